Source: an optimization exercise on an open RTL-to-GDS flow (aim: small area, a short achievable clock period and few clock cycles per item). Production flows keep margins and buffers that such runs may drop.
Where RTL was checked, it was by simulation tests only, not by an equivalence proof against the original.
Runs are listed by start time; runs that overlapped did not see each other's results, and the first one shown may already differ from the original design.
The series may have gaps, and a smaller design here may also do less where the tests do not look.
The RTL of runs 1, 2, 9 and 15 was laid out without a check of its function.
No driver is modelled on the clock port, so clocking that relies on it looks cheaper here than on a real chip.
Power is estimated from default activity; no workload was simulated.

### design/flow/design.v
package sp_octet_pkg;
   localparam int DW_DEF = 16;
endpackage
module sp_tg_lane (
   input  logic [23:0] enc0,    
   input  logic [23:0] enc1,    
   input  logic [15:0] b0,
   input  logic [15:0] b1,
   input  logic [15:0] fb0,
   input  logic [15:0] fb1,
   output logic [15:0] row0,
   output logic [15:0] row1
);
   logic [7:0] nx0, nx1;
   logic [15:0] pp0_0;
   logic [13:0] pp0_1;
   logic [11:0] pp0_2;
   logic [9:0] pp0_3;
   logic [7:0] pp0_4;
   logic [5:0] pp0_5;
   logic [3:0] pp0_6;
   logic [1:0] pp0_7;
   logic [15:0] pp1_0;
   logic [13:0] pp1_1;
   logic [11:0] pp1_2;
   logic [9:0] pp1_3;
   logic [7:0] pp1_4;
   logic [5:0] pp1_5;
   logic [3:0] pp1_6;
   logic [1:0] pp1_7;
   logic s9_0, c9_0, s10_1, c10_1, s11_2, c11_2, s11_3, c11_3, s12_4, c12_4, s12_5, c12_5, s12_6, c12_6, s13_7, c13_7, s13_8, c13_8, s13_9, c13_9, s13_10, c13_10, s14_11, c14_11, s14_12, c14_12, s14_13, c14_13, s14_14, c14_14, s14_15, c14_15, s5_16, c5_16, s6_17, c6_17, s7_18, c7_18, s7_19, c7_19, s8_20, c8_20, s8_21, c8_21, s8_22, c8_22, s9_23, c9_23, s9_24, c9_24, s9_25, c9_25, s9_26, c9_26, s10_27, c10_27, s10_28, c10_28, s10_29, c10_29, s10_30, c10_30, s11_31, c11_31, s11_32, c11_32, s11_33, c11_33, s11_34, c11_34, s12_35, c12_35, s12_36, c12_36, s12_37, c12_37, s12_38, c12_38, s13_39, c13_39, s13_40, c13_40, s13_41, c13_41, s13_42, c13_42, s14_43, c14_43, s14_44, c14_44, s14_45, c14_45, s14_46, c14_46, s3_47, c3_47, s4_48, c4_48, s4_49, c4_49, s5_50, c5_50, s5_51, c5_51, s5_52, c5_52, s6_53, c6_53, s6_54, c6_54, s6_55, c6_55, s7_56, c7_56, s7_57, c7_57, s7_58, c7_58, s8_59, c8_59, s8_60, c8_60, s8_61, c8_61, s9_62, c9_62, s9_63, c9_63, s9_64, c9_64, s10_65, c10_65, s10_66, c10_66, s10_67, c10_67, s11_68, c11_68, s11_69, c11_69, s11_70, c11_70, s12_71, c12_71, s12_72, c12_72, s12_73, c12_73, s13_74, c13_74, s13_75, c13_75, s13_76, c13_76, s14_77, c14_77, s14_78, c14_78, s14_79, c14_79, s1_80, c1_80, s2_81, c2_81, s2_82, c2_82, s3_83, c3_83, s3_84, c3_84, s4_85, c4_85, s4_86, c4_86, s5_87, c5_87, s5_88, c5_88, s6_89, c6_89, s6_90, c6_90, s7_91, c7_91, s7_92, c7_92, s8_93, c8_93, s8_94, c8_94, s9_95, c9_95, s9_96, c9_96, s10_97, c10_97, s10_98, c10_98, s11_99, c11_99, s11_100, c11_100, s12_101, c12_101, s12_102, c12_102, s13_103, c13_103, s13_104, c13_104, s14_105, c14_105, s14_106, c14_106, s0_107, c0_107, s1_108, c1_108, s2_109, c2_109, s3_110, c3_110, s4_111, c4_111, s5_112, c5_112, s6_113, c6_113, s7_114, c7_114, s8_115, c8_115, s9_116, c9_116, s10_117, c10_117, s11_118, c11_118, s12_119, c12_119, s13_120, c13_120, s14_121, c14_121, s0_122, c0_122, s1_123, c1_123, s2_124, c2_124, s3_125, c3_125, s4_126, c4_126, s5_127, c5_127, s6_128, c6_128, s7_129, c7_129, s8_130, c8_130, s9_131, c9_131, s10_132, c10_132, s11_133, c11_133, s12_134, c12_134, s13_135, c13_135, s14_136, c14_136, x15_0, x15_1, x15_2, x15_3, x15_4, x15_5, x15_6, x15_7, x15_8, x15_9, x15_10, x15_11, x15_12, x15_13, x15_14, x15_15, x15_16, x15_17, x15_18, x15_19, x15_20, x15_21, x15_22, x15_23, x15_24, x15_25, x15_26, x15_27, x15_28, x15_29, x15_30, x15_31, x15_32, x15_33;
   for (genvar j = 0; j < 8; j++) begin : g_pp0
      logic one, two, neg;
      logic [16:0] bx;
      logic [15-2*j:0] row;
      assign one = enc0[3*j];
      assign two = enc0[3*j+1];
      assign neg = enc0[3*j+2];
      assign bx = {b0, 1'b0};
      assign row[0] = one & bx[1];
      for (genvar k = 1; k < 16 - 2*j; k++) begin : g_bit
         assign row[k] = ((one & bx[k+1]) | (two & bx[k])) ^ neg;
      end
      assign nx0[j] = neg & ~row[0];
      if (j == 0) assign pp0_0 = row;
      if (j == 1) assign pp0_1 = row;
      if (j == 2) assign pp0_2 = row;
      if (j == 3) assign pp0_3 = row;
      if (j == 4) assign pp0_4 = row;
      if (j == 5) assign pp0_5 = row;
      if (j == 6) assign pp0_6 = row;
      if (j == 7) assign pp0_7 = row;
   end
   for (genvar j = 0; j < 8; j++) begin : g_pp1
      logic one, two, neg;
      logic [16:0] bx;
      logic [15-2*j:0] row;
      assign one = enc1[3*j];
      assign two = enc1[3*j+1];
      assign neg = enc1[3*j+2];
      assign bx = {b1, 1'b0};
      assign row[0] = one & bx[1];
      for (genvar k = 1; k < 16 - 2*j; k++) begin : g_bit
         assign row[k] = ((one & bx[k+1]) | (two & bx[k])) ^ neg;
      end
      assign nx1[j] = neg & ~row[0];
      if (j == 0) assign pp1_0 = row;
      if (j == 1) assign pp1_1 = row;
      if (j == 2) assign pp1_2 = row;
      if (j == 3) assign pp1_3 = row;
      if (j == 4) assign pp1_4 = row;
      if (j == 5) assign pp1_5 = row;
      if (j == 6) assign pp1_6 = row;
      if (j == 7) assign pp1_7 = row;
   end
   sp_ha u_ha0 (.a(fb1[9]), .b(pp0_0[9]), .s(s9_0), .co(c9_0));
   sp_fa u_fa1 (.a(fb1[10]), .b(pp0_0[10]), .c(pp0_1[8]), .s(s10_1), .co(c10_1));
   sp_fa u_fa2 (.a(fb1[11]), .b(pp0_0[11]), .c(pp0_1[9]), .s(s11_2), .co(c11_2));
   sp_fa u_fa3 (.a(pp0_2[7]), .b(pp0_3[5]), .c(pp0_4[3]), .s(s11_3), .co(c11_3));
   sp_fa u_fa4 (.a(fb1[12]), .b(pp0_0[12]), .c(pp0_1[10]), .s(s12_4), .co(c12_4));
   sp_fa u_fa5 (.a(pp0_2[8]), .b(pp0_3[6]), .c(pp0_4[4]), .s(s12_5), .co(c12_5));
   sp_ha u_ha6 (.a(pp0_5[2]), .b(pp0_6[0]), .s(s12_6), .co(c12_6));
   sp_fa u_fa7 (.a(fb1[13]), .b(pp0_0[13]), .c(pp0_1[11]), .s(s13_7), .co(c13_7));
   sp_fa u_fa8 (.a(pp0_2[9]), .b(pp0_3[7]), .c(pp0_4[5]), .s(s13_8), .co(c13_8));
   sp_fa u_fa9 (.a(pp0_5[3]), .b(pp0_6[1]), .c(nx0[6]), .s(s13_9), .co(c13_9));
   sp_fa u_fa10 (.a(pp1_0[13]), .b(pp1_1[11]), .c(pp1_2[9]), .s(s13_10), .co(c13_10));
   sp_fa u_fa11 (.a(fb1[14]), .b(pp0_0[14]), .c(pp0_1[12]), .s(s14_11), .co(c14_11));
   sp_fa u_fa12 (.a(pp0_2[10]), .b(pp0_3[8]), .c(pp0_4[6]), .s(s14_12), .co(c14_12));
   sp_fa u_fa13 (.a(pp0_5[4]), .b(pp0_6[2]), .c(pp0_7[0]), .s(s14_13), .co(c14_13));
   sp_fa u_fa14 (.a(pp1_0[14]), .b(pp1_1[12]), .c(pp1_2[10]), .s(s14_14), .co(c14_14));
   sp_ha u_ha15 (.a(pp1_3[8]), .b(pp1_4[6]), .s(s14_15), .co(c14_15));
   sp_ha u_ha16 (.a(fb1[5]), .b(pp0_0[5]), .s(s5_16), .co(c5_16));
   sp_fa u_fa17 (.a(fb1[6]), .b(pp0_0[6]), .c(pp0_1[4]), .s(s6_17), .co(c6_17));
   sp_fa u_fa18 (.a(fb1[7]), .b(pp0_0[7]), .c(pp0_1[5]), .s(s7_18), .co(c7_18));
   sp_fa u_fa19 (.a(pp0_2[3]), .b(pp0_3[1]), .c(nx0[3]), .s(s7_19), .co(c7_19));
   sp_fa u_fa20 (.a(fb1[8]), .b(pp0_0[8]), .c(pp0_1[6]), .s(s8_20), .co(c8_20));
   sp_fa u_fa21 (.a(pp0_2[4]), .b(pp0_3[2]), .c(pp0_4[0]), .s(s8_21), .co(c8_21));
   sp_ha u_ha22 (.a(pp1_0[8]), .b(pp1_1[6]), .s(s8_22), .co(c8_22));
   sp_fa u_fa23 (.a(pp0_1[7]), .b(pp0_2[5]), .c(pp0_3[3]), .s(s9_23), .co(c9_23));
   sp_fa u_fa24 (.a(pp0_4[1]), .b(nx0[4]), .c(pp1_0[9]), .s(s9_24), .co(c9_24));
   sp_fa u_fa25 (.a(pp1_1[7]), .b(pp1_2[5]), .c(pp1_3[3]), .s(s9_25), .co(c9_25));
   sp_ha u_ha26 (.a(pp1_4[1]), .b(nx1[4]), .s(s9_26), .co(c9_26));
   sp_fa u_fa27 (.a(pp0_2[6]), .b(pp0_3[4]), .c(pp0_4[2]), .s(s10_27), .co(c10_27));
   sp_fa u_fa28 (.a(pp0_5[0]), .b(pp1_0[10]), .c(pp1_1[8]), .s(s10_28), .co(c10_28));
   sp_fa u_fa29 (.a(pp1_2[6]), .b(pp1_3[4]), .c(pp1_4[2]), .s(s10_29), .co(c10_29));
   sp_fa u_fa30 (.a(pp1_5[0]), .b(c9_0), .c(s10_1), .s(s10_30), .co(c10_30));
   sp_fa u_fa31 (.a(pp0_5[1]), .b(nx0[5]), .c(pp1_0[11]), .s(s11_31), .co(c11_31));
   sp_fa u_fa32 (.a(pp1_1[9]), .b(pp1_2[7]), .c(pp1_3[5]), .s(s11_32), .co(c11_32));
   sp_fa u_fa33 (.a(pp1_4[3]), .b(pp1_5[1]), .c(nx1[5]), .s(s11_33), .co(c11_33));
   sp_fa u_fa34 (.a(c10_1), .b(s11_2), .c(s11_3), .s(s11_34), .co(c11_34));
   sp_fa u_fa35 (.a(pp1_0[12]), .b(pp1_1[10]), .c(pp1_2[8]), .s(s12_35), .co(c12_35));
   sp_fa u_fa36 (.a(pp1_3[6]), .b(pp1_4[4]), .c(pp1_5[2]), .s(s12_36), .co(c12_36));
   sp_fa u_fa37 (.a(pp1_6[0]), .b(s12_6), .c(c11_2), .s(s12_37), .co(c12_37));
   sp_fa u_fa38 (.a(c11_3), .b(s12_4), .c(s12_5), .s(s12_38), .co(c12_38));
   sp_fa u_fa39 (.a(pp1_3[7]), .b(pp1_4[5]), .c(pp1_5[3]), .s(s13_39), .co(c13_39));
   sp_fa u_fa40 (.a(pp1_6[1]), .b(nx1[6]), .c(c12_6), .s(s13_40), .co(c13_40));
   sp_fa u_fa41 (.a(c12_4), .b(c12_5), .c(s13_7), .s(s13_41), .co(c13_41));
   sp_fa u_fa42 (.a(s13_8), .b(s13_9), .c(s13_10), .s(s13_42), .co(c13_42));
   sp_fa u_fa43 (.a(pp1_5[4]), .b(pp1_6[2]), .c(pp1_7[0]), .s(s14_43), .co(c14_43));
   sp_fa u_fa44 (.a(s14_15), .b(c13_7), .c(c13_8), .s(s14_44), .co(c14_44));
   sp_fa u_fa45 (.a(c13_9), .b(c13_10), .c(s14_11), .s(s14_45), .co(c14_45));
   sp_fa u_fa46 (.a(s14_12), .b(s14_13), .c(s14_14), .s(s14_46), .co(c14_46));
   sp_fa u_fa47 (.a(fb1[3]), .b(pp0_0[3]), .c(pp0_1[1]), .s(s3_47), .co(c3_47));
   sp_fa u_fa48 (.a(fb1[4]), .b(pp0_0[4]), .c(pp0_1[2]), .s(s4_48), .co(c4_48));
   sp_ha u_ha49 (.a(pp0_2[0]), .b(pp1_0[4]), .s(s4_49), .co(c4_49));
   sp_fa u_fa50 (.a(pp0_1[3]), .b(pp0_2[1]), .c(nx0[2]), .s(s5_50), .co(c5_50));
   sp_fa u_fa51 (.a(pp1_0[5]), .b(pp1_1[3]), .c(pp1_2[1]), .s(s5_51), .co(c5_51));
   sp_ha u_ha52 (.a(nx1[2]), .b(s5_16), .s(s5_52), .co(c5_52));
   sp_fa u_fa53 (.a(pp0_2[2]), .b(pp0_3[0]), .c(pp1_0[6]), .s(s6_53), .co(c6_53));
   sp_fa u_fa54 (.a(pp1_1[4]), .b(pp1_2[2]), .c(pp1_3[0]), .s(s6_54), .co(c6_54));
   sp_fa u_fa55 (.a(c5_16), .b(s6_17), .c(fb0[6]), .s(s6_55), .co(c6_55));
   sp_fa u_fa56 (.a(pp1_0[7]), .b(pp1_1[5]), .c(pp1_2[3]), .s(s7_56), .co(c7_56));
   sp_fa u_fa57 (.a(pp1_3[1]), .b(nx1[3]), .c(c6_17), .s(s7_57), .co(c7_57));
   sp_fa u_fa58 (.a(s7_18), .b(s7_19), .c(fb0[7]), .s(s7_58), .co(c7_58));
   sp_fa u_fa59 (.a(pp1_2[4]), .b(pp1_3[2]), .c(pp1_4[0]), .s(s8_59), .co(c8_59));
   sp_fa u_fa60 (.a(s8_22), .b(c7_18), .c(c7_19), .s(s8_60), .co(c8_60));
   sp_fa u_fa61 (.a(s8_20), .b(s8_21), .c(fb0[8]), .s(s8_61), .co(c8_61));
   sp_fa u_fa62 (.a(c8_22), .b(s9_26), .c(s9_0), .s(s9_62), .co(c9_62));
   sp_fa u_fa63 (.a(c8_20), .b(c8_21), .c(s9_23), .s(s9_63), .co(c9_63));
   sp_fa u_fa64 (.a(s9_24), .b(s9_25), .c(fb0[9]), .s(s9_64), .co(c9_64));
   sp_fa u_fa65 (.a(c9_26), .b(c9_23), .c(c9_24), .s(s10_65), .co(c10_65));
   sp_fa u_fa66 (.a(c9_25), .b(s10_27), .c(s10_28), .s(s10_66), .co(c10_66));
   sp_fa u_fa67 (.a(s10_29), .b(s10_30), .c(fb0[10]), .s(s10_67), .co(c10_67));
   sp_fa u_fa68 (.a(c10_27), .b(c10_28), .c(c10_29), .s(s11_68), .co(c11_68));
   sp_fa u_fa69 (.a(s11_31), .b(s11_32), .c(s11_33), .s(s11_69), .co(c11_69));
   sp_fa u_fa70 (.a(c10_30), .b(s11_34), .c(fb0[11]), .s(s11_70), .co(c11_70));
   sp_fa u_fa71 (.a(c11_31), .b(c11_32), .c(c11_33), .s(s12_71), .co(c12_71));
   sp_fa u_fa72 (.a(s12_35), .b(s12_36), .c(c11_34), .s(s12_72), .co(c12_72));
   sp_fa u_fa73 (.a(s12_37), .b(s12_38), .c(fb0[12]), .s(s12_73), .co(c12_73));
   sp_fa u_fa74 (.a(c12_35), .b(c12_36), .c(s13_39), .s(s13_74), .co(c13_74));
   sp_fa u_fa75 (.a(s13_40), .b(c12_37), .c(c12_38), .s(s13_75), .co(c13_75));
   sp_fa u_fa76 (.a(s13_41), .b(s13_42), .c(fb0[13]), .s(s13_76), .co(c13_76));
   sp_fa u_fa77 (.a(c13_39), .b(s14_43), .c(c13_40), .s(s14_77), .co(c14_77));
   sp_fa u_fa78 (.a(c13_41), .b(c13_42), .c(s14_44), .s(s14_78), .co(c14_78));
   sp_fa u_fa79 (.a(s14_45), .b(s14_46), .c(fb0[14]), .s(s14_79), .co(c14_79));
   sp_fa u_fa80 (.a(fb1[1]), .b(pp0_0[1]), .c(nx0[0]), .s(s1_80), .co(c1_80));
   sp_fa u_fa81 (.a(fb1[2]), .b(pp0_0[2]), .c(pp0_1[0]), .s(s2_81), .co(c2_81));
   sp_ha u_ha82 (.a(pp1_0[2]), .b(pp1_1[0]), .s(s2_82), .co(c2_82));
   sp_fa u_fa83 (.a(nx0[1]), .b(pp1_0[3]), .c(pp1_1[1]), .s(s3_83), .co(c3_83));
   sp_fa u_fa84 (.a(nx1[1]), .b(s3_47), .c(fb0[3]), .s(s3_84), .co(c3_84));
   sp_fa u_fa85 (.a(pp1_1[2]), .b(pp1_2[0]), .c(s4_49), .s(s4_85), .co(c4_85));
   sp_fa u_fa86 (.a(c3_47), .b(s4_48), .c(fb0[4]), .s(s4_86), .co(c4_86));
   sp_fa u_fa87 (.a(c4_49), .b(c4_48), .c(s5_50), .s(s5_87), .co(c5_87));
   sp_fa u_fa88 (.a(s5_51), .b(s5_52), .c(fb0[5]), .s(s5_88), .co(c5_88));
   sp_fa u_fa89 (.a(c5_50), .b(c5_51), .c(s6_53), .s(s6_89), .co(c6_89));
   sp_fa u_fa90 (.a(s6_54), .b(c5_52), .c(s6_55), .s(s6_90), .co(c6_90));
   sp_fa u_fa91 (.a(c6_53), .b(c6_54), .c(s7_56), .s(s7_91), .co(c7_91));
   sp_fa u_fa92 (.a(s7_57), .b(c6_55), .c(s7_58), .s(s7_92), .co(c7_92));
   sp_fa u_fa93 (.a(c7_56), .b(s8_59), .c(c7_57), .s(s8_93), .co(c8_93));
   sp_fa u_fa94 (.a(s8_60), .b(c7_58), .c(s8_61), .s(s8_94), .co(c8_94));
   sp_fa u_fa95 (.a(c8_59), .b(s9_62), .c(c8_60), .s(s9_95), .co(c9_95));
   sp_fa u_fa96 (.a(s9_63), .b(c8_61), .c(s9_64), .s(s9_96), .co(c9_96));
   sp_fa u_fa97 (.a(c9_62), .b(c9_63), .c(s10_65), .s(s10_97), .co(c10_97));
   sp_fa u_fa98 (.a(s10_66), .b(c9_64), .c(s10_67), .s(s10_98), .co(c10_98));
   sp_fa u_fa99 (.a(c10_65), .b(c10_66), .c(s11_68), .s(s11_99), .co(c11_99));
   sp_fa u_fa100 (.a(s11_69), .b(c10_67), .c(s11_70), .s(s11_100), .co(c11_100));
   sp_fa u_fa101 (.a(c11_68), .b(c11_69), .c(s12_71), .s(s12_101), .co(c12_101));
   sp_fa u_fa102 (.a(s12_72), .b(c11_70), .c(s12_73), .s(s12_102), .co(c12_102));
   sp_fa u_fa103 (.a(c12_71), .b(s13_74), .c(c12_72), .s(s13_103), .co(c13_103));
   sp_fa u_fa104 (.a(s13_75), .b(c12_73), .c(s13_76), .s(s13_104), .co(c13_104));
   sp_fa u_fa105 (.a(c13_74), .b(s14_77), .c(c13_75), .s(s14_105), .co(c14_105));
   sp_fa u_fa106 (.a(s14_78), .b(c13_76), .c(s14_79), .s(s14_106), .co(c14_106));
   sp_ha u_ha107 (.a(fb1[0]), .b(pp0_0[0]), .s(s0_107), .co(c0_107));
   sp_fa u_fa108 (.a(pp1_0[1]), .b(nx1[0]), .c(s1_80), .s(s1_108), .co(c1_108));
   sp_fa u_fa109 (.a(s2_82), .b(c1_80), .c(s2_81), .s(s2_109), .co(c2_109));
   sp_fa u_fa110 (.a(c2_82), .b(c2_81), .c(s3_83), .s(s3_110), .co(c3_110));
   sp_fa u_fa111 (.a(c3_83), .b(s4_85), .c(c3_84), .s(s4_111), .co(c4_111));
   sp_fa u_fa112 (.a(c4_85), .b(s5_87), .c(c4_86), .s(s5_112), .co(c5_112));
   sp_fa u_fa113 (.a(c5_87), .b(s6_89), .c(c5_88), .s(s6_113), .co(c6_113));
   sp_fa u_fa114 (.a(c6_89), .b(s7_91), .c(c6_90), .s(s7_114), .co(c7_114));
   sp_fa u_fa115 (.a(c7_91), .b(s8_93), .c(c7_92), .s(s8_115), .co(c8_115));
   sp_fa u_fa116 (.a(c8_93), .b(s9_95), .c(c8_94), .s(s9_116), .co(c9_116));
   sp_fa u_fa117 (.a(c9_95), .b(s10_97), .c(c9_96), .s(s10_117), .co(c10_117));
   sp_fa u_fa118 (.a(c10_97), .b(s11_99), .c(c10_98), .s(s11_118), .co(c11_118));
   sp_fa u_fa119 (.a(c11_99), .b(s12_101), .c(c11_100), .s(s12_119), .co(c12_119));
   sp_fa u_fa120 (.a(c12_101), .b(s13_103), .c(c12_102), .s(s13_120), .co(c13_120));
   sp_fa u_fa121 (.a(c13_103), .b(s14_105), .c(c13_104), .s(s14_121), .co(c14_121));
   sp_ha u_ha122 (.a(pp1_0[0]), .b(s0_107), .s(s0_122), .co(c0_122));
   sp_fa u_fa123 (.a(c0_107), .b(s1_108), .c(fb0[1]), .s(s1_123), .co(c1_123));
   sp_fa u_fa124 (.a(c1_108), .b(s2_109), .c(fb0[2]), .s(s2_124), .co(c2_124));
   sp_fa u_fa125 (.a(c2_109), .b(s3_110), .c(s3_84), .s(s3_125), .co(c3_125));
   sp_fa u_fa126 (.a(c3_110), .b(s4_86), .c(s4_111), .s(s4_126), .co(c4_126));
   sp_fa u_fa127 (.a(s5_88), .b(c4_111), .c(s5_112), .s(s5_127), .co(c5_127));
   sp_fa u_fa128 (.a(c5_112), .b(s6_113), .c(s6_90), .s(s6_128), .co(c6_128));
   sp_fa u_fa129 (.a(c6_113), .b(s7_92), .c(s7_114), .s(s7_129), .co(c7_129));
   sp_fa u_fa130 (.a(s8_94), .b(c7_114), .c(s8_115), .s(s8_130), .co(c8_130));
   sp_fa u_fa131 (.a(s9_96), .b(c8_115), .c(s9_116), .s(s9_131), .co(c9_131));
   sp_fa u_fa132 (.a(s10_98), .b(c9_116), .c(s10_117), .s(s10_132), .co(c10_132));
   sp_fa u_fa133 (.a(s11_100), .b(c10_117), .c(s11_118), .s(s11_133), .co(c11_133));
   sp_fa u_fa134 (.a(s12_102), .b(c11_118), .c(s12_119), .s(s12_134), .co(c12_134));
   sp_fa u_fa135 (.a(s13_104), .b(c12_119), .c(s13_120), .s(s13_135), .co(c13_135));
   sp_fa u_fa136 (.a(s14_106), .b(c13_120), .c(s14_121), .s(s14_136), .co(c14_136));
   assign x15_0 = fb1[15] ^ pp0_0[15];
   assign x15_1 = pp0_1[13] ^ pp0_2[11];
   assign x15_2 = pp0_3[9] ^ pp0_4[7];
   assign x15_3 = pp0_5[5] ^ pp0_6[3];
   assign x15_4 = pp0_7[1] ^ nx0[7];
   assign x15_5 = pp1_0[15] ^ pp1_1[13];
   assign x15_6 = pp1_2[11] ^ pp1_3[9];
   assign x15_7 = pp1_4[7] ^ pp1_5[5];
   assign x15_8 = pp1_6[3] ^ pp1_7[1];
   assign x15_9 = nx1[7] ^ x15_0;
   assign x15_10 = x15_1 ^ x15_2;
   assign x15_11 = x15_3 ^ x15_4;
   assign x15_12 = x15_5 ^ x15_6;
   assign x15_13 = x15_7 ^ x15_8;
   assign x15_14 = c14_15 ^ c14_11;
   assign x15_15 = c14_12 ^ c14_13;
   assign x15_16 = c14_14 ^ c14_43;
   assign x15_17 = x15_9 ^ x15_10;
   assign x15_18 = x15_11 ^ x15_12;
   assign x15_19 = x15_13 ^ x15_14;
   assign x15_20 = x15_15 ^ x15_16;
   assign x15_21 = x15_17 ^ x15_18;
   assign x15_22 = c14_44 ^ x15_19;
   assign x15_23 = x15_20 ^ c14_45;
   assign x15_24 = c14_46 ^ x15_21;
   assign x15_25 = c14_77 ^ x15_22;
   assign x15_26 = x15_23 ^ x15_24;
   assign x15_27 = fb0[15] ^ c14_78;
   assign x15_28 = x15_25 ^ x15_26;
   assign x15_29 = x15_27 ^ x15_28;
   assign x15_30 = c14_79 ^ c14_105;
   assign x15_31 = x15_29 ^ x15_30;
   assign x15_32 = c14_106 ^ x15_31;
   assign x15_33 = x15_32 ^ c14_121;
   assign row0 = {c14_136, c13_135, c12_134, c11_133, c10_132, c9_131, c8_130, c7_129, c6_128, c5_127, c4_126, c3_125, c2_124, c1_123, c0_122, s0_122};
   assign row1 = {x15_33, s14_136, s13_135, s12_134, s11_133, s10_132, s9_131, s8_130, s7_129, s6_128, s5_127, s4_126, s3_125, s2_124, s1_123, fb0[0]};
endmodule
module sp_fa (input logic a, b, c, output logic s, co);
   assign s  = a ^ b ^ c;
   assign co = (a & b) | (a & c) | (b & c);
endmodule
module sp_ha (input logic a, b, output logic s, co);
   assign s  = a ^ b;
   assign co = a & b;
endmodule
module sp_octet_tiled
#(
   parameter int NUM_TG = 2,
   parameter int DW     = sp_octet_pkg::DW_DEF,
   parameter int KW     = 8
)
(
   input  logic                   clk,
   input  logic                   rstn,
   input  logic                   start,
   input  logic [KW-1:0]          k_steps,
   output logic                   busy,
   input  logic                   c_valid,
   output logic                   c_ready,
   input  logic [NUM_TG*4*DW-1:0] c_data,
   input  logic                   ab_valid,
   output logic                   ab_ready,
   input  logic [NUM_TG*4*DW-1:0] a_data,
   input  logic [NUM_TG*8-1:0]    idx_data,
   input  logic [8*DW-1:0]        b_data,
   output logic                   out_valid,
   input  logic                   out_ready,
   output logic [NUM_TG*4*DW-1:0] out_data
);
   logic          cur_v, cur_first, nxt_v;
   logic [KW-1:0] cur_rem, nxt_k, k_eff;
   logic          cur_last;
   logic          st_acc, ab_hs, out_hs;
   logic          x_v, x_first, x_last;
   logic          y_fin;        
   logic          drain;        
   logic          c_seen;       
   logic          cur_v_n, cur_first_n, nxt_v_n;
   logic [KW-1:0] cur_rem_n, nxt_k_n;
   logic          x_v_n, x_first_n, x_last_n, y_fin_n, c_seen_n, out_valid_n;
   logic          c_ready_n, ab_ready_n, out_block_n, c_ok_n, cur_last_n;
   assign k_eff    = (k_steps == '0) ? KW'(1) : k_steps;
   assign cur_last = (cur_rem == KW'(1));
   assign busy     = nxt_v;
   assign st_acc   = start & ~nxt_v;
   assign ab_hs    = ab_valid & ab_ready;
   assign out_hs   = out_valid & out_ready;
   assign drain    = y_fin & (~out_valid | out_ready);
   always_comb begin
      cur_v_n     = cur_v;
      cur_first_n = cur_first;
      cur_rem_n   = cur_rem;
      nxt_v_n     = nxt_v;
      nxt_k_n     = nxt_k;
      if (!cur_v || (ab_hs && cur_last)) begin
         if (nxt_v) begin
            cur_v_n     = 1'b1;
            cur_first_n = 1'b1;
            cur_rem_n   = nxt_k;
            nxt_v_n     = 1'b0;
         end else if (start) begin
            cur_v_n     = 1'b1;
            cur_first_n = 1'b1;
            cur_rem_n   = k_eff;
         end else begin
            cur_v_n     = 1'b0;
         end
      end else begin
         if (ab_hs) begin
            cur_first_n = 1'b0;
            cur_rem_n   = cur_rem - KW'(1);
         end
         if (st_acc) begin
            nxt_v_n = 1'b1;
            nxt_k_n = k_eff;
         end
      end
      cur_last_n = (cur_rem_n == KW'(1));
      x_v_n     = ab_hs;
      x_first_n = cur_first;
      x_last_n  = cur_last;
      y_fin_n   = (x_v && x_last) ? 1'b1 : drain ? 1'b0 : y_fin;
      c_ready_n = x_v_n & x_first_n;
      c_seen_n  = c_valid & ~c_ready;
      c_ok_n    = c_seen_n & ~c_ready_n;
      out_valid_n = drain ? 1'b1 : out_hs ? 1'b0 : out_valid;
      out_block_n = (y_fin_n & out_valid_n) | (x_v_n & x_last_n & (out_valid_n | y_fin_n));
      ab_ready_n  = cur_v_n & (~cur_first_n | c_ok_n) & ~out_block_n;
   end
   always_ff @(posedge clk) begin
      if (!rstn) begin
         cur_v     <= 1'b0;
         cur_first <= 1'b0;
         cur_rem   <= '0;
         nxt_v     <= 1'b0;
         nxt_k     <= '0;
         x_v       <= 1'b0;
         x_first   <= 1'b0;
         x_last    <= 1'b0;
         y_fin     <= 1'b0;
         c_seen    <= 1'b0;
         out_valid <= 1'b0;
         c_ready   <= 1'b0;
         ab_ready  <= 1'b0;
      end else begin
         cur_v     <= cur_v_n;
         cur_first <= cur_first_n;
         cur_rem   <= cur_rem_n;
         nxt_v     <= nxt_v_n;
         nxt_k     <= nxt_k_n;
         x_v       <= x_v_n;
         x_first   <= x_first_n;
         x_last    <= x_last_n;
         y_fin     <= y_fin_n;
         c_seen    <= c_seen_n;
         out_valid <= out_valid_n;
         c_ready   <= c_ready_n;
         ab_ready  <= ab_ready_n;
      end
   end
   logic [8*24-1:0]        enc_in, xenc;
   logic [16*DW-1:0]       bsel_in, xbsel;
   logic [8*DW-1:0]        y0, y1, r0, r1, res;
   for (genvar w = 0; w < 8; w++) begin : g_enc
      logic [16:0] wx;
      assign wx = {a_data[w*DW +: DW], 1'b0};
      for (genvar j = 0; j < 8; j++) begin : g_dig
         logic x2, x1, x0;
         assign x2 = wx[2*j+2];
         assign x1 = wx[2*j+1];
         assign x0 = wx[2*j];
         assign enc_in[24*w+3*j] = x1 ^ x0;
         assign enc_in[24*w+3*j+1] = (x2 & ~x1 & ~x0) | (~x2 & x1 & x0);
         assign enc_in[24*w+3*j+2] = x2;
      end
   end
   for (genvar q = 0; q < 8; q++) begin : g_sel
      for (genvar c = 0; c < 2; c++) begin : g_col
         logic [1:0] i;
         assign i = idx_data[2*q +: 2];
         assign bsel_in[(2*q+c)*DW +: DW] = b_data[(4*c + i)*DW +: DW];
      end
   end
   always_ff @(posedge clk) begin
      xenc  <= enc_in;
      xbsel <= bsel_in;
   end
   logic [8*DW-1:0] fb0, fb1;
   assign fb0 = x_first ? c_data : y0;
   assign fb1 = x_first ? '0 : y1;
   for (genvar t = 0; t < NUM_TG; t++) begin : g_tg
      for (genvar r = 0; r < 2; r++) begin : g_row
         for (genvar c = 0; c < 2; c++) begin : g_col
            localparam int L = 4*t + 2*r + c;
            localparam int Q = 4*t + 2*r;
            sp_tg_lane u_lane (
               .enc0 (xenc[24*Q +: 24]),
               .enc1 (xenc[24*(Q+1) +: 24]),
               .b0   (xbsel[(2*Q + c)*DW +: DW]),
               .b1   (xbsel[(2*(Q+1) + c)*DW +: DW]),
               .fb0  (fb0[L*DW +: DW]),
               .fb1  (fb1[L*DW +: DW]),
               .row0 (r0[L*DW +: DW]),
               .row1 (r1[L*DW +: DW])
            );
         end
      end
   end
   always_ff @(posedge clk) begin
      if (x_v) begin
         y0 <= r0;
         y1 <= r1;
      end
   end
   for (genvar l = 0; l < 8; l++) begin : g_res
      always_ff @(posedge clk) begin
         if (drain) res[l*DW +: DW] <= y0[l*DW +: DW] + y1[l*DW +: DW];
      end
   end
   assign out_data = res;
endmodule
### design/flow/constraint.sdc
create_clock -name core_clock -period 12.0 [get_ports {clk}]
set_input_delay 2.4000 -clock core_clock [delete_from_list [all_inputs] [get_ports {clk}]]
set_output_delay 2.4000 -clock core_clock [all_outputs]
set_load 0.01 [all_outputs]
### design/flow/config.mk
export PLATFORM = sky130hd
export DESIGN_NAME = sp_octet_tiled
export DESIGN_NICKNAME = sp_octet_tiled
export VERILOG_FILES = /design/flow/design.v
export SDC_FILE = /design/flow/constraint.sdc
export NUM_CORES = 4
export LEC_CHECK = 0
export CAP_MARGIN = 20
export CORE_MARGIN = 2
export CORE_UTILIZATION = 40
export SLEW_MARGIN = 20
export SYNTH_HIERARCHICAL = 1
export SYNTH_MINIMUM_KEEP_SIZE = 0
### design/flow/run.sh
#!/bin/bash
# synth_recipe.tcl (not shown) runs the flow's synth.tcl, then flattens the netlist and writes it again
# the make line also repeats each setting of config.mk as NAME=value (left out here)
make -C /OpenROAD-flow-scripts/flow DESIGN_CONFIG=/design/flow/config.mk WORK_HOME=/design/flow/orfs CLKGATE_MAP_FILE= SYNTH_SCRIPT=/design/flow/synth_recipe.tcl finish
==> flow_summary.toml, run 1 <==
[status]
outcome = "finished clean"

[yosys]
synth_compound_gate_area_share_pct = 11.99
synth_xor_area_share_pct = 15.66
seq_area_frac_synth_pct = 25.46
synth_area_mm2 = 0.08256
synth_area_leaders = "fa_1 25%, edfxtp_1 14%, xnor2_1 13%"
synth_top_area_cell = "fa_1"
ys_seq_elements = 858
synth_comb_area_leader = "adder cells"
synth.area.mux_share_pct = 8.914
synthArstFlopShare_pct = 0
syn-num-nets = 8426
syn-instance-count = 6786
synth-edff-count = 384
ys_types = 70
synthAdderAreaFrac_pct = 27.82
syn_area_per_cell_um2 = 12.17
synth-main-ff-cell = "dfxtp_1"
yosysTopAreaCellShare_pct = 24.64
synth-simple-area-share_pct = 5.077
yosysMostFrequentCell = "xnor2_1"
yosys-top-cells-count = "1,257 x xnor2_1, 1,026 x a22oi_1, 1,016 x fa_1"
ys_warn_count = 7

[critical_path]
r2r-start = "x_first"
slowest_delay_ns = 0.59
r2r_slack_ns = 6.53
endpoint_kind = "register"
cp.arrival_ns = 5.99
reg2reg_to = "y1[111]"
crit_fanout = 42
cpMostUsedCell = "fa_1"
crit_chain = "buf_4 > buf_4 > nor2b_1 > fa_1 > fa_1 > fa_1 > fa_1 > fa_1 > xnor2_1 > xnor2_1 > xnor2_1 > xnor2_1 > xnor3_1"
critPathKind = "register to register"
ff2ff_path_depth = 13
cp-start-kind = "register"
crit_required_ns = 12.52
cp_slowest_cell = "buf_4"

[grt]
grtUsageMet3_pct = 5.415
grt_antenna_before_repair = 112
busiest_layer = "met2"
grt.overflow.total = 0
use_met2_pct = 45.57
grt_max_degree = 116
grt_pass1_wl_um = 433600
use_met1_pct = 35.21
grt.total_usage_pct = 28.35
grt_pass1_vias = 60610

[finish]
area_growth_pct = 11.38
drive_above_1_share_pct = 10.55
design_area_mm2 = 0.09196
final_cell_count_no_fill = 9650
fin_nets = 8434
fin_util_pct = 44.90

[sta]
finalCritPeriodShare_pct = 45.57
min_period_ns = 5.469
fin_tns_setup_ns = 0
drv_slew = 0
maxSlewHeadroom_pct = 25.09
hold_viol = 0
rsz0062_at_grt = "no"
max_freq_mhz = 182.9
holdWs_ns = 0.4877
tightestPinTransition_ns = 1.122
fin_skew_ns = 0.04588
finalSetupViolCount = 0

[floorplan]
coreArea_mm2 = 0.2048
num_rows = 166
die_area_mm2 = 0.2101
start_util_pct = 40.32
die_x_um = 458.3
ios = 546
die_h_um = 458.3

[place]
port_buffers = 545
dp.cells = 9373
place_area_mm2 = 0.08813
gp_congestion = 1.010
dp_hpwl_um = 226100

[routing]
drt_pass1_iterations = 6
drt_iter0_markers = 6510
antenna_left = 0
drc = 0
vias = 58100
wl_per_cell_um = 31.06
finalWirelength_um = 299700
viasPerCell = 6.020

[clock_network]
insertion_delay_ns = 0.79
htreeDepth = 3
cts-resized-gates = 0
cts_tree = "built"
cts_buffers = 107
ctsHoldBuffers = 0
clk_pin_slew_ns = 0.06
cts-root-buf = "clkbuf_16"
numClockSinks = 858
post-cts-setup-buffer-count = 0
clock_path_buffers = 3

[power]
ir_drop_uv = 374.9
leakage_uw = 0.03217
power.density_mw_per_mm2 = 302.5

[hold_path]
hold_path_end = "nxt_k[0]"
hold_depth = 2
min_path_type = "register to register"
worstHoldStart = "nxt_k[0]"

[flow_run]
drv_cap = 0
[worst max path at each step]
stage                           from       end  slack, ns  cells after the start
after detailed placement  c_data[29]    y1[31]       6.22                     10
after global routing         x_first   y1[111]       6.27                     13
after CTS                    x_first   y1[111]       6.53                     13
final                        x_first   y1[111]       6.53                     13
after floorplan                  x_v  ab_ready       5.03                      4
after global placement    c_data[29]    y1[31]       6.24                     10
[Yosys stat by module (local to each module, per instance)]
module | cells | copies in the design
sp_fa | 1 | 1008
sp_tg_lane | 401 | 8
sp_octet_tiled | 2482 | 1
sp_ha | 1 | 88
[layout by cell type (no fill, tap or decap), drive strengths merged, types with 9 or more instances in the layout]
cell and n:
xnor2 1257, a22oi 1026, fa 1016, clkdlybuf4s50 532, dfxtp 474, edfxtp 384
mux4 256, nor2b 256, ha 210, clkbuf 149, xor2 137, and2 133
buf 133, mux2 130, o21ai 110, a21oi 96, diode 74, nor2 70
nand2b 65, nand3b 59, nand2 58, a21o 44, inv 42, xnor3 32
clkinv 27, nand3 26, a211oi 15, mux2i 13, a31oi 11, nor3 11
and3 10, a21boi 9
[flip-flops by register name (all words and copies together), names as in the netlist]
signal and flops:
out_valid 1, nxt_v 1, y0 128, xbsel 256, res 128, y1 128
x_v 1, cur_rem 8, cur_first 1, x_first 1, nxt_k 8, y_fin 1
ab_ready 1, x_last 1, c_ready 1, xenc 192, cur_v 1
[cells by family (layout without fill, tap and decap cells)]
| kind of cell | Yosys count | count (layout) |
|---|---|---|
| AOI/OAI and AO/OA | 1379 | 1379 |
| xor gates and xnor gates | 1426 | 1426 |
| adders and majority gates | 1226 | 1226 |
| buffers and inverters | 787 | 889 |
| DFF | 858 | 858 |
| muxes | 399 | 399 |
| other | 0 | 74 |
| and+or+nand+nor | 711 | 711 |
[area by class of cell]
| class | count | area [um2] |
|---|---|---|
| fill | 18810 | 112800 |
| timing repair buffer | 665 | 6304 |
| antenna | 74 | 185.2 |
| sequential | 858 | 21040 |
| tap | 2688 | 3363 |
| clock buffer | 149 | 3118 |
| clock inverter | 54 | 523.0 |
| inverter | 21 | 78.83 |
| multi-input combinational | 5141 | 57350 |
[where the power goes]
group	internal, uW	switching [uW]
combinational	9450	9120
clock	1920	1440
sequential	5170	721
total	16500	11300
[metal layers]
metal,vias to the layer above,share of wire (%),routed length [um]
met3,752,8.2,24500
met1,30120,37,111900
met4,8,6.7,20150
met2,3192,48,143100
met5,-,0.016,48
li1,24030,-,-
[metrics by stage]
step / worst slack, ns / total power [uW]
2_1_floorplan: 5.029 / 25960
3_3_place_gp: 6.235 / 24070
3_5_place_dp: 6.219 / 24510
4_1_cts: 6.527 / 28130
5_1_grt: 6.266 / 30450
6_report: 6.531 / 27820
[critical path: cells and delay by family, from the launching register on]
family / cells / cell delay, ns
simple gates: 1 / 0.16
buf+inv: 2 / 1.02
fa+ha+maj: 5 / 2.34
xor+xnor: 5 / 1.06
flops: 1 / 0.58
==> run 2, diff against run 1 <==
--- a/design/flow/config.mk
+++ b/design/flow/config.mk
@@ -6,4 +6,5 @@
 export NUM_CORES = 4
 export LEC_CHECK = 0
+export ABC_CLOCK_PERIOD_IN_PS = 3000
 export CAP_MARGIN = 20
 export CORE_MARGIN = 2
==> flow_summary.toml, run 2 <==
[status]
outcome = "finished clean"

[critical_path]
endpoint_kind = "register"
critPathKind = "register to register"
crit_fanout = 42
crit_required_ns = 12.52
cp.arrival_ns = 5.99
cp-start-kind = "register"

[sta]
hold_viol = 0
finalSetupViolCount = 0
fin_tns_setup_ns = 0
fin_skew_ns = 0.04588
tightestPinTransition_ns = 1.122
rsz0062_at_grt = "no"
min_period_ns = 5.469
max_freq_mhz = 182.9
drv_slew = 0
maxSlewHeadroom_pct = 25.09
finalCritPeriodShare_pct = 45.57
holdWs_ns = 0.4877

[finish]
design_area_mm2 = 0.09196
largest_reg_flops = 256
fillers = 18810
fin_nets = 8434
top_register = "xbsel"
final_cell_count_no_fill = 9650
final_common_cell = "xnor2_1"
layout_common_cells = "1,257 x xnor2_1, 1,026 x a22oi_1, 1,016 x fa_1"
fin_util_pct = 44.90
area_growth_pct = 11.38
drive_above_1_share_pct = 10.55
reg_top3 = "xbsel (256), xenc (192)"

[yosys]
yosys-top-cells-count = "1,257 x xnor2_1, 1,026 x a22oi_1, 1,016 x fa_1"
yosysTopAreaCellShare_pct = 24.64
synth-edff-count = 384
seq_area_frac_synth_pct = 25.46
syn-num-nets = 8426
syn-instance-count = 6786
synthArstFlopShare_pct = 0
syn_area_per_cell_um2 = 12.17
ys_warn_count = 7
yosysMostFrequentCell = "xnor2_1"
synth_area_leaders = "fa_1 25%, edfxtp_1 14%, xnor2_1 13%"
ys_seq_elements = 858
ys_types = 70
synth_top_area_cell = "fa_1"
synth-main-ff-cell = "dfxtp_1"
synth_area_mm2 = 0.08256

[clock_network]
htreeDepth = 3
clk_pin_slew_ns = 0.06
cts-root-buf = "clkbuf_16"
numClockSinks = 858
post-cts-setup-buffer-count = 0
ctsHoldBuffers = 0
cts_tree = "built"
clock_path_buffers = 3
cts_buffers = 107
insertion_delay_ns = 0.79
cts-resized-gates = 0

[routing]
wl_met3_um = 24500
drc = 0
viasPerCell = 6.020
vias = 58100
antenna_left = 0
highest_layer = "met5"
wl_met2_um = 143100
drt_pass1_iterations = 6
wl_per_cell_um = 31.06
finalWirelength_um = 299700
drt_iter0_markers = 6510
wl_met1_um = 111900

[grt]
grt.total_usage_pct = 28.35
grt_antenna_before_repair = 112
grt_max_degree = 116
grt_pass1_vias = 60610
grt.overflow.total = 0
grt_pass1_wl_um = 433600

[place]
gp_congestion = 1.010
dp_hpwl_um = 226100
port_buffers = 545
place_area_mm2 = 0.08813
dp.cells = 9373

[power]
combPwrFrac_pct = 66.7
power.internal_uw = 16540
p_seq_share_pct = 21.2
leakage_uw = 0.03217
power.density_mw_per_mm2 = 302.5
switching_share_pct = 40.55
ir_drop_uv = 374.9
power.share.clock_pct = 12.1
power_switching_uw = 11280

[floorplan]
start_util_pct = 40.32
die_h_um = 458.3
num_rows = 166
die_area_mm2 = 0.2101
ios = 546
coreArea_mm2 = 0.2048
die_x_um = 458.3

[hold_path]
min_path_type = "register to register"

[flow_run]
drv_cap = 0
## run 2: cell counts after synthesis
No cell type changed its count.
## run 2: kinds of logic (layout without fill, tap and decap cells)
logic type | after synthesis | count (layout) | share of synthesized area (%)
adder cells (fa/ha/maj) | 1226 | 1226 | 27.82
other | 0 | 74 | 0
buffers and inverters | 787 | 889 | 5.084
AND/OR/NAND/NOR | 711 | 711 | 5.077
AO/OA/AOI/OAI | 1379 | 1379 | 11.99
XOR/XNOR | 1426 | 1426 | 15.66
multiplexers | 399 | 399 | 8.914
flip-flops | 858 | 858 | 25.46
## run 2: layout make-up
type                       instances  area [um2]  share of cell area, %
tap                             2688        3363                  3.657
sequential                       858       21040                  22.88
antenna                           74       185.2                 0.2014
clock inverter                    54       523.0                 0.5687
timing repair buffer             665        6304                  6.855
multi-input combinational       5141       57350                  62.36
clock buffer                     149        3118                  3.391
inverter                          21       78.83                0.08572
## run 2: layer usage
layer  GRT usage [%]  vias to the layer above
li1                -                    24030
met1           35.21                    30120
met4           17.72                        8
met2           45.57                     3192
met3           5.415                      752
met5               0                        -
## run 2: worst paths after layout
check	startpoint	to	slack [ns]	depth (start not counted)
hold reg to reg	nxt_k[0]	nxt_k[0]	0.49	2
setup / recovery	x_first	y1[111]	6.53	13
setup reg to reg	x_first	y1[111]	6.53	13
hold / removal	nxt_k[0]	nxt_k[0]	0.49	2
## run 2: per-module statistics from Yosys (local to each module, per instance)
module          cells  times used  area [um2]
sp_fa               1        1008       20.02
sp_tg_lane        401           8        3058
sp_ha               1          88       12.51
sp_octet_tiled   2482           1       36820
## run 2: metrics by stage
step                      power (uW)  worst slack, ns
after floorplan                25960            5.029
after global placement         24070            6.235
after detailed placement       24510            6.219
after CTS                      28130            6.527
after global routing           30450            6.266
final                          27820            6.531
## run 2: power groups by stage
| stage | Clock [uW] | Sequential [uW] | Combinational (uW) |
|---|---|---|---|
| global placement | 0 | 5910 | 18200 |
| CTS | 3440 | 5860 | 18800 |
| finish | 3360 | 5890 | 18600 |
| detailed placement | 0 | 5910 | 18600 |
| floorplan | 0 | 5490 | 20500 |
| global route | 3540 | 5910 | 21000 |
## run 2: worst max-delay path: stages (launching register included)
cell     delay [ns]
dfxtp_4        0.58
buf_4          0.43
buf_4          0.59
nor2b_1        0.16
fa_1           0.58
fa_1           0.46
fa_1           0.51
fa_1           0.40
fa_1           0.39
xnor2_1        0.15
xnor2_1        0.21
xnor2_1        0.16
xnor2_1        0.14
xnor3_1        0.40
==> run 3, diff against run 2 <==
--- a/design/flow/design.v
+++ b/design/flow/design.v
@@ -74,64 +74,64 @@
       if (j == 7) assign pp1_7 = row;
    end
-   sp_ha u_ha0 (.a(fb1[9]), .b(pp0_0[9]), .s(s9_0), .co(c9_0));
-   sp_fa u_fa1 (.a(fb1[10]), .b(pp0_0[10]), .c(pp0_1[8]), .s(s10_1), .co(c10_1));
-   sp_fa u_fa2 (.a(fb1[11]), .b(pp0_0[11]), .c(pp0_1[9]), .s(s11_2), .co(c11_2));
-   sp_fa u_fa3 (.a(pp0_2[7]), .b(pp0_3[5]), .c(pp0_4[3]), .s(s11_3), .co(c11_3));
-   sp_fa u_fa4 (.a(fb1[12]), .b(pp0_0[12]), .c(pp0_1[10]), .s(s12_4), .co(c12_4));
-   sp_fa u_fa5 (.a(pp0_2[8]), .b(pp0_3[6]), .c(pp0_4[4]), .s(s12_5), .co(c12_5));
-   sp_ha u_ha6 (.a(pp0_5[2]), .b(pp0_6[0]), .s(s12_6), .co(c12_6));
-   sp_fa u_fa7 (.a(fb1[13]), .b(pp0_0[13]), .c(pp0_1[11]), .s(s13_7), .co(c13_7));
-   sp_fa u_fa8 (.a(pp0_2[9]), .b(pp0_3[7]), .c(pp0_4[5]), .s(s13_8), .co(c13_8));
-   sp_fa u_fa9 (.a(pp0_5[3]), .b(pp0_6[1]), .c(nx0[6]), .s(s13_9), .co(c13_9));
-   sp_fa u_fa10 (.a(pp1_0[13]), .b(pp1_1[11]), .c(pp1_2[9]), .s(s13_10), .co(c13_10));
-   sp_fa u_fa11 (.a(fb1[14]), .b(pp0_0[14]), .c(pp0_1[12]), .s(s14_11), .co(c14_11));
-   sp_fa u_fa12 (.a(pp0_2[10]), .b(pp0_3[8]), .c(pp0_4[6]), .s(s14_12), .co(c14_12));
-   sp_fa u_fa13 (.a(pp0_5[4]), .b(pp0_6[2]), .c(pp0_7[0]), .s(s14_13), .co(c14_13));
-   sp_fa u_fa14 (.a(pp1_0[14]), .b(pp1_1[12]), .c(pp1_2[10]), .s(s14_14), .co(c14_14));
-   sp_ha u_ha15 (.a(pp1_3[8]), .b(pp1_4[6]), .s(s14_15), .co(c14_15));
-   sp_ha u_ha16 (.a(fb1[5]), .b(pp0_0[5]), .s(s5_16), .co(c5_16));
-   sp_fa u_fa17 (.a(fb1[6]), .b(pp0_0[6]), .c(pp0_1[4]), .s(s6_17), .co(c6_17));
-   sp_fa u_fa18 (.a(fb1[7]), .b(pp0_0[7]), .c(pp0_1[5]), .s(s7_18), .co(c7_18));
-   sp_fa u_fa19 (.a(pp0_2[3]), .b(pp0_3[1]), .c(nx0[3]), .s(s7_19), .co(c7_19));
-   sp_fa u_fa20 (.a(fb1[8]), .b(pp0_0[8]), .c(pp0_1[6]), .s(s8_20), .co(c8_20));
-   sp_fa u_fa21 (.a(pp0_2[4]), .b(pp0_3[2]), .c(pp0_4[0]), .s(s8_21), .co(c8_21));
-   sp_ha u_ha22 (.a(pp1_0[8]), .b(pp1_1[6]), .s(s8_22), .co(c8_22));
-   sp_fa u_fa23 (.a(pp0_1[7]), .b(pp0_2[5]), .c(pp0_3[3]), .s(s9_23), .co(c9_23));
-   sp_fa u_fa24 (.a(pp0_4[1]), .b(nx0[4]), .c(pp1_0[9]), .s(s9_24), .co(c9_24));
-   sp_fa u_fa25 (.a(pp1_1[7]), .b(pp1_2[5]), .c(pp1_3[3]), .s(s9_25), .co(c9_25));
-   sp_ha u_ha26 (.a(pp1_4[1]), .b(nx1[4]), .s(s9_26), .co(c9_26));
-   sp_fa u_fa27 (.a(pp0_2[6]), .b(pp0_3[4]), .c(pp0_4[2]), .s(s10_27), .co(c10_27));
-   sp_fa u_fa28 (.a(pp0_5[0]), .b(pp1_0[10]), .c(pp1_1[8]), .s(s10_28), .co(c10_28));
-   sp_fa u_fa29 (.a(pp1_2[6]), .b(pp1_3[4]), .c(pp1_4[2]), .s(s10_29), .co(c10_29));
-   sp_fa u_fa30 (.a(pp1_5[0]), .b(c9_0), .c(s10_1), .s(s10_30), .co(c10_30));
-   sp_fa u_fa31 (.a(pp0_5[1]), .b(nx0[5]), .c(pp1_0[11]), .s(s11_31), .co(c11_31));
-   sp_fa u_fa32 (.a(pp1_1[9]), .b(pp1_2[7]), .c(pp1_3[5]), .s(s11_32), .co(c11_32));
-   sp_fa u_fa33 (.a(pp1_4[3]), .b(pp1_5[1]), .c(nx1[5]), .s(s11_33), .co(c11_33));
+   sp_ha u_ha0 (.a(pp0_0[9]), .b(pp0_1[7]), .s(s9_0), .co(c9_0));
+   sp_fa u_fa1 (.a(pp0_0[10]), .b(pp0_1[8]), .c(pp0_2[6]), .s(s10_1), .co(c10_1));
+   sp_fa u_fa2 (.a(pp0_0[11]), .b(pp0_1[9]), .c(pp0_2[7]), .s(s11_2), .co(c11_2));
+   sp_fa u_fa3 (.a(pp0_3[5]), .b(pp0_4[3]), .c(pp0_5[1]), .s(s11_3), .co(c11_3));
+   sp_fa u_fa4 (.a(pp0_0[12]), .b(pp0_1[10]), .c(pp0_2[8]), .s(s12_4), .co(c12_4));
+   sp_fa u_fa5 (.a(pp0_3[6]), .b(pp0_4[4]), .c(pp0_5[2]), .s(s12_5), .co(c12_5));
+   sp_ha u_ha6 (.a(pp0_6[0]), .b(pp1_0[12]), .s(s12_6), .co(c12_6));
+   sp_fa u_fa7 (.a(pp0_0[13]), .b(pp0_1[11]), .c(pp0_2[9]), .s(s13_7), .co(c13_7));
+   sp_fa u_fa8 (.a(pp0_3[7]), .b(pp0_4[5]), .c(pp0_5[3]), .s(s13_8), .co(c13_8));
+   sp_fa u_fa9 (.a(pp0_6[1]), .b(nx0[6]), .c(pp1_0[13]), .s(s13_9), .co(c13_9));
+   sp_fa u_fa10 (.a(pp1_1[11]), .b(pp1_2[9]), .c(pp1_3[7]), .s(s13_10), .co(c13_10));
+   sp_fa u_fa11 (.a(pp0_0[14]), .b(pp0_1[12]), .c(pp0_2[10]), .s(s14_11), .co(c14_11));
+   sp_fa u_fa12 (.a(pp0_3[8]), .b(pp0_4[6]), .c(pp0_5[4]), .s(s14_12), .co(c14_12));
+   sp_fa u_fa13 (.a(pp0_6[2]), .b(pp0_7[0]), .c(pp1_0[14]), .s(s14_13), .co(c14_13));
+   sp_fa u_fa14 (.a(pp1_1[12]), .b(pp1_2[10]), .c(pp1_3[8]), .s(s14_14), .co(c14_14));
+   sp_ha u_ha15 (.a(pp1_4[6]), .b(pp1_5[4]), .s(s14_15), .co(c14_15));
+   sp_ha u_ha16 (.a(pp0_0[5]), .b(pp0_1[3]), .s(s5_16), .co(c5_16));
+   sp_fa u_fa17 (.a(pp0_0[6]), .b(pp0_1[4]), .c(pp0_2[2]), .s(s6_17), .co(c6_17));
+   sp_fa u_fa18 (.a(pp0_0[7]), .b(pp0_1[5]), .c(pp0_2[3]), .s(s7_18), .co(c7_18));
+   sp_fa u_fa19 (.a(pp0_3[1]), .b(nx0[3]), .c(pp1_0[7]), .s(s7_19), .co(c7_19));
+   sp_fa u_fa20 (.a(pp0_0[8]), .b(pp0_1[6]), .c(pp0_2[4]), .s(s8_20), .co(c8_20));
+   sp_fa u_fa21 (.a(pp0_3[2]), .b(pp0_4[0]), .c(pp1_0[8]), .s(s8_21), .co(c8_21));
+   sp_ha u_ha22 (.a(pp1_1[6]), .b(pp1_2[4]), .s(s8_22), .co(c8_22));
+   sp_fa u_fa23 (.a(pp0_2[5]), .b(pp0_3[3]), .c(pp0_4[1]), .s(s9_23), .co(c9_23));
+   sp_fa u_fa24 (.a(nx0[4]), .b(pp1_0[9]), .c(pp1_1[7]), .s(s9_24), .co(c9_24));
+   sp_fa u_fa25 (.a(pp1_2[5]), .b(pp1_3[3]), .c(pp1_4[1]), .s(s9_25), .co(c9_25));
+   sp_ha u_ha26 (.a(nx1[4]), .b(fb1[9]), .s(s9_26), .co(c9_26));
+   sp_fa u_fa27 (.a(pp0_3[4]), .b(pp0_4[2]), .c(pp0_5[0]), .s(s10_27), .co(c10_27));
+   sp_fa u_fa28 (.a(pp1_0[10]), .b(pp1_1[8]), .c(pp1_2[6]), .s(s10_28), .co(c10_28));
+   sp_fa u_fa29 (.a(pp1_3[4]), .b(pp1_4[2]), .c(pp1_5[0]), .s(s10_29), .co(c10_29));
+   sp_fa u_fa30 (.a(fb1[10]), .b(c9_0), .c(s10_1), .s(s10_30), .co(c10_30));
+   sp_fa u_fa31 (.a(nx0[5]), .b(pp1_0[11]), .c(pp1_1[9]), .s(s11_31), .co(c11_31));
+   sp_fa u_fa32 (.a(pp1_2[7]), .b(pp1_3[5]), .c(pp1_4[3]), .s(s11_32), .co(c11_32));
+   sp_fa u_fa33 (.a(pp1_5[1]), .b(nx1[5]), .c(fb1[11]), .s(s11_33), .co(c11_33));
    sp_fa u_fa34 (.a(c10_1), .b(s11_2), .c(s11_3), .s(s11_34), .co(c11_34));
-   sp_fa u_fa35 (.a(pp1_0[12]), .b(pp1_1[10]), .c(pp1_2[8]), .s(s12_35), .co(c12_35));
-   sp_fa u_fa36 (.a(pp1_3[6]), .b(pp1_4[4]), .c(pp1_5[2]), .s(s12_36), .co(c12_36));
-   sp_fa u_fa37 (.a(pp1_6[0]), .b(s12_6), .c(c11_2), .s(s12_37), .co(c12_37));
+   sp_fa u_fa35 (.a(pp1_1[10]), .b(pp1_2[8]), .c(pp1_3[6]), .s(s12_35), .co(c12_35));
+   sp_fa u_fa36 (.a(pp1_4[4]), .b(pp1_5[2]), .c(pp1_6[0]), .s(s12_36), .co(c12_36));
+   sp_fa u_fa37 (.a(fb1[12]), .b(s12_6), .c(c11_2), .s(s12_37), .co(c12_37));
    sp_fa u_fa38 (.a(c11_3), .b(s12_4), .c(s12_5), .s(s12_38), .co(c12_38));
-   sp_fa u_fa39 (.a(pp1_3[7]), .b(pp1_4[5]), .c(pp1_5[3]), .s(s13_39), .co(c13_39));
-   sp_fa u_fa40 (.a(pp1_6[1]), .b(nx1[6]), .c(c12_6), .s(s13_40), .co(c13_40));
+   sp_fa u_fa39 (.a(pp1_4[5]), .b(pp1_5[3]), .c(pp1_6[1]), .s(s13_39), .co(c13_39));
+   sp_fa u_fa40 (.a(nx1[6]), .b(fb1[13]), .c(c12_6), .s(s13_40), .co(c13_40));
    sp_fa u_fa41 (.a(c12_4), .b(c12_5), .c(s13_7), .s(s13_41), .co(c13_41));
    sp_fa u_fa42 (.a(s13_8), .b(s13_9), .c(s13_10), .s(s13_42), .co(c13_42));
-   sp_fa u_fa43 (.a(pp1_5[4]), .b(pp1_6[2]), .c(pp1_7[0]), .s(s14_43), .co(c14_43));
+   sp_fa u_fa43 (.a(pp1_6[2]), .b(pp1_7[0]), .c(fb1[14]), .s(s14_43), .co(c14_43));
    sp_fa u_fa44 (.a(s14_15), .b(c13_7), .c(c13_8), .s(s14_44), .co(c14_44));
    sp_fa u_fa45 (.a(c13_9), .b(c13_10), .c(s14_11), .s(s14_45), .co(c14_45));
    sp_fa u_fa46 (.a(s14_12), .b(s14_13), .c(s14_14), .s(s14_46), .co(c14_46));
-   sp_fa u_fa47 (.a(fb1[3]), .b(pp0_0[3]), .c(pp0_1[1]), .s(s3_47), .co(c3_47));
-   sp_fa u_fa48 (.a(fb1[4]), .b(pp0_0[4]), .c(pp0_1[2]), .s(s4_48), .co(c4_48));
-   sp_ha u_ha49 (.a(pp0_2[0]), .b(pp1_0[4]), .s(s4_49), .co(c4_49));
-   sp_fa u_fa50 (.a(pp0_1[3]), .b(pp0_2[1]), .c(nx0[2]), .s(s5_50), .co(c5_50));
-   sp_fa u_fa51 (.a(pp1_0[5]), .b(pp1_1[3]), .c(pp1_2[1]), .s(s5_51), .co(c5_51));
-   sp_ha u_ha52 (.a(nx1[2]), .b(s5_16), .s(s5_52), .co(c5_52));
-   sp_fa u_fa53 (.a(pp0_2[2]), .b(pp0_3[0]), .c(pp1_0[6]), .s(s6_53), .co(c6_53));
-   sp_fa u_fa54 (.a(pp1_1[4]), .b(pp1_2[2]), .c(pp1_3[0]), .s(s6_54), .co(c6_54));
+   sp_fa u_fa47 (.a(pp0_0[3]), .b(pp0_1[1]), .c(nx0[1]), .s(s3_47), .co(c3_47));
+   sp_fa u_fa48 (.a(pp0_0[4]), .b(pp0_1[2]), .c(pp0_2[0]), .s(s4_48), .co(c4_48));
+   sp_ha u_ha49 (.a(pp1_0[4]), .b(pp1_1[2]), .s(s4_49), .co(c4_49));
+   sp_fa u_fa50 (.a(pp0_2[1]), .b(nx0[2]), .c(pp1_0[5]), .s(s5_50), .co(c5_50));
+   sp_fa u_fa51 (.a(pp1_1[3]), .b(pp1_2[1]), .c(nx1[2]), .s(s5_51), .co(c5_51));
+   sp_ha u_ha52 (.a(fb1[5]), .b(s5_16), .s(s5_52), .co(c5_52));
+   sp_fa u_fa53 (.a(pp0_3[0]), .b(pp1_0[6]), .c(pp1_1[4]), .s(s6_53), .co(c6_53));
+   sp_fa u_fa54 (.a(pp1_2[2]), .b(pp1_3[0]), .c(fb1[6]), .s(s6_54), .co(c6_54));
    sp_fa u_fa55 (.a(c5_16), .b(s6_17), .c(fb0[6]), .s(s6_55), .co(c6_55));
-   sp_fa u_fa56 (.a(pp1_0[7]), .b(pp1_1[5]), .c(pp1_2[3]), .s(s7_56), .co(c7_56));
-   sp_fa u_fa57 (.a(pp1_3[1]), .b(nx1[3]), .c(c6_17), .s(s7_57), .co(c7_57));
+   sp_fa u_fa56 (.a(pp1_1[5]), .b(pp1_2[3]), .c(pp1_3[1]), .s(s7_56), .co(c7_56));
+   sp_fa u_fa57 (.a(nx1[3]), .b(fb1[7]), .c(c6_17), .s(s7_57), .co(c7_57));
    sp_fa u_fa58 (.a(s7_18), .b(s7_19), .c(fb0[7]), .s(s7_58), .co(c7_58));
-   sp_fa u_fa59 (.a(pp1_2[4]), .b(pp1_3[2]), .c(pp1_4[0]), .s(s8_59), .co(c8_59));
+   sp_fa u_fa59 (.a(pp1_3[2]), .b(pp1_4[0]), .c(fb1[8]), .s(s8_59), .co(c8_59));
    sp_fa u_fa60 (.a(s8_22), .b(c7_18), .c(c7_19), .s(s8_60), .co(c8_60));
    sp_fa u_fa61 (.a(s8_20), .b(s8_21), .c(fb0[8]), .s(s8_61), .co(c8_61));
@@ -141,23 +141,23 @@
    sp_fa u_fa65 (.a(c9_26), .b(c9_23), .c(c9_24), .s(s10_65), .co(c10_65));
    sp_fa u_fa66 (.a(c9_25), .b(s10_27), .c(s10_28), .s(s10_66), .co(c10_66));
-   sp_fa u_fa67 (.a(s10_29), .b(s10_30), .c(fb0[10]), .s(s10_67), .co(c10_67));
+   sp_fa u_fa67 (.a(s10_29), .b(fb0[10]), .c(s10_30), .s(s10_67), .co(c10_67));
    sp_fa u_fa68 (.a(c10_27), .b(c10_28), .c(c10_29), .s(s11_68), .co(c11_68));
    sp_fa u_fa69 (.a(s11_31), .b(s11_32), .c(s11_33), .s(s11_69), .co(c11_69));
-   sp_fa u_fa70 (.a(c10_30), .b(s11_34), .c(fb0[11]), .s(s11_70), .co(c11_70));
+   sp_fa u_fa70 (.a(c10_30), .b(fb0[11]), .c(s11_34), .s(s11_70), .co(c11_70));
    sp_fa u_fa71 (.a(c11_31), .b(c11_32), .c(c11_33), .s(s12_71), .co(c12_71));
    sp_fa u_fa72 (.a(s12_35), .b(s12_36), .c(c11_34), .s(s12_72), .co(c12_72));
-   sp_fa u_fa73 (.a(s12_37), .b(s12_38), .c(fb0[12]), .s(s12_73), .co(c12_73));
+   sp_fa u_fa73 (.a(s12_37), .b(fb0[12]), .c(s12_38), .s(s12_73), .co(c12_73));
    sp_fa u_fa74 (.a(c12_35), .b(c12_36), .c(s13_39), .s(s13_74), .co(c13_74));
    sp_fa u_fa75 (.a(s13_40), .b(c12_37), .c(c12_38), .s(s13_75), .co(c13_75));
-   sp_fa u_fa76 (.a(s13_41), .b(s13_42), .c(fb0[13]), .s(s13_76), .co(c13_76));
+   sp_fa u_fa76 (.a(fb0[13]), .b(s13_41), .c(s13_42), .s(s13_76), .co(c13_76));
    sp_fa u_fa77 (.a(c13_39), .b(s14_43), .c(c13_40), .s(s14_77), .co(c14_77));
    sp_fa u_fa78 (.a(c13_41), .b(c13_42), .c(s14_44), .s(s14_78), .co(c14_78));
-   sp_fa u_fa79 (.a(s14_45), .b(s14_46), .c(fb0[14]), .s(s14_79), .co(c14_79));
-   sp_fa u_fa80 (.a(fb1[1]), .b(pp0_0[1]), .c(nx0[0]), .s(s1_80), .co(c1_80));
-   sp_fa u_fa81 (.a(fb1[2]), .b(pp0_0[2]), .c(pp0_1[0]), .s(s2_81), .co(c2_81));
-   sp_ha u_ha82 (.a(pp1_0[2]), .b(pp1_1[0]), .s(s2_82), .co(c2_82));
-   sp_fa u_fa83 (.a(nx0[1]), .b(pp1_0[3]), .c(pp1_1[1]), .s(s3_83), .co(c3_83));
-   sp_fa u_fa84 (.a(nx1[1]), .b(s3_47), .c(fb0[3]), .s(s3_84), .co(c3_84));
-   sp_fa u_fa85 (.a(pp1_1[2]), .b(pp1_2[0]), .c(s4_49), .s(s4_85), .co(c4_85));
+   sp_fa u_fa79 (.a(fb0[14]), .b(s14_45), .c(s14_46), .s(s14_79), .co(c14_79));
+   sp_fa u_fa80 (.a(pp0_0[1]), .b(nx0[0]), .c(pp1_0[1]), .s(s1_80), .co(c1_80));
+   sp_fa u_fa81 (.a(pp0_0[2]), .b(pp0_1[0]), .c(pp1_0[2]), .s(s2_81), .co(c2_81));
+   sp_ha u_ha82 (.a(pp1_1[0]), .b(fb1[2]), .s(s2_82), .co(c2_82));
+   sp_fa u_fa83 (.a(pp1_0[3]), .b(pp1_1[1]), .c(nx1[1]), .s(s3_83), .co(c3_83));
+   sp_fa u_fa84 (.a(fb1[3]), .b(s3_47), .c(fb0[3]), .s(s3_84), .co(c3_84));
+   sp_fa u_fa85 (.a(pp1_2[0]), .b(fb1[4]), .c(s4_49), .s(s4_85), .co(c4_85));
    sp_fa u_fa86 (.a(c3_47), .b(s4_48), .c(fb0[4]), .s(s4_86), .co(c4_86));
    sp_fa u_fa87 (.a(c4_49), .b(c4_48), .c(s5_50), .s(s5_87), .co(c5_87));
@@ -169,5 +169,5 @@
    sp_fa u_fa93 (.a(c7_56), .b(s8_59), .c(c7_57), .s(s8_93), .co(c8_93));
    sp_fa u_fa94 (.a(s8_60), .b(c7_58), .c(s8_61), .s(s8_94), .co(c8_94));
-   sp_fa u_fa95 (.a(c8_59), .b(s9_62), .c(c8_60), .s(s9_95), .co(c9_95));
+   sp_fa u_fa95 (.a(c8_59), .b(c8_60), .c(s9_62), .s(s9_95), .co(c9_95));
    sp_fa u_fa96 (.a(s9_63), .b(c8_61), .c(s9_64), .s(s9_96), .co(c9_96));
    sp_fa u_fa97 (.a(c9_62), .b(c9_63), .c(s10_65), .s(s10_97), .co(c10_97));
@@ -176,11 +176,11 @@
    sp_fa u_fa100 (.a(s11_69), .b(c10_67), .c(s11_70), .s(s11_100), .co(c11_100));
    sp_fa u_fa101 (.a(c11_68), .b(c11_69), .c(s12_71), .s(s12_101), .co(c12_101));
-   sp_fa u_fa102 (.a(s12_72), .b(c11_70), .c(s12_73), .s(s12_102), .co(c12_102));
+   sp_fa u_fa102 (.a(c11_70), .b(s12_72), .c(s12_73), .s(s12_102), .co(c12_102));
    sp_fa u_fa103 (.a(c12_71), .b(s13_74), .c(c12_72), .s(s13_103), .co(c13_103));
-   sp_fa u_fa104 (.a(s13_75), .b(c12_73), .c(s13_76), .s(s13_104), .co(c13_104));
+   sp_fa u_fa104 (.a(c12_73), .b(s13_75), .c(s13_76), .s(s13_104), .co(c13_104));
    sp_fa u_fa105 (.a(c13_74), .b(s14_77), .c(c13_75), .s(s14_105), .co(c14_105));
-   sp_fa u_fa106 (.a(s14_78), .b(c13_76), .c(s14_79), .s(s14_106), .co(c14_106));
-   sp_ha u_ha107 (.a(fb1[0]), .b(pp0_0[0]), .s(s0_107), .co(c0_107));
-   sp_fa u_fa108 (.a(pp1_0[1]), .b(nx1[0]), .c(s1_80), .s(s1_108), .co(c1_108));
+   sp_fa u_fa106 (.a(c13_76), .b(s14_78), .c(s14_79), .s(s14_106), .co(c14_106));
+   sp_ha u_ha107 (.a(pp0_0[0]), .b(pp1_0[0]), .s(s0_107), .co(c0_107));
+   sp_fa u_fa108 (.a(nx1[0]), .b(fb1[1]), .c(s1_80), .s(s1_108), .co(c1_108));
    sp_fa u_fa109 (.a(s2_82), .b(c1_80), .c(s2_81), .s(s2_109), .co(c2_109));
    sp_fa u_fa110 (.a(c2_82), .b(c2_81), .c(s3_83), .s(s3_110), .co(c3_110));
@@ -196,7 +196,7 @@
    sp_fa u_fa120 (.a(c12_101), .b(s13_103), .c(c12_102), .s(s13_120), .co(c13_120));
    sp_fa u_fa121 (.a(c13_103), .b(s14_105), .c(c13_104), .s(s14_121), .co(c14_121));
-   sp_ha u_ha122 (.a(pp1_0[0]), .b(s0_107), .s(s0_122), .co(c0_122));
-   sp_fa u_fa123 (.a(c0_107), .b(s1_108), .c(fb0[1]), .s(s1_123), .co(c1_123));
-   sp_fa u_fa124 (.a(c1_108), .b(s2_109), .c(fb0[2]), .s(s2_124), .co(c2_124));
+   sp_ha u_ha122 (.a(fb1[0]), .b(s0_107), .s(s0_122), .co(c0_122));
+   sp_fa u_fa123 (.a(c0_107), .b(fb0[1]), .c(s1_108), .s(s1_123), .co(c1_123));
+   sp_fa u_fa124 (.a(c1_108), .b(fb0[2]), .c(s2_109), .s(s2_124), .co(c2_124));
    sp_fa u_fa125 (.a(c2_109), .b(s3_110), .c(s3_84), .s(s3_125), .co(c3_125));
    sp_fa u_fa126 (.a(c3_110), .b(s4_86), .c(s4_111), .s(s4_126), .co(c4_126));
@@ -211,38 +211,38 @@
    sp_fa u_fa135 (.a(s13_104), .b(c12_119), .c(s13_120), .s(s13_135), .co(c13_135));
    sp_fa u_fa136 (.a(s14_106), .b(c13_120), .c(s14_121), .s(s14_136), .co(c14_136));
-   assign x15_0 = fb1[15] ^ pp0_0[15];
-   assign x15_1 = pp0_1[13] ^ pp0_2[11];
-   assign x15_2 = pp0_3[9] ^ pp0_4[7];
-   assign x15_3 = pp0_5[5] ^ pp0_6[3];
-   assign x15_4 = pp0_7[1] ^ nx0[7];
-   assign x15_5 = pp1_0[15] ^ pp1_1[13];
-   assign x15_6 = pp1_2[11] ^ pp1_3[9];
-   assign x15_7 = pp1_4[7] ^ pp1_5[5];
-   assign x15_8 = pp1_6[3] ^ pp1_7[1];
-   assign x15_9 = nx1[7] ^ x15_0;
-   assign x15_10 = x15_1 ^ x15_2;
-   assign x15_11 = x15_3 ^ x15_4;
-   assign x15_12 = x15_5 ^ x15_6;
-   assign x15_13 = x15_7 ^ x15_8;
-   assign x15_14 = c14_15 ^ c14_11;
-   assign x15_15 = c14_12 ^ c14_13;
-   assign x15_16 = c14_14 ^ c14_43;
-   assign x15_17 = x15_9 ^ x15_10;
-   assign x15_18 = x15_11 ^ x15_12;
-   assign x15_19 = x15_13 ^ x15_14;
-   assign x15_20 = x15_15 ^ x15_16;
-   assign x15_21 = x15_17 ^ x15_18;
-   assign x15_22 = c14_44 ^ x15_19;
-   assign x15_23 = x15_20 ^ c14_45;
-   assign x15_24 = c14_46 ^ x15_21;
-   assign x15_25 = c14_77 ^ x15_22;
-   assign x15_26 = x15_23 ^ x15_24;
-   assign x15_27 = fb0[15] ^ c14_78;
-   assign x15_28 = x15_25 ^ x15_26;
-   assign x15_29 = x15_27 ^ x15_28;
-   assign x15_30 = c14_79 ^ c14_105;
-   assign x15_31 = x15_29 ^ x15_30;
-   assign x15_32 = c14_106 ^ x15_31;
-   assign x15_33 = x15_32 ^ c14_121;
+   sp_x2 u_x1 (.a(pp0_0[15]), .b(pp0_1[13]), .y(x15_0));
+   sp_x2 u_x2 (.a(pp0_2[11]), .b(pp0_3[9]), .y(x15_1));
+   sp_x2 u_x3 (.a(pp0_4[7]), .b(pp0_5[5]), .y(x15_2));
+   sp_x2 u_x4 (.a(pp0_6[3]), .b(pp0_7[1]), .y(x15_3));
+   sp_x2 u_x5 (.a(nx0[7]), .b(pp1_0[15]), .y(x15_4));
+   sp_x2 u_x6 (.a(pp1_1[13]), .b(pp1_2[11]), .y(x15_5));
+   sp_x2 u_x7 (.a(pp1_3[9]), .b(pp1_4[7]), .y(x15_6));
+   sp_x2 u_x8 (.a(pp1_5[5]), .b(pp1_6[3]), .y(x15_7));
+   sp_x2 u_x9 (.a(pp1_7[1]), .b(nx1[7]), .y(x15_8));
+   sp_x2 u_x10 (.a(fb1[15]), .b(x15_0), .y(x15_9));
+   sp_x2 u_x11 (.a(x15_1), .b(x15_2), .y(x15_10));
+   sp_x2 u_x12 (.a(x15_3), .b(x15_4), .y(x15_11));
+   sp_x2 u_x13 (.a(x15_5), .b(x15_6), .y(x15_12));
+   sp_x2 u_x14 (.a(x15_7), .b(x15_8), .y(x15_13));
+   sp_x2 u_x15 (.a(c14_15), .b(c14_11), .y(x15_14));
+   sp_x2 u_x16 (.a(c14_12), .b(c14_13), .y(x15_15));
+   sp_x2 u_x17 (.a(c14_14), .b(c14_43), .y(x15_16));
+   sp_x2 u_x18 (.a(x15_9), .b(x15_10), .y(x15_17));
+   sp_x2 u_x19 (.a(x15_11), .b(x15_12), .y(x15_18));
+   sp_x2 u_x20 (.a(x15_13), .b(x15_14), .y(x15_19));
+   sp_x2 u_x21 (.a(x15_15), .b(x15_16), .y(x15_20));
+   sp_x2 u_x22 (.a(x15_17), .b(x15_18), .y(x15_21));
+   sp_x2 u_x23 (.a(c14_44), .b(x15_19), .y(x15_22));
+   sp_x2 u_x24 (.a(x15_20), .b(x15_21), .y(x15_23));
+   sp_x2 u_x25 (.a(fb0[15]), .b(c14_45), .y(x15_24));
+   sp_x2 u_x26 (.a(c14_46), .b(c14_77), .y(x15_25));
+   sp_x2 u_x27 (.a(x15_22), .b(x15_23), .y(x15_26));
+   sp_x2 u_x28 (.a(x15_24), .b(x15_25), .y(x15_27));
+   sp_x2 u_x29 (.a(c14_78), .b(x15_26), .y(x15_28));
+   sp_x2 u_x30 (.a(c14_79), .b(x15_27), .y(x15_29));
+   sp_x2 u_x31 (.a(x15_28), .b(c14_105), .y(x15_30));
+   sp_x2 u_x32 (.a(x15_29), .b(c14_106), .y(x15_31));
+   sp_x2 u_x33 (.a(x15_30), .b(x15_31), .y(x15_32));
+   sp_x2 u_x34 (.a(c14_121), .b(x15_32), .y(x15_33));
    assign row0 = {c14_136, c13_135, c12_134, c11_133, c10_132, c9_131, c8_130, c7_129, c6_128, c5_127, c4_126, c3_125, c2_124, c1_123, c0_122, s0_122};
    assign row1 = {x15_33, s14_136, s13_135, s12_134, s11_133, s10_132, s9_131, s8_130, s7_129, s6_128, s5_127, s4_126, s3_125, s2_124, s1_123, fb0[0]};
@@ -252,4 +252,7 @@
    assign co = (a & b) | (a & c) | (b & c);
 endmodule
+module sp_x2 (input logic a, b, output logic y);
+   assign y = a ^ b;
+endmodule
 module sp_ha (input logic a, b, output logic s, co);
    assign s  = a ^ b;
@@ -330,5 +333,5 @@
       cur_last_n = (cur_rem_n == KW'(1));
       x_v_n     = ab_hs;
-      x_first_n = cur_first;
+      x_first_n = cur_first & ab_hs;
       x_last_n  = cur_last;
       y_fin_n   = (x_v && x_last) ? 1'b1 : drain ? 1'b0 : y_fin;
@@ -395,5 +398,5 @@
    end
    always_ff @(posedge clk) begin
-      xenc  <= enc_in;
+      xenc  <= ab_hs ? enc_in : '0;
       xbsel <= bsel_in;
    end
@@ -420,8 +423,6 @@
    end
    always_ff @(posedge clk) begin
-      if (x_v) begin
-         y0 <= r0;
-         y1 <= r1;
-      end
+      y0 <= r0;
+      y1 <= r1;
    end
    for (genvar l = 0; l < 8; l++) begin : g_res
--- a/design/flow/config.mk
+++ b/design/flow/config.mk
@@ -6,5 +6,4 @@
 export NUM_CORES = 4
 export LEC_CHECK = 0
-export ABC_CLOCK_PERIOD_IN_PS = 3000
 export CAP_MARGIN = 20
 export CORE_MARGIN = 2
==> flow_summary.toml, run 3 <==
[floorplan]
num_rows = 166
start_util_pct = 40.31
die_area_mm2 = 0.2102
die_h_um = 458.5
coreArea_mm2 = 0.2050
ios = 546
die_x_um = 458.5

[finish]
top_register = "xbsel"
reg_top3 = "xbsel (256), xenc (192)"
layout_common_cells = "1,155 x xnor2_1, 1,016 x fa_1, 923 x a22oi_1"
regArea_mm2 = 0.01848
multi_input_comb_area_mm2 = 0.05899
fin_nets = 8641
drive_above_1_share_pct = 12.60
largest_reg_flops = 256
final_common_cell = "xnor2_1"
area_growth_pct = 10.29
final_cell_count_no_fill = 9869
fillers = 18960

[clock_network]
cts-resized-gates = 0
clock_path_buffers = 3
post-cts-setup-buffer-count = 0
numClockSinks = 858
ctsHoldBuffers = 0
cts_buffers = 107
insertion_delay_ns = 0.80
clk_pin_slew_ns = 0.06
cts-root-buf = "clkbuf_16"
cts_tree = "built"
htreeDepth = 3

[yosys]
synth_area_leaders = "fa_1 25%, dfxtp_1 18%, xnor2_1 12%"
syn_area_per_cell_um2 = 11.74
syn-instance-count = 7036
ys_seq_elements = 858
synth_area_mm2 = 0.08264
synth_top_area_cell = "fa_1"
synthArstFlopShare_pct = 0
synth-edff-count = 128
ys_warn_count = 7
yosysTopAreaCellShare_pct = 24.61
syn-num-nets = 8676
yosysMostFrequentCell = "xnor2_1"
ys_types = 75
synth-main-ff-cell = "dfxtp_1"
seq_area_frac_synth_pct = 22.34
yosys-top-cells-count = "1,155 x xnor2_1, 1,016 x fa_1, 923 x a22oi_1"

[power]
ir_drop_uv = 121.1
power.density_mw_per_mm2 = 185.1
leakage_uw = 0.03519

[critical_path]
crit_required_ns = 12.66
crit_fanout = 56
slowest_delay_ns = 0.85
path_delay_family = "adder cells"
cp-start-kind = "register"
ff2ff_path_depth = 8
r2r-start = "x_first"
r2r_slack_ns = 7.09
cpMostUsedCell = "fa_1"
reg2reg_to = "y1[78]"
endpoint_kind = "register"
critPathBufInv = 2
crit_chain = "buf_4 > buf_4 > nor2b_1 > fa_1 > fa_1 > fa_1 > fa_1 > fa_1"
cp.arrival_ns = 5.57
critPathKind = "register to register"
cp_slowest_cell = "dfxtp_4"

[sta]
fin_tns_setup_ns = 0
holdWs_ns = 0.4674
min_period_ns = 4.910
fin_skew_ns = 0.05852
tightestPinTransition_ns = 1.231
max_freq_mhz = 203.7
drv_slew = 0
rsz0062_at_grt = "no"
hold_viol = 0
finalSetupViolCount = 0
finalCritPeriodShare_pct = 40.92
maxSlewHeadroom_pct = 17.83

[place]
gp_congestion = 1.002
dp_hpwl_um = 233700
dp.cells = 9580
port_buffers = 545

[status]
outcome = "finished clean"

[hold_path]
min_path_type = "register to register"
hold_path_end = "cur_rem[6]"
hold_depth = 2
worstHoldStart = "cur_rem[6]"

[routing]
viasPerCell = 6.039
wl_per_cell_um = 30.95
antenna_left = 0
drc = 0
vias = 59600
finalWirelength_um = 305500
drt_pass1_iterations = 6
drt_iter0_markers = 6950

[grt]
grt_antenna_before_repair = 122
grt.overflow.total = 0
grt.total_usage_pct = 28.85
grt_pass1_wl_um = 442700
grt_max_degree = 114
grt_pass1_vias = 60390

[flow_run]
drv_cap = 0
==> run 3: cell count changes after synthesis, sizes merged, moves of 102 or more <==
cell,delta
buf,+253
clkbuf,-220
dfxtp,+256
edfxtp,-256
xnor2,-102
xor2,+167
==> run 3: report_power, final <==
| part | leakage (uW) | internal, uW | switching [uW] |
|---|---|---|---|
| combinational | 0.0261 | 4100 | 4750 |
| clock | 0.00186 | 2040 | 1480 |
| sequential | 0.00723 | 3780 | 717 |
==> run 3: cell families (layout without fill, tap and decap cells) <==
| family | Yosys count | after routing | synth area share [%] |
|---|---|---|---|
| AO/OA/AOI/OAI | 1424 | 1424 | 13.05 |
| flip-flops | 858 | 858 | 22.34 |
| AND/OR/NAND/NOR | 853 | 853 | 6.190 |
| XOR/XNOR | 1459 | 1459 | 15.46 |
| other | 0 | 87 | 0 |
| multiplexers | 396 | 396 | 8.867 |
| buffers and inverters | 820 | 878 | 6.296 |
| adder cells (fa/ha/maj) | 1226 | 1226 | 27.79 |
==> run 3: how the worst max path moves through the flow <==
stage / end / cells after the start / startpoint / slack [ns]
after floorplan: res[0] / 2 / out_ready / 6.02
after global placement: y1[14] / 6 / c_data[13] / 6.86
after detailed placement: y1[14] / 6 / c_data[13] / 6.83
after CTS: y1[78] / 8 / x_first / 7.09
after global routing: y1[78] / 8 / x_first / 6.91
final: y1[78] / 8 / x_first / 7.09
==> run 3: through the flow <==
stage | power (uW) | worst slack (ns) | utilization [%] | instance area [um2]
global placement | 13050 | 6.857 | 42.50 | 87120
global route | 18280 | 6.906 | 44.45 | 91130
detailed placement | 13370 | 6.826 | 42.50 | 87120
floorplan | 13360 | 6.022 | - | 82640
CTS | 16990 | 7.091 | 44.35 | 90920
finish | 16870 | 7.090 | 44.46 | 91140
==> run 3: final cells by class <==
cell class	instances	share of cell area, %
antenna	87	0.2389
clock inverter	51	0.7248
sequential	858	20.28
inverter	21	0.08649
clock buffer	151	3.444
timing repair buffer	655	6.817
multi-input combinational	5358	64.72
tap	2688	3.690
==> run 3: layer usage <==
metal / wire length, um / vias up / part of all wire [%] / GRT usage, %
li1: - / 24630 / - / -
met1: 121400 / 30720 / 40 / 38.37
met2: 137400 / 3451 / 45 / 43.51
met3: 26810 / 757 / 8.8 / 5.583
met4: 19650 / 34 / 6.4 / 17.44
met5: 231 / - / 0.076 / 0
==> run 3: per-module statistics from Yosys, one instance, submodules excluded <==
| module | cells | copies in the design | area [um2] |
|---|---|---|---|
| sp_octet_tiled | 2692 | 1 | 35580 |
| sp_x2 | 1 | 272 | 8.758 |
| sp_fa | 1 | 1008 | 20.02 |
| sp_ha | 1 | 88 | 12.51 |
| sp_tg_lane | 372 | 8 | 2924 |
==> run 3: worst reg2reg max path: cells and delay by family (launching register included) <==
family / cells / cell delay [ns]
adder cells (fa/ha/maj): 5 / 2.42
buffers and inverters: 2 / 1.36
flip-flops: 1 / 0.85
AND/OR/NAND/NOR: 1 / 0.18
Testbench counts for the RTL of run 3, summed over its fixed seeds: cycles 4,491, tiles 512.
==> run 4, diff against run 3 <==
==> design/flow/flow/run.sh (new file) <==
#!/bin/bash
# The standard layout (standard.sh: its synthesis, steps and constraints unchanged) with
# two settings of how the layout is made, read from flow/settings.txt:
#   SETUP_SLACK_MARGIN: ORFS's timing repair aims for this much setup slack at the design's
#     clock period, so it keeps improving the critical paths past what 12 ns needs.
#   BUFFER_PORTS_ARGS: the buffer cell that buffer_ports puts on every input and output port.
# Each tool's full output is in ORFS's log folder (orfs/logs/...); make's own output is kept in
# make.log here.
set -euo pipefail
source flow/settings.txt
bash standard.sh SETUP_SLACK_MARGIN="$MARGIN" BUFFER_PORTS_ARGS="-buffer_cell $PORT_BUF" finish > make.log 2>&1
==> design/flow/flow/settings.txt (new file) <==
MARGIN=10
PORT_BUF=sky130_fd_sc_hd__buf_1
==> design/flow/standard.sh (new file) <==
#!/bin/bash
# synth_recipe.tcl (not shown) runs the flow's synth.tcl, then flattens the netlist and writes it again
# the make line also repeats each setting of config.mk as NAME=value (left out here)
make -C /OpenROAD-flow-scripts/flow DESIGN_CONFIG=/design/flow/config.mk WORK_HOME=/design/flow/orfs CLKGATE_MAP_FILE= SYNTH_SCRIPT=/design/flow/synth_recipe.tcl "${@:-finish}"
removed: design/flow/run.sh
==> flow_summary.toml, run 4 <==
[yosys]
yosysMostFrequentCell = "xnor2_1"
syn-num-nets = 8676
synth-main-ff-cell = "dfxtp_1"
synthArstFlopShare_pct = 0
synth-edff-count = 128
yosys-top-cells-count = "1,155 x xnor2_1, 1,016 x fa_1, 923 x a22oi_1"
ys_seq_elements = 858
seq_area_frac_synth_pct = 22.34
syn-instance-count = 7036
syn_area_per_cell_um2 = 11.74
synth_area_mm2 = 0.08264
yosysTopAreaCellShare_pct = 24.61
synth_area_leaders = "fa_1 25%, dfxtp_1 18%, xnor2_1 12%"
synth_top_area_cell = "fa_1"
ys_types = 75
ys_warn_count = 7

[clock_network]
cts_buffers = 106
cts_tree = "built"
clock_path_buffers = 3
insertion_delay_ns = 0.76
htreeDepth = 3
cts-root-buf = "clkbuf_16"
ctsHoldBuffers = 0
numClockSinks = 858
clk_pin_slew_ns = 0.06

[sta]
finalCritPeriodShare_pct = 33.17
finalSetupViolCount = 0
fin_ws_ns = 8.020
drv_slew = 0
tightestPinTransition_ns = 1.085
hold_viol = 0
fin_tns_setup_ns = 0
max_freq_mhz = 251.2
rsz0062_at_grt = "yes"
fin_skew_ns = 0.03335
maxSlewHeadroom_pct = 27.70
min_period_ns = 3.980

[finish]
layout_common_cells = "1,084 x xnor2_1, 749 x a22oi_1, 713 x fa_1"
area_growth_pct = 24.10
top_register = "xbsel"
drive_above_1_share_pct = 38.43
largest_reg_flops = 256
fillers = 17920
final_common_cell = "xnor2_1"
fin_nets = 9156
reg_top3 = "xbsel (256), xenc (192)"

[grt]
grt.overflow.total = 0
grt.total_usage_pct = 32.29
grt_pass1_wl_um = 487400
grt_antenna_before_repair = 125
grt_pass1_vias = 65910
grt_max_degree = 54

[critical_path]
reg2reg_to = "y1[124]"
path_delay_family = "adder cells"
r2r_slack_ns = 8.06
cp-start-kind = "primary input"
r2r-start = "xenc[150]"
critPathKind = "primary input to register"
critPathBufInv = 1
ff2ff_path_depth = 9
cp_num_cells = 6
crit_fanout = 1
cpMostUsedCell = "fa_2"
cp_slowest_cell = "fa_1"
worstSetupStartpoint = "c_data[12]"
endpoint_kind = "register"
cp.arrival_ns = 4.60
slowest_delay_ns = 0.54
crit_chain = "buf_1 > mux2_4 > fa_2 > fa_2 > fa_1 > fa_2"
endpoint = "y1[13]"
crit_required_ns = 12.62

[place]
dp_worst_setup_slack_ns = 6.336
dp_hpwl_um = 222700
gp_congestion = 0.9904
port_buffers = 545

[floorplan]
die_area_mm2 = 0.2102
die_h_um = 458.5
coreArea_mm2 = 0.2050
die_x_um = 458.5
start_util_pct = 40.31
ios = 546
num_rows = 166

[routing]
viasPerCell = 6.176
drt_pass1_iterations = 9
vias = 64120
drt_iter0_markers = 7771
wl_per_cell_um = 33.36
antenna_left = 0
drc = 0
finalWirelength_um = 346300

[power]
total_power_uw = 18250
ir_drop_uv = 120.2
leakage_uw = 0.03932
power.density_mw_per_mm2 = 178.0

[hold_path]
worstHoldStart = "cur_rem[6]"
min_path_type = "register to register"

[status]
outcome = "finished clean"

[flow_run]
drv_cap = 0
-- run 4: cell counts after synthesis --
Identical to the previous run, type by type.
-- run 4: logic make-up after synthesis --
group           synth area share, %
compound gates                13.05
xor+xnor                      15.46
fa+ha+maj                     27.79
buf+inv                       6.296
flops                         22.34
mux                           8.867
simple gates                  6.190
-- run 4: per-stage QoR --
step	hold WS, ns	cells	utilization, %	instance area, um2
2_1_floorplan	0.4426	7036	-	84770
5_1_grt	0.5008	10360	50.00	102500
3_5_place_dp	0.4781	9578	41.40	84870
6_report	0.4934	10380	50.02	102600
4_1_cts	0.4902	10160	48.15	98710
3_3_place_gp	0.4762	9578	41.40	84870
-- run 4: modules after synthesis, one instance, submodules excluded --
module          flops+latches  times used  cells
sp_octet_tiled            858           1   2692
sp_tg_lane                  0           8    372
sp_fa                       0        1008      1
sp_ha                       0          88      1
sp_x2                       0         272      1
-- run 4: layout make-up --
class                           count  area (um2)  area share (%)
Tap cell                         2688        3363           3.280
Multi-Input combinational cell   5373       64050           62.46
Inverter                           21       78.83         0.07687
Timing Repair Buffer             1156       11900           11.61
Clock buffer                      145        3176           3.097
Clock inverter                     50       462.9          0.4514
Antenna cell                       90       225.2          0.2196
Sequential cell                   858       19290           18.81
-- run 4: what timing repair did --
action / in CTS / in global routing
setup buffers: 284 / 123
cloned: 105 / 6
setup endpoints to repair: 1042 / 1031
pin swaps: 313 / 248
resized for setup: 1581 / 664
-- run 4: worst register-to-register path, stage by stage, from the launching register on --
cell	delay (ns)
dfxtp_4	0.36
buf_12	0.15
a22oi_2	0.27
xnor2_2	0.14
fa_1	0.46
fa_2	0.64
fa_2	0.46
fa_2	0.36
fa_2	0.55
fa_2	0.43
-- run 4: worst min path at each step --
stage	to	cells after the start
2_1_floorplan	cur_rem[6]	2
3_3_place_gp	y1[96]	1
3_5_place_dp	cur_rem[6]	2
4_1_cts	cur_rem[6]	2
5_1_grt	cur_rem[6]	2
6_report	cur_rem[6]	2
-- run 4: power by group --
| group | leakage [uW] | switching (uW) | total, uW | internal (uW) |
|---|---|---|---|---|
| clock | 0.00177 | 1420 | 3390 | 1960 |
| combinational | 0.0302 | 5290 | 10300 | 5030 |
| sequential | 0.00735 | 738 | 4540 | 3800 |
-- run 4: per-layer routing --
layer	global-route usage [%]	part of all wire, %	up-vias	wire [um]
met5	0.1378	0.082	-	284
met4	23.76	8.4	46	29000
met3	8.758	11	1250	36380
met2	48.63	45	4366	154300
met1	39.70	36	32690	126300
li1	-	-	25760	-
==> run 5, diff against run 4 <==
--- a/design/flow/config.mk
+++ b/design/flow/config.mk
@@ -9,4 +9,5 @@
 export CORE_MARGIN = 2
 export CORE_UTILIZATION = 40
+export CTS_BUF_LIST = sky130_fd_sc_hd__clkbuf_8
 export SLEW_MARGIN = 20
 export SYNTH_HIERARCHICAL = 1
==> flow_summary.toml, run 5 <==
[finish]
layout_common_cells = "1,062 x xnor2_1, 680 x a22oi_1, 636 x fa_1"
drive_above_1_share_pct = 40.74
largest_reg_flops = 256
top_register = "xbsel"
final_common_cell = "xnor2_1"
fin_nets = 9253
reg_top3 = "xbsel (256), xenc (192)"
design_area_mm2 = 0.1033
fin_util_pct = 50.38
final_cell_count_no_fill = 10540
area_growth_pct = 24.99

[clock_network]
cts_tree = "built"
cts_buffers = 169
cts-root-buf = "clkbuf_8"
numClockSinks = 858
clk_pin_slew_ns = 0.06
clock_path_buffers = 3
ctsHoldBuffers = 0
htreeDepth = 4
insertion_delay_ns = 0.99

[routing]
viasPerCell = 6.139
drt_iter0_markers = 7934
wl_met2_um = 156500
vias = 64720
drt_pass1_iterations = 6
wl_per_cell_um = 33.19
finalWirelength_um = 349900
highest_layer = "met5"
wl_met1_um = 127500
wl_met3_um = 36860
drc = 0
antenna_left = 0

[grt]
grt_pass1_vias = 66710
grt.total_usage_pct = 32.60
grt_pass1_wl_um = 491700
grt_max_degree = 56
grt_antenna_before_repair = 138
grt.overflow.total = 0

[floorplan]
die_area_mm2 = 0.2102
coreArea_mm2 = 0.2050
ios = 546
start_util_pct = 40.31
die_x_um = 458.5
num_rows = 166
die_h_um = 458.5

[yosys]
ys_seq_elements = 858
yosysMostFrequentCell = "xnor2_1"
ys_types = 75
syn_area_per_cell_um2 = 11.74
ys_warn_count = 7
synth-main-ff-cell = "dfxtp_1"
synthArstFlopShare_pct = 0
seq_area_frac_synth_pct = 22.34
yosysTopAreaCellShare_pct = 24.61
synth_top_area_cell = "fa_1"
synth_area_leaders = "fa_1 25%, dfxtp_1 18%, xnor2_1 12%"
synth-edff-count = 128
syn-instance-count = 7036
synth_area_mm2 = 0.08264
yosys-top-cells-count = "1,155 x xnor2_1, 1,016 x fa_1, 923 x a22oi_1"
syn-num-nets = 8676

[critical_path]
endpoint_kind = "register"
crit_required_ns = 12.85
cp-start-kind = "register"
cp.arrival_ns = 4.81
critPathKind = "register to register"
crit_fanout = 11
r2r_slack_ns = 8.04

[power]
ir_drop_uv = 118.8
leakage_uw = 0.03962
power.density_mw_per_mm2 = 177.1

[sta]
max_freq_mhz = 252.5
hold_viol = 0
maxSlewHeadroom_pct = 38.62
fin_skew_ns = 0.05735
tightestPinTransition_ns = 0.9194
finalCritPeriodShare_pct = 33.00
holdWs_ns = 0.4797
min_period_ns = 3.960
drv_slew = 0
rsz0062_at_grt = "yes"
fin_tns_setup_ns = 0
finalSetupViolCount = 0

[place]
port_buffers = 545
dp.cells = 9578
gp_congestion = 0.9904
dp_hpwl_um = 222700
place_area_mm2 = 0.08487

[flow_run]
drv_cap = 0

[hold_path]
min_path_type = "register to register"

[status]
outcome = "finished clean"
-- run 5: per-layer routing --
metal / up-vias / GRT usage (%)
met5: - / 0.1607
met2: 4409 / 49.11
met4: 52 / 23.88
met3: 1317 / 9.043
li1: 26010 / -
met1: 32930 / 39.97
-- run 5: cell type report --
class | count | area (um2)
antenna | 98 | 245.2
clock buffer | 205 | 2821
clock inverter | 110 | 920.9
fill | 17850 | 101700
inverter | 21 | 78.83
multi-input combinational | 5375 | 64610
sequential | 858 | 19290
tap | 2688 | 3363
timing repair buffer | 1188 | 11960
-- run 5: final timing paths --
kind,startpoint,to,cells after the start
max,xenc[96],y1[75],10
min,cur_rem[6],cur_rem[6],2
max reg2reg,xenc[96],y1[75],10
min reg2reg,cur_rem[6],cur_rem[6],2
-- run 5: worst max-delay path, stage by stage, from the launching register on --
cell     delay (ns)
dfxtp_4        0.36
buf_12         0.15
buf_4          0.14
a22oi_2        0.17
xnor2_1        0.17
fa_2           0.53
fa_2           0.56
fa_1           0.43
fa_2           0.36
fa_2           0.54
fa_2           0.42
-- run 5: timing repair --
| item | CTS | global route |
|---|---|---|
| resized for setup | 1702 | 615 |
| pin swaps | 526 | 325 |
| gates cloned | 103 | 7 |
| setup buffers | 298 | 144 |
| endpoints found under the setup margin | 1036 | 1001 |
-- run 5: modules after synthesis, one instance, submodules excluded --
module,cell area (um2),flip-flops and latches
sp_octet_tiled,35580,858
sp_fa,20.02,0
sp_tg_lane,2924,0
sp_ha,12.51,0
sp_x2,8.758,0
-- run 5: through the flow --
stage | worst slack, ns | power [uW]
after floorplan | 7.413 | 13800
after global placement | 6.362 | 13220
final | 8.040 | 18290
after global routing | 7.990 | 19700
after detailed placement | 6.336 | 13460
after CTS | 7.980 | 17850
-- run 5: cell families after synthesis --
logic type                 after synthesis  share of synthesized area [%]
and+or+nand+nor                        853                          6.190
xor gates and xnor gates              1459                          15.46
muxes                                  396                          8.867
DFF                                    858                          22.34
adders and majority gates             1226                          27.79
AOI/OAI and AO/OA                     1424                          13.05
buffers and inverters                  820                          6.296
-- run 5: where the power goes --
| part | leakage [uW] | switching [uW] | internal [uW] |
|---|---|---|---|
| clock network | 0.00212 | 1480 | 1880 |
| logic | 0.0302 | 5350 | 5050 |
| registers | 0.00734 | 731 | 3800 |
| total | 0.0396 | 7560 | 10700 |
==> run 6, diff against run 5 <==
==> design/flow/flow/settings.txt (replaced) <==
MARGIN=8
PORT_BUF=sky130_fd_sc_hd__buf_1
--- a/design/flow/config.mk
+++ b/design/flow/config.mk
@@ -9,5 +9,5 @@
 export CORE_MARGIN = 2
 export CORE_UTILIZATION = 40
-export CTS_BUF_LIST = sky130_fd_sc_hd__clkbuf_8
+export CTS_CLUSTER_SIZE = 30
 export SLEW_MARGIN = 20
 export SYNTH_HIERARCHICAL = 1
==> flow_summary.toml, run 6 <==
[finish]
fin_util_pct = 44.23
area_growth_pct = 9.736
layout_common_cells = "1,150 x xnor2_1, 902 x a22oi_1, 872 x fa_1"
top_register = "xbsel"
fillers = 19060
regArea_mm2 = 0.01894
final_common_cell = "xnor2_1"
fin_nets = 8721
multi_input_comb_area_mm2 = 0.05958
reg_top3 = "xbsel (256), xenc (192)"
drive_above_1_share_pct = 18.41
largest_reg_flops = 256

[yosys]
synthArstFlopShare_pct = 0
synthAdderAreaFrac_pct = 27.79
syn_area_per_cell_um2 = 11.74
synth_xor_area_share_pct = 15.46
seq_area_frac_synth_pct = 22.34
syn-instance-count = 7036
ys_seq_elements = 858
synth_area_mm2 = 0.08264
synth_top_area_cell = "fa_1"
synth.area.mux_share_pct = 8.867
synth-edff-count = 128
ys_types = 75
yosys-top-cells-count = "1,155 x xnor2_1, 1,016 x fa_1, 923 x a22oi_1"
synth_compound_gate_area_share_pct = 13.05
synth_comb_area_leader = "adder cells"
synth_area_leaders = "fa_1 25%, dfxtp_1 18%, xnor2_1 12%"
yosysTopAreaCellShare_pct = 24.61
synth-simple-area-share_pct = 6.190
yosysMostFrequentCell = "xnor2_1"
syn-num-nets = 8676
ys_warn_count = 7
synth-main-ff-cell = "dfxtp_1"

[routing]
antenna_left = 0
drt_pass1_iterations = 9
vias = 59670
drt_iter0_markers = 6533
viasPerCell = 5.983
finalWirelength_um = 301600
drc = 0
wl_per_cell_um = 30.24

[floorplan]
die_area_mm2 = 0.2102
coreArea_mm2 = 0.2050
die_h_um = 458.5
die_x_um = 458.5
num_rows = 166
ios = 546
start_util_pct = 40.31

[sta]
max_freq_mhz = 250.8
finalSetupViolCount = 0
tightestPinTransition_ns = 1.160
drv_slew = 0
finalCritPeriodShare_pct = 33.22
maxSlewHeadroom_pct = 22.69
min_period_ns = 3.987
rsz0062_at_grt = "yes"
fin_skew_ns = 0.03590
hold_viol = 0
fin_tns_setup_ns = 0

[power]
combPwrFrac_pct = 53.0
leakage_uw = 0.03440
power_switching_uw = 6878
ir_drop_uv = 126.1
power.density_mw_per_mm2 = 186.8
power.internal_uw = 10060
p_seq_share_pct = 26.5
switching_share_pct = 40.60
power.share.clock_pct = 20.6

[status]
outcome = "finished clean"

[clock_network]
ctsHoldBuffers = 0
clock_path_buffers = 3
htreeDepth = 3
numClockSinks = 858
cts-root-buf = "clkbuf_16"
insertion_delay_ns = 0.79
clk_pin_slew_ns = 0.06
cts_buffers = 107
cts_tree = "built"

[critical_path]
crit_required_ns = 12.65
critPathKind = "primary input to register"
cp-start-kind = "primary input"
endpoint_kind = "register"
cp.arrival_ns = 4.64
crit_fanout = 1

[place]
gp_congestion = 0.9862
port_buffers = 545
dp_hpwl_um = 220500

[flow_run]
drv_cap = 0

[grt]
grt_max_degree = 85
grt.total_usage_pct = 27.79
grt_antenna_before_repair = 142
grt.overflow.total = 0
grt_pass1_vias = 60810
grt_pass1_wl_um = 428200

[hold_path]
min_path_type = "register to register"
run 6: cell counts after synthesis:
Identical to the previous run, type by type.
run 6: kinds of logic (layout without fill, tap and decap cells):
| kind of cell | Yosys count | in the layout |
|---|---|---|
| other | 0 | 116 |
| muxes | 396 | 396 |
| buffers and inverters | 820 | 954 |
| DFF | 858 | 858 |
| xor gates and xnor gates | 1459 | 1459 |
| and+or+nand+nor | 853 | 853 |
| AOI/OAI and AO/OA | 1424 | 1424 |
| adders and majority gates | 1226 | 1226 |
run 6: critical path, stage by stage:
cell	delay, ns
buf_1	0.15
mux2_2	0.32
fa_1	0.48
fa_2	0.36
fa_1	0.51
fa_1	0.41
run 6: layout make-up:
type	instances	area share, %
flip-flops and latches	858	20.89
clock inverters	43	0.6430
inverters	21	0.08693
multi-input cells	5358	65.71
repair buffers	735	5.149
diodes	116	0.3201
well taps	2688	3.709
clock buffers	155	3.499
run 6: power by group through the flow:
stage / registers, uW / clock network, uW / logic, uW
finish: 4480 / 3480 / 8980
global route: 4520 / 3660 / 10200
CTS: 4450 / 3550 / 9010
detailed placement: 4510 / 0 / 8880
global placement: 4510 / 0 / 8560
floorplan: 4090 / 0 / 9490
run 6: worst paths after layout:
| check | from | to | slack, ns | cells past startpoint |
|---|---|---|---|---|
| max | c_data[61] | y1[62] | 8.01 | 6 |
| min | cur_rem[6] | cur_rem[6] | 0.47 | 2 |
| max reg2reg | xenc[11] | y1[28] | 8.05 | 8 |
| min reg2reg | cur_rem[6] | cur_rem[6] | 0.47 | 2 |
run 6: stage by stage:
stage          hold slack [ns]  cells  power [uW]  instance area (um2)  setup WS, ns
3_3_place_gp            0.4713   9581       13070                84240         6.782
6_report                0.4714   9974       16940                90680         8.013
4_1_cts                 0.4760   9795       17010                88680         7.919
2_1_floorplan           0.4340   7036       13580                83080         7.413
5_1_grt                 0.4989   9963       18370                90650         7.950
3_5_place_dp            0.4655   9581       13390                84240         6.769
run 6: per-layer routing:
layer	global-route usage, %	up-vias	part of all wire, %
met5	0.1837	-	0.035
met4	18.35	18	7.6
met3	5.800	872	8.6
met2	42.68	3432	46
met1	35.42	30510	38
li1	-	24840	-
run 6: what timing repair did:
item,in CTS,in global routing
gates resized for setup,201,287
cloned,1,20
setup buffers,15,43
pin swaps,1,50
setup endpoints to repair,175,72
run 6: Yosys stat by module, one instance, submodules excluded:
module          copies in the design  flip-flops and latches  cell area, um2
sp_x2                            272                       0           8.758
sp_octet_tiled                     1                     858           35580
sp_fa                           1008                       0           20.02
sp_ha                             88                       0           12.51
sp_tg_lane                         8                       0            2924
==> run 7, diff against run 6 <==
--- a/design/flow/config.mk
+++ b/design/flow/config.mk
@@ -9,5 +9,4 @@
 export CORE_MARGIN = 2
 export CORE_UTILIZATION = 40
-export CTS_CLUSTER_SIZE = 30
 export SLEW_MARGIN = 20
 export SYNTH_HIERARCHICAL = 1
==> flow_summary.toml, run 7 <==
[grt]
grt_pass1_vias = 60810
grt_antenna_before_repair = 142
grt.total_usage_pct = 27.79
grt_max_degree = 85
grt.overflow.total = 0
grt_pass1_wl_um = 428200

[critical_path]
crit_required_ns = 12.65
cp.arrival_ns = 4.64
cp_num_cells = 6
endpoint = "y1[62]"
reg2reg_to = "y1[28]"
worstSetupStartpoint = "c_data[61]"
path_delay_family = "adder cells"
endpoint_kind = "register"
crit_fanout = 1
cp-start-kind = "primary input"
cpMostUsedCell = "fa_1"
critPathKind = "primary input to register"
critPathBufInv = 1
r2r_slack_ns = 8.05
ff2ff_path_depth = 8
r2r-start = "xenc[11]"
slowest_delay_ns = 0.51
cp_slowest_cell = "fa_1"
crit_chain = "buf_1 > mux2_2 > fa_1 > fa_2 > fa_1 > fa_1"

[finish]
drive_above_1_share_pct = 18.41
top_register = "xbsel"
area_growth_pct = 9.736
largest_reg_flops = 256
fin_util_pct = 44.23
fin_nets = 8721
final_cell_count_no_fill = 9974
fillers = 19060
reg_top3 = "xbsel (256), xenc (192)"
layout_common_cells = "1,150 x xnor2_1, 902 x a22oi_1, 872 x fa_1"
final_common_cell = "xnor2_1"

[yosys]
syn-instance-count = 7036
synthArstFlopShare_pct = 0
ys_seq_elements = 858
synth-main-ff-cell = "dfxtp_1"
synth_area_mm2 = 0.08264
syn-num-nets = 8676
synth_top_area_cell = "fa_1"
syn_area_per_cell_um2 = 11.74
yosysTopAreaCellShare_pct = 24.61
seq_area_frac_synth_pct = 22.34
ys_types = 75
synth-edff-count = 128
ys_warn_count = 7
yosys-top-cells-count = "1,155 x xnor2_1, 1,016 x fa_1, 923 x a22oi_1"
synth_area_leaders = "fa_1 25%, dfxtp_1 18%, xnor2_1 12%"
yosysMostFrequentCell = "xnor2_1"

[sta]
finalCritPeriodShare_pct = 33.22
finalSetupViolCount = 0
min_period_ns = 3.987
drv_slew = 0
max_freq_mhz = 250.8
maxSlewHeadroom_pct = 22.69
rsz0062_at_grt = "yes"
hold_viol = 0
fin_skew_ns = 0.03590
fin_tns_setup_ns = 0
holdWs_ns = 0.4714
tightestPinTransition_ns = 1.160

[place]
dp.cells = 9581
dp_hpwl_um = 220500
gp_congestion = 0.9862
port_buffers = 545

[clock_network]
numClockSinks = 858
htreeDepth = 3
cts_buffers = 107
insertion_delay_ns = 0.79
cts_tree = "built"
clk_pin_slew_ns = 0.06
clock_path_buffers = 3
cts-root-buf = "clkbuf_16"

[floorplan]
die_area_mm2 = 0.2102
die_x_um = 458.5
die_h_um = 458.5
ios = 546
start_util_pct = 40.31
coreArea_mm2 = 0.2050
num_rows = 166

[power]
total_power_uw = 16940
leakage_uw = 0.03440
power.density_mw_per_mm2 = 186.8
ir_drop_uv = 126.1

[routing]
vias = 59670
drt_pass1_iterations = 9
antenna_left = 0
drt_iter0_markers = 6533
viasPerCell = 5.983
wl_per_cell_um = 30.24
drc = 0
finalWirelength_um = 301600

[status]
outcome = "finished clean"

[hold_path]
min_path_type = "register to register"

[flow_run]
drv_cap = 0
[run 7: cell counts after synthesis]
Identical to the previous run, type by type.
[run 7: where the power goes]
part           leakage [uW]  internal [uW]  switching, uW  total [uW]
Clock               0.00183           2060           1430        3480
Sequential          0.00729           3780            698        4480
Combinational        0.0253           4220           4750        8980
Total                0.0344          10100           6880       16900
[run 7: tightest hold or removal path, stage by stage (launching register included)]
cell	delay (ns)
dfxtp_1	0.31
nand3_1	0.06
nand2_1	0.05
[run 7: cell type report]
| class | instances | area [um2] | share of cell area (%) |
|---|---|---|---|
| Clock inverter | 43 | 583.1 | 0.6430 |
| Multi-Input combinational cell | 5358 | 59580 | 65.71 |
| Sequential cell | 858 | 18940 | 20.89 |
| Tap cell | 2688 | 3363 | 3.709 |
| Inverter | 21 | 78.83 | 0.08693 |
| Antenna cell | 116 | 290.3 | 0.3201 |
| Clock buffer | 155 | 3173 | 3.499 |
| Timing Repair Buffer | 735 | 4669 | 5.149 |
[run 7: metal layers]
layer / vias to the layer above / GRT usage (%) / part of all wire (%)
li1: 24840 / - / -
met5: - / 0.1837 / 0.035
met4: 18 / 18.35 / 7.6
met2: 3432 / 42.68 / 46
met3: 872 / 5.800 / 8.6
met1: 30510 / 35.42 / 38
[run 7: per-stage QoR]
stage               worst slack [ns]  cell area [um2]
floorplan                      7.413            83080
CTS                            7.919            88680
global placement               6.782            84240
detailed placement             6.769            84240
global route                   7.950            90650
finish                         8.013            90680
[run 7: cell families (layout without fill, tap and decap cells)]
| group | after synthesis | in the layout | synth area share (%) |
|---|---|---|---|
| xor gates and xnor gates | 1459 | 1459 | 15.46 |
| AOI/OAI and AO/OA | 1424 | 1424 | 13.05 |
| adders and majority gates | 1226 | 1226 | 27.79 |
| DFF | 858 | 858 | 22.34 |
| and+or+nand+nor | 853 | 853 | 6.190 |
| buffers and inverters | 820 | 954 | 6.296 |
| muxes | 396 | 396 | 8.867 |
| other | 0 | 116 | 0 |
[run 7: modules after synthesis (local to each module, per instance)]
| module | times used | cell area (um2) | cells inside | flops+latches |
|---|---|---|---|---|
| sp_tg_lane | 8 | 2924 | 372 | 0 |
| sp_octet_tiled | 1 | 35580 | 2692 | 858 |
| sp_fa | 1008 | 20.02 | 1 | 0 |
| sp_x2 | 272 | 8.758 | 1 | 0 |
| sp_ha | 88 | 12.51 | 1 | 0 |
[run 7: worst min path at each step]
stage | cells after the start | slack [ns] | start | end
3_3_place_gp | 1 | 0.47 | y0[112] | y1[112]
4_1_cts | 2 | 0.48 | cur_rem[6] | cur_rem[6]
5_1_grt | 2 | 0.50 | cur_rem[6] | cur_rem[6]
2_1_floorplan | 2 | 0.43 | cur_rem[6] | cur_rem[6]
3_5_place_dp | 2 | 0.47 | cur_rem[6] | cur_rem[6]
6_report | 2 | 0.47 | cur_rem[6] | cur_rem[6]
[run 7: timing repair]
item / in CTS / in global routing
gates cloned: 1 / 20
setup buffers: 15 / 43
resized for setup: 201 / 287
hold endpoints to repair: 0 / 0
hold buffers: 0 / 0
pin swaps: 1 / 50
endpoints found under the setup margin: 175 / 72
==> run 8, diff against run 7 <==
--- a/design/flow/config.mk
+++ b/design/flow/config.mk
@@ -8,5 +8,5 @@
 export CAP_MARGIN = 20
 export CORE_MARGIN = 2
-export CORE_UTILIZATION = 40
+export CORE_UTILIZATION = 70
 export SLEW_MARGIN = 20
 export SYNTH_HIERARCHICAL = 1
==> flow_summary.toml, run 8 <==
[yosys]
synth_area_leaders = "fa_1 25%, dfxtp_1 18%, xnor2_1 12%"
synth-main-ff-cell = "dfxtp_1"
ys_warn_count = 7
seq_area_frac_synth_pct = 22.34
yosys-top-cells-count = "1,155 x xnor2_1, 1,016 x fa_1, 923 x a22oi_1"
synth-edff-count = 128
syn-num-nets = 8676
ys_types = 75
yosysTopAreaCellShare_pct = 24.61
syn_area_per_cell_um2 = 11.74
ys_seq_elements = 858
syn-instance-count = 7036
synthArstFlopShare_pct = 0
synth_area_mm2 = 0.08264
synth_top_area_cell = "fa_1"
yosysMostFrequentCell = "xnor2_1"

[sta]
finalSetupViolCount = 0
hold_viol = 0
fin_skew_ns = 0.03216
max_freq_mhz = 244.8
tightestPinTransition_ns = 1.290
rsz0062_at_grt = "yes"
maxSlewHeadroom_pct = 13.99
min_period_ns = 4.085
finalCritPeriodShare_pct = 34.04
fin_tns_setup_ns = 0
holdWs_ns = 0.4734
drv_slew = 0

[hold_path]
min_path_type = "register to register"

[finish]
final_common_cell = "xnor2_1"
layout_common_cells = "1,149 x xnor2_1, 904 x a22oi_1, 871 x fa_1"
fin_nets = 8688
area_growth_pct = 6.679
regArea_mm2 = 0.01885
multi_input_comb_area_mm2 = 0.05959
fillers = 7957
largest_reg_flops = 256
top_register = "xbsel"
drive_above_1_share_pct = 17.78
reg_top3 = "xbsel (256), xenc (192)"

[clock_network]
htreeDepth = 3
cts_tree = "built"
numClockSinks = 858
insertion_delay_ns = 0.75
cts_buffers = 97
clk_pin_slew_ns = 0.06
clock_path_buffers = 3
cts-root-buf = "clkbuf_16"

[critical_path]
cp-start-kind = "register"
cp.arrival_ns = 4.68
crit_required_ns = 12.60
endpoint_kind = "register"
crit_fanout = 14
critPathKind = "register to register"

[place]
port_buffers = 545
gp_congestion = 1.027
dp_hpwl_um = 201900

[power]
ir_drop_uv = 159.7
power.density_mw_per_mm2 = 188.6
leakage_uw = 0.03403

[status]
outcome = "finished clean"

[floorplan]
die_area_mm2 = 0.1208
die_x_um = 347.6
num_rows = 126
coreArea_mm2 = 0.1176
ios = 546
die_h_um = 347.6
start_util_pct = 70.26

[routing]
drc = 0
antenna_left = 0
viasPerCell = 7.123
vias = 61980
finalWirelength_um = 277700
drt_pass1_iterations = 9
drt_iter0_markers = 8924
wl_per_cell_um = 31.92

[grt]
grt_max_degree = 79
grt.total_usage_pct = 45.23
grt_antenna_before_repair = 81
grt_pass1_wl_um = 406700
grt_pass1_vias = 63210
grt.overflow.total = 0

[flow_run]
drv_cap = 0
[run 8: cell counts after synthesis]
Identical to the previous run, type by type.
[run 8: critical path: stages (launching register included)]
cell     delay (ns)
dfxtp_1        0.86
a22oi_1        0.24
xnor2_1        0.40
fa_1           0.49
fa_1           0.50
fa_1           0.51
fa_1           0.54
fa_1           0.40
[run 8: cells by family after synthesis]
family | after synthesis | share of synthesized area [%]
buffers and inverters | 820 | 6.296
AND/OR/NAND/NOR | 853 | 6.190
AO/OA/AOI/OAI | 1424 | 13.05
adder cells (fa/ha/maj) | 1226 | 27.79
XOR/XNOR | 1459 | 15.46
multiplexers | 396 | 8.867
flip-flops | 858 | 22.34
[run 8: worst paths after layout]
| check | startpoint | end | slack, ns | cells past startpoint |
|---|---|---|---|---|
| max reg2reg | xbsel[178] | y1[94] | 7.92 | 7 |
| min | cur_rem[6] | cur_rem[6] | 0.47 | 2 |
| min reg2reg | cur_rem[6] | cur_rem[6] | 0.47 | 2 |
| max | xbsel[178] | y1[94] | 7.92 | 7 |
[run 8: what timing repair did]
item	in CTS	in global routing
setup endpoints to repair	112	59
setup buffers	16	31
endpoints found under the hold margin	0	0
gates resized for setup	230	197
hold buffers	0	0
cloned	3	15
pin swaps	7	41
[run 8: metrics by stage]
stage	area [um2]	util, %	setup WS (ns)	instances	total power [uW]
after global placement	82710	70.33	7.039	8420	12920
after floorplan	83080	-	7.413	7036	13580
after detailed placement	82710	70.33	7.024	8420	13320
final	88150	74.96	7.915	8702	16620
after CTS	86820	73.82	7.958	8621	16520
after global routing	88090	74.90	7.915	8675	17890
[run 8: layout make-up]
class                   instances  share of cell area, %
multi-input cells            5358                  67.60
repair buffers                712                  4.924
well taps                    1536                  2.180
clock buffers                 128                  3.141
inverters                      21                0.08942
diodes                         35                0.09935
clock inverters                54                 0.5805
flip-flops and latches        858                  21.39
[run 8: report_power, final]
| part | internal [uW] | switching [uW] | leakage (uW) |
|---|---|---|---|
| combinational | 4230 | 4810 | 0.0251 |
| sequential | 3780 | 712 | 0.00729 |
| clock | 1750 | 1350 | 0.00162 |
[run 8: routing by layer]
metal	part of all wire, %	vias to the layer above	GRT usage [%]
met2	43	5146	66.47
met4	6.3	118	22.19
li1	-	24670	-
met5	0.34	-	0.6803
met1	35	30790	58.23
met3	15	1253	18.23
[run 8: per-module statistics from Yosys (local to each module, per instance)]
module,copies in the design,cell area [um2]
sp_octet_tiled,1,35580
sp_tg_lane,8,2924
sp_fa,1008,20.02
sp_ha,88,12.51
sp_x2,272,8.758
==> run 9, diff against run 8 <==
--- a/design/flow/design.v
+++ b/design/flow/design.v
@@ -397,6 +397,12 @@
       end
    end
+   for (genvar d = 0; d < 8*8; d++) begin : g_xenc
+      always_ff @(posedge clk) begin
+         xenc[3*d]   <= ab_hs & enc_in[3*d];
+         xenc[3*d+1] <= ab_hs & enc_in[3*d+1];
+         xenc[3*d+2] <= enc_in[3*d+2];
+      end
+   end
    always_ff @(posedge clk) begin
-      xenc  <= ab_hs ? enc_in : '0;
       xbsel <= bsel_in;
    end
--- a/design/flow/config.mk
+++ b/design/flow/config.mk
@@ -8,5 +8,5 @@
 export CAP_MARGIN = 20
 export CORE_MARGIN = 2
-export CORE_UTILIZATION = 70
+export CORE_UTILIZATION = 60
 export SLEW_MARGIN = 20
 export SYNTH_HIERARCHICAL = 1
==> flow_summary.toml, run 9 <==
[routing]
viasPerCell = 6.626
finalWirelength_um = 278800
drc = 0
antenna_left = 0
wl_per_cell_um = 30.76
vias = 60050
drt_pass1_iterations = 6
drt_iter0_markers = 6920

[sta]
maxSlewHeadroom_pct = 12.34
fin_tns_setup_ns = 0
finalSetupViolCount = 0
drv_slew = 0
finalCritPeriodShare_pct = 33.17
max_freq_mhz = 251.2
min_period_ns = 3.980
hold_viol = 0
tightestPinTransition_ns = 1.315
fin_skew_ns = 0.03199
rsz0062_at_grt = "yes"

[grt]
grt.overflow.total = 0
grt_pass1_wl_um = 400600
grt_antenna_before_repair = 84
grt.total_usage_pct = 38.47
grt_pass1_vias = 60150
grt_max_degree = 71

[yosys]
syn-num-nets = 8735
synth-edff-count = 128
synth_top_area_cell = "fa_1"
yosys-top-cells-count = "1,139 x xnor2_1, 1,016 x fa_1, 922 x a22oi_1"
ys_warn_count = 7
syn_area_per_cell_um2 = 11.60
synth_area_mm2 = 0.08227
synth-main-ff-cell = "dfxtp_1"
synth_area_leaders = "fa_1 25%, dfxtp_1 18%, xnor2_1 12%"
ys_seq_elements = 858
seq_area_frac_synth_pct = 22.44
yosysTopAreaCellShare_pct = 24.72
syn-instance-count = 7095
yosysMostFrequentCell = "xnor2_1"
synthArstFlopShare_pct = 0
ys_types = 84

[critical_path]
r2r-start = "xbsel[214]"
r2r_slack_ns = 8.02
cp.arrival_ns = 4.60
critPathBufInv = 0
cpMostUsedCell = "fa_2"
ff2ff_path_depth = 8
endpoint_kind = "register"
reg2reg_to = "y1[125]"
critPathKind = "register to register"
cp_slowest_cell = "fa_2"
path_delay_family = "adder cells"
slowest_delay_ns = 0.65
crit_chain = "a22oi_1 > xnor2_1 > fa_1 > fa_2 > fa_2 > fa_2 > fa_2 > fa_2"
crit_required_ns = 12.62
crit_fanout = 10
cp-start-kind = "register"

[power]
leakage_uw = 0.03121
power.density_mw_per_mm2 = 238.6
ir_drop_uv = 279.5

[finish]
reg_top3 = "xbsel (256), xenc (192)"
fin_util_pct = 65.88
top_register = "xbsel"
layout_common_cells = "1,127 x xnor2_1, 896 x a22oi_1, 776 x fa_1"
final_common_cell = "xnor2_1"
area_growth_pct = 8.752
fin_nets = 8794
drive_above_1_share_pct = 18.88
largest_reg_flops = 256

[clock_network]
clk_pin_slew_ns = 0.06
cts_tree = "built"
ctsHoldBuffers = 0
cts_buffers = 101
numClockSinks = 858
clock_path_buffers = 3
insertion_delay_ns = 0.76
htreeDepth = 3
cts-root-buf = "clkbuf_16"

[floorplan]
die_h_um = 374.3
start_util_pct = 60.58
ios = 546
die_x_um = 374.3
coreArea_mm2 = 0.1358
die_area_mm2 = 0.1401
num_rows = 135

[flow_run]
drv_cap = 0

[hold_path]
hold_path_end = "c_ready"
hold_depth = 1
min_path_type = "register to register"
worstHoldStart = "cur_first"

[place]
dp_hpwl_um = 203100
gp_congestion = 1.005
port_buffers = 545

[status]
outcome = "finished clean"
==> run 9: final cells by class <==
class,instances,area [um2]
Clock inverter,50,574.3
Fill cell,10540,46330
Tap cell,1781,2228
Clock buffer,138,2910
Inverter,34,127.6
Multi-Input combinational cell,5425,59770
Antenna cell,42,105.1
Sequential cell,858,18940
Timing Repair Buffer,734,4812
==> run 9: how the worst max path moves through the flow <==
stage                     from         end  slack [ns]  cells past startpoint
finish              xbsel[214]     y1[125]        8.02                      8
global route          xenc[81]      y1[46]        7.97                      9
CTS                   xenc[49]      y1[60]        7.92                      9
detailed placement    ab_valid  cur_rem[6]        7.08                      6
global placement      ab_valid  cur_rem[6]        7.13                      6
floorplan            out_ready      res[0]        7.24                      2
==> run 9: power by group <==
group	switching (uW)	leakage (uW)	internal, uW
registers	710	0.00731	4030
clock network	1380	0.00172	1900
logic	6960	0.0222	6370
==> run 9: cell families after synthesis <==
kind of cell               Yosys count  synth area share, %
xor gates and xnor gates          1449                15.43
AOI/OAI and AO/OA                 1416                13.10
adders and majority gates         1226                27.92
and+or+nand+nor                    937                5.890
DFF                                858                22.44
buffers and inverters              812                6.318
muxes                              397                8.918
==> run 9: stage by stage <==
stage / std cells / hold slack [ns] / setup WS, ns / total power [uW] / cell area, um2
floorplan: 7095 / 0.4374 / 7.242 / 19750 / 83400
global placement: 8747 / 0.4635 / 7.130 / 17400 / 83170
detailed placement: 8747 / 0.4723 / 7.083 / 17930 / 83170
CTS: 8945 / 0.4771 / 7.921 / 21380 / 87480
global route: 9043 / 0.5116 / 7.968 / 23320 / 89420
finish: 9062 / 0.4810 / 8.020 / 21350 / 89470
==> run 9: metal layers <==
metal	up-vias	GRT usage, %	wire, um
met3	804	14.13	37060
li1	24850	-	-
met4	74	14.92	13570
met2	3873	56.11	120200
met1	30450	52.16	107500
met5	-	0.3087	470
==> run 9: modules after synthesis (local to each module, per instance) <==
module          cell area [um2]  flip-flops and latches
sp_octet_tiled            35220                     858
sp_tg_lane                 2924                       0
sp_fa                     20.02                       0
sp_ha                     12.51                       0
sp_x2                     8.758                       0
==> run 9: repair_timing <==
item | in CTS | in global routing
gates resized for setup | 256 | 273
pin swaps | 9 | 67
setup endpoints to repair | 122 | 32
setup buffers | 7 | 53
cloned | 3 | 22
==> run 10, diff against run 9 <==
--- a/design/flow/design.v
+++ b/design/flow/design.v
@@ -397,12 +397,6 @@
       end
    end
-   for (genvar d = 0; d < 8*8; d++) begin : g_xenc
-      always_ff @(posedge clk) begin
-         xenc[3*d]   <= ab_hs & enc_in[3*d];
-         xenc[3*d+1] <= ab_hs & enc_in[3*d+1];
-         xenc[3*d+2] <= enc_in[3*d+2];
-      end
-   end
    always_ff @(posedge clk) begin
+      xenc  <= ab_hs ? enc_in : '0;
       xbsel <= bsel_in;
    end
==> flow_summary.toml, run 10 <==
[yosys]
syn_area_per_cell_um2 = 11.74
yosysTopAreaCellShare_pct = 24.61
synthArstFlopShare_pct = 0
synth-main-ff-cell = "dfxtp_1"
synth_top_area_cell = "fa_1"
synth_area_leaders = "fa_1 25%, dfxtp_1 18%, xnor2_1 12%"
yosys-top-cells-count = "1,155 x xnor2_1, 1,016 x fa_1, 923 x a22oi_1"
syn-num-nets = 8676
synth-edff-count = 128
seq_area_frac_synth_pct = 22.34
synth_area_mm2 = 0.08264
yosysMostFrequentCell = "xnor2_1"
ys_seq_elements = 858
ys_warn_count = 7
ys_types = 75
syn-instance-count = 7036

[critical_path]
ff2ff_path_depth = 9
endpoint_kind = "register"
cp-start-kind = "register"
cp.arrival_ns = 4.61
crit_required_ns = 12.62
worstSetupStartpoint = "xenc[51]"
crit_fanout = 12
r2r-start = "xenc[51]"
r2r_slack_ns = 8.01
critPathKind = "register to register"
reg2reg_to = "y1[46]"
endpoint = "y1[46]"

[status]
outcome = "finished clean"

[floorplan]
die_area_mm2 = 0.1407
die_x_um = 375.1
coreArea_mm2 = 0.1372
ios = 546
start_util_pct = 60.25
num_rows = 136
die_h_um = 375.1

[finish]
drive_above_1_share_pct = 18.22
fillers = 10890
largest_reg_flops = 256
regArea_mm2 = 0.01892
layout_common_cells = "1,145 x xnor2_1, 905 x a22oi_1, 868 x fa_1"
top_register = "xbsel"
fin_nets = 8700
final_common_cell = "xnor2_1"
multi_input_comb_area_mm2 = 0.05961
reg_top3 = "xbsel (256), xenc (192)"
design_area_mm2 = 0.08882
area_growth_pct = 7.481
final_cell_count_no_fill = 8980

[sta]
finalCritPeriodShare_pct = 33.29
hold_viol = 0
tightestPinTransition_ns = 1.275
fin_skew_ns = 0.03278
finalSetupViolCount = 0
max_freq_mhz = 250.3
rsz0062_at_grt = "yes"
min_period_ns = 3.995
holdWs_ns = 0.4627
drv_slew = 0
maxSlewHeadroom_pct = 14.99
fin_tns_setup_ns = 0

[flow_run]
drv_cap = 0

[routing]
finalWirelength_um = 287000
wl_per_cell_um = 31.96
drc = 0
drt_pass1_iterations = 6
drt_iter0_markers = 7271
vias = 60450
antenna_left = 0
viasPerCell = 6.731

[clock_network]
cts-root-buf = "clkbuf_16"
insertion_delay_ns = 0.74
ctsHoldBuffers = 0
clk_pin_slew_ns = 0.06
cts_buffers = 99
cts_tree = "built"
htreeDepth = 3
clock_path_buffers = 3
numClockSinks = 858

[grt]
grt_max_degree = 88
grt_antenna_before_repair = 98
grt_pass1_wl_um = 414400
grt.total_usage_pct = 39.93
grt_pass1_vias = 60720
grt.overflow.total = 0

[place]
dp.cells = 8687
port_buffers = 545
dp_hpwl_um = 211700
gp_congestion = 1.027
place_area_mm2 = 0.08311

[hold_path]
min_path_type = "register to register"

[power]
ir_drop_uv = 185.2
power.density_mw_per_mm2 = 187.0
leakage_uw = 0.03414
run 10: changes by cell type after synthesis, sizes merged, moves of 10 or more:
cell and delta:
nand3b +56, inv -13, nor2b +15, and3 +70
xnor2 +16, nor3b -10, a31oi +10, nand2 -44
nor2 -196, or3b +56, clkbuf +26, nor3 -15
run 10: kinds of logic after synthesis:
kind of cell | synth area share (%)
AO/OA/AOI/OAI | 13.05
XOR/XNOR | 15.46
adder cells (fa/ha/maj) | 27.79
buffers and inverters | 6.296
flip-flops | 22.34
multiplexers | 8.867
AND/OR/NAND/NOR | 6.190
run 10: worst max-delay path, stage by stage, from the launching register on:
cell and delay, ns:
dfxtp_4 0.40, buf_12 0.17, a22oi_1 0.24, xnor2_1 0.18, fa_1 0.47, fa_2 0.67, fa_1 0.47, fa_2 0.35
fa_1 0.50, fa_1 0.41
run 10: timing repair:
| action | CTS | global route |
|---|---|---|
| resized for setup | 232 | 247 |
| cloned | 3 | 21 |
| pin swaps | 4 | 51 |
| endpoints found under the setup margin | 93 | 58 |
| setup buffers | 2 | 40 |
run 10: through the flow:
step | utilization (%) | power, uW | setup slack [ns]
finish | 64.76 | 16610 | 8.005
global route | 64.72 | 17970 | 7.921
CTS | 63.51 | 16600 | 7.940
detailed placement | 60.60 | 13380 | 7.304
global placement | 60.60 | 13040 | 7.325
floorplan | - | 13580 | 7.413
run 10: power breakdown:
part,switching [uW],internal [uW]
logic,4780,4200
clock network,1370,1770
registers,706,3780
total,6850,9760
run 10: area by class of cell:
cell class	count	share of cell area [%]
multi-input cells	5358	67.12
flip-flops and latches	858	21.30
repair buffers	722	5.129
clock buffers	126	3.077
well taps	1794	2.527
clock inverters	57	0.6297
diodes	44	0.1240
inverters	21	0.08875
run 10: Yosys stat by module, one instance, submodules excluded:
| module | cell area (um2) | flops+latches |
|---|---|---|
| sp_fa | 20.02 | 0 |
| sp_x2 | 8.758 | 0 |
| sp_octet_tiled | 35580 | 858 |
| sp_tg_lane | 2924 | 0 |
| sp_ha | 12.51 | 0 |
run 10: worst min path at each step:
stage | start | to | slack [ns] | depth (start not counted)
floorplan | cur_rem[6] | cur_rem[6] | 0.43 | 2
global placement | cur_rem[6] | cur_rem[6] | 0.45 | 2
detailed placement | cur_rem[6] | cur_rem[6] | 0.45 | 2
CTS | cur_rem[6] | cur_rem[6] | 0.46 | 2
global route | cur_rem[6] | cur_rem[6] | 0.49 | 2
finish | cur_rem[6] | cur_rem[6] | 0.46 | 2
run 10: routing by layer:
metal  wire [um]  global-route usage (%)  vias to the layer above
li1            -                       -                    24690
met1      108100                   53.11                    30640
met2      123500                   58.40                     4136
met3       40360                   15.34                      864
met4       14200                   16.70                      116
met5         785                  0.6861                        -
Testbench counts for the RTL of run 10, summed over its fixed seeds: cycles 4,491, tiles 512.
==> run 11, diff against run 10 <==
--- a/design/flow/config.mk
+++ b/design/flow/config.mk
@@ -12,2 +12,3 @@
 export SYNTH_HIERARCHICAL = 1
 export SYNTH_MINIMUM_KEEP_SIZE = 0
+export TNS_END_PERCENT = 10
==> flow_summary.toml, run 11 <==
[status]
outcome = "finished clean"

[routing]
drc = 0
wl_per_cell_um = 31.85
drt_pass1_iterations = 8
vias = 60320
viasPerCell = 6.742
finalWirelength_um = 285000
drt_iter0_markers = 7544
antenna_left = 0

[sta]
fin_tns_setup_ns = 0
fin_skew_ns = 0.04739
drv_slew = 0
finalSetupViolCount = 0
holdWs_ns = 0.4730
min_period_ns = 4.065
maxSlewHeadroom_pct = 12.60
tightestPinTransition_ns = 1.311
finalCritPeriodShare_pct = 33.87
max_freq_mhz = 246.0
hold_viol = 0
rsz0062_at_grt = "yes"
fin_ws_ns = 7.935

[floorplan]
ios = 546
num_rows = 136
die_x_um = 375.1
coreArea_mm2 = 0.1372
start_util_pct = 60.25
die_h_um = 375.1
die_area_mm2 = 0.1407

[yosys]
ys_types = 75
synth_area_mm2 = 0.08264
yosys-top-cells-count = "1,155 x xnor2_1, 1,016 x fa_1, 923 x a22oi_1"
yosysTopAreaCellShare_pct = 24.61
syn-instance-count = 7036
ys_seq_elements = 858
synth-main-ff-cell = "dfxtp_1"
synth-edff-count = 128
seq_area_frac_synth_pct = 22.34
syn-num-nets = 8676
synth_area_leaders = "fa_1 25%, dfxtp_1 18%, xnor2_1 12%"
yosysMostFrequentCell = "xnor2_1"
synth_top_area_cell = "fa_1"
syn_area_per_cell_um2 = 11.74
ys_warn_count = 7
synthArstFlopShare_pct = 0

[clock_network]
cts_buffers = 100
cts-root-buf = "clkbuf_16"
clk_pin_slew_ns = 0.06
htreeDepth = 3
clock_path_buffers = 3
cts_tree = "built"
numClockSinks = 858
insertion_delay_ns = 0.75
ctsHoldBuffers = 0

[finish]
fillers = 10930
final_common_cell = "xnor2_1"
final_cell_count_no_fill = 8947
reg_top3 = "xbsel (256), xenc (192)"
top_register = "xbsel"
largest_reg_flops = 256
drive_above_1_share_pct = 15.80
area_growth_pct = 5.888
layout_common_cells = "1,152 x xnor2_1, 929 x fa_1, 923 x a22oi_1"
fin_nets = 8668

[grt]
grt.overflow.total = 0
grt_antenna_before_repair = 89
grt_pass1_wl_um = 415600
grt.total_usage_pct = 40.15
grt_max_degree = 129
grt_pass1_vias = 61710

[critical_path]
critPathKind = "register to register"
endpoint_kind = "register"
crit_required_ns = 12.61
cp-start-kind = "register"
cp.arrival_ns = 4.67
crit_fanout = 24

[power]
power_switching_uw = 6803
power.density_mw_per_mm2 = 188.6
power.internal_uw = 9697
ir_drop_uv = 148.1
p_seq_share_pct = 27.2
leakage_uw = 0.03380
power.share.clock_pct = 19.1
combPwrFrac_pct = 53.8
total_power_uw = 16500
switching_share_pct = 41.23

[place]
gp_congestion = 1.006
dp.cells = 8692
port_buffers = 545
dp_hpwl_um = 208500
dp_worst_setup_slack_ns = 6.828

[hold_path]
min_path_type = "register to register"

[flow_run]
drv_cap = 0
## run 11: cell counts after synthesis
No cell type changed its count.
## run 11: per-stage QoR
| step | instance area [um2] | util (%) |
|---|---|---|
| 2_1_floorplan | 82840 | - |
| 3_3_place_gp | 82940 | 60.47 |
| 3_5_place_dp | 82940 | 60.47 |
| 4_1_cts | 86680 | 63.20 |
| 5_1_grt | 87450 | 63.76 |
| 6_report | 87500 | 63.80 |
## run 11: area by class of cell
type	instances	area [um2]	share of cell area, %
Sequential cell	858	18750	21.43
Tap cell	1794	2245	2.565
Clock inverter	49	445.4	0.5091
Antenna cell	38	95.09	0.1087
Timing Repair Buffer	689	3767	4.305
Inverter	21	78.83	0.09008
Multi-Input combinational cell	5358	59230	67.70
Clock buffer	140	2888	3.300
## run 11: what timing repair did
action                                  in CTS  in global routing
gates cloned                                 0                  8
setup buffers                                2                 18
endpoints found under the setup margin     107                 75
gates resized for setup                    147                147
pin swaps                                    1                 10
## run 11: power by group through the flow
stage               Sequential [uW]  Clock, uW  Combinational [uW]
floorplan                      4090          0                9400
global placement               4500          0                8450
detailed placement             4490          0                8770
CTS                            4440       3170                8900
global route                   4520       3280               10100
finish                         4480       3140                8870
## run 11: cells by family after synthesis
| kind of cell | Yosys count | synth area share (%) |
|---|---|---|
| buffers and inverters | 820 | 6.296 |
| AO/OA/AOI/OAI | 1424 | 13.05 |
| flip-flops | 858 | 22.34 |
| AND/OR/NAND/NOR | 853 | 6.190 |
| multiplexers | 396 | 8.867 |
| XOR/XNOR | 1459 | 15.46 |
| adder cells (fa/ha/maj) | 1226 | 27.79 |
## run 11: worst max-delay path, stage by stage (launching register included)
cell     delay, ns
dfxtp_1       0.33
buf_6         0.27
a22oi_1       0.15
xnor2_1       0.18
fa_1          0.58
fa_2          0.65
fa_2          0.47
fa_2          0.35
fa_1          0.53
fa_1          0.42
## run 11: metal layers
metal	vias up	track usage (%)	part of all wire, %
li1	24630	-	-
met4	114	15.87	4.7
met1	30520	52.51	38
met3	916	16.62	14
met2	4134	59.25	43
met5	-	0.5832	0.26
## run 11: modules after synthesis, one instance, submodules excluded
module,cell area [um2],cells inside
sp_x2,8.758,1
sp_octet_tiled,35580,2692
sp_fa,20.02,1
sp_tg_lane,2924,372
sp_ha,12.51,1
## run 11: path summary, 6_finish.rpt
kind,end,depth (start not counted),from,slack (ns)
worst min register to register,cur_rem[6],2,cur_rem[6],0.47
worst min-delay path,cur_rem[6],2,cur_rem[6],0.47
worst max-delay path,y1[45],9,xenc[54],7.94
worst max register to register,y1[45],9,xenc[54],7.94
==> run 12, diff against run 11 <==
--- a/design/flow/config.mk
+++ b/design/flow/config.mk
@@ -9,6 +9,6 @@
 export CORE_MARGIN = 2
 export CORE_UTILIZATION = 60
+export CTS_BUF_LIST = sky130_fd_sc_hd__clkbuf_4 sky130_fd_sc_hd__clkbuf_8 sky130_fd_sc_hd__clkbuf_16
 export SLEW_MARGIN = 20
 export SYNTH_HIERARCHICAL = 1
 export SYNTH_MINIMUM_KEEP_SIZE = 0
-export TNS_END_PERCENT = 10
==> flow_summary.toml, run 12 <==
[clock_network]
cts_tree = "built"
clock_path_buffers = 3
ctsHoldBuffers = 0
insertion_delay_ns = 0.74
clk_pin_slew_ns = 0.06
htreeDepth = 3
numClockSinks = 858
cts_buffers = 99
cts-root-buf = "clkbuf_16"

[routing]
finalWirelength_um = 286600
drt_pass1_iterations = 6
wl_per_cell_um = 31.95
drt_iter0_markers = 6955
antenna_left = 0
viasPerCell = 6.725
vias = 60320
drc = 0

[power]
power.internal_uw = 9790
combPwrFrac_pct = 53.9
p_seq_share_pct = 27.0
power.density_mw_per_mm2 = 187.5
power.share.clock_pct = 19.1
ir_drop_uv = 191.4
switching_share_pct = 41.18
power_switching_uw = 6854
leakage_uw = 0.03416

[sta]
maxSlewHeadroom_pct = 17.87
fin_tns_setup_ns = 0
finalCritPeriodShare_pct = 33.28
drv_slew = 0
finalSetupViolCount = 0
max_freq_mhz = 250.4
rsz0062_at_grt = "yes"
min_period_ns = 3.994
tightestPinTransition_ns = 1.232
fin_skew_ns = 0.04147
hold_viol = 0

[yosys]
yosysMostFrequentCell = "xnor2_1"
synth-edff-count = 128
seq_area_frac_synth_pct = 22.34
syn-instance-count = 7036
ys_seq_elements = 858
synth_top_area_cell = "fa_1"
syn-num-nets = 8676
yosys-top-cells-count = "1,155 x xnor2_1, 1,016 x fa_1, 923 x a22oi_1"
ys_warn_count = 7
synth_area_leaders = "fa_1 25%, dfxtp_1 18%, xnor2_1 12%"
yosysTopAreaCellShare_pct = 24.61
synthArstFlopShare_pct = 0
ys_types = 75
synth_area_mm2 = 0.08264
syn_area_per_cell_um2 = 11.74
synth-main-ff-cell = "dfxtp_1"

[critical_path]
crit_fanout = 16
ff2ff_path_depth = 7
endpoint_kind = "register"
critPathKind = "register to register"
cp_slowest_cell = "dfxtp_1"
r2r-start = "xenc[132]"
cp-start-kind = "register"
r2r_slack_ns = 8.01
crit_chain = "a22oi_1 > xnor2_1 > fa_1 > fa_1 > fa_1 > fa_1 > fa_1"
slowest_delay_ns = 0.87
cpMostUsedCell = "fa_1"
reg2reg_to = "y1[93]"
crit_required_ns = 12.59
cp.arrival_ns = 4.59
worstSetupStartpoint = "xenc[132]"

[floorplan]
start_util_pct = 60.25
die_h_um = 375.1
num_rows = 136
die_x_um = 375.1
ios = 546
coreArea_mm2 = 0.1372
die_area_mm2 = 0.1407

[place]
gp_congestion = 1.027
dp_hpwl_um = 211700
port_buffers = 545
dp.cells = 8687
place_area_mm2 = 0.08311

[hold_path]
hold_path_end = "cur_rem[6]"
hold_depth = 2
min_path_type = "register to register"
worstHoldStart = "cur_rem[6]"

[finish]
drive_above_1_share_pct = 18.36
layout_common_cells = "1,146 x xnor2_1, 905 x a22oi_1, 869 x fa_1"
design_area_mm2 = 0.08878
multi_input_comb_area_mm2 = 0.05960
final_cell_count_no_fill = 8969
regArea_mm2 = 0.01892
fillers = 10890
area_growth_pct = 7.437
top_register = "xbsel"
fin_nets = 8698
reg_top3 = "xbsel (256), xenc (192)"
final_common_cell = "xnor2_1"
largest_reg_flops = 256

[grt]
grt_pass1_vias = 60680
grt.total_usage_pct = 39.93
use_met2_pct = 58.41
use_met1_pct = 53.13
grt_max_degree = 88
busiest_layer = "met2"
grt_pass1_wl_um = 414300
grtUsageMet3_pct = 15.26
grt.overflow.total = 0
grt_antenna_before_repair = 97

[flow_run]
drv_cap = 0

[status]
outcome = "finished clean"
[run 12: cell types whose count changed in the layout (fill, tap and decap cells not counted), moves of 16 or more]
cell	delta
dfxtp_4	+37
clkbuf_1	-21
mux2_4	+25
buf_12	+22
a22oi_2	+18
clkbuf_4	+16
a22oi_1	-18
dfxtp_1	-62
dfxtp_2	+25
fa_2	+60
fa_1	-60
mux2_2	-25
[run 12: modules after synthesis, one instance, submodules excluded]
module | cells | cell area (um2)
sp_x2 | 1 | 8.758
sp_ha | 1 | 12.51
sp_tg_lane | 372 | 2924
sp_fa | 1 | 20.02
sp_octet_tiled | 2692 | 35580
[run 12: stage by stage]
step                      hold WS, ns  total power (uW)  setup slack, ns  util [%]
after floorplan                0.4340             13580            7.413         -
after global placement         0.4451             13040            7.325     60.60
after detailed placement       0.4498             13380            7.304     60.60
after CTS                      0.4591             16640            7.940     63.55
after global routing           0.4928             18000            7.920     64.70
final                          0.4616             16640            8.006     64.73
[run 12: kinds of logic (layout without fill, tap and decap cells)]
group,Yosys count,count (layout),synth area share (%)
multiplexers,396,396,8.867
flip-flops,858,858,22.34
buffers and inverters,820,924,6.296
other,0,35,0
adder cells (fa/ha/maj),1226,1226,27.79
AO/OA/AOI/OAI,1424,1424,13.05
AND/OR/NAND/NOR,853,853,6.190
XOR/XNOR,1459,1459,15.46
[run 12: worst max path at each step]
stage / cells past startpoint / end / slack, ns
floorplan: 6 / y1[125] / 7.41
global placement: 6 / y1[46] / 7.33
detailed placement: 6 / y1[46] / 7.30
CTS: 9 / y1[46] / 7.94
global route: 9 / y1[46] / 7.92
finish: 7 / y1[93] / 8.01
[run 12: repair_timing]
| action | CTS | global route |
|---|---|---|
| cloned | 3 | 20 |
| setup buffers | 2 | 39 |
| pin swaps | 4 | 52 |
| endpoints found under the setup margin | 93 | 58 |
| gates resized for setup | 232 | 242 |
| hold endpoints to repair | 0 | 0 |
[run 12: worst max-delay path: cells and delay by family (launching register included)]
| kind | cells | cell delay (ns) |
|---|---|---|
| AOI/OAI and AO/OA | 1 | 0.23 |
| DFF | 1 | 0.87 |
| adders and majority gates | 5 | 2.54 |
| xor gates and xnor gates | 1 | 0.20 |
[run 12: power by group through the flow]
| stage | Sequential [uW] | Combinational (uW) | Clock (uW) |
|---|---|---|---|
| 3_3_place_gp | 4510 | 8530 | 0 |
| 3_5_place_dp | 4500 | 8880 | 0 |
| 2_1_floorplan | 4090 | 9490 | 0 |
| 5_1_grt | 4530 | 10200 | 3310 |
| 4_1_cts | 4450 | 8980 | 3200 |
| 6_report | 4490 | 8980 | 3170 |
[run 12: cell type report]
cell class | count | share of cell area (%)
multi-input cells | 5358 | 67.14
flip-flops and latches | 858 | 21.31
repair buffers | 720 | 5.068
clock buffers | 126 | 3.141
well taps | 1794 | 2.528
clock inverters | 57 | 0.6300
diodes | 35 | 0.09865
inverters | 21 | 0.08879
[run 12: per-layer routing]
layer | routed length (um) | vias to the layer above
met5 | 845 | -
met4 | 13860 | 124
met3 | 39440 | 854
met2 | 123900 | 4044
met1 | 108500 | 30620
li1 | - | 24670
==> run 13, diff against run 12 <==
==> design/flow/flow/run.sh (replaced) <==
#!/bin/bash
# The standard layout (standard.sh: its synthesis, steps and constraints unchanged) with
# settings of how the layout is made, read from flow/settings.txt:
#   MARGIN: SETUP_SLACK_MARGIN, the setup slack ORFS's timing repair aims for at the design's
#     clock period, so it keeps improving the critical paths past what 12 ns needs.
#   PORT_BUF: the buffer cell that buffer_ports puts on every input and output port.
#   CTS_ARGS: the arguments of clock_tree_synthesis.
# Each tool's full output is in ORFS's log folder (orfs/logs/...); make's own output is kept in
# make.log here.
set -euo pipefail
source flow/settings.txt
bash standard.sh SETUP_SLACK_MARGIN="$MARGIN" BUFFER_PORTS_ARGS="-buffer_cell $PORT_BUF" \
   CTS_ARGS="$CTS_ARGS" finish > make.log 2>&1
==> design/flow/flow/settings.txt (replaced) <==
MARGIN=8
PORT_BUF=sky130_fd_sc_hd__buf_1
CTS_ARGS="-sink_clustering_enable -repair_clock_nets -dont_use_dummy_load"
--- a/design/flow/config.mk
+++ b/design/flow/config.mk
@@ -9,5 +9,4 @@
 export CORE_MARGIN = 2
 export CORE_UTILIZATION = 60
-export CTS_BUF_LIST = sky130_fd_sc_hd__clkbuf_4 sky130_fd_sc_hd__clkbuf_8 sky130_fd_sc_hd__clkbuf_16
 export SLEW_MARGIN = 20
 export SYNTH_HIERARCHICAL = 1
==> flow_summary.toml, run 13 <==
[sta]
drv_slew = 0
tightestPinTransition_ns = 1.256
max_freq_mhz = 249.7
rsz0062_at_grt = "yes"
fin_tns_setup_ns = 0
hold_viol = 0
min_period_ns = 4.005
finalSetupViolCount = 0
finalCritPeriodShare_pct = 33.38
fin_skew_ns = 0.05299
maxSlewHeadroom_pct = 16.27
fin_ws_ns = 7.995

[routing]
vias = 60300
finalWirelength_um = 286800
drt_pass1_iterations = 6
viasPerCell = 6.775
wl_per_cell_um = 32.23
antenna_left = 0
drt_iter0_markers = 6952
drc = 0

[finish]
layout_common_cells = "1,147 x xnor2_1, 903 x a22oi_1, 866 x fa_1"
largest_reg_flops = 256
drive_above_1_share_pct = 17.62
area_growth_pct = 6.597
fin_nets = 8708
final_common_cell = "xnor2_1"
top_register = "xbsel"
fillers = 10990
reg_top3 = "xbsel (256), xenc (192)"

[yosys]
ys_warn_count = 7
syn-instance-count = 7036
seq_area_frac_synth_pct = 22.34
synth_area_leaders = "fa_1 25%, dfxtp_1 18%, xnor2_1 12%"
synth_top_area_cell = "fa_1"
synth-main-ff-cell = "dfxtp_1"
yosysTopAreaCellShare_pct = 24.61
synth_area_mm2 = 0.08264
yosysMostFrequentCell = "xnor2_1"
ys_seq_elements = 858
synth-edff-count = 128
yosys-top-cells-count = "1,155 x xnor2_1, 1,016 x fa_1, 923 x a22oi_1"
syn-num-nets = 8676
ys_types = 75
synthArstFlopShare_pct = 0
syn_area_per_cell_um2 = 11.74

[clock_network]
clk_pin_slew_ns = 0.06
ctsHoldBuffers = 0
cts_buffers = 99
numClockSinks = 858
insertion_delay_ns = 0.73
cts_tree = "built"

[critical_path]
critPathBufInv = 1
path_delay_family = "adder cells"
cp.arrival_ns = 4.59
crit_fanout = 14
critPathKind = "register to register"
cp_slowest_cell = "fa_2"
crit_chain = "buf_12 > a22oi_2 > xnor2_2 > fa_1 > fa_2 > fa_1 > fa_2 > fa_1 > fa_1"
cp-start-kind = "register"
crit_required_ns = 12.58
slowest_delay_ns = 0.71
cpMostUsedCell = "fa_1"
r2r_slack_ns = 7.99
endpoint_kind = "register"

[grt]
busiest_layer = "met2"
grt.overflow.total = 0
grt_pass1_wl_um = 413700
grt.total_usage_pct = 39.93
grt_antenna_before_repair = 97
use_met1_pct = 53.16
use_met2_pct = 58.46
grt_pass1_vias = 60680
grt_max_degree = 88
grtUsageMet3_pct = 15.21

[place]
port_buffers = 545
dp_worst_setup_slack_ns = 7.304
gp_congestion = 1.027
dp_hpwl_um = 211700

[power]
leakage_uw = 0.03379
power.density_mw_per_mm2 = 182.8
ir_drop_uv = 183.9

[floorplan]
coreArea_mm2 = 0.1372
start_util_pct = 60.25
die_h_um = 375.1
die_x_um = 375.1
ios = 546
die_area_mm2 = 0.1407
num_rows = 136

[flow_run]
drv_cap = 0

[status]
outcome = "finished clean"

[hold_path]
min_path_type = "register to register"
run 13: cell counts after synthesis:
No cell type changed its count.
run 13: power breakdown:
part / internal [uW] / switching, uW / leakage (uW)
Clock: 1430 / 1200 / 0.00122
Combinational: 4210 / 4780 / 0.0253
Sequential: 3790 / 706 / 0.00730
run 13: stage by stage:
stage / cells / utilization (%) / hold WS (ns) / power [uW] / cell area, um2
5_1_grt: 8881 / 64.19 / 0.4916 / 17450 / 88040
4_1_cts: 8792 / 62.95 / 0.4580 / 16090 / 86340
3_5_place_dp: 8687 / 60.60 / 0.4498 / 13380 / 83110
3_3_place_gp: 8687 / 60.60 / 0.4451 / 13040 / 83110
2_1_floorplan: 7036 / - / 0.4340 / 13580 / 83080
6_report: 8900 / 64.23 / 0.4552 / 16110 / 88090
run 13: logic make-up (layout without fill, tap and decap cells):
family | count (synthesis) | in the layout | synth area share [%]
XOR/XNOR | 1459 | 1459 | 15.46
AO/OA/AOI/OAI | 1424 | 1424 | 13.05
adder cells (fa/ha/maj) | 1226 | 1226 | 27.79
flip-flops | 858 | 858 | 22.34
AND/OR/NAND/NOR | 853 | 853 | 6.190
buffers and inverters | 820 | 850 | 6.296
multiplexers | 396 | 396 | 8.867
other | 0 | 40 | 0
run 13: metal layers:
layer / wire (um) / part of all wire (%)
met4: 13950 / 4.9
met2: 123900 / 43
met3: 39390 / 14
met5: 854 / 0.30
met1: 108800 / 38
run 13: worst min-delay path, delay by kind of cell, from the launching register on:
family	cells	cell delay, ns
DFF	1	0.31
and+or+nand+nor	2	0.10
run 13: worst paths after layout:
path              startpoint  cells after the start          to
setup reg to reg    xenc[48]                      9      y1[46]
setup / recovery    xenc[48]                      9      y1[46]
hold / removal    cur_rem[6]                      2  cur_rem[6]
hold reg to reg   cur_rem[6]                      2  cur_rem[6]
run 13: what timing repair did:
item	4_1_cts	5_1_grt
endpoints found under the setup margin	96	57
resized for setup	246	249
setup buffers	3	47
pin swaps	9	69
cloned	3	20
run 13: Yosys stat by module (local to each module, per instance):
module / copies in the design / flip-flops and latches / cells / area, um2
sp_ha: 88 / 0 / 1 / 12.51
sp_octet_tiled: 1 / 858 / 2692 / 35580
sp_x2: 272 / 0 / 1 / 8.758
sp_fa: 1008 / 0 / 1 / 20.02
sp_tg_lane: 8 / 0 / 372 / 2924
run 13: layout make-up:
cell class,instances,area (um2),area share (%)
clock buffer,99,2477,2.812
multi-input combinational,5358,59620,67.69
antenna,40,100.1,0.1136
sequential,858,18930,21.49
tap,1794,2245,2.548
timing repair buffer,730,4634,5.261
inverter,21,78.83,0.08949
==> run 14, diff against run 13 <==
--- a/design/flow/config.mk
+++ b/design/flow/config.mk
@@ -9,4 +9,5 @@
 export CORE_MARGIN = 2
 export CORE_UTILIZATION = 60
+export PLACE_DENSITY = 0.75
 export SLEW_MARGIN = 20
 export SYNTH_HIERARCHICAL = 1
==> flow_summary.toml, run 14 <==
[sta]
fin_tns_setup_ns = 0
tightestPinTransition_ns = 1.149
drv_slew = 0
maxSlewHeadroom_pct = 23.43
rsz0062_at_grt = "yes"
finalSetupViolCount = 0
hold_viol = 0
max_freq_mhz = 249.3
finalCritPeriodShare_pct = 33.42
fin_skew_ns = 0.06343
min_period_ns = 4.010

[critical_path]
cp-start-kind = "primary input"
cp_slowest_cell = "fa_1"
path_delay_family = "adder cells"
endpoint_kind = "register"
worstSetupStartpoint = "c_data[45]"
cpMostUsedCell = "fa_1"
slowest_delay_ns = 0.52
cp.arrival_ns = 4.60
critPathKind = "primary input to register"
crit_required_ns = 12.59
r2r-start = "xbsel[233]"
critPathBufInv = 1
crit_fanout = 1
crit_chain = "buf_1 > mux2_2 > fa_1 > fa_2 > fa_1 > fa_1"

[routing]
vias = 60430
antenna_left = 0
wl_per_cell_um = 31.36
drt_pass1_iterations = 6
drt_iter0_markers = 7857
viasPerCell = 6.805
drc = 0
finalWirelength_um = 278500

[clock_network]
cts_buffers = 98
insertion_delay_ns = 0.71
cts_tree = "built"
clk_pin_slew_ns = 0.06
ctsHoldBuffers = 0
numClockSinks = 858

[floorplan]
die_area_mm2 = 0.1407
coreArea_mm2 = 0.1372
die_h_um = 375.1
num_rows = 136
start_util_pct = 60.25
die_x_um = 375.1
ios = 546

[grt]
grt_pass1_vias = 60650
use_met1_pct = 49.95
grt.overflow.total = 0
use_met2_pct = 57.95
grt_max_degree = 64
grtUsageMet3_pct = 13.65
busiest_layer = "met2"
grt_antenna_before_repair = 85
grt.total_usage_pct = 38.42
grt_pass1_wl_um = 400600

[power]
power.density_mw_per_mm2 = 182.7
leakage_uw = 0.03366
ir_drop_uv = 156.1

[yosys]
synth_top_area_cell = "fa_1"
syn_area_per_cell_um2 = 11.74
ys_warn_count = 7
yosysTopAreaCellShare_pct = 24.61
synth-edff-count = 128
yosysMostFrequentCell = "xnor2_1"
ys_seq_elements = 858
syn-num-nets = 8676
syn-instance-count = 7036
synthArstFlopShare_pct = 0
seq_area_frac_synth_pct = 22.34
synth-main-ff-cell = "dfxtp_1"
synth_area_leaders = "fa_1 25%, dfxtp_1 18%, xnor2_1 12%"
ys_types = 75
yosys-top-cells-count = "1,155 x xnor2_1, 1,016 x fa_1, 923 x a22oi_1"
synth_area_mm2 = 0.08264

[place]
gp_congestion = 1.007
dp_hpwl_um = 204900
port_buffers = 545

[finish]
top_register = "xbsel"
layout_common_cells = "1,152 x xnor2_1, 910 x a22oi_1, 876 x fa_1"
reg_top3 = "xbsel (256), xenc (192)"
area_growth_pct = 6.185
drive_above_1_share_pct = 17.04
final_common_cell = "xnor2_1"
fin_nets = 8694
fillers = 10670
largest_reg_flops = 256
fin_util_pct = 63.98

[status]
outcome = "finished clean"

[hold_path]
worstHoldStart = "cur_rem[6]"
min_path_type = "register to register"

[flow_run]
drv_cap = 0
run 14: cell types whose count changed in the layout (fill, tap and decap cells not counted), sizes merged:
cell	delta
bufbuf	-1
diode	-5
buf	-6
clkbuf	-7
run 14: final cells by class:
type                       instances  area (um2)  area share [%]
multi-input combinational       5358       59540           67.86
sequential                       858       18930           21.58
timing repair buffer             717        4409           5.025
clock buffer                      98        2452           2.795
tap                             1794        2245           2.558
antenna                           35       87.58         0.09981
inverter                          21       78.83         0.08983
run 14: metal layers:
metal  vias to the layer above  part of all wire, %
met5                         -                 0.21
met4                        94                  5.8
met3                       952                   14
met2                      4267                   43
met1                     30520                   37
li1                      24600                    -
run 14: modules after synthesis (local to each module, per instance):
| module | flip-flops and latches | cell area [um2] |
|---|---|---|
| sp_octet_tiled | 858 | 35580 |
| sp_tg_lane | 0 | 2924 |
| sp_fa | 0 | 20.02 |
| sp_ha | 0 | 12.51 |
| sp_x2 | 0 | 8.758 |
run 14: metrics by stage:
| step | setup slack, ns | cell area, um2 | power (uW) | instances | hold WS, ns |
|---|---|---|---|---|---|
| finish | 7.990 | 87750 | 16030 | 8881 | 0.4777 |
| detailed placement | 6.894 | 82990 | 13330 | 8672 | 0.4653 |
| global placement | 6.917 | 82990 | 13000 | 8672 | 0.4737 |
| global route | 7.955 | 87680 | 17350 | 8854 | 0.5013 |
| CTS | 7.905 | 86220 | 16050 | 8786 | 0.4741 |
| floorplan | 7.413 | 83080 | 13580 | 7036 | 0.4340 |
run 14: logic make-up after synthesis:
family / synth area share (%)
DFF: 22.34
muxes: 8.867
xor gates and xnor gates: 15.46
AOI/OAI and AO/OA: 13.05
and+or+nand+nor: 6.190
buffers and inverters: 6.296
adders and majority gates: 27.79
run 14: worst paths after layout:
check / depth (start not counted) / to / slack, ns
max reg2reg: 8 / y1[110] / 8.03
min: 2 / cur_rem[6] / 0.48
max: 6 / y1[46] / 7.99
min reg2reg: 2 / cur_rem[6] / 0.48
run 14: worst register-to-register path, delay by kind of cell, from the launching register on:
kind / cells / cell delay, ns
AOI/OAI and AO/OA: 1 / 0.19
adders and majority gates: 6 / 2.76
DFF: 1 / 0.64
xor gates and xnor gates: 1 / 0.22
run 14: power by group:
group,total [uW],internal (uW),switching (uW)
Combinational,8950,4220,4730
Sequential,4490,3780,702
Clock,2600,1420,1180
Total,16000,9420,6610
run 14: repair_timing:
action,CTS,global route
endpoints found under the setup margin,207,63
resized for setup,223,232
gates cloned,2,14
setup buffers,14,46
pin swaps,2,37
==> run 15, diff against run 14 <==
--- a/design/flow/design.v
+++ b/design/flow/design.v
@@ -397,6 +397,12 @@
       end
    end
+   for (genvar d = 0; d < 8*8; d++) begin : g_xenc
+      always_ff @(posedge clk) begin
+         xenc[3*d]   <= ab_hs & enc_in[3*d];
+         xenc[3*d+1] <= ab_hs & enc_in[3*d+1];
+         xenc[3*d+2] <= enc_in[3*d+2];
+      end
+   end
    always_ff @(posedge clk) begin
-      xenc  <= ab_hs ? enc_in : '0;
       xbsel <= bsel_in;
    end
--- a/design/flow/config.mk
+++ b/design/flow/config.mk
@@ -9,5 +9,4 @@
 export CORE_MARGIN = 2
 export CORE_UTILIZATION = 60
-export PLACE_DENSITY = 0.75
 export SLEW_MARGIN = 20
 export SYNTH_HIERARCHICAL = 1
==> flow_summary.toml, run 15 <==
[status]
outcome = "finished clean"

[floorplan]
num_rows = 135
ios = 546
die_h_um = 374.3
die_area_mm2 = 0.1401
coreArea_mm2 = 0.1358
start_util_pct = 60.58
die_x_um = 374.3

[sta]
max_freq_mhz = 249.4
tightestPinTransition_ns = 1.325
finalSetupViolCount = 0
fin_tns_setup_ns = 0
finalCritPeriodShare_pct = 33.42
hold_viol = 0
drv_slew = 0
min_period_ns = 4.010
maxSlewHeadroom_pct = 11.67
holdWs_ns = 0.4800
rsz0062_at_grt = "yes"
fin_ws_ns = 7.990
fin_skew_ns = 0.05852

[yosys]
synth-main-ff-cell = "dfxtp_1"
synth_area_leaders = "fa_1 25%, dfxtp_1 18%, xnor2_1 12%"
ys_types = 84
syn-instance-count = 7095
yosysMostFrequentCell = "xnor2_1"
syn-num-nets = 8735
ys_warn_count = 7
seq_area_frac_synth_pct = 22.44
ys_seq_elements = 858
synthArstFlopShare_pct = 0
yosys-top-cells-count = "1,139 x xnor2_1, 1,016 x fa_1, 922 x a22oi_1"
synth_area_mm2 = 0.08227
syn_area_per_cell_um2 = 11.60
synth-edff-count = 128
synth_top_area_cell = "fa_1"
yosysTopAreaCellShare_pct = 24.72

[critical_path]
r2r_slack_ns = 7.99
worstSetupStartpoint = "c_data[73]"
endpoint_kind = "register"
endpoint = "y1[74]"
r2r-start = "xenc[180]"
reg2reg_to = "y1[125]"
crit_required_ns = 12.57
cp-start-kind = "primary input"
ff2ff_path_depth = 7
crit_fanout = 1
critPathKind = "primary input to register"
cp.arrival_ns = 4.58

[power]
power.density_mw_per_mm2 = 233.4
ir_drop_uv = 281.6
leakage_uw = 0.03080

[clock_network]
numClockSinks = 858
ctsHoldBuffers = 0
clk_pin_slew_ns = 0.05
insertion_delay_ns = 0.74
cts_tree = "built"
cts_buffers = 101

[routing]
antenna_left = 0
finalWirelength_um = 278800
vias = 59750
drc = 0
wl_per_cell_um = 31.03
drt_pass1_iterations = 9
viasPerCell = 6.652
drt_iter0_markers = 7037

[grt]
grt.overflow.total = 0
grt_pass1_wl_um = 401400
grt_max_degree = 71
grt_antenna_before_repair = 87
grt_pass1_vias = 60030
grt.total_usage_pct = 38.58

[finish]
multi_input_comb_area_mm2 = 0.05984
fin_nets = 8795
final_common_cell = "xnor2_1"
drive_above_1_share_pct = 18.45
fillers = 10660
top_register = "xbsel"
reg_top3 = "xbsel (256), xenc (192)"
regArea_mm2 = 0.01897
area_growth_pct = 7.881
largest_reg_flops = 256
layout_common_cells = "1,124 x xnor2_1, 887 x a22oi_1, 774 x fa_1"

[hold_path]
hold_depth = 1
min_path_type = "register to register"

[place]
dp_worst_setup_slack_ns = 7.083
port_buffers = 545
gp_congestion = 1.005
dp_hpwl_um = 203100

[flow_run]
drv_cap = 0
## run 15: cell types whose count changed in the layout (fill, tap and decap cells not counted), sizes merged, moves of 16 or more
cell	previous run	this run
nor2	111	307
and3	87	17
nand3b	60	4
or3b	56	0
nand2	60	104
xnor2	1155	1139
## run 15: metrics by stage
step | cells | utilization, % | instance area, um2 | total power (uW)
detailed placement | 8747 | 61.24 | 83170 | 17930
global route | 8959 | 65.31 | 88690 | 22690
CTS | 8862 | 63.82 | 86670 | 20760
finish | 8983 | 65.35 | 88750 | 20710
global placement | 8747 | 61.24 | 83170 | 17400
floorplan | 7095 | - | 83400 | 19750
## run 15: per-layer routing
layer | wire, um | global-route usage (%)
met5 | 573 | 0.7890
met3 | 37060 | 14.46
met1 | 107300 | 52.15
met2 | 120600 | 56.42
met4 | 13340 | 14.49
## run 15: area by class of cell
cell class	count	area share, %
sequential	858	21.37
inverter	34	0.1438
antenna	49	0.1382
tap	1781	2.511
timing repair buffer	735	5.563
multi-input combinational	5425	67.43
clock buffer	101	2.848
## run 15: timing repair
action | 4_1_cts | 5_1_grt
gates cloned | 6 | 23
pin swaps | 11 | 80
resized for setup | 275 | 291
endpoints found under the hold margin | 0 | 0
setup buffers | 8 | 49
endpoints found under the setup margin | 146 | 31
## run 15: kinds of logic (layout without fill, tap and decap cells)
kind of cell	Yosys count	in the layout	share of synthesized area, %
other	0	49	0
AO/OA/AOI/OAI	1416	1416	13.10
buffers and inverters	812	870	6.318
XOR/XNOR	1449	1449	15.43
AND/OR/NAND/NOR	937	937	5.890
multiplexers	397	397	8.918
flip-flops	858	858	22.44
adder cells (fa/ha/maj)	1226	1226	27.92
## run 15: Yosys stat by module, one instance, submodules excluded
module	cells	copies in the design
sp_fa	1	1008
sp_ha	1	88
sp_octet_tiled	2751	1
sp_tg_lane	372	8
sp_x2	1	272
## run 15: worst max-delay path, stage by stage
cell and delay (ns):
buf_1 0.10, mux2_4 0.28, fa_1 0.46, fa_2 0.36, fa_1 0.54, fa_2 0.44
## run 15: worst min path at each step
stage	start	to
finish	cur_first	c_ready
global route	y0[0]	y1[0]
CTS	cur_first	c_ready
detailed placement	cur_first	c_ready
global placement	cur_first	c_ready
floorplan	cur_first	c_ready
## run 15: power breakdown
group / switching (uW) / internal [uW]
Sequential: 712 / 4030
Combinational: 6940 / 6380
Clock: 1190 / 1460
Total: 8850 / 11900

[afterwards: timing with drivers on the ports]
In the flow no input, the clock included, has a driving cell. The finished layouts below were timed again as built, in two steps.
Step 1 (the two cells are an assumption about what drives the block):
set clk [get_ports {clk}]
set_driving_cell -lib_cell sky130_fd_sc_hd__clkbuf_16 $clk
set_driving_cell -lib_cell sky130_fd_sc_hd__buf_2 [delete_from_list [all_inputs] $clk]
Step 2 also shifts input and output timing later by t, the mid clock arrival at the registers, as if the neighbouring blocks saw the same clock.
Three values: ideal ports, drivers, drivers and shift; two values: the first two.
run | t (ns) | setup WS [ns] | hold slack, ns | worst register clock-pin slew, ns | worst slew at a driven data input, ns
run 1 | 0.865 | 6.531 / 6.531 / 6.246 | 0.488 / 0.488 / 0.488 | 0.07 / 0.07 | 0.31
run 2 | 0.865 | 6.531 / 6.531 / 6.246 | 0.488 / 0.488 / 0.488 | 0.07 / 0.07 | 0.31
run 3 | 0.856 | 7.090 / 7.090 / 6.832 | 0.467 / 0.467 / 0.467 | 0.07 / 0.07 | 0.32
run 4 | 0.833 | 8.020 / 8.060 / 7.243 | 0.493 / 0.493 / 0.493 | 0.07 / 0.07 | 0.53
run 5 | 1.044 | 8.040 / 7.961 / 7.188 | 0.480 / 0.480 / 0.480 | 0.07 / 0.07 | 0.32
run 6 | 0.857 | 8.013 / 8.047 / 7.220 | 0.471 / 0.471 / 0.471 | 0.07 / 0.07 | 0.23
run 7 | 0.857 | 8.013 / 8.047 / 7.220 | 0.471 / 0.471 / 0.471 | 0.07 / 0.07 | 0.23
run 8 | 0.819 | 7.915 / 7.915 / 7.294 | 0.473 / 0.473 / 0.473 | 0.07 / 0.07 | 0.23
run 9 | 0.831 | 8.020 / 8.020 / 7.265 | 0.481 / 0.481 / 0.481 | 0.07 / 0.07 | 0.21
run 10 | 0.817 | 8.005 / 8.005 / 7.279 | 0.463 / 0.463 / 0.463 | 0.07 / 0.07 | 0.24
run 11 | 0.820 | 7.935 / 7.894 / 7.260 | 0.473 / 0.473 / 0.473 | 0.07 / 0.07 | 0.23
run 12 | 0.821 | 8.006 / 8.006 / 7.278 | 0.462 / 0.462 / 0.462 | 0.07 / 0.07 | 0.22
run 13 | 0.800 | 7.995 / 7.995 / 7.273 | 0.455 / 0.455 / 0.455 | 0.07 / 0.07 | 0.23
run 14 | 0.775 | 7.990 / 8.034 / 7.277 | 0.478 / 0.478 / 0.478 | 0.07 / 0.07 | 0.21
run 15 | 0.802 | 7.990 / 7.992 / 7.257 | 0.480 / 0.480 / 0.480 | 0.07 / 0.07 | 0.21
After both steps setup and hold are still met in every run listed. The setup slack of run 5, which loses most, moves by -0.079 ns with the drivers and by -0.852 ns with both steps.
